Background: an optimization exercise with open tools, aiming at small area and a short achievable clock period. Do not read the settings as production practice.
In this exercise RTL edits were held to simulation tests only and were not proved equivalent to the original.
Order is by start time. A run may have started before the one above it ended, and the first run may already hold edits.
Some runs may be left out. An edit can pass the tests and still lose a function that they never use.

`design/flow/design.v`:
```
module harmonic_peak_tracker #(
  parameter int MAG_WIDTH = 32,
  parameter int IDX_WIDTH = 11,
  parameter int LAST_BIN  = 511,
  parameter int N_HARM    = 5,
  parameter int WIN       = 2,
  parameter int MIN_FUND  = 2
) (
  input  logic                        clk,
  input  logic                        rst,
  input  logic                        en,
  input  logic                        auto_mode,
  input  logic [IDX_WIDTH-1:0]        fund_idx,
  input  logic                        mag_valid,
  input  logic [IDX_WIDTH-1:0]        mag_index,
  input  logic [MAG_WIDTH-1:0]        mag_data,
  output logic                        busy,
  output logic                        result_valid,
  output logic [N_HARM*MAG_WIDTH-1:0] harm_mag,
  output logic [N_HARM*IDX_WIDTH-1:0] harm_idx,
  output logic [N_HARM-1:0]           harm_ok,
  output logic [IDX_WIDTH-1:0]        fund_used,
  output logic                        frame_err,
  output logic [2*MAG_WIDTH+3:0]      harm_pow_sum
);
  logic scan, pub;
  logic [10:0] f0;
  logic [8:0]  tracked;
  logic        seeded;
  logic [31:0] mmax [5];
  logic [8:0]  midx [5];
  logic [63:3] xsq  [1:4];
  logic [31:0] amax;
  logic [8:0]  aidx;
  logic [159:0] o_mag;
  logic [44:0]  o_idx;
  logic [10:0]  o_fund;
  logic [65:0]  o_pow;
  wire        vbin    = scan & mag_valid;
  wire        idx0    = (mag_index == 11'd0);
  wire        idx511  = (mag_index == 11'd511);
  wire        start   = en & mag_valid & idx0 & ~scan;
  wire        restart = vbin & idx0;
  wire        last    = vbin & idx511;
  wire        clr     = start | restart | pub;
  wire [10:0] f0_sel  = (auto_mode & seeded) ? {2'b00, tracked} : fund_idx;
  function automatic logic [4:0] win_valid(input logic [10:0] f);
    win_valid[0] = (f != 11'd0) && (f <= 11'd513);
    win_valid[1] = (f != 11'd0) && (f <= 11'd256);
    win_valid[2] = (f != 11'd0) && (f <= 11'd171);
    win_valid[3] = (f != 11'd0) && (f <= 11'd128);
    win_valid[4] = (f != 11'd0) && (f <= 11'd102);
  endfunction
  wire [4:0] wv = win_valid(f0);
  logic [4:0]  hit;
  logic [4:0]  cont511;
  logic [31:0] mnx [5];
  logic [8:0]  inx [5];
  for (genvar k = 0; k < 5; k++) begin : g_win
    wire [9:0]  f      = f0[9:0];
    wire [12:0] centre = 13'(k + 1) * 13'(f);
    wire [9:0]  c      = centre[9:0];
    wire [9:0]  lo     = (c > 10'd2) ? c - 10'd2 : 10'd1;
    wire [9:0]  hi     = (c + 10'd2 > 10'd511) ? 10'd511 : c + 10'd2;
    wire        in_win = (mag_index >= {1'b0, lo}) && (mag_index <= {1'b0, hi});
    assign hit[k]     = vbin & wv[k] & in_win & (mag_data > mmax[k]);
    assign cont511[k] = wv[k] & (hi == 10'd511);
    assign mnx[k]     = hit[k] ? mag_data : mmax[k];
    assign inx[k]     = hit[k] ? mag_index[8:0] : midx[k];
  end
  wire ahit = vbin & (mag_index >= 11'd2) & (mag_index <= 11'd511) & (mag_data > amax);
  logic [63:0] xfull [1:4];
  for (genvar k = 1; k < 5; k++) begin : g_x
    assign xfull[k] = {xsq[k], mmax[k][1] & ~mmax[k][0], 1'b0, mmax[k][0]};
  end
  logic [65:0] sa_s, sa_c, s_all;
  hpt_add4 u_add4 (.x0(xfull[1]), .x1(xfull[2]), .x2(xfull[3]), .x3(xfull[4]),
                   .s(sa_s), .c(sa_c));
  assign s_all = sa_s + sa_c;
  logic [63:0] xj;
  always_comb begin
    xj = '0;
    for (int k = 1; k < 5; k++) if (cont511[k]) xj = xj | xfull[k];
  end
  logic [65:0] q_s, q_c, q;
  hpt_sq_tree u_sq (
    .a (mag_data),
    .e0(idx511 ? s_all : 66'd0),
    .e1(idx511 ? ~{2'b00, xj} : 66'd0),
    .ci(idx511),
    .s (q_s),
    .c (q_c)
  );
  assign q = q_s + q_c;
  wire hit14 = |hit[4:1];
  always_ff @(posedge clk) begin
    if (rst) begin
      scan   <= 1'b0;
      pub    <= 1'b0;
      seeded <= 1'b0;
    end else begin
      scan <= start | (scan & ~last);
      pub  <= last;
      if (last && (ahit || amax != 32'd0)) seeded <= 1'b1;
    end
  end
  always_ff @(posedge clk) begin
    if (start || restart) f0 <= f0_sel;
    if (last && (ahit || amax != 32'd0)) tracked <= ahit ? mag_index[8:0] : aidx;
    for (int k = 0; k < 5; k++) begin
      mmax[k] <= clr ? 32'd0 : mnx[k];
      midx[k] <= clr ? 9'd0  : inx[k];
    end
    for (int k = 1; k < 5; k++) begin
      if (clr)         xsq[k] <= '0;
      else if (hit[k]) xsq[k] <= q[63:3];
    end
    if (clr) begin
      amax <= '0;
      aidx <= '0;
    end else if (ahit) begin
      amax <= mag_data;
      aidx <= mag_index[8:0];
    end
  end
  always_ff @(posedge clk) begin
    if (rst) begin
      result_valid <= 1'b0;
      frame_err    <= 1'b0;
      o_mag        <= '0;
      o_idx        <= '0;
      o_fund       <= '0;
      o_pow        <= '0;
    end else begin
      result_valid <= last;
      frame_err    <= restart;
      if (last) begin
        for (int k = 0; k < 5; k++) begin
          o_mag[32*k +: 32] <= mnx[k];
          o_idx[9*k +: 9]   <= inx[k];
        end
        o_fund <= f0;
        o_pow  <= hit14 ? q : s_all;
      end
    end
  end
  assign busy = scan;
  assign harm_mag = o_mag;
  for (genvar k = 0; k < 5; k++) begin : g_oidx
    assign harm_idx[11*k +: 11] = {2'b00, o_idx[9*k +: 9]};
  end
  assign harm_ok      = win_valid(o_fund);
  assign fund_used    = o_fund;
  assign harm_pow_sum = {2'b00, o_pow};
endmodule
module hpt_sq_tree (
  input  logic [31:0] a,
  input  logic [65:0] e0,
  input  logic [65:0] e1,
  input  logic ci,
  output logic [65:0] s,
  output logic [65:0] c
);
  wire t1, t2;
  assign t1 = a[11] ^ (a[0] & a[21]);
  assign t2 = a[11] & (a[0] & a[21]);
  wire t3, t4;
  assign t3 = (a[0] & a[22]) ^ (a[1] & a[21]);
  assign t4 = (a[0] & a[22]) & (a[1] & a[21]);
  wire t5, t6;
  assign t5 = a[12] ^ (a[0] & a[23]) ^ (a[1] & a[22]);
  assign t6 = (a[12] & (a[0] & a[23])) | (a[12] & (a[1] & a[22])) | ((a[0] & a[23]) & (a[1] & a[22]));
  wire t7, t8;
  assign t7 = (a[2] & a[21]) ^ (a[3] & a[20]);
  assign t8 = (a[2] & a[21]) & (a[3] & a[20]);
  wire t9, t10;
  assign t9 = (a[0] & a[24]) ^ (a[1] & a[23]) ^ (a[2] & a[22]);
  assign t10 = ((a[0] & a[24]) & (a[1] & a[23])) | ((a[0] & a[24]) & (a[2] & a[22])) | ((a[1] & a[23]) & (a[2] & a[22]));
  wire t11, t12;
  assign t11 = (a[3] & a[21]) ^ (a[4] & a[20]);
  assign t12 = (a[3] & a[21]) & (a[4] & a[20]);
  wire t13, t14;
  assign t13 = a[13] ^ (a[0] & a[25]) ^ (a[1] & a[24]);
  assign t14 = (a[13] & (a[0] & a[25])) | (a[13] & (a[1] & a[24])) | ((a[0] & a[25]) & (a[1] & a[24]));
  wire t15, t16;
  assign t15 = (a[2] & a[23]) ^ (a[3] & a[22]) ^ (a[4] & a[21]);
  assign t16 = ((a[2] & a[23]) & (a[3] & a[22])) | ((a[2] & a[23]) & (a[4] & a[21])) | ((a[3] & a[22]) & (a[4] & a[21]));
  wire t17, t18;
  assign t17 = (a[5] & a[20]) ^ (a[6] & a[19]);
  assign t18 = (a[5] & a[20]) & (a[6] & a[19]);
  wire t19, t20;
  assign t19 = (a[0] & a[26]) ^ (a[1] & a[25]) ^ (a[2] & a[24]);
  assign t20 = ((a[0] & a[26]) & (a[1] & a[25])) | ((a[0] & a[26]) & (a[2] & a[24])) | ((a[1] & a[25]) & (a[2] & a[24]));
  wire t21, t22;
  assign t21 = (a[3] & a[23]) ^ (a[4] & a[22]) ^ (a[5] & a[21]);
  assign t22 = ((a[3] & a[23]) & (a[4] & a[22])) | ((a[3] & a[23]) & (a[5] & a[21])) | ((a[4] & a[22]) & (a[5] & a[21]));
  wire t23, t24;
  assign t23 = (a[6] & a[20]) ^ (a[7] & a[19]);
  assign t24 = (a[6] & a[20]) & (a[7] & a[19]);
  wire t25, t26;
  assign t25 = a[14] ^ (a[0] & a[27]) ^ (a[1] & a[26]);
  assign t26 = (a[14] & (a[0] & a[27])) | (a[14] & (a[1] & a[26])) | ((a[0] & a[27]) & (a[1] & a[26]));
  wire t27, t28;
  assign t27 = (a[2] & a[25]) ^ (a[3] & a[24]) ^ (a[4] & a[23]);
  assign t28 = ((a[2] & a[25]) & (a[3] & a[24])) | ((a[2] & a[25]) & (a[4] & a[23])) | ((a[3] & a[24]) & (a[4] & a[23]));
  wire t29, t30;
  assign t29 = (a[5] & a[22]) ^ (a[6] & a[21]) ^ (a[7] & a[20]);
  assign t30 = ((a[5] & a[22]) & (a[6] & a[21])) | ((a[5] & a[22]) & (a[7] & a[20])) | ((a[6] & a[21]) & (a[7] & a[20]));
  wire t31, t32;
  assign t31 = (a[8] & a[19]) ^ (a[9] & a[18]);
  assign t32 = (a[8] & a[19]) & (a[9] & a[18]);
  wire t33, t34;
  assign t33 = (a[0] & a[28]) ^ (a[1] & a[27]) ^ (a[2] & a[26]);
  assign t34 = ((a[0] & a[28]) & (a[1] & a[27])) | ((a[0] & a[28]) & (a[2] & a[26])) | ((a[1] & a[27]) & (a[2] & a[26]));
  wire t35, t36;
  assign t35 = (a[3] & a[25]) ^ (a[4] & a[24]) ^ (a[5] & a[23]);
  assign t36 = ((a[3] & a[25]) & (a[4] & a[24])) | ((a[3] & a[25]) & (a[5] & a[23])) | ((a[4] & a[24]) & (a[5] & a[23]));
  wire t37, t38;
  assign t37 = (a[6] & a[22]) ^ (a[7] & a[21]) ^ (a[8] & a[20]);
  assign t38 = ((a[6] & a[22]) & (a[7] & a[21])) | ((a[6] & a[22]) & (a[8] & a[20])) | ((a[7] & a[21]) & (a[8] & a[20]));
  wire t39, t40;
  assign t39 = (a[9] & a[19]) ^ (a[10] & a[18]);
  assign t40 = (a[9] & a[19]) & (a[10] & a[18]);
  wire t41, t42;
  assign t41 = a[15] ^ (a[0] & a[29]) ^ (a[1] & a[28]);
  assign t42 = (a[15] & (a[0] & a[29])) | (a[15] & (a[1] & a[28])) | ((a[0] & a[29]) & (a[1] & a[28]));
  wire t43, t44;
  assign t43 = (a[2] & a[27]) ^ (a[3] & a[26]) ^ (a[4] & a[25]);
  assign t44 = ((a[2] & a[27]) & (a[3] & a[26])) | ((a[2] & a[27]) & (a[4] & a[25])) | ((a[3] & a[26]) & (a[4] & a[25]));
  wire t45, t46;
  assign t45 = (a[5] & a[24]) ^ (a[6] & a[23]) ^ (a[7] & a[22]);
  assign t46 = ((a[5] & a[24]) & (a[6] & a[23])) | ((a[5] & a[24]) & (a[7] & a[22])) | ((a[6] & a[23]) & (a[7] & a[22]));
  wire t47, t48;
  assign t47 = (a[8] & a[21]) ^ (a[9] & a[20]) ^ (a[10] & a[19]);
  assign t48 = ((a[8] & a[21]) & (a[9] & a[20])) | ((a[8] & a[21]) & (a[10] & a[19])) | ((a[9] & a[20]) & (a[10] & a[19]));
  wire t49, t50;
  assign t49 = (a[11] & a[18]) ^ (a[12] & a[17]);
  assign t50 = (a[11] & a[18]) & (a[12] & a[17]);
  wire t51, t52;
  assign t51 = (a[0] & a[30]) ^ (a[1] & a[29]) ^ (a[2] & a[28]);
  assign t52 = ((a[0] & a[30]) & (a[1] & a[29])) | ((a[0] & a[30]) & (a[2] & a[28])) | ((a[1] & a[29]) & (a[2] & a[28]));
  wire t53, t54;
  assign t53 = (a[3] & a[27]) ^ (a[4] & a[26]) ^ (a[5] & a[25]);
  assign t54 = ((a[3] & a[27]) & (a[4] & a[26])) | ((a[3] & a[27]) & (a[5] & a[25])) | ((a[4] & a[26]) & (a[5] & a[25]));
  wire t55, t56;
  assign t55 = (a[6] & a[24]) ^ (a[7] & a[23]) ^ (a[8] & a[22]);
  assign t56 = ((a[6] & a[24]) & (a[7] & a[23])) | ((a[6] & a[24]) & (a[8] & a[22])) | ((a[7] & a[23]) & (a[8] & a[22]));
  wire t57, t58;
  assign t57 = (a[9] & a[21]) ^ (a[10] & a[20]) ^ (a[11] & a[19]);
  assign t58 = ((a[9] & a[21]) & (a[10] & a[20])) | ((a[9] & a[21]) & (a[11] & a[19])) | ((a[10] & a[20]) & (a[11] & a[19]));
  wire t59, t60;
  assign t59 = (a[12] & a[18]) ^ (a[13] & a[17]);
  assign t60 = (a[12] & a[18]) & (a[13] & a[17]);
  wire t61, t62;
  assign t61 = a[16] ^ (a[0] & a[31]) ^ (a[1] & a[30]);
  assign t62 = (a[16] & (a[0] & a[31])) | (a[16] & (a[1] & a[30])) | ((a[0] & a[31]) & (a[1] & a[30]));
  wire t63, t64;
  assign t63 = (a[2] & a[29]) ^ (a[3] & a[28]) ^ (a[4] & a[27]);
  assign t64 = ((a[2] & a[29]) & (a[3] & a[28])) | ((a[2] & a[29]) & (a[4] & a[27])) | ((a[3] & a[28]) & (a[4] & a[27]));
  wire t65, t66;
  assign t65 = (a[5] & a[26]) ^ (a[6] & a[25]) ^ (a[7] & a[24]);
  assign t66 = ((a[5] & a[26]) & (a[6] & a[25])) | ((a[5] & a[26]) & (a[7] & a[24])) | ((a[6] & a[25]) & (a[7] & a[24]));
  wire t67, t68;
  assign t67 = (a[8] & a[23]) ^ (a[9] & a[22]) ^ (a[10] & a[21]);
  assign t68 = ((a[8] & a[23]) & (a[9] & a[22])) | ((a[8] & a[23]) & (a[10] & a[21])) | ((a[9] & a[22]) & (a[10] & a[21]));
  wire t69, t70;
  assign t69 = (a[11] & a[20]) ^ (a[12] & a[19]) ^ (a[13] & a[18]);
  assign t70 = ((a[11] & a[20]) & (a[12] & a[19])) | ((a[11] & a[20]) & (a[13] & a[18])) | ((a[12] & a[19]) & (a[13] & a[18]));
  wire t71, t72;
  assign t71 = (a[14] & a[17]) ^ (a[15] & a[16]);
  assign t72 = (a[14] & a[17]) & (a[15] & a[16]);
  wire t73, t74;
  assign t73 = (a[1] & a[31]) ^ (a[2] & a[30]) ^ (a[3] & a[29]);
  assign t74 = ((a[1] & a[31]) & (a[2] & a[30])) | ((a[1] & a[31]) & (a[3] & a[29])) | ((a[2] & a[30]) & (a[3] & a[29]));
  wire t75, t76;
  assign t75 = (a[4] & a[28]) ^ (a[5] & a[27]) ^ (a[6] & a[26]);
  assign t76 = ((a[4] & a[28]) & (a[5] & a[27])) | ((a[4] & a[28]) & (a[6] & a[26])) | ((a[5] & a[27]) & (a[6] & a[26]));
  wire t77, t78;
  assign t77 = (a[7] & a[25]) ^ (a[8] & a[24]) ^ (a[9] & a[23]);
  assign t78 = ((a[7] & a[25]) & (a[8] & a[24])) | ((a[7] & a[25]) & (a[9] & a[23])) | ((a[8] & a[24]) & (a[9] & a[23]));
  wire t79, t80;
  assign t79 = (a[10] & a[22]) ^ (a[11] & a[21]) ^ (a[12] & a[20]);
  assign t80 = ((a[10] & a[22]) & (a[11] & a[21])) | ((a[10] & a[22]) & (a[12] & a[20])) | ((a[11] & a[21]) & (a[12] & a[20]));
  wire t81, t82;
  assign t81 = (a[13] & a[19]) ^ (a[14] & a[18]) ^ (a[15] & a[17]);
  assign t82 = ((a[13] & a[19]) & (a[14] & a[18])) | ((a[13] & a[19]) & (a[15] & a[17])) | ((a[14] & a[18]) & (a[15] & a[17]));
  wire t83, t84;
  assign t83 = a[17] ^ (a[2] & a[31]) ^ (a[3] & a[30]);
  assign t84 = (a[17] & (a[2] & a[31])) | (a[17] & (a[3] & a[30])) | ((a[2] & a[31]) & (a[3] & a[30]));
  wire t85, t86;
  assign t85 = (a[4] & a[29]) ^ (a[5] & a[28]) ^ (a[6] & a[27]);
  assign t86 = ((a[4] & a[29]) & (a[5] & a[28])) | ((a[4] & a[29]) & (a[6] & a[27])) | ((a[5] & a[28]) & (a[6] & a[27]));
  wire t87, t88;
  assign t87 = (a[7] & a[26]) ^ (a[8] & a[25]) ^ (a[9] & a[24]);
  assign t88 = ((a[7] & a[26]) & (a[8] & a[25])) | ((a[7] & a[26]) & (a[9] & a[24])) | ((a[8] & a[25]) & (a[9] & a[24]));
  wire t89, t90;
  assign t89 = (a[10] & a[23]) ^ (a[11] & a[22]) ^ (a[12] & a[21]);
  assign t90 = ((a[10] & a[23]) & (a[11] & a[22])) | ((a[10] & a[23]) & (a[12] & a[21])) | ((a[11] & a[22]) & (a[12] & a[21]));
  wire t91, t92;
  assign t91 = (a[13] & a[20]) ^ (a[14] & a[19]) ^ (a[15] & a[18]);
  assign t92 = ((a[13] & a[20]) & (a[14] & a[19])) | ((a[13] & a[20]) & (a[15] & a[18])) | ((a[14] & a[19]) & (a[15] & a[18]));
  wire t93, t94;
  assign t93 = (a[3] & a[31]) ^ (a[4] & a[30]) ^ (a[5] & a[29]);
  assign t94 = ((a[3] & a[31]) & (a[4] & a[30])) | ((a[3] & a[31]) & (a[5] & a[29])) | ((a[4] & a[30]) & (a[5] & a[29]));
  wire t95, t96;
  assign t95 = (a[6] & a[28]) ^ (a[7] & a[27]) ^ (a[8] & a[26]);
  assign t96 = ((a[6] & a[28]) & (a[7] & a[27])) | ((a[6] & a[28]) & (a[8] & a[26])) | ((a[7] & a[27]) & (a[8] & a[26]));
  wire t97, t98;
  assign t97 = (a[9] & a[25]) ^ (a[10] & a[24]) ^ (a[11] & a[23]);
  assign t98 = ((a[9] & a[25]) & (a[10] & a[24])) | ((a[9] & a[25]) & (a[11] & a[23])) | ((a[10] & a[24]) & (a[11] & a[23]));
  wire t99, t100;
  assign t99 = (a[12] & a[22]) ^ (a[13] & a[21]) ^ (a[14] & a[20]);
  assign t100 = ((a[12] & a[22]) & (a[13] & a[21])) | ((a[12] & a[22]) & (a[14] & a[20])) | ((a[13] & a[21]) & (a[14] & a[20]));
  wire t101, t102;
  assign t101 = a[18] ^ (a[4] & a[31]) ^ (a[5] & a[30]);
  assign t102 = (a[18] & (a[4] & a[31])) | (a[18] & (a[5] & a[30])) | ((a[4] & a[31]) & (a[5] & a[30]));
  wire t103, t104;
  assign t103 = (a[6] & a[29]) ^ (a[7] & a[28]) ^ (a[8] & a[27]);
  assign t104 = ((a[6] & a[29]) & (a[7] & a[28])) | ((a[6] & a[29]) & (a[8] & a[27])) | ((a[7] & a[28]) & (a[8] & a[27]));
  wire t105, t106;
  assign t105 = (a[9] & a[26]) ^ (a[10] & a[25]) ^ (a[11] & a[24]);
  assign t106 = ((a[9] & a[26]) & (a[10] & a[25])) | ((a[9] & a[26]) & (a[11] & a[24])) | ((a[10] & a[25]) & (a[11] & a[24]));
  wire t107, t108;
  assign t107 = (a[12] & a[23]) ^ (a[13] & a[22]) ^ (a[14] & a[21]);
  assign t108 = ((a[12] & a[23]) & (a[13] & a[22])) | ((a[12] & a[23]) & (a[14] & a[21])) | ((a[13] & a[22]) & (a[14] & a[21]));
  wire t109, t110;
  assign t109 = (a[5] & a[31]) ^ (a[6] & a[30]) ^ (a[7] & a[29]);
  assign t110 = ((a[5] & a[31]) & (a[6] & a[30])) | ((a[5] & a[31]) & (a[7] & a[29])) | ((a[6] & a[30]) & (a[7] & a[29]));
  wire t111, t112;
  assign t111 = (a[8] & a[28]) ^ (a[9] & a[27]) ^ (a[10] & a[26]);
  assign t112 = ((a[8] & a[28]) & (a[9] & a[27])) | ((a[8] & a[28]) & (a[10] & a[26])) | ((a[9] & a[27]) & (a[10] & a[26]));
  wire t113, t114;
  assign t113 = (a[11] & a[25]) ^ (a[12] & a[24]) ^ (a[13] & a[23]);
  assign t114 = ((a[11] & a[25]) & (a[12] & a[24])) | ((a[11] & a[25]) & (a[13] & a[23])) | ((a[12] & a[24]) & (a[13] & a[23]));
  wire t115, t116;
  assign t115 = a[19] ^ (a[6] & a[31]) ^ (a[7] & a[30]);
  assign t116 = (a[19] & (a[6] & a[31])) | (a[19] & (a[7] & a[30])) | ((a[6] & a[31]) & (a[7] & a[30]));
  wire t117, t118;
  assign t117 = (a[8] & a[29]) ^ (a[9] & a[28]) ^ (a[10] & a[27]);
  assign t118 = ((a[8] & a[29]) & (a[9] & a[28])) | ((a[8] & a[29]) & (a[10] & a[27])) | ((a[9] & a[28]) & (a[10] & a[27]));
  wire t119, t120;
  assign t119 = (a[11] & a[26]) ^ (a[12] & a[25]) ^ (a[13] & a[24]);
  assign t120 = ((a[11] & a[26]) & (a[12] & a[25])) | ((a[11] & a[26]) & (a[13] & a[24])) | ((a[12] & a[25]) & (a[13] & a[24]));
  wire t121, t122;
  assign t121 = (a[7] & a[31]) ^ (a[8] & a[30]) ^ (a[9] & a[29]);
  assign t122 = ((a[7] & a[31]) & (a[8] & a[30])) | ((a[7] & a[31]) & (a[9] & a[29])) | ((a[8] & a[30]) & (a[9] & a[29]));
  wire t123, t124;
  assign t123 = (a[10] & a[28]) ^ (a[11] & a[27]) ^ (a[12] & a[26]);
  assign t124 = ((a[10] & a[28]) & (a[11] & a[27])) | ((a[10] & a[28]) & (a[12] & a[26])) | ((a[11] & a[27]) & (a[12] & a[26]));
  wire t125, t126;
  assign t125 = a[20] ^ (a[8] & a[31]) ^ (a[9] & a[30]);
  assign t126 = (a[20] & (a[8] & a[31])) | (a[20] & (a[9] & a[30])) | ((a[8] & a[31]) & (a[9] & a[30]));
  wire t127, t128;
  assign t127 = (a[10] & a[29]) ^ (a[11] & a[28]) ^ (a[12] & a[27]);
  assign t128 = ((a[10] & a[29]) & (a[11] & a[28])) | ((a[10] & a[29]) & (a[12] & a[27])) | ((a[11] & a[28]) & (a[12] & a[27]));
  wire t129, t130;
  assign t129 = (a[9] & a[31]) ^ (a[10] & a[30]) ^ (a[11] & a[29]);
  assign t130 = ((a[9] & a[31]) & (a[10] & a[30])) | ((a[9] & a[31]) & (a[11] & a[29])) | ((a[10] & a[30]) & (a[11] & a[29]));
  wire t131, t132;
  assign t131 = a[21] ^ (a[10] & a[31]) ^ (a[11] & a[30]);
  assign t132 = (a[21] & (a[10] & a[31])) | (a[21] & (a[11] & a[30])) | ((a[10] & a[31]) & (a[11] & a[30]));
  wire t133, t134;
  assign t133 = a[7] ^ (a[0] & a[13]);
  assign t134 = a[7] & (a[0] & a[13]);
  wire t135, t136;
  assign t135 = (a[0] & a[14]) ^ (a[1] & a[13]);
  assign t136 = (a[0] & a[14]) & (a[1] & a[13]);
  wire t137, t138;
  assign t137 = a[8] ^ (a[0] & a[15]) ^ (a[1] & a[14]);
  assign t138 = (a[8] & (a[0] & a[15])) | (a[8] & (a[1] & a[14])) | ((a[0] & a[15]) & (a[1] & a[14]));
  wire t139, t140;
  assign t139 = (a[2] & a[13]) ^ (a[3] & a[12]);
  assign t140 = (a[2] & a[13]) & (a[3] & a[12]);
  wire t141, t142;
  assign t141 = (a[0] & a[16]) ^ (a[1] & a[15]) ^ (a[2] & a[14]);
  assign t142 = ((a[0] & a[16]) & (a[1] & a[15])) | ((a[0] & a[16]) & (a[2] & a[14])) | ((a[1] & a[15]) & (a[2] & a[14]));
  wire t143, t144;
  assign t143 = (a[3] & a[13]) ^ (a[4] & a[12]);
  assign t144 = (a[3] & a[13]) & (a[4] & a[12]);
  wire t145, t146;
  assign t145 = a[9] ^ (a[0] & a[17]) ^ (a[1] & a[16]);
  assign t146 = (a[9] & (a[0] & a[17])) | (a[9] & (a[1] & a[16])) | ((a[0] & a[17]) & (a[1] & a[16]));
  wire t147, t148;
  assign t147 = (a[2] & a[15]) ^ (a[3] & a[14]) ^ (a[4] & a[13]);
  assign t148 = ((a[2] & a[15]) & (a[3] & a[14])) | ((a[2] & a[15]) & (a[4] & a[13])) | ((a[3] & a[14]) & (a[4] & a[13]));
  wire t149, t150;
  assign t149 = (a[5] & a[12]) ^ (a[6] & a[11]);
  assign t150 = (a[5] & a[12]) & (a[6] & a[11]);
  wire t151, t152;
  assign t151 = (a[0] & a[18]) ^ (a[1] & a[17]) ^ (a[2] & a[16]);
  assign t152 = ((a[0] & a[18]) & (a[1] & a[17])) | ((a[0] & a[18]) & (a[2] & a[16])) | ((a[1] & a[17]) & (a[2] & a[16]));
  wire t153, t154;
  assign t153 = (a[3] & a[15]) ^ (a[4] & a[14]) ^ (a[5] & a[13]);
  assign t154 = ((a[3] & a[15]) & (a[4] & a[14])) | ((a[3] & a[15]) & (a[5] & a[13])) | ((a[4] & a[14]) & (a[5] & a[13]));
  wire t155, t156;
  assign t155 = (a[6] & a[12]) ^ (a[7] & a[11]);
  assign t156 = (a[6] & a[12]) & (a[7] & a[11]);
  wire t157, t158;
  assign t157 = a[10] ^ (a[0] & a[19]) ^ (a[1] & a[18]);
  assign t158 = (a[10] & (a[0] & a[19])) | (a[10] & (a[1] & a[18])) | ((a[0] & a[19]) & (a[1] & a[18]));
  wire t159, t160;
  assign t159 = (a[2] & a[17]) ^ (a[3] & a[16]) ^ (a[4] & a[15]);
  assign t160 = ((a[2] & a[17]) & (a[3] & a[16])) | ((a[2] & a[17]) & (a[4] & a[15])) | ((a[3] & a[16]) & (a[4] & a[15]));
  wire t161, t162;
  assign t161 = (a[5] & a[14]) ^ (a[6] & a[13]) ^ (a[7] & a[12]);
  assign t162 = ((a[5] & a[14]) & (a[6] & a[13])) | ((a[5] & a[14]) & (a[7] & a[12])) | ((a[6] & a[13]) & (a[7] & a[12]));
  wire t163, t164;
  assign t163 = (a[8] & a[11]) ^ (a[9] & a[10]);
  assign t164 = (a[8] & a[11]) & (a[9] & a[10]);
  wire t165, t166;
  assign t165 = (a[0] & a[20]) ^ (a[1] & a[19]) ^ (a[2] & a[18]);
  assign t166 = ((a[0] & a[20]) & (a[1] & a[19])) | ((a[0] & a[20]) & (a[2] & a[18])) | ((a[1] & a[19]) & (a[2] & a[18]));
  wire t167, t168;
  assign t167 = (a[3] & a[17]) ^ (a[4] & a[16]) ^ (a[5] & a[15]);
  assign t168 = ((a[3] & a[17]) & (a[4] & a[16])) | ((a[3] & a[17]) & (a[5] & a[15])) | ((a[4] & a[16]) & (a[5] & a[15]));
  wire t169, t170;
  assign t169 = (a[6] & a[14]) ^ (a[7] & a[13]) ^ (a[8] & a[12]);
  assign t170 = ((a[6] & a[14]) & (a[7] & a[13])) | ((a[6] & a[14]) & (a[8] & a[12])) | ((a[7] & a[13]) & (a[8] & a[12]));
  wire t171, t172;
  assign t171 = (a[9] & a[11]) ^ e0[21];
  assign t172 = (a[9] & a[11]) & e0[21];
  wire t173, t174;
  assign t173 = (a[1] & a[20]) ^ (a[2] & a[19]) ^ (a[3] & a[18]);
  assign t174 = ((a[1] & a[20]) & (a[2] & a[19])) | ((a[1] & a[20]) & (a[3] & a[18])) | ((a[2] & a[19]) & (a[3] & a[18]));
  wire t175, t176;
  assign t175 = (a[4] & a[17]) ^ (a[5] & a[16]) ^ (a[6] & a[15]);
  assign t176 = ((a[4] & a[17]) & (a[5] & a[16])) | ((a[4] & a[17]) & (a[6] & a[15])) | ((a[5] & a[16]) & (a[6] & a[15]));
  wire t177, t178;
  assign t177 = (a[7] & a[14]) ^ (a[8] & a[13]) ^ (a[9] & a[12]);
  assign t178 = ((a[7] & a[14]) & (a[8] & a[13])) | ((a[7] & a[14]) & (a[9] & a[12])) | ((a[8] & a[13]) & (a[9] & a[12]));
  wire t179, t180;
  assign t179 = (a[10] & a[11]) ^ t1 ^ e0[22];
  assign t180 = ((a[10] & a[11]) & t1) | ((a[10] & a[11]) & e0[22]) | (t1 & e0[22]);
  wire t181, t182;
  assign t181 = (a[2] & a[20]) ^ (a[3] & a[19]) ^ (a[4] & a[18]);
  assign t182 = ((a[2] & a[20]) & (a[3] & a[19])) | ((a[2] & a[20]) & (a[4] & a[18])) | ((a[3] & a[19]) & (a[4] & a[18]));
  wire t183, t184;
  assign t183 = (a[5] & a[17]) ^ (a[6] & a[16]) ^ (a[7] & a[15]);
  assign t184 = ((a[5] & a[17]) & (a[6] & a[16])) | ((a[5] & a[17]) & (a[7] & a[15])) | ((a[6] & a[16]) & (a[7] & a[15]));
  wire t185, t186;
  assign t185 = (a[8] & a[14]) ^ (a[9] & a[13]) ^ (a[10] & a[12]);
  assign t186 = ((a[8] & a[14]) & (a[9] & a[13])) | ((a[8] & a[14]) & (a[10] & a[12])) | ((a[9] & a[13]) & (a[10] & a[12]));
  wire t187, t188;
  assign t187 = t2 ^ t3 ^ e0[23];
  assign t188 = (t2 & t3) | (t2 & e0[23]) | (t3 & e0[23]);
  wire t189, t190;
  assign t189 = (a[4] & a[19]) ^ (a[5] & a[18]) ^ (a[6] & a[17]);
  assign t190 = ((a[4] & a[19]) & (a[5] & a[18])) | ((a[4] & a[19]) & (a[6] & a[17])) | ((a[5] & a[18]) & (a[6] & a[17]));
  wire t191, t192;
  assign t191 = (a[7] & a[16]) ^ (a[8] & a[15]) ^ (a[9] & a[14]);
  assign t192 = ((a[7] & a[16]) & (a[8] & a[15])) | ((a[7] & a[16]) & (a[9] & a[14])) | ((a[8] & a[15]) & (a[9] & a[14]));
  wire t193, t194;
  assign t193 = (a[10] & a[13]) ^ (a[11] & a[12]) ^ t4;
  assign t194 = ((a[10] & a[13]) & (a[11] & a[12])) | ((a[10] & a[13]) & t4) | ((a[11] & a[12]) & t4);
  wire t195, t196;
  assign t195 = t7 ^ e0[24] ^ e1[24];
  assign t196 = (t7 & e0[24]) | (t7 & e1[24]) | (e0[24] & e1[24]);
  wire t197, t198;
  assign t197 = (a[5] & a[19]) ^ (a[6] & a[18]) ^ (a[7] & a[17]);
  assign t198 = ((a[5] & a[19]) & (a[6] & a[18])) | ((a[5] & a[19]) & (a[7] & a[17])) | ((a[6] & a[18]) & (a[7] & a[17]));
  wire t199, t200;
  assign t199 = (a[8] & a[16]) ^ (a[9] & a[15]) ^ (a[10] & a[14]);
  assign t200 = ((a[8] & a[16]) & (a[9] & a[15])) | ((a[8] & a[16]) & (a[10] & a[14])) | ((a[9] & a[15]) & (a[10] & a[14]));
  wire t201, t202;
  assign t201 = (a[11] & a[13]) ^ t8 ^ t11;
  assign t202 = ((a[11] & a[13]) & t8) | ((a[11] & a[13]) & t11) | (t8 & t11);
  wire t203, t204;
  assign t203 = t6 ^ e0[25] ^ e1[25];
  assign t204 = (t6 & e0[25]) | (t6 & e1[25]) | (e0[25] & e1[25]);
  wire t205, t206;
  assign t205 = (a[7] & a[18]) ^ (a[8] & a[17]) ^ (a[9] & a[16]);
  assign t206 = ((a[7] & a[18]) & (a[8] & a[17])) | ((a[7] & a[18]) & (a[9] & a[16])) | ((a[8] & a[17]) & (a[9] & a[16]));
  wire t207, t208;
  assign t207 = (a[10] & a[15]) ^ (a[11] & a[14]) ^ (a[12] & a[13]);
  assign t208 = ((a[10] & a[15]) & (a[11] & a[14])) | ((a[10] & a[15]) & (a[12] & a[13])) | ((a[11] & a[14]) & (a[12] & a[13]));
  wire t209, t210;
  assign t209 = t12 ^ t17 ^ t10;
  assign t210 = (t12 & t17) | (t12 & t10) | (t17 & t10);
  wire t211, t212;
  assign t211 = e0[26] ^ e1[26] ^ t13;
  assign t212 = (e0[26] & e1[26]) | (e0[26] & t13) | (e1[26] & t13);
  wire t213, t214;
  assign t213 = (a[8] & a[18]) ^ (a[9] & a[17]) ^ (a[10] & a[16]);
  assign t214 = ((a[8] & a[18]) & (a[9] & a[17])) | ((a[8] & a[18]) & (a[10] & a[16])) | ((a[9] & a[17]) & (a[10] & a[16]));
  wire t215, t216;
  assign t215 = (a[11] & a[15]) ^ (a[12] & a[14]) ^ t18;
  assign t216 = ((a[11] & a[15]) & (a[12] & a[14])) | ((a[11] & a[15]) & t18) | ((a[12] & a[14]) & t18);
  wire t217, t218;
  assign t217 = t23 ^ t14 ^ t16;
  assign t218 = (t23 & t14) | (t23 & t16) | (t14 & t16);
  wire t219, t220;
  assign t219 = e0[27] ^ e1[27] ^ t19;
  assign t220 = (e0[27] & e1[27]) | (e0[27] & t19) | (e1[27] & t19);
  wire t221, t222;
  assign t221 = (a[10] & a[17]) ^ (a[11] & a[16]) ^ (a[12] & a[15]);
  assign t222 = ((a[10] & a[17]) & (a[11] & a[16])) | ((a[10] & a[17]) & (a[12] & a[15])) | ((a[11] & a[16]) & (a[12] & a[15]));
  wire t223, t224;
  assign t223 = (a[13] & a[14]) ^ t24 ^ t31;
  assign t224 = ((a[13] & a[14]) & t24) | ((a[13] & a[14]) & t31) | (t24 & t31);
  wire t225, t226;
  assign t225 = t20 ^ t22 ^ e0[28];
  assign t226 = (t20 & t22) | (t20 & e0[28]) | (t22 & e0[28]);
  wire t227, t228;
  assign t227 = e1[28] ^ t25 ^ t27;
  assign t228 = (e1[28] & t25) | (e1[28] & t27) | (t25 & t27);
  wire t229, t230;
  assign t229 = (a[11] & a[17]) ^ (a[12] & a[16]) ^ (a[13] & a[15]);
  assign t230 = ((a[11] & a[17]) & (a[12] & a[16])) | ((a[11] & a[17]) & (a[13] & a[15])) | ((a[12] & a[16]) & (a[13] & a[15]));
  wire t231, t232;
  assign t231 = t32 ^ t39 ^ t26;
  assign t232 = (t32 & t39) | (t32 & t26) | (t39 & t26);
  wire t233, t234;
  assign t233 = t28 ^ t30 ^ e0[29];
  assign t234 = (t28 & t30) | (t28 & e0[29]) | (t30 & e0[29]);
  wire t235, t236;
  assign t235 = e1[29] ^ t33 ^ t35;
  assign t236 = (e1[29] & t33) | (e1[29] & t35) | (t33 & t35);
  wire t237, t238;
  assign t237 = (a[13] & a[16]) ^ (a[14] & a[15]) ^ t40;
  assign t238 = ((a[13] & a[16]) & (a[14] & a[15])) | ((a[13] & a[16]) & t40) | ((a[14] & a[15]) & t40);
  wire t239, t240;
  assign t239 = t49 ^ t34 ^ t36;
  assign t240 = (t49 & t34) | (t49 & t36) | (t34 & t36);
  wire t241, t242;
  assign t241 = t38 ^ e0[30] ^ e1[30];
  assign t242 = (t38 & e0[30]) | (t38 & e1[30]) | (e0[30] & e1[30]);
  wire t243, t244;
  assign t243 = t41 ^ t43 ^ t45;
  assign t244 = (t41 & t43) | (t41 & t45) | (t43 & t45);
  wire t245, t246;
  assign t245 = (a[14] & a[16]) ^ t50 ^ t59;
  assign t246 = ((a[14] & a[16]) & t50) | ((a[14] & a[16]) & t59) | (t50 & t59);
  wire t247, t248;
  assign t247 = t42 ^ t44 ^ t46;
  assign t248 = (t42 & t44) | (t42 & t46) | (t44 & t46);
  wire t249, t250;
  assign t249 = t48 ^ e0[31] ^ e1[31];
  assign t250 = (t48 & e0[31]) | (t48 & e1[31]) | (e0[31] & e1[31]);
  wire t251, t252;
  assign t251 = t51 ^ t53 ^ t55;
  assign t252 = (t51 & t53) | (t51 & t55) | (t53 & t55);
  wire t253, t254;
  assign t253 = t60 ^ t71 ^ t52;
  assign t254 = (t60 & t71) | (t60 & t52) | (t71 & t52);
  wire t255, t256;
  assign t255 = t54 ^ t56 ^ t58;
  assign t256 = (t54 & t56) | (t54 & t58) | (t56 & t58);
  wire t257, t258;
  assign t257 = e0[32] ^ e1[32] ^ t61;
  assign t258 = (e0[32] & e1[32]) | (e0[32] & t61) | (e1[32] & t61);
  wire t259, t260;
  assign t259 = t63 ^ t65 ^ t67;
  assign t260 = (t63 & t65) | (t63 & t67) | (t65 & t67);
  wire t261, t262;
  assign t261 = t72 ^ t62 ^ t64;
  assign t262 = (t72 & t62) | (t72 & t64) | (t62 & t64);
  wire t263, t264;
  assign t263 = t66 ^ t68 ^ t70;
  assign t264 = (t66 & t68) | (t66 & t70) | (t68 & t70);
  wire t265, t266;
  assign t265 = e0[33] ^ e1[33] ^ t73;
  assign t266 = (e0[33] & e1[33]) | (e0[33] & t73) | (e1[33] & t73);
  wire t267, t268;
  assign t267 = t75 ^ t77 ^ t79;
  assign t268 = (t75 & t77) | (t75 & t79) | (t77 & t79);
  wire t269, t270;
  assign t269 = (a[16] & a[17]) ^ t74 ^ t76;
  assign t270 = ((a[16] & a[17]) & t74) | ((a[16] & a[17]) & t76) | (t74 & t76);
  wire t271, t272;
  assign t271 = t78 ^ t80 ^ t82;
  assign t272 = (t78 & t80) | (t78 & t82) | (t80 & t82);
  wire t273, t274;
  assign t273 = e0[34] ^ e1[34] ^ t83;
  assign t274 = (e0[34] & e1[34]) | (e0[34] & t83) | (e1[34] & t83);
  wire t275, t276;
  assign t275 = t85 ^ t87 ^ t89;
  assign t276 = (t85 & t87) | (t85 & t89) | (t87 & t89);
  wire t277, t278;
  assign t277 = (a[15] & a[19]) ^ (a[16] & a[18]) ^ t84;
  assign t278 = ((a[15] & a[19]) & (a[16] & a[18])) | ((a[15] & a[19]) & t84) | ((a[16] & a[18]) & t84);
  wire t279, t280;
  assign t279 = t86 ^ t88 ^ t90;
  assign t280 = (t86 & t88) | (t86 & t90) | (t88 & t90);
  wire t281, t282;
  assign t281 = t92 ^ e0[35] ^ e1[35];
  assign t282 = (t92 & e0[35]) | (t92 & e1[35]) | (e0[35] & e1[35]);
  wire t283, t284;
  assign t283 = t93 ^ t95 ^ t97;
  assign t284 = (t93 & t95) | (t93 & t97) | (t95 & t97);
  wire t285, t286;
  assign t285 = (a[15] & a[20]) ^ (a[16] & a[19]) ^ (a[17] & a[18]);
  assign t286 = ((a[15] & a[20]) & (a[16] & a[19])) | ((a[15] & a[20]) & (a[17] & a[18])) | ((a[16] & a[19]) & (a[17] & a[18]));
  wire t287, t288;
  assign t287 = t94 ^ t96 ^ t98;
  assign t288 = (t94 & t96) | (t94 & t98) | (t96 & t98);
  wire t289, t290;
  assign t289 = t100 ^ e0[36] ^ e1[36];
  assign t290 = (t100 & e0[36]) | (t100 & e1[36]) | (e0[36] & e1[36]);
  wire t291, t292;
  assign t291 = t101 ^ t103 ^ t105;
  assign t292 = (t101 & t103) | (t101 & t105) | (t103 & t105);
  wire t293, t294;
  assign t293 = (a[14] & a[22]) ^ (a[15] & a[21]) ^ (a[16] & a[20]);
  assign t294 = ((a[14] & a[22]) & (a[15] & a[21])) | ((a[14] & a[22]) & (a[16] & a[20])) | ((a[15] & a[21]) & (a[16] & a[20]));
  wire t295, t296;
  assign t295 = (a[17] & a[19]) ^ t102 ^ t104;
  assign t296 = ((a[17] & a[19]) & t102) | ((a[17] & a[19]) & t104) | (t102 & t104);
  wire t297, t298;
  assign t297 = t106 ^ t108 ^ e0[37];
  assign t298 = (t106 & t108) | (t106 & e0[37]) | (t108 & e0[37]);
  wire t299, t300;
  assign t299 = e1[37] ^ t109 ^ t111;
  assign t300 = (e1[37] & t109) | (e1[37] & t111) | (t109 & t111);
  wire t301, t302;
  assign t301 = (a[14] & a[23]) ^ (a[15] & a[22]) ^ (a[16] & a[21]);
  assign t302 = ((a[14] & a[23]) & (a[15] & a[22])) | ((a[14] & a[23]) & (a[16] & a[21])) | ((a[15] & a[22]) & (a[16] & a[21]));
  wire t303, t304;
  assign t303 = (a[17] & a[20]) ^ (a[18] & a[19]) ^ t110;
  assign t304 = ((a[17] & a[20]) & (a[18] & a[19])) | ((a[17] & a[20]) & t110) | ((a[18] & a[19]) & t110);
  wire t305, t306;
  assign t305 = t112 ^ t114 ^ e0[38];
  assign t306 = (t112 & t114) | (t112 & e0[38]) | (t114 & e0[38]);
  wire t307, t308;
  assign t307 = e1[38] ^ t115 ^ t117;
  assign t308 = (e1[38] & t115) | (e1[38] & t117) | (t115 & t117);
  wire t309, t310;
  assign t309 = (a[13] & a[25]) ^ (a[14] & a[24]) ^ (a[15] & a[23]);
  assign t310 = ((a[13] & a[25]) & (a[14] & a[24])) | ((a[13] & a[25]) & (a[15] & a[23])) | ((a[14] & a[24]) & (a[15] & a[23]));
  wire t311, t312;
  assign t311 = (a[16] & a[22]) ^ (a[17] & a[21]) ^ (a[18] & a[20]);
  assign t312 = ((a[16] & a[22]) & (a[17] & a[21])) | ((a[16] & a[22]) & (a[18] & a[20])) | ((a[17] & a[21]) & (a[18] & a[20]));
  wire t313, t314;
  assign t313 = t116 ^ t118 ^ t120;
  assign t314 = (t116 & t118) | (t116 & t120) | (t118 & t120);
  wire t315, t316;
  assign t315 = e0[39] ^ e1[39] ^ t121;
  assign t316 = (e0[39] & e1[39]) | (e0[39] & t121) | (e1[39] & t121);
  wire t317, t318;
  assign t317 = (a[13] & a[26]) ^ (a[14] & a[25]) ^ (a[15] & a[24]);
  assign t318 = ((a[13] & a[26]) & (a[14] & a[25])) | ((a[13] & a[26]) & (a[15] & a[24])) | ((a[14] & a[25]) & (a[15] & a[24]));
  wire t319, t320;
  assign t319 = (a[16] & a[23]) ^ (a[17] & a[22]) ^ (a[18] & a[21]);
  assign t320 = ((a[16] & a[23]) & (a[17] & a[22])) | ((a[16] & a[23]) & (a[18] & a[21])) | ((a[17] & a[22]) & (a[18] & a[21]));
  wire t321, t322;
  assign t321 = (a[19] & a[20]) ^ t122 ^ t124;
  assign t322 = ((a[19] & a[20]) & t122) | ((a[19] & a[20]) & t124) | (t122 & t124);
  wire t323, t324;
  assign t323 = e0[40] ^ e1[40] ^ t125;
  assign t324 = (e0[40] & e1[40]) | (e0[40] & t125) | (e1[40] & t125);
  wire t325, t326;
  assign t325 = (a[12] & a[28]) ^ (a[13] & a[27]) ^ (a[14] & a[26]);
  assign t326 = ((a[12] & a[28]) & (a[13] & a[27])) | ((a[12] & a[28]) & (a[14] & a[26])) | ((a[13] & a[27]) & (a[14] & a[26]));
  wire t327, t328;
  assign t327 = (a[15] & a[25]) ^ (a[16] & a[24]) ^ (a[17] & a[23]);
  assign t328 = ((a[15] & a[25]) & (a[16] & a[24])) | ((a[15] & a[25]) & (a[17] & a[23])) | ((a[16] & a[24]) & (a[17] & a[23]));
  wire t329, t330;
  assign t329 = (a[18] & a[22]) ^ (a[19] & a[21]) ^ t126;
  assign t330 = ((a[18] & a[22]) & (a[19] & a[21])) | ((a[18] & a[22]) & t126) | ((a[19] & a[21]) & t126);
  wire t331, t332;
  assign t331 = t128 ^ e0[41] ^ e1[41];
  assign t332 = (t128 & e0[41]) | (t128 & e1[41]) | (e0[41] & e1[41]);
  wire t333, t334;
  assign t333 = (a[12] & a[29]) ^ (a[13] & a[28]) ^ (a[14] & a[27]);
  assign t334 = ((a[12] & a[29]) & (a[13] & a[28])) | ((a[12] & a[29]) & (a[14] & a[27])) | ((a[13] & a[28]) & (a[14] & a[27]));
  wire t335, t336;
  assign t335 = (a[15] & a[26]) ^ (a[16] & a[25]) ^ (a[17] & a[24]);
  assign t336 = ((a[15] & a[26]) & (a[16] & a[25])) | ((a[15] & a[26]) & (a[17] & a[24])) | ((a[16] & a[25]) & (a[17] & a[24]));
  wire t337, t338;
  assign t337 = (a[18] & a[23]) ^ (a[19] & a[22]) ^ (a[20] & a[21]);
  assign t338 = ((a[18] & a[23]) & (a[19] & a[22])) | ((a[18] & a[23]) & (a[20] & a[21])) | ((a[19] & a[22]) & (a[20] & a[21]));
  wire t339, t340;
  assign t339 = t130 ^ e0[42] ^ e1[42];
  assign t340 = (t130 & e0[42]) | (t130 & e1[42]) | (e0[42] & e1[42]);
  wire t341, t342;
  assign t341 = (a[11] & a[31]) ^ (a[12] & a[30]) ^ (a[13] & a[29]);
  assign t342 = ((a[11] & a[31]) & (a[12] & a[30])) | ((a[11] & a[31]) & (a[13] & a[29])) | ((a[12] & a[30]) & (a[13] & a[29]));
  wire t343, t344;
  assign t343 = (a[14] & a[28]) ^ (a[15] & a[27]) ^ (a[16] & a[26]);
  assign t344 = ((a[14] & a[28]) & (a[15] & a[27])) | ((a[14] & a[28]) & (a[16] & a[26])) | ((a[15] & a[27]) & (a[16] & a[26]));
  wire t345, t346;
  assign t345 = (a[17] & a[25]) ^ (a[18] & a[24]) ^ (a[19] & a[23]);
  assign t346 = ((a[17] & a[25]) & (a[18] & a[24])) | ((a[17] & a[25]) & (a[19] & a[23])) | ((a[18] & a[24]) & (a[19] & a[23]));
  wire t347, t348;
  assign t347 = (a[20] & a[22]) ^ t132 ^ e0[43];
  assign t348 = ((a[20] & a[22]) & t132) | ((a[20] & a[22]) & e0[43]) | (t132 & e0[43]);
  wire t349, t350;
  assign t349 = a[22] ^ (a[12] & a[31]) ^ (a[13] & a[30]);
  assign t350 = (a[22] & (a[12] & a[31])) | (a[22] & (a[13] & a[30])) | ((a[12] & a[31]) & (a[13] & a[30]));
  wire t351, t352;
  assign t351 = (a[14] & a[29]) ^ (a[15] & a[28]) ^ (a[16] & a[27]);
  assign t352 = ((a[14] & a[29]) & (a[15] & a[28])) | ((a[14] & a[29]) & (a[16] & a[27])) | ((a[15] & a[28]) & (a[16] & a[27]));
  wire t353, t354;
  assign t353 = (a[17] & a[26]) ^ (a[18] & a[25]) ^ (a[19] & a[24]);
  assign t354 = ((a[17] & a[26]) & (a[18] & a[25])) | ((a[17] & a[26]) & (a[19] & a[24])) | ((a[18] & a[25]) & (a[19] & a[24]));
  wire t355, t356;
  assign t355 = (a[20] & a[23]) ^ (a[21] & a[22]) ^ e0[44];
  assign t356 = ((a[20] & a[23]) & (a[21] & a[22])) | ((a[20] & a[23]) & e0[44]) | ((a[21] & a[22]) & e0[44]);
  wire t357, t358;
  assign t357 = (a[13] & a[31]) ^ (a[14] & a[30]) ^ (a[15] & a[29]);
  assign t358 = ((a[13] & a[31]) & (a[14] & a[30])) | ((a[13] & a[31]) & (a[15] & a[29])) | ((a[14] & a[30]) & (a[15] & a[29]));
  wire t359, t360;
  assign t359 = (a[16] & a[28]) ^ (a[17] & a[27]) ^ (a[18] & a[26]);
  assign t360 = ((a[16] & a[28]) & (a[17] & a[27])) | ((a[16] & a[28]) & (a[18] & a[26])) | ((a[17] & a[27]) & (a[18] & a[26]));
  wire t361, t362;
  assign t361 = (a[19] & a[25]) ^ (a[20] & a[24]) ^ (a[21] & a[23]);
  assign t362 = ((a[19] & a[25]) & (a[20] & a[24])) | ((a[19] & a[25]) & (a[21] & a[23])) | ((a[20] & a[24]) & (a[21] & a[23]));
  wire t363, t364;
  assign t363 = a[23] ^ (a[14] & a[31]) ^ (a[15] & a[30]);
  assign t364 = (a[23] & (a[14] & a[31])) | (a[23] & (a[15] & a[30])) | ((a[14] & a[31]) & (a[15] & a[30]));
  wire t365, t366;
  assign t365 = (a[16] & a[29]) ^ (a[17] & a[28]) ^ (a[18] & a[27]);
  assign t366 = ((a[16] & a[29]) & (a[17] & a[28])) | ((a[16] & a[29]) & (a[18] & a[27])) | ((a[17] & a[28]) & (a[18] & a[27]));
  wire t367, t368;
  assign t367 = (a[19] & a[26]) ^ (a[20] & a[25]) ^ (a[21] & a[24]);
  assign t368 = ((a[19] & a[26]) & (a[20] & a[25])) | ((a[19] & a[26]) & (a[21] & a[24])) | ((a[20] & a[25]) & (a[21] & a[24]));
  wire t369, t370;
  assign t369 = (a[15] & a[31]) ^ (a[16] & a[30]) ^ (a[17] & a[29]);
  assign t370 = ((a[15] & a[31]) & (a[16] & a[30])) | ((a[15] & a[31]) & (a[17] & a[29])) | ((a[16] & a[30]) & (a[17] & a[29]));
  wire t371, t372;
  assign t371 = (a[18] & a[28]) ^ (a[19] & a[27]) ^ (a[20] & a[26]);
  assign t372 = ((a[18] & a[28]) & (a[19] & a[27])) | ((a[18] & a[28]) & (a[20] & a[26])) | ((a[19] & a[27]) & (a[20] & a[26]));
  wire t373, t374;
  assign t373 = a[24] ^ (a[16] & a[31]) ^ (a[17] & a[30]);
  assign t374 = (a[24] & (a[16] & a[31])) | (a[24] & (a[17] & a[30])) | ((a[16] & a[31]) & (a[17] & a[30]));
  wire t375, t376;
  assign t375 = (a[18] & a[29]) ^ (a[19] & a[28]) ^ (a[20] & a[27]);
  assign t376 = ((a[18] & a[29]) & (a[19] & a[28])) | ((a[18] & a[29]) & (a[20] & a[27])) | ((a[19] & a[28]) & (a[20] & a[27]));
  wire t377, t378;
  assign t377 = (a[17] & a[31]) ^ (a[18] & a[30]) ^ (a[19] & a[29]);
  assign t378 = ((a[17] & a[31]) & (a[18] & a[30])) | ((a[17] & a[31]) & (a[19] & a[29])) | ((a[18] & a[30]) & (a[19] & a[29]));
  wire t379, t380;
  assign t379 = a[25] ^ (a[18] & a[31]) ^ (a[19] & a[30]);
  assign t380 = (a[25] & (a[18] & a[31])) | (a[25] & (a[19] & a[30])) | ((a[18] & a[31]) & (a[19] & a[30]));
  wire t381, t382;
  assign t381 = a[4] ^ (a[0] & a[7]);
  assign t382 = a[4] & (a[0] & a[7]);
  wire t383, t384;
  assign t383 = (a[0] & a[8]) ^ (a[1] & a[7]);
  assign t384 = (a[0] & a[8]) & (a[1] & a[7]);
  wire t385, t386;
  assign t385 = a[5] ^ (a[0] & a[9]) ^ (a[1] & a[8]);
  assign t386 = (a[5] & (a[0] & a[9])) | (a[5] & (a[1] & a[8])) | ((a[0] & a[9]) & (a[1] & a[8]));
  wire t387, t388;
  assign t387 = (a[2] & a[7]) ^ (a[3] & a[6]);
  assign t388 = (a[2] & a[7]) & (a[3] & a[6]);
  wire t389, t390;
  assign t389 = (a[0] & a[10]) ^ (a[1] & a[9]) ^ (a[2] & a[8]);
  assign t390 = ((a[0] & a[10]) & (a[1] & a[9])) | ((a[0] & a[10]) & (a[2] & a[8])) | ((a[1] & a[9]) & (a[2] & a[8]));
  wire t391, t392;
  assign t391 = (a[3] & a[7]) ^ (a[4] & a[6]);
  assign t392 = (a[3] & a[7]) & (a[4] & a[6]);
  wire t393, t394;
  assign t393 = a[6] ^ (a[0] & a[11]) ^ (a[1] & a[10]);
  assign t394 = (a[6] & (a[0] & a[11])) | (a[6] & (a[1] & a[10])) | ((a[0] & a[11]) & (a[1] & a[10]));
  wire t395, t396;
  assign t395 = (a[2] & a[9]) ^ (a[3] & a[8]) ^ (a[4] & a[7]);
  assign t396 = ((a[2] & a[9]) & (a[3] & a[8])) | ((a[2] & a[9]) & (a[4] & a[7])) | ((a[3] & a[8]) & (a[4] & a[7]));
  wire t397, t398;
  assign t397 = (a[5] & a[6]) ^ e0[12];
  assign t398 = (a[5] & a[6]) & e0[12];
  wire t399, t400;
  assign t399 = (a[0] & a[12]) ^ (a[1] & a[11]) ^ (a[2] & a[10]);
  assign t400 = ((a[0] & a[12]) & (a[1] & a[11])) | ((a[0] & a[12]) & (a[2] & a[10])) | ((a[1] & a[11]) & (a[2] & a[10]));
  wire t401, t402;
  assign t401 = (a[3] & a[9]) ^ (a[4] & a[8]) ^ (a[5] & a[7]);
  assign t402 = ((a[3] & a[9]) & (a[4] & a[8])) | ((a[3] & a[9]) & (a[5] & a[7])) | ((a[4] & a[8]) & (a[5] & a[7]));
  wire t403, t404;
  assign t403 = e0[13] ^ e1[13];
  assign t404 = e0[13] & e1[13];
  wire t405, t406;
  assign t405 = (a[1] & a[12]) ^ (a[2] & a[11]) ^ (a[3] & a[10]);
  assign t406 = ((a[1] & a[12]) & (a[2] & a[11])) | ((a[1] & a[12]) & (a[3] & a[10])) | ((a[2] & a[11]) & (a[3] & a[10]));
  wire t407, t408;
  assign t407 = (a[4] & a[9]) ^ (a[5] & a[8]) ^ (a[6] & a[7]);
  assign t408 = ((a[4] & a[9]) & (a[5] & a[8])) | ((a[4] & a[9]) & (a[6] & a[7])) | ((a[5] & a[8]) & (a[6] & a[7]));
  wire t409, t410;
  assign t409 = t133 ^ e0[14] ^ e1[14];
  assign t410 = (t133 & e0[14]) | (t133 & e1[14]) | (e0[14] & e1[14]);
  wire t411, t412;
  assign t411 = (a[2] & a[12]) ^ (a[3] & a[11]) ^ (a[4] & a[10]);
  assign t412 = ((a[2] & a[12]) & (a[3] & a[11])) | ((a[2] & a[12]) & (a[4] & a[10])) | ((a[3] & a[11]) & (a[4] & a[10]));
  wire t413, t414;
  assign t413 = (a[5] & a[9]) ^ (a[6] & a[8]) ^ t134;
  assign t414 = ((a[5] & a[9]) & (a[6] & a[8])) | ((a[5] & a[9]) & t134) | ((a[6] & a[8]) & t134);
  wire t415, t416;
  assign t415 = t135 ^ e0[15] ^ e1[15];
  assign t416 = (t135 & e0[15]) | (t135 & e1[15]) | (e0[15] & e1[15]);
  wire t417, t418;
  assign t417 = (a[4] & a[11]) ^ (a[5] & a[10]) ^ (a[6] & a[9]);
  assign t418 = ((a[4] & a[11]) & (a[5] & a[10])) | ((a[4] & a[11]) & (a[6] & a[9])) | ((a[5] & a[10]) & (a[6] & a[9]));
  wire t419, t420;
  assign t419 = (a[7] & a[8]) ^ t136 ^ t139;
  assign t420 = ((a[7] & a[8]) & t136) | ((a[7] & a[8]) & t139) | (t136 & t139);
  wire t421, t422;
  assign t421 = e0[16] ^ e1[16] ^ t137;
  assign t422 = (e0[16] & e1[16]) | (e0[16] & t137) | (e1[16] & t137);
  wire t423, t424;
  assign t423 = (a[5] & a[11]) ^ (a[6] & a[10]) ^ (a[7] & a[9]);
  assign t424 = ((a[5] & a[11]) & (a[6] & a[10])) | ((a[5] & a[11]) & (a[7] & a[9])) | ((a[6] & a[10]) & (a[7] & a[9]));
  wire t425, t426;
  assign t425 = t140 ^ t143 ^ t138;
  assign t426 = (t140 & t143) | (t140 & t138) | (t143 & t138);
  wire t427, t428;
  assign t427 = e0[17] ^ e1[17] ^ t141;
  assign t428 = (e0[17] & e1[17]) | (e0[17] & t141) | (e1[17] & t141);
  wire t429, t430;
  assign t429 = (a[7] & a[10]) ^ (a[8] & a[9]) ^ t144;
  assign t430 = ((a[7] & a[10]) & (a[8] & a[9])) | ((a[7] & a[10]) & t144) | ((a[8] & a[9]) & t144);
  wire t431, t432;
  assign t431 = t149 ^ t142 ^ e0[18];
  assign t432 = (t149 & t142) | (t149 & e0[18]) | (t142 & e0[18]);
  wire t433, t434;
  assign t433 = e1[18] ^ t145 ^ t147;
  assign t434 = (e1[18] & t145) | (e1[18] & t147) | (t145 & t147);
  wire t435, t436;
  assign t435 = (a[8] & a[10]) ^ t150 ^ t155;
  assign t436 = ((a[8] & a[10]) & t150) | ((a[8] & a[10]) & t155) | (t150 & t155);
  wire t437, t438;
  assign t437 = t146 ^ t148 ^ e0[19];
  assign t438 = (t146 & t148) | (t146 & e0[19]) | (t148 & e0[19]);
  wire t439, t440;
  assign t439 = e1[19] ^ t151 ^ t153;
  assign t440 = (e1[19] & t151) | (e1[19] & t153) | (t151 & t153);
  wire t441, t442;
  assign t441 = t156 ^ t163 ^ t152;
  assign t442 = (t156 & t163) | (t156 & t152) | (t163 & t152);
  wire t443, t444;
  assign t443 = t154 ^ e0[20] ^ e1[20];
  assign t444 = (t154 & e0[20]) | (t154 & e1[20]) | (e0[20] & e1[20]);
  wire t445, t446;
  assign t445 = t157 ^ t159 ^ t161;
  assign t446 = (t157 & t159) | (t157 & t161) | (t159 & t161);
  wire t447, t448;
  assign t447 = t164 ^ t158 ^ t160;
  assign t448 = (t164 & t158) | (t164 & t160) | (t158 & t160);
  wire t449, t450;
  assign t449 = t162 ^ e1[21] ^ t165;
  assign t450 = (t162 & e1[21]) | (t162 & t165) | (e1[21] & t165);
  wire t451, t452;
  assign t451 = t167 ^ t169 ^ t171;
  assign t452 = (t167 & t169) | (t167 & t171) | (t169 & t171);
  wire t453, t454;
  assign t453 = t166 ^ t168 ^ t170;
  assign t454 = (t166 & t168) | (t166 & t170) | (t168 & t170);
  wire t455, t456;
  assign t455 = e1[22] ^ t173 ^ t175;
  assign t456 = (e1[22] & t173) | (e1[22] & t175) | (t173 & t175);
  wire t457, t458;
  assign t457 = t177 ^ t172 ^ t179;
  assign t458 = (t177 & t172) | (t177 & t179) | (t172 & t179);
  wire t459, t460;
  assign t459 = t174 ^ t176 ^ t178;
  assign t460 = (t174 & t176) | (t174 & t178) | (t176 & t178);
  wire t461, t462;
  assign t461 = e1[23] ^ t181 ^ t183;
  assign t462 = (e1[23] & t181) | (e1[23] & t183) | (t181 & t183);
  wire t463, t464;
  assign t463 = t185 ^ t180 ^ t187;
  assign t464 = (t185 & t180) | (t185 & t187) | (t180 & t187);
  wire t465, t466;
  assign t465 = t182 ^ t184 ^ t186;
  assign t466 = (t182 & t184) | (t182 & t186) | (t184 & t186);
  wire t467, t468;
  assign t467 = t5 ^ t189 ^ t191;
  assign t468 = (t5 & t189) | (t5 & t191) | (t189 & t191);
  wire t469, t470;
  assign t469 = t193 ^ t188 ^ t195;
  assign t470 = (t193 & t188) | (t193 & t195) | (t188 & t195);
  wire t471, t472;
  assign t471 = t190 ^ t192 ^ t9;
  assign t472 = (t190 & t192) | (t190 & t9) | (t192 & t9);
  wire t473, t474;
  assign t473 = t197 ^ t199 ^ t194;
  assign t474 = (t197 & t199) | (t197 & t194) | (t199 & t194);
  wire t475, t476;
  assign t475 = t201 ^ t196 ^ t203;
  assign t476 = (t201 & t196) | (t201 & t203) | (t196 & t203);
  wire t477, t478;
  assign t477 = t198 ^ t200 ^ t15;
  assign t478 = (t198 & t200) | (t198 & t15) | (t200 & t15);
  wire t479, t480;
  assign t479 = t205 ^ t207 ^ t202;
  assign t480 = (t205 & t207) | (t205 & t202) | (t207 & t202);
  wire t481, t482;
  assign t481 = t204 ^ t209 ^ t211;
  assign t482 = (t204 & t209) | (t204 & t211) | (t209 & t211);
  wire t483, t484;
  assign t483 = t206 ^ t208 ^ t21;
  assign t484 = (t206 & t208) | (t206 & t21) | (t208 & t21);
  wire t485, t486;
  assign t485 = t213 ^ t215 ^ t210;
  assign t486 = (t213 & t215) | (t213 & t210) | (t215 & t210);
  wire t487, t488;
  assign t487 = t217 ^ t212 ^ t219;
  assign t488 = (t217 & t212) | (t217 & t219) | (t212 & t219);
  wire t489, t490;
  assign t489 = t214 ^ t29 ^ t221;
  assign t490 = (t214 & t29) | (t214 & t221) | (t29 & t221);
  wire t491, t492;
  assign t491 = t216 ^ t218 ^ t223;
  assign t492 = (t216 & t218) | (t216 & t223) | (t218 & t223);
  wire t493, t494;
  assign t493 = t220 ^ t225 ^ t227;
  assign t494 = (t220 & t225) | (t220 & t227) | (t225 & t227);
  wire t495, t496;
  assign t495 = t222 ^ t37 ^ t229;
  assign t496 = (t222 & t37) | (t222 & t229) | (t37 & t229);
  wire t497, t498;
  assign t497 = t224 ^ t226 ^ t231;
  assign t498 = (t224 & t226) | (t224 & t231) | (t226 & t231);
  wire t499, t500;
  assign t499 = t228 ^ t233 ^ t235;
  assign t500 = (t228 & t233) | (t228 & t235) | (t233 & t235);
  wire t501, t502;
  assign t501 = t230 ^ t47 ^ t237;
  assign t502 = (t230 & t47) | (t230 & t237) | (t47 & t237);
  wire t503, t504;
  assign t503 = t232 ^ t234 ^ t239;
  assign t504 = (t232 & t234) | (t232 & t239) | (t234 & t239);
  wire t505, t506;
  assign t505 = t236 ^ t241 ^ t243;
  assign t506 = (t236 & t241) | (t236 & t243) | (t241 & t243);
  wire t507, t508;
  assign t507 = t57 ^ t238 ^ t240;
  assign t508 = (t57 & t238) | (t57 & t240) | (t238 & t240);
  wire t509, t510;
  assign t509 = t245 ^ t242 ^ t247;
  assign t510 = (t245 & t242) | (t245 & t247) | (t242 & t247);
  wire t511, t512;
  assign t511 = t244 ^ t249 ^ t251;
  assign t512 = (t244 & t249) | (t244 & t251) | (t249 & t251);
  wire t513, t514;
  assign t513 = t69 ^ t246 ^ t248;
  assign t514 = (t69 & t246) | (t69 & t248) | (t246 & t248);
  wire t515, t516;
  assign t515 = t250 ^ t253 ^ t255;
  assign t516 = (t250 & t253) | (t250 & t255) | (t253 & t255);
  wire t517, t518;
  assign t517 = t252 ^ t257 ^ t259;
  assign t518 = (t252 & t257) | (t252 & t259) | (t257 & t259);
  wire t519, t520;
  assign t519 = t81 ^ t254 ^ t256;
  assign t520 = (t81 & t254) | (t81 & t256) | (t254 & t256);
  wire t521, t522;
  assign t521 = t261 ^ t263 ^ t258;
  assign t522 = (t261 & t263) | (t261 & t258) | (t263 & t258);
  wire t523, t524;
  assign t523 = t260 ^ t265 ^ t267;
  assign t524 = (t260 & t265) | (t260 & t267) | (t265 & t267);
  wire t525, t526;
  assign t525 = t91 ^ t262 ^ t264;
  assign t526 = (t91 & t262) | (t91 & t264) | (t262 & t264);
  wire t527, t528;
  assign t527 = t269 ^ t271 ^ t266;
  assign t528 = (t269 & t271) | (t269 & t266) | (t271 & t266);
  wire t529, t530;
  assign t529 = t268 ^ t273 ^ t275;
  assign t530 = (t268 & t273) | (t268 & t275) | (t273 & t275);
  wire t531, t532;
  assign t531 = t99 ^ t270 ^ t272;
  assign t532 = (t99 & t270) | (t99 & t272) | (t270 & t272);
  wire t533, t534;
  assign t533 = t277 ^ t279 ^ t274;
  assign t534 = (t277 & t279) | (t277 & t274) | (t279 & t274);
  wire t535, t536;
  assign t535 = t276 ^ t281 ^ t283;
  assign t536 = (t276 & t281) | (t276 & t283) | (t281 & t283);
  wire t537, t538;
  assign t537 = t107 ^ t285 ^ t278;
  assign t538 = (t107 & t285) | (t107 & t278) | (t285 & t278);
  wire t539, t540;
  assign t539 = t280 ^ t282 ^ t287;
  assign t540 = (t280 & t282) | (t280 & t287) | (t282 & t287);
  wire t541, t542;
  assign t541 = t284 ^ t289 ^ t291;
  assign t542 = (t284 & t289) | (t284 & t291) | (t289 & t291);
  wire t543, t544;
  assign t543 = t286 ^ t113 ^ t293;
  assign t544 = (t286 & t113) | (t286 & t293) | (t113 & t293);
  wire t545, t546;
  assign t545 = t288 ^ t290 ^ t295;
  assign t546 = (t288 & t290) | (t288 & t295) | (t290 & t295);
  wire t547, t548;
  assign t547 = t292 ^ t297 ^ t299;
  assign t548 = (t292 & t297) | (t292 & t299) | (t297 & t299);
  wire t549, t550;
  assign t549 = t294 ^ t119 ^ t301;
  assign t550 = (t294 & t119) | (t294 & t301) | (t119 & t301);
  wire t551, t552;
  assign t551 = t296 ^ t298 ^ t303;
  assign t552 = (t296 & t298) | (t296 & t303) | (t298 & t303);
  wire t553, t554;
  assign t553 = t300 ^ t305 ^ t307;
  assign t554 = (t300 & t305) | (t300 & t307) | (t305 & t307);
  wire t555, t556;
  assign t555 = t302 ^ t123 ^ t309;
  assign t556 = (t302 & t123) | (t302 & t309) | (t123 & t309);
  wire t557, t558;
  assign t557 = t311 ^ t304 ^ t306;
  assign t558 = (t311 & t304) | (t311 & t306) | (t304 & t306);
  wire t559, t560;
  assign t559 = t313 ^ t308 ^ t315;
  assign t560 = (t313 & t308) | (t313 & t315) | (t308 & t315);
  wire t561, t562;
  assign t561 = t310 ^ t312 ^ t127;
  assign t562 = (t310 & t312) | (t310 & t127) | (t312 & t127);
  wire t563, t564;
  assign t563 = t317 ^ t319 ^ t314;
  assign t564 = (t317 & t319) | (t317 & t314) | (t319 & t314);
  wire t565, t566;
  assign t565 = t321 ^ t316 ^ t323;
  assign t566 = (t321 & t316) | (t321 & t323) | (t316 & t323);
  wire t567, t568;
  assign t567 = t318 ^ t320 ^ t129;
  assign t568 = (t318 & t320) | (t318 & t129) | (t320 & t129);
  wire t569, t570;
  assign t569 = t325 ^ t327 ^ t322;
  assign t570 = (t325 & t327) | (t325 & t322) | (t327 & t322);
  wire t571, t572;
  assign t571 = t329 ^ t324 ^ t331;
  assign t572 = (t329 & t324) | (t329 & t331) | (t324 & t331);
  wire t573, t574;
  assign t573 = t326 ^ t328 ^ t131;
  assign t574 = (t326 & t328) | (t326 & t131) | (t328 & t131);
  wire t575, t576;
  assign t575 = t333 ^ t335 ^ t337;
  assign t576 = (t333 & t335) | (t333 & t337) | (t335 & t337);
  wire t577, t578;
  assign t577 = t330 ^ t332 ^ t339;
  assign t578 = (t330 & t332) | (t330 & t339) | (t332 & t339);
  wire t579, t580;
  assign t579 = t334 ^ t336 ^ t338;
  assign t580 = (t334 & t336) | (t334 & t338) | (t336 & t338);
  wire t581, t582;
  assign t581 = e1[43] ^ t341 ^ t343;
  assign t582 = (e1[43] & t341) | (e1[43] & t343) | (t341 & t343);
  wire t583, t584;
  assign t583 = t345 ^ t340 ^ t347;
  assign t584 = (t345 & t340) | (t345 & t347) | (t340 & t347);
  wire t585, t586;
  assign t585 = t342 ^ t344 ^ t346;
  assign t586 = (t342 & t344) | (t342 & t346) | (t344 & t346);
  wire t587, t588;
  assign t587 = e1[44] ^ t349 ^ t351;
  assign t588 = (e1[44] & t349) | (e1[44] & t351) | (t349 & t351);
  wire t589, t590;
  assign t589 = t353 ^ t348 ^ t355;
  assign t590 = (t353 & t348) | (t353 & t355) | (t348 & t355);
  wire t591, t592;
  assign t591 = t350 ^ t352 ^ t354;
  assign t592 = (t350 & t352) | (t350 & t354) | (t352 & t354);
  wire t593, t594;
  assign t593 = e0[45] ^ e1[45] ^ t357;
  assign t594 = (e0[45] & e1[45]) | (e0[45] & t357) | (e1[45] & t357);
  wire t595, t596;
  assign t595 = t359 ^ t361 ^ t356;
  assign t596 = (t359 & t361) | (t359 & t356) | (t361 & t356);
  wire t597, t598;
  assign t597 = (a[22] & a[23]) ^ t358 ^ t360;
  assign t598 = ((a[22] & a[23]) & t358) | ((a[22] & a[23]) & t360) | (t358 & t360);
  wire t599, t600;
  assign t599 = t362 ^ e0[46] ^ e1[46];
  assign t600 = (t362 & e0[46]) | (t362 & e1[46]) | (e0[46] & e1[46]);
  wire t601, t602;
  assign t601 = t363 ^ t365 ^ t367;
  assign t602 = (t363 & t365) | (t363 & t367) | (t365 & t367);
  wire t603, t604;
  assign t603 = (a[21] & a[25]) ^ (a[22] & a[24]) ^ t364;
  assign t604 = ((a[21] & a[25]) & (a[22] & a[24])) | ((a[21] & a[25]) & t364) | ((a[22] & a[24]) & t364);
  wire t605, t606;
  assign t605 = t366 ^ t368 ^ e0[47];
  assign t606 = (t366 & t368) | (t366 & e0[47]) | (t368 & e0[47]);
  wire t607, t608;
  assign t607 = e1[47] ^ t369 ^ t371;
  assign t608 = (e1[47] & t369) | (e1[47] & t371) | (t369 & t371);
  wire t609, t610;
  assign t609 = (a[21] & a[26]) ^ (a[22] & a[25]) ^ (a[23] & a[24]);
  assign t610 = ((a[21] & a[26]) & (a[22] & a[25])) | ((a[21] & a[26]) & (a[23] & a[24])) | ((a[22] & a[25]) & (a[23] & a[24]));
  wire t611, t612;
  assign t611 = t370 ^ t372 ^ e0[48];
  assign t612 = (t370 & t372) | (t370 & e0[48]) | (t372 & e0[48]);
  wire t613, t614;
  assign t613 = e1[48] ^ t373 ^ t375;
  assign t614 = (e1[48] & t373) | (e1[48] & t375) | (t373 & t375);
  wire t615, t616;
  assign t615 = (a[20] & a[28]) ^ (a[21] & a[27]) ^ (a[22] & a[26]);
  assign t616 = ((a[20] & a[28]) & (a[21] & a[27])) | ((a[20] & a[28]) & (a[22] & a[26])) | ((a[21] & a[27]) & (a[22] & a[26]));
  wire t617, t618;
  assign t617 = (a[23] & a[25]) ^ t374 ^ t376;
  assign t618 = ((a[23] & a[25]) & t374) | ((a[23] & a[25]) & t376) | (t374 & t376);
  wire t619, t620;
  assign t619 = e0[49] ^ e1[49] ^ t377;
  assign t620 = (e0[49] & e1[49]) | (e0[49] & t377) | (e1[49] & t377);
  wire t621, t622;
  assign t621 = (a[20] & a[29]) ^ (a[21] & a[28]) ^ (a[22] & a[27]);
  assign t622 = ((a[20] & a[29]) & (a[21] & a[28])) | ((a[20] & a[29]) & (a[22] & a[27])) | ((a[21] & a[28]) & (a[22] & a[27]));
  wire t623, t624;
  assign t623 = (a[23] & a[26]) ^ (a[24] & a[25]) ^ t378;
  assign t624 = ((a[23] & a[26]) & (a[24] & a[25])) | ((a[23] & a[26]) & t378) | ((a[24] & a[25]) & t378);
  wire t625, t626;
  assign t625 = e0[50] ^ e1[50] ^ t379;
  assign t626 = (e0[50] & e1[50]) | (e0[50] & t379) | (e1[50] & t379);
  wire t627, t628;
  assign t627 = (a[19] & a[31]) ^ (a[20] & a[30]) ^ (a[21] & a[29]);
  assign t628 = ((a[19] & a[31]) & (a[20] & a[30])) | ((a[19] & a[31]) & (a[21] & a[29])) | ((a[20] & a[30]) & (a[21] & a[29]));
  wire t629, t630;
  assign t629 = (a[22] & a[28]) ^ (a[23] & a[27]) ^ (a[24] & a[26]);
  assign t630 = ((a[22] & a[28]) & (a[23] & a[27])) | ((a[22] & a[28]) & (a[24] & a[26])) | ((a[23] & a[27]) & (a[24] & a[26]));
  wire t631, t632;
  assign t631 = t380 ^ e0[51] ^ e1[51];
  assign t632 = (t380 & e0[51]) | (t380 & e1[51]) | (e0[51] & e1[51]);
  wire t633, t634;
  assign t633 = a[26] ^ (a[20] & a[31]) ^ (a[21] & a[30]);
  assign t634 = (a[26] & (a[20] & a[31])) | (a[26] & (a[21] & a[30])) | ((a[20] & a[31]) & (a[21] & a[30]));
  wire t635, t636;
  assign t635 = (a[22] & a[29]) ^ (a[23] & a[28]) ^ (a[24] & a[27]);
  assign t636 = ((a[22] & a[29]) & (a[23] & a[28])) | ((a[22] & a[29]) & (a[24] & a[27])) | ((a[23] & a[28]) & (a[24] & a[27]));
  wire t637, t638;
  assign t637 = (a[25] & a[26]) ^ e0[52] ^ e1[52];
  assign t638 = ((a[25] & a[26]) & e0[52]) | ((a[25] & a[26]) & e1[52]) | (e0[52] & e1[52]);
  wire t639, t640;
  assign t639 = (a[21] & a[31]) ^ (a[22] & a[30]) ^ (a[23] & a[29]);
  assign t640 = ((a[21] & a[31]) & (a[22] & a[30])) | ((a[21] & a[31]) & (a[23] & a[29])) | ((a[22] & a[30]) & (a[23] & a[29]));
  wire t641, t642;
  assign t641 = (a[24] & a[28]) ^ (a[25] & a[27]) ^ e0[53];
  assign t642 = ((a[24] & a[28]) & (a[25] & a[27])) | ((a[24] & a[28]) & e0[53]) | ((a[25] & a[27]) & e0[53]);
  wire t643, t644;
  assign t643 = a[27] ^ (a[22] & a[31]) ^ (a[23] & a[30]);
  assign t644 = (a[27] & (a[22] & a[31])) | (a[27] & (a[23] & a[30])) | ((a[22] & a[31]) & (a[23] & a[30]));
  wire t645, t646;
  assign t645 = (a[24] & a[29]) ^ (a[25] & a[28]) ^ (a[26] & a[27]);
  assign t646 = ((a[24] & a[29]) & (a[25] & a[28])) | ((a[24] & a[29]) & (a[26] & a[27])) | ((a[25] & a[28]) & (a[26] & a[27]));
  wire t647, t648;
  assign t647 = (a[23] & a[31]) ^ (a[24] & a[30]) ^ (a[25] & a[29]);
  assign t648 = ((a[23] & a[31]) & (a[24] & a[30])) | ((a[23] & a[31]) & (a[25] & a[29])) | ((a[24] & a[30]) & (a[25] & a[29]));
  wire t649, t650;
  assign t649 = a[28] ^ (a[24] & a[31]) ^ (a[25] & a[30]);
  assign t650 = (a[28] & (a[24] & a[31])) | (a[28] & (a[25] & a[30])) | ((a[24] & a[31]) & (a[25] & a[30]));
  wire t651, t652;
  assign t651 = a[2] ^ (a[0] & a[3]);
  assign t652 = a[2] & (a[0] & a[3]);
  wire t653, t654;
  assign t653 = (a[0] & a[4]) ^ (a[1] & a[3]);
  assign t654 = (a[0] & a[4]) & (a[1] & a[3]);
  wire t655, t656;
  assign t655 = a[3] ^ (a[0] & a[5]) ^ (a[1] & a[4]);
  assign t656 = (a[3] & (a[0] & a[5])) | (a[3] & (a[1] & a[4])) | ((a[0] & a[5]) & (a[1] & a[4]));
  wire t657, t658;
  assign t657 = (a[2] & a[3]) ^ e0[6];
  assign t658 = (a[2] & a[3]) & e0[6];
  wire t659, t660;
  assign t659 = (a[0] & a[6]) ^ (a[1] & a[5]) ^ (a[2] & a[4]);
  assign t660 = ((a[0] & a[6]) & (a[1] & a[5])) | ((a[0] & a[6]) & (a[2] & a[4])) | ((a[1] & a[5]) & (a[2] & a[4]));
  wire t661, t662;
  assign t661 = e0[7] ^ e1[7];
  assign t662 = e0[7] & e1[7];
  wire t663, t664;
  assign t663 = (a[1] & a[6]) ^ (a[2] & a[5]) ^ (a[3] & a[4]);
  assign t664 = ((a[1] & a[6]) & (a[2] & a[5])) | ((a[1] & a[6]) & (a[3] & a[4])) | ((a[2] & a[5]) & (a[3] & a[4]));
  wire t665, t666;
  assign t665 = t381 ^ e0[8] ^ e1[8];
  assign t666 = (t381 & e0[8]) | (t381 & e1[8]) | (e0[8] & e1[8]);
  wire t667, t668;
  assign t667 = (a[2] & a[6]) ^ (a[3] & a[5]) ^ t382;
  assign t668 = ((a[2] & a[6]) & (a[3] & a[5])) | ((a[2] & a[6]) & t382) | ((a[3] & a[5]) & t382);
  wire t669, t670;
  assign t669 = t383 ^ e0[9] ^ e1[9];
  assign t670 = (t383 & e0[9]) | (t383 & e1[9]) | (e0[9] & e1[9]);
  wire t671, t672;
  assign t671 = (a[4] & a[5]) ^ t384 ^ t387;
  assign t672 = ((a[4] & a[5]) & t384) | ((a[4] & a[5]) & t387) | (t384 & t387);
  wire t673, t674;
  assign t673 = e0[10] ^ e1[10] ^ t385;
  assign t674 = (e0[10] & e1[10]) | (e0[10] & t385) | (e1[10] & t385);
  wire t675, t676;
  assign t675 = t388 ^ t391 ^ t386;
  assign t676 = (t388 & t391) | (t388 & t386) | (t391 & t386);
  wire t677, t678;
  assign t677 = e0[11] ^ e1[11] ^ t389;
  assign t678 = (e0[11] & e1[11]) | (e0[11] & t389) | (e1[11] & t389);
  wire t679, t680;
  assign t679 = t392 ^ t390 ^ e1[12];
  assign t680 = (t392 & t390) | (t392 & e1[12]) | (t390 & e1[12]);
  wire t681, t682;
  assign t681 = t393 ^ t395 ^ t397;
  assign t682 = (t393 & t395) | (t393 & t397) | (t395 & t397);
  wire t683, t684;
  assign t683 = t394 ^ t396 ^ t399;
  assign t684 = (t394 & t396) | (t394 & t399) | (t396 & t399);
  wire t685, t686;
  assign t685 = t401 ^ t398 ^ t403;
  assign t686 = (t401 & t398) | (t401 & t403) | (t398 & t403);
  wire t687, t688;
  assign t687 = t400 ^ t402 ^ t405;
  assign t688 = (t400 & t402) | (t400 & t405) | (t402 & t405);
  wire t689, t690;
  assign t689 = t407 ^ t404 ^ t409;
  assign t690 = (t407 & t404) | (t407 & t409) | (t404 & t409);
  wire t691, t692;
  assign t691 = t406 ^ t408 ^ t411;
  assign t692 = (t406 & t408) | (t406 & t411) | (t408 & t411);
  wire t693, t694;
  assign t693 = t413 ^ t410 ^ t415;
  assign t694 = (t413 & t410) | (t413 & t415) | (t410 & t415);
  wire t695, t696;
  assign t695 = t412 ^ t417 ^ t414;
  assign t696 = (t412 & t417) | (t412 & t414) | (t417 & t414);
  wire t697, t698;
  assign t697 = t419 ^ t416 ^ t421;
  assign t698 = (t419 & t416) | (t419 & t421) | (t416 & t421);
  wire t699, t700;
  assign t699 = t418 ^ t423 ^ t420;
  assign t700 = (t418 & t423) | (t418 & t420) | (t423 & t420);
  wire t701, t702;
  assign t701 = t425 ^ t422 ^ t427;
  assign t702 = (t425 & t422) | (t425 & t427) | (t422 & t427);
  wire t703, t704;
  assign t703 = t424 ^ t429 ^ t426;
  assign t704 = (t424 & t429) | (t424 & t426) | (t429 & t426);
  wire t705, t706;
  assign t705 = t428 ^ t431 ^ t433;
  assign t706 = (t428 & t431) | (t428 & t433) | (t431 & t433);
  wire t707, t708;
  assign t707 = t430 ^ t435 ^ t432;
  assign t708 = (t430 & t435) | (t430 & t432) | (t435 & t432);
  wire t709, t710;
  assign t709 = t434 ^ t437 ^ t439;
  assign t710 = (t434 & t437) | (t434 & t439) | (t437 & t439);
  wire t711, t712;
  assign t711 = t436 ^ t438 ^ t441;
  assign t712 = (t436 & t438) | (t436 & t441) | (t438 & t441);
  wire t713, t714;
  assign t713 = t440 ^ t443 ^ t445;
  assign t714 = (t440 & t443) | (t440 & t445) | (t443 & t445);
  wire t715, t716;
  assign t715 = t442 ^ t444 ^ t447;
  assign t716 = (t442 & t444) | (t442 & t447) | (t444 & t447);
  wire t717, t718;
  assign t717 = t446 ^ t449 ^ t451;
  assign t718 = (t446 & t449) | (t446 & t451) | (t449 & t451);
  wire t719, t720;
  assign t719 = t448 ^ t453 ^ t450;
  assign t720 = (t448 & t453) | (t448 & t450) | (t453 & t450);
  wire t721, t722;
  assign t721 = t455 ^ t452 ^ t457;
  assign t722 = (t455 & t452) | (t455 & t457) | (t452 & t457);
  wire t723, t724;
  assign t723 = t454 ^ t459 ^ t456;
  assign t724 = (t454 & t459) | (t454 & t456) | (t459 & t456);
  wire t725, t726;
  assign t725 = t461 ^ t458 ^ t463;
  assign t726 = (t461 & t458) | (t461 & t463) | (t458 & t463);
  wire t727, t728;
  assign t727 = t460 ^ t465 ^ t462;
  assign t728 = (t460 & t465) | (t460 & t462) | (t465 & t462);
  wire t729, t730;
  assign t729 = t467 ^ t464 ^ t469;
  assign t730 = (t467 & t464) | (t467 & t469) | (t464 & t469);
  wire t731, t732;
  assign t731 = t466 ^ t468 ^ t471;
  assign t732 = (t466 & t468) | (t466 & t471) | (t468 & t471);
  wire t733, t734;
  assign t733 = t473 ^ t470 ^ t475;
  assign t734 = (t473 & t470) | (t473 & t475) | (t470 & t475);
  wire t735, t736;
  assign t735 = t472 ^ t477 ^ t474;
  assign t736 = (t472 & t477) | (t472 & t474) | (t477 & t474);
  wire t737, t738;
  assign t737 = t479 ^ t476 ^ t481;
  assign t738 = (t479 & t476) | (t479 & t481) | (t476 & t481);
  wire t739, t740;
  assign t739 = t478 ^ t483 ^ t480;
  assign t740 = (t478 & t483) | (t478 & t480) | (t483 & t480);
  wire t741, t742;
  assign t741 = t485 ^ t482 ^ t487;
  assign t742 = (t485 & t482) | (t485 & t487) | (t482 & t487);
  wire t743, t744;
  assign t743 = t484 ^ t489 ^ t486;
  assign t744 = (t484 & t489) | (t484 & t486) | (t489 & t486);
  wire t745, t746;
  assign t745 = t491 ^ t488 ^ t493;
  assign t746 = (t491 & t488) | (t491 & t493) | (t488 & t493);
  wire t747, t748;
  assign t747 = t490 ^ t495 ^ t492;
  assign t748 = (t490 & t495) | (t490 & t492) | (t495 & t492);
  wire t749, t750;
  assign t749 = t497 ^ t494 ^ t499;
  assign t750 = (t497 & t494) | (t497 & t499) | (t494 & t499);
  wire t751, t752;
  assign t751 = t496 ^ t501 ^ t498;
  assign t752 = (t496 & t501) | (t496 & t498) | (t501 & t498);
  wire t753, t754;
  assign t753 = t503 ^ t500 ^ t505;
  assign t754 = (t503 & t500) | (t503 & t505) | (t500 & t505);
  wire t755, t756;
  assign t755 = t502 ^ t507 ^ t504;
  assign t756 = (t502 & t507) | (t502 & t504) | (t507 & t504);
  wire t757, t758;
  assign t757 = t509 ^ t506 ^ t511;
  assign t758 = (t509 & t506) | (t509 & t511) | (t506 & t511);
  wire t759, t760;
  assign t759 = t508 ^ t513 ^ t510;
  assign t760 = (t508 & t513) | (t508 & t510) | (t513 & t510);
  wire t761, t762;
  assign t761 = t515 ^ t512 ^ t517;
  assign t762 = (t515 & t512) | (t515 & t517) | (t512 & t517);
  wire t763, t764;
  assign t763 = t514 ^ t519 ^ t516;
  assign t764 = (t514 & t519) | (t514 & t516) | (t519 & t516);
  wire t765, t766;
  assign t765 = t521 ^ t518 ^ t523;
  assign t766 = (t521 & t518) | (t521 & t523) | (t518 & t523);
  wire t767, t768;
  assign t767 = t520 ^ t525 ^ t522;
  assign t768 = (t520 & t525) | (t520 & t522) | (t525 & t522);
  wire t769, t770;
  assign t769 = t527 ^ t524 ^ t529;
  assign t770 = (t527 & t524) | (t527 & t529) | (t524 & t529);
  wire t771, t772;
  assign t771 = t526 ^ t531 ^ t528;
  assign t772 = (t526 & t531) | (t526 & t528) | (t531 & t528);
  wire t773, t774;
  assign t773 = t533 ^ t530 ^ t535;
  assign t774 = (t533 & t530) | (t533 & t535) | (t530 & t535);
  wire t775, t776;
  assign t775 = t532 ^ t537 ^ t534;
  assign t776 = (t532 & t537) | (t532 & t534) | (t537 & t534);
  wire t777, t778;
  assign t777 = t539 ^ t536 ^ t541;
  assign t778 = (t539 & t536) | (t539 & t541) | (t536 & t541);
  wire t779, t780;
  assign t779 = t543 ^ t538 ^ t540;
  assign t780 = (t543 & t538) | (t543 & t540) | (t538 & t540);
  wire t781, t782;
  assign t781 = t545 ^ t542 ^ t547;
  assign t782 = (t545 & t542) | (t545 & t547) | (t542 & t547);
  wire t783, t784;
  assign t783 = t544 ^ t549 ^ t546;
  assign t784 = (t544 & t549) | (t544 & t546) | (t549 & t546);
  wire t785, t786;
  assign t785 = t551 ^ t548 ^ t553;
  assign t786 = (t551 & t548) | (t551 & t553) | (t548 & t553);
  wire t787, t788;
  assign t787 = t550 ^ t555 ^ t552;
  assign t788 = (t550 & t555) | (t550 & t552) | (t555 & t552);
  wire t789, t790;
  assign t789 = t557 ^ t554 ^ t559;
  assign t790 = (t557 & t554) | (t557 & t559) | (t554 & t559);
  wire t791, t792;
  assign t791 = t556 ^ t561 ^ t558;
  assign t792 = (t556 & t561) | (t556 & t558) | (t561 & t558);
  wire t793, t794;
  assign t793 = t563 ^ t560 ^ t565;
  assign t794 = (t563 & t560) | (t563 & t565) | (t560 & t565);
  wire t795, t796;
  assign t795 = t562 ^ t567 ^ t564;
  assign t796 = (t562 & t567) | (t562 & t564) | (t567 & t564);
  wire t797, t798;
  assign t797 = t569 ^ t566 ^ t571;
  assign t798 = (t569 & t566) | (t569 & t571) | (t566 & t571);
  wire t799, t800;
  assign t799 = t568 ^ t573 ^ t575;
  assign t800 = (t568 & t573) | (t568 & t575) | (t573 & t575);
  wire t801, t802;
  assign t801 = t570 ^ t572 ^ t577;
  assign t802 = (t570 & t572) | (t570 & t577) | (t572 & t577);
  wire t803, t804;
  assign t803 = t579 ^ t574 ^ t576;
  assign t804 = (t579 & t574) | (t579 & t576) | (t574 & t576);
  wire t805, t806;
  assign t805 = t581 ^ t578 ^ t583;
  assign t806 = (t581 & t578) | (t581 & t583) | (t578 & t583);
  wire t807, t808;
  assign t807 = t580 ^ t585 ^ t582;
  assign t808 = (t580 & t585) | (t580 & t582) | (t585 & t582);
  wire t809, t810;
  assign t809 = t587 ^ t584 ^ t589;
  assign t810 = (t587 & t584) | (t587 & t589) | (t584 & t589);
  wire t811, t812;
  assign t811 = t586 ^ t591 ^ t588;
  assign t812 = (t586 & t591) | (t586 & t588) | (t591 & t588);
  wire t813, t814;
  assign t813 = t593 ^ t595 ^ t590;
  assign t814 = (t593 & t595) | (t593 & t590) | (t595 & t590);
  wire t815, t816;
  assign t815 = t592 ^ t597 ^ t594;
  assign t816 = (t592 & t597) | (t592 & t594) | (t597 & t594);
  wire t817, t818;
  assign t817 = t599 ^ t601 ^ t596;
  assign t818 = (t599 & t601) | (t599 & t596) | (t601 & t596);
  wire t819, t820;
  assign t819 = t598 ^ t600 ^ t603;
  assign t820 = (t598 & t600) | (t598 & t603) | (t600 & t603);
  wire t821, t822;
  assign t821 = t602 ^ t605 ^ t607;
  assign t822 = (t602 & t605) | (t602 & t607) | (t605 & t607);
  wire t823, t824;
  assign t823 = t609 ^ t604 ^ t606;
  assign t824 = (t609 & t604) | (t609 & t606) | (t604 & t606);
  wire t825, t826;
  assign t825 = t608 ^ t611 ^ t613;
  assign t826 = (t608 & t611) | (t608 & t613) | (t611 & t613);
  wire t827, t828;
  assign t827 = t610 ^ t615 ^ t612;
  assign t828 = (t610 & t615) | (t610 & t612) | (t615 & t612);
  wire t829, t830;
  assign t829 = t617 ^ t614 ^ t619;
  assign t830 = (t617 & t614) | (t617 & t619) | (t614 & t619);
  wire t831, t832;
  assign t831 = t616 ^ t621 ^ t618;
  assign t832 = (t616 & t621) | (t616 & t618) | (t621 & t618);
  wire t833, t834;
  assign t833 = t623 ^ t620 ^ t625;
  assign t834 = (t623 & t620) | (t623 & t625) | (t620 & t625);
  wire t835, t836;
  assign t835 = t622 ^ t627 ^ t629;
  assign t836 = (t622 & t627) | (t622 & t629) | (t627 & t629);
  wire t837, t838;
  assign t837 = t624 ^ t626 ^ t631;
  assign t838 = (t624 & t626) | (t624 & t631) | (t626 & t631);
  wire t839, t840;
  assign t839 = t628 ^ t630 ^ t633;
  assign t840 = (t628 & t630) | (t628 & t633) | (t630 & t633);
  wire t841, t842;
  assign t841 = t635 ^ t632 ^ t637;
  assign t842 = (t635 & t632) | (t635 & t637) | (t632 & t637);
  wire t843, t844;
  assign t843 = t634 ^ t636 ^ e1[53];
  assign t844 = (t634 & t636) | (t634 & e1[53]) | (t636 & e1[53]);
  wire t845, t846;
  assign t845 = t639 ^ t638 ^ t641;
  assign t846 = (t639 & t638) | (t639 & t641) | (t638 & t641);
  wire t847, t848;
  assign t847 = t640 ^ e0[54] ^ e1[54];
  assign t848 = (t640 & e0[54]) | (t640 & e1[54]) | (e0[54] & e1[54]);
  wire t849, t850;
  assign t849 = t643 ^ t645 ^ t642;
  assign t850 = (t643 & t645) | (t643 & t642) | (t645 & t642);
  wire t851, t852;
  assign t851 = (a[26] & a[28]) ^ t644 ^ t646;
  assign t852 = ((a[26] & a[28]) & t644) | ((a[26] & a[28]) & t646) | (t644 & t646);
  wire t853, t854;
  assign t853 = e0[55] ^ e1[55] ^ t647;
  assign t854 = (e0[55] & e1[55]) | (e0[55] & t647) | (e1[55] & t647);
  wire t855, t856;
  assign t855 = (a[26] & a[29]) ^ (a[27] & a[28]) ^ t648;
  assign t856 = ((a[26] & a[29]) & (a[27] & a[28])) | ((a[26] & a[29]) & t648) | ((a[27] & a[28]) & t648);
  wire t857, t858;
  assign t857 = e0[56] ^ e1[56] ^ t649;
  assign t858 = (e0[56] & e1[56]) | (e0[56] & t649) | (e1[56] & t649);
  wire t859, t860;
  assign t859 = (a[25] & a[31]) ^ (a[26] & a[30]) ^ (a[27] & a[29]);
  assign t860 = ((a[25] & a[31]) & (a[26] & a[30])) | ((a[25] & a[31]) & (a[27] & a[29])) | ((a[26] & a[30]) & (a[27] & a[29]));
  wire t861, t862;
  assign t861 = t650 ^ e0[57] ^ e1[57];
  assign t862 = (t650 & e0[57]) | (t650 & e1[57]) | (e0[57] & e1[57]);
  wire t863, t864;
  assign t863 = a[29] ^ (a[26] & a[31]) ^ (a[27] & a[30]);
  assign t864 = (a[29] & (a[26] & a[31])) | (a[29] & (a[27] & a[30])) | ((a[26] & a[31]) & (a[27] & a[30]));
  wire t865, t866;
  assign t865 = (a[28] & a[29]) ^ e0[58] ^ e1[58];
  assign t866 = ((a[28] & a[29]) & e0[58]) | ((a[28] & a[29]) & e1[58]) | (e0[58] & e1[58]);
  wire t867, t868;
  assign t867 = (a[27] & a[31]) ^ (a[28] & a[30]) ^ e0[59];
  assign t868 = ((a[27] & a[31]) & (a[28] & a[30])) | ((a[27] & a[31]) & e0[59]) | ((a[28] & a[30]) & e0[59]);
  wire t869, t870;
  assign t869 = a[30] ^ (a[28] & a[31]) ^ (a[29] & a[30]);
  assign t870 = (a[30] & (a[28] & a[31])) | (a[30] & (a[29] & a[30])) | ((a[28] & a[31]) & (a[29] & a[30]));
  wire t871, t872;
  assign t871 = a[0] ^ e0[0];
  assign t872 = a[0] & e0[0];
  wire t873, t874;
  assign t873 = a[1] ^ (a[0] & a[1]);
  assign t874 = a[1] & (a[0] & a[1]);
  wire t875, t876;
  assign t875 = (a[0] & a[2]) ^ e0[3];
  assign t876 = (a[0] & a[2]) & e0[3];
  wire t877, t878;
  assign t877 = (a[1] & a[2]) ^ t651 ^ e0[4];
  assign t878 = ((a[1] & a[2]) & t651) | ((a[1] & a[2]) & e0[4]) | (t651 & e0[4]);
  wire t879, t880;
  assign t879 = t652 ^ t653 ^ e0[5];
  assign t880 = (t652 & t653) | (t652 & e0[5]) | (t653 & e0[5]);
  wire t881, t882;
  assign t881 = t654 ^ e1[6] ^ t655;
  assign t882 = (t654 & e1[6]) | (t654 & t655) | (e1[6] & t655);
  wire t883, t884;
  assign t883 = t656 ^ t659 ^ t658;
  assign t884 = (t656 & t659) | (t656 & t658) | (t659 & t658);
  wire t885, t886;
  assign t885 = t660 ^ t663 ^ t662;
  assign t886 = (t660 & t663) | (t660 & t662) | (t663 & t662);
  wire t887, t888;
  assign t887 = t664 ^ t667 ^ t666;
  assign t888 = (t664 & t667) | (t664 & t666) | (t667 & t666);
  wire t889, t890;
  assign t889 = t668 ^ t671 ^ t670;
  assign t890 = (t668 & t671) | (t668 & t670) | (t671 & t670);
  wire t891, t892;
  assign t891 = t672 ^ t675 ^ t674;
  assign t892 = (t672 & t675) | (t672 & t674) | (t675 & t674);
  wire t893, t894;
  assign t893 = t676 ^ t678 ^ t679;
  assign t894 = (t676 & t678) | (t676 & t679) | (t678 & t679);
  wire t895, t896;
  assign t895 = t680 ^ t683 ^ t682;
  assign t896 = (t680 & t683) | (t680 & t682) | (t683 & t682);
  wire t897, t898;
  assign t897 = t684 ^ t687 ^ t686;
  assign t898 = (t684 & t687) | (t684 & t686) | (t687 & t686);
  wire t899, t900;
  assign t899 = t688 ^ t691 ^ t690;
  assign t900 = (t688 & t691) | (t688 & t690) | (t691 & t690);
  wire t901, t902;
  assign t901 = t692 ^ t695 ^ t694;
  assign t902 = (t692 & t695) | (t692 & t694) | (t695 & t694);
  wire t903, t904;
  assign t903 = t696 ^ t699 ^ t698;
  assign t904 = (t696 & t699) | (t696 & t698) | (t699 & t698);
  wire t905, t906;
  assign t905 = t700 ^ t703 ^ t702;
  assign t906 = (t700 & t703) | (t700 & t702) | (t703 & t702);
  wire t907, t908;
  assign t907 = t704 ^ t707 ^ t706;
  assign t908 = (t704 & t707) | (t704 & t706) | (t707 & t706);
  wire t909, t910;
  assign t909 = t708 ^ t711 ^ t710;
  assign t910 = (t708 & t711) | (t708 & t710) | (t711 & t710);
  wire t911, t912;
  assign t911 = t712 ^ t715 ^ t714;
  assign t912 = (t712 & t715) | (t712 & t714) | (t715 & t714);
  wire t913, t914;
  assign t913 = t716 ^ t719 ^ t718;
  assign t914 = (t716 & t719) | (t716 & t718) | (t719 & t718);
  wire t915, t916;
  assign t915 = t720 ^ t723 ^ t722;
  assign t916 = (t720 & t723) | (t720 & t722) | (t723 & t722);
  wire t917, t918;
  assign t917 = t724 ^ t727 ^ t726;
  assign t918 = (t724 & t727) | (t724 & t726) | (t727 & t726);
  wire t919, t920;
  assign t919 = t728 ^ t731 ^ t730;
  assign t920 = (t728 & t731) | (t728 & t730) | (t731 & t730);
  wire t921, t922;
  assign t921 = t732 ^ t735 ^ t734;
  assign t922 = (t732 & t735) | (t732 & t734) | (t735 & t734);
  wire t923, t924;
  assign t923 = t736 ^ t739 ^ t738;
  assign t924 = (t736 & t739) | (t736 & t738) | (t739 & t738);
  wire t925, t926;
  assign t925 = t740 ^ t743 ^ t742;
  assign t926 = (t740 & t743) | (t740 & t742) | (t743 & t742);
  wire t927, t928;
  assign t927 = t744 ^ t747 ^ t746;
  assign t928 = (t744 & t747) | (t744 & t746) | (t747 & t746);
  wire t929, t930;
  assign t929 = t748 ^ t751 ^ t750;
  assign t930 = (t748 & t751) | (t748 & t750) | (t751 & t750);
  wire t931, t932;
  assign t931 = t752 ^ t755 ^ t754;
  assign t932 = (t752 & t755) | (t752 & t754) | (t755 & t754);
  wire t933, t934;
  assign t933 = t756 ^ t759 ^ t758;
  assign t934 = (t756 & t759) | (t756 & t758) | (t759 & t758);
  wire t935, t936;
  assign t935 = t760 ^ t763 ^ t762;
  assign t936 = (t760 & t763) | (t760 & t762) | (t763 & t762);
  wire t937, t938;
  assign t937 = t764 ^ t767 ^ t766;
  assign t938 = (t764 & t767) | (t764 & t766) | (t767 & t766);
  wire t939, t940;
  assign t939 = t768 ^ t771 ^ t770;
  assign t940 = (t768 & t771) | (t768 & t770) | (t771 & t770);
  wire t941, t942;
  assign t941 = t772 ^ t775 ^ t774;
  assign t942 = (t772 & t775) | (t772 & t774) | (t775 & t774);
  wire t943, t944;
  assign t943 = t776 ^ t779 ^ t778;
  assign t944 = (t776 & t779) | (t776 & t778) | (t779 & t778);
  wire t945, t946;
  assign t945 = t780 ^ t783 ^ t782;
  assign t946 = (t780 & t783) | (t780 & t782) | (t783 & t782);
  wire t947, t948;
  assign t947 = t784 ^ t787 ^ t786;
  assign t948 = (t784 & t787) | (t784 & t786) | (t787 & t786);
  wire t949, t950;
  assign t949 = t788 ^ t791 ^ t790;
  assign t950 = (t788 & t791) | (t788 & t790) | (t791 & t790);
  wire t951, t952;
  assign t951 = t792 ^ t795 ^ t794;
  assign t952 = (t792 & t795) | (t792 & t794) | (t795 & t794);
  wire t953, t954;
  assign t953 = t799 ^ t796 ^ t798;
  assign t954 = (t799 & t796) | (t799 & t798) | (t796 & t798);
  wire t955, t956;
  assign t955 = t803 ^ t800 ^ t802;
  assign t956 = (t803 & t800) | (t803 & t802) | (t800 & t802);
  wire t957, t958;
  assign t957 = t804 ^ t807 ^ t806;
  assign t958 = (t804 & t807) | (t804 & t806) | (t807 & t806);
  wire t959, t960;
  assign t959 = t808 ^ t811 ^ t813;
  assign t960 = (t808 & t811) | (t808 & t813) | (t811 & t813);
  wire t961, t962;
  assign t961 = t812 ^ t815 ^ t817;
  assign t962 = (t812 & t815) | (t812 & t817) | (t815 & t817);
  wire t963, t964;
  assign t963 = t816 ^ t819 ^ t821;
  assign t964 = (t816 & t819) | (t816 & t821) | (t819 & t821);
  wire t965, t966;
  assign t965 = t820 ^ t823 ^ t822;
  assign t966 = (t820 & t823) | (t820 & t822) | (t823 & t822);
  wire t967, t968;
  assign t967 = t824 ^ t827 ^ t826;
  assign t968 = (t824 & t827) | (t824 & t826) | (t827 & t826);
  wire t969, t970;
  assign t969 = t828 ^ t831 ^ t830;
  assign t970 = (t828 & t831) | (t828 & t830) | (t831 & t830);
  wire t971, t972;
  assign t971 = t835 ^ t832 ^ t834;
  assign t972 = (t835 & t832) | (t835 & t834) | (t832 & t834);
  wire t973, t974;
  assign t973 = t836 ^ t839 ^ t838;
  assign t974 = (t836 & t839) | (t836 & t838) | (t839 & t838);
  wire t975, t976;
  assign t975 = t840 ^ t843 ^ t842;
  assign t976 = (t840 & t843) | (t840 & t842) | (t843 & t842);
  wire t977, t978;
  assign t977 = t844 ^ t847 ^ t849;
  assign t978 = (t844 & t847) | (t844 & t849) | (t847 & t849);
  wire t979, t980;
  assign t979 = t848 ^ t851 ^ t853;
  assign t980 = (t848 & t851) | (t848 & t853) | (t851 & t853);
  wire t981, t982;
  assign t981 = t852 ^ t855 ^ t854;
  assign t982 = (t852 & t855) | (t852 & t854) | (t855 & t854);
  wire t983, t984;
  assign t983 = t859 ^ t856 ^ t858;
  assign t984 = (t859 & t856) | (t859 & t858) | (t856 & t858);
  wire t985, t986;
  assign t985 = t860 ^ t863 ^ t862;
  assign t986 = (t860 & t863) | (t860 & t862) | (t863 & t862);
  wire t987, t988;
  assign t987 = t864 ^ e1[59] ^ t866;
  assign t988 = (t864 & e1[59]) | (t864 & t866) | (e1[59] & t866);
  wire t989, t990;
  assign t989 = e0[60] ^ e1[60] ^ t869;
  assign t990 = (e0[60] & e1[60]) | (e0[60] & t869) | (e1[60] & t869);
  wire t991, t992;
  assign t991 = (a[29] & a[31]) ^ t870 ^ e0[61];
  assign t992 = ((a[29] & a[31]) & t870) | ((a[29] & a[31]) & e0[61]) | (t870 & e0[61]);
  wire t993, t994;
  assign t993 = a[31] ^ (a[30] & a[31]) ^ e0[62];
  assign t994 = (a[31] & (a[30] & a[31])) | (a[31] & e0[62]) | ((a[30] & a[31]) & e0[62]);
  wire t995, t996;
  assign t995 = e1[0] ^ ci;
  assign t996 = e1[0] & ci;
  wire t997, t998;
  assign t997 = e0[1] ^ e1[1] ^ t872;
  assign t998 = (e0[1] & e1[1]) | (e0[1] & t872) | (e1[1] & t872);
  wire t999, t1000;
  assign t999 = t873 ^ e0[2] ^ e1[2];
  assign t1000 = (t873 & e0[2]) | (t873 & e1[2]) | (e0[2] & e1[2]);
  wire t1001, t1002;
  assign t1001 = t874 ^ e1[3] ^ t875;
  assign t1002 = (t874 & e1[3]) | (t874 & t875) | (e1[3] & t875);
  wire t1003, t1004;
  assign t1003 = e1[4] ^ t876 ^ t877;
  assign t1004 = (e1[4] & t876) | (e1[4] & t877) | (t876 & t877);
  wire t1005, t1006;
  assign t1005 = e1[5] ^ t878 ^ t879;
  assign t1006 = (e1[5] & t878) | (e1[5] & t879) | (t878 & t879);
  wire t1007, t1008;
  assign t1007 = t657 ^ t880 ^ t881;
  assign t1008 = (t657 & t880) | (t657 & t881) | (t880 & t881);
  wire t1009, t1010;
  assign t1009 = t661 ^ t882 ^ t883;
  assign t1010 = (t661 & t882) | (t661 & t883) | (t882 & t883);
  wire t1011, t1012;
  assign t1011 = t665 ^ t884 ^ t885;
  assign t1012 = (t665 & t884) | (t665 & t885) | (t884 & t885);
  wire t1013, t1014;
  assign t1013 = t669 ^ t886 ^ t887;
  assign t1014 = (t669 & t886) | (t669 & t887) | (t886 & t887);
  wire t1015, t1016;
  assign t1015 = t673 ^ t888 ^ t889;
  assign t1016 = (t673 & t888) | (t673 & t889) | (t888 & t889);
  wire t1017, t1018;
  assign t1017 = t677 ^ t890 ^ t891;
  assign t1018 = (t677 & t890) | (t677 & t891) | (t890 & t891);
  wire t1019, t1020;
  assign t1019 = t681 ^ t892 ^ t893;
  assign t1020 = (t681 & t892) | (t681 & t893) | (t892 & t893);
  wire t1021, t1022;
  assign t1021 = t685 ^ t894 ^ t895;
  assign t1022 = (t685 & t894) | (t685 & t895) | (t894 & t895);
  wire t1023, t1024;
  assign t1023 = t689 ^ t896 ^ t897;
  assign t1024 = (t689 & t896) | (t689 & t897) | (t896 & t897);
  wire t1025, t1026;
  assign t1025 = t693 ^ t898 ^ t899;
  assign t1026 = (t693 & t898) | (t693 & t899) | (t898 & t899);
  wire t1027, t1028;
  assign t1027 = t697 ^ t900 ^ t901;
  assign t1028 = (t697 & t900) | (t697 & t901) | (t900 & t901);
  wire t1029, t1030;
  assign t1029 = t701 ^ t902 ^ t903;
  assign t1030 = (t701 & t902) | (t701 & t903) | (t902 & t903);
  wire t1031, t1032;
  assign t1031 = t705 ^ t904 ^ t905;
  assign t1032 = (t705 & t904) | (t705 & t905) | (t904 & t905);
  wire t1033, t1034;
  assign t1033 = t709 ^ t906 ^ t907;
  assign t1034 = (t709 & t906) | (t709 & t907) | (t906 & t907);
  wire t1035, t1036;
  assign t1035 = t713 ^ t908 ^ t909;
  assign t1036 = (t713 & t908) | (t713 & t909) | (t908 & t909);
  wire t1037, t1038;
  assign t1037 = t717 ^ t910 ^ t911;
  assign t1038 = (t717 & t910) | (t717 & t911) | (t910 & t911);
  wire t1039, t1040;
  assign t1039 = t912 ^ t721 ^ t913;
  assign t1040 = (t912 & t721) | (t912 & t913) | (t721 & t913);
  wire t1041, t1042;
  assign t1041 = t725 ^ t914 ^ t915;
  assign t1042 = (t725 & t914) | (t725 & t915) | (t914 & t915);
  wire t1043, t1044;
  assign t1043 = t729 ^ t916 ^ t917;
  assign t1044 = (t729 & t916) | (t729 & t917) | (t916 & t917);
  wire t1045, t1046;
  assign t1045 = t733 ^ t918 ^ t919;
  assign t1046 = (t733 & t918) | (t733 & t919) | (t918 & t919);
  wire t1047, t1048;
  assign t1047 = t737 ^ t920 ^ t921;
  assign t1048 = (t737 & t920) | (t737 & t921) | (t920 & t921);
  wire t1049, t1050;
  assign t1049 = t741 ^ t922 ^ t923;
  assign t1050 = (t741 & t922) | (t741 & t923) | (t922 & t923);
  wire t1051, t1052;
  assign t1051 = t745 ^ t924 ^ t925;
  assign t1052 = (t745 & t924) | (t745 & t925) | (t924 & t925);
  wire t1053, t1054;
  assign t1053 = t749 ^ t926 ^ t927;
  assign t1054 = (t749 & t926) | (t749 & t927) | (t926 & t927);
  wire t1055, t1056;
  assign t1055 = t753 ^ t928 ^ t929;
  assign t1056 = (t753 & t928) | (t753 & t929) | (t928 & t929);
  wire t1057, t1058;
  assign t1057 = t757 ^ t930 ^ t931;
  assign t1058 = (t757 & t930) | (t757 & t931) | (t930 & t931);
  wire t1059, t1060;
  assign t1059 = t761 ^ t932 ^ t933;
  assign t1060 = (t761 & t932) | (t761 & t933) | (t932 & t933);
  wire t1061, t1062;
  assign t1061 = t765 ^ t934 ^ t935;
  assign t1062 = (t765 & t934) | (t765 & t935) | (t934 & t935);
  wire t1063, t1064;
  assign t1063 = t769 ^ t936 ^ t937;
  assign t1064 = (t769 & t936) | (t769 & t937) | (t936 & t937);
  wire t1065, t1066;
  assign t1065 = t773 ^ t938 ^ t939;
  assign t1066 = (t773 & t938) | (t773 & t939) | (t938 & t939);
  wire t1067, t1068;
  assign t1067 = t777 ^ t940 ^ t941;
  assign t1068 = (t777 & t940) | (t777 & t941) | (t940 & t941);
  wire t1069, t1070;
  assign t1069 = t781 ^ t942 ^ t943;
  assign t1070 = (t781 & t942) | (t781 & t943) | (t942 & t943);
  wire t1071, t1072;
  assign t1071 = t785 ^ t944 ^ t945;
  assign t1072 = (t785 & t944) | (t785 & t945) | (t944 & t945);
  wire t1073, t1074;
  assign t1073 = t789 ^ t946 ^ t947;
  assign t1074 = (t789 & t946) | (t789 & t947) | (t946 & t947);
  wire t1075, t1076;
  assign t1075 = t793 ^ t948 ^ t949;
  assign t1076 = (t793 & t948) | (t793 & t949) | (t948 & t949);
  wire t1077, t1078;
  assign t1077 = t797 ^ t950 ^ t951;
  assign t1078 = (t797 & t950) | (t797 & t951) | (t950 & t951);
  wire t1079, t1080;
  assign t1079 = t801 ^ t952 ^ t953;
  assign t1080 = (t801 & t952) | (t801 & t953) | (t952 & t953);
  wire t1081, t1082;
  assign t1081 = t805 ^ t954 ^ t955;
  assign t1082 = (t805 & t954) | (t805 & t955) | (t954 & t955);
  wire t1083, t1084;
  assign t1083 = t809 ^ t956 ^ t957;
  assign t1084 = (t809 & t956) | (t809 & t957) | (t956 & t957);
  wire t1085, t1086;
  assign t1085 = t810 ^ t958 ^ t959;
  assign t1086 = (t810 & t958) | (t810 & t959) | (t958 & t959);
  wire t1087, t1088;
  assign t1087 = t814 ^ t961 ^ t960;
  assign t1088 = (t814 & t961) | (t814 & t960) | (t961 & t960);
  wire t1089, t1090;
  assign t1089 = t818 ^ t963 ^ t962;
  assign t1090 = (t818 & t963) | (t818 & t962) | (t963 & t962);
  wire t1091, t1092;
  assign t1091 = t825 ^ t964 ^ t965;
  assign t1092 = (t825 & t964) | (t825 & t965) | (t964 & t965);
  wire t1093, t1094;
  assign t1093 = t829 ^ t966 ^ t967;
  assign t1094 = (t829 & t966) | (t829 & t967) | (t966 & t967);
  wire t1095, t1096;
  assign t1095 = t833 ^ t968 ^ t969;
  assign t1096 = (t833 & t968) | (t833 & t969) | (t968 & t969);
  wire t1097, t1098;
  assign t1097 = t837 ^ t970 ^ t971;
  assign t1098 = (t837 & t970) | (t837 & t971) | (t970 & t971);
  wire t1099, t1100;
  assign t1099 = t841 ^ t972 ^ t973;
  assign t1100 = (t841 & t972) | (t841 & t973) | (t972 & t973);
  wire t1101, t1102;
  assign t1101 = t845 ^ t974 ^ t975;
  assign t1102 = (t845 & t974) | (t845 & t975) | (t974 & t975);
  wire t1103, t1104;
  assign t1103 = t846 ^ t976 ^ t977;
  assign t1104 = (t846 & t976) | (t846 & t977) | (t976 & t977);
  wire t1105, t1106;
  assign t1105 = t850 ^ t979 ^ t978;
  assign t1106 = (t850 & t979) | (t850 & t978) | (t979 & t978);
  wire t1107, t1108;
  assign t1107 = t857 ^ t981 ^ t980;
  assign t1108 = (t857 & t981) | (t857 & t980) | (t981 & t980);
  wire t1109, t1110;
  assign t1109 = t861 ^ t982 ^ t983;
  assign t1110 = (t861 & t982) | (t861 & t983) | (t982 & t983);
  wire t1111, t1112;
  assign t1111 = t865 ^ t984 ^ t985;
  assign t1112 = (t865 & t984) | (t865 & t985) | (t984 & t985);
  wire t1113, t1114;
  assign t1113 = t867 ^ t986 ^ t987;
  assign t1114 = (t867 & t986) | (t867 & t987) | (t986 & t987);
  wire t1115, t1116;
  assign t1115 = t868 ^ t989 ^ t988;
  assign t1116 = (t868 & t989) | (t868 & t988) | (t989 & t988);
  wire t1117, t1118;
  assign t1117 = e1[61] ^ t990 ^ t991;
  assign t1118 = (e1[61] & t990) | (e1[61] & t991) | (t990 & t991);
  wire t1119, t1120;
  assign t1119 = e1[62] ^ t992 ^ t993;
  assign t1120 = (e1[62] & t992) | (e1[62] & t993) | (t992 & t993);
  wire t1121, t1122;
  assign t1121 = e0[63] ^ e1[63] ^ t994;
  assign t1122 = (e0[63] & e1[63]) | (e0[63] & t994) | (e1[63] & t994);
  wire t1123, t1124;
  assign t1123 = e0[64] ^ e1[64];
  assign t1124 = e0[64] & e1[64];
  wire t1125, t1126;
  assign t1125 = e0[65] ^ e1[65];
  assign t1126 = e0[65] & e1[65];
  assign s[0] = t871;
  assign c[0] = t995;
  assign s[1] = t996;
  assign c[1] = t997;
  assign s[2] = t999;
  assign c[2] = t998;
  assign s[3] = t1000;
  assign c[3] = t1001;
  assign s[4] = t1002;
  assign c[4] = t1003;
  assign s[5] = t1004;
  assign c[5] = t1005;
  assign s[6] = t1006;
  assign c[6] = t1007;
  assign s[7] = t1008;
  assign c[7] = t1009;
  assign s[8] = t1010;
  assign c[8] = t1011;
  assign s[9] = t1012;
  assign c[9] = t1013;
  assign s[10] = t1014;
  assign c[10] = t1015;
  assign s[11] = t1016;
  assign c[11] = t1017;
  assign s[12] = t1018;
  assign c[12] = t1019;
  assign s[13] = t1020;
  assign c[13] = t1021;
  assign s[14] = t1022;
  assign c[14] = t1023;
  assign s[15] = t1024;
  assign c[15] = t1025;
  assign s[16] = t1026;
  assign c[16] = t1027;
  assign s[17] = t1028;
  assign c[17] = t1029;
  assign s[18] = t1030;
  assign c[18] = t1031;
  assign s[19] = t1032;
  assign c[19] = t1033;
  assign s[20] = t1034;
  assign c[20] = t1035;
  assign s[21] = t1036;
  assign c[21] = t1037;
  assign s[22] = t1038;
  assign c[22] = t1039;
  assign s[23] = t1040;
  assign c[23] = t1041;
  assign s[24] = t1042;
  assign c[24] = t1043;
  assign s[25] = t1044;
  assign c[25] = t1045;
  assign s[26] = t1046;
  assign c[26] = t1047;
  assign s[27] = t1048;
  assign c[27] = t1049;
  assign s[28] = t1050;
  assign c[28] = t1051;
  assign s[29] = t1052;
  assign c[29] = t1053;
  assign s[30] = t1054;
  assign c[30] = t1055;
  assign s[31] = t1056;
  assign c[31] = t1057;
  assign s[32] = t1058;
  assign c[32] = t1059;
  assign s[33] = t1060;
  assign c[33] = t1061;
  assign s[34] = t1062;
  assign c[34] = t1063;
  assign s[35] = t1064;
  assign c[35] = t1065;
  assign s[36] = t1066;
  assign c[36] = t1067;
  assign s[37] = t1068;
  assign c[37] = t1069;
  assign s[38] = t1070;
  assign c[38] = t1071;
  assign s[39] = t1072;
  assign c[39] = t1073;
  assign s[40] = t1074;
  assign c[40] = t1075;
  assign s[41] = t1076;
  assign c[41] = t1077;
  assign s[42] = t1078;
  assign c[42] = t1079;
  assign s[43] = t1080;
  assign c[43] = t1081;
  assign s[44] = t1082;
  assign c[44] = t1083;
  assign s[45] = t1084;
  assign c[45] = t1085;
  assign s[46] = t1087;
  assign c[46] = t1086;
  assign s[47] = t1089;
  assign c[47] = t1088;
  assign s[48] = t1091;
  assign c[48] = t1090;
  assign s[49] = t1092;
  assign c[49] = t1093;
  assign s[50] = t1094;
  assign c[50] = t1095;
  assign s[51] = t1096;
  assign c[51] = t1097;
  assign s[52] = t1098;
  assign c[52] = t1099;
  assign s[53] = t1100;
  assign c[53] = t1101;
  assign s[54] = t1102;
  assign c[54] = t1103;
  assign s[55] = t1104;
  assign c[55] = t1105;
  assign s[56] = t1107;
  assign c[56] = t1106;
  assign s[57] = t1108;
  assign c[57] = t1109;
  assign s[58] = t1110;
  assign c[58] = t1111;
  assign s[59] = t1112;
  assign c[59] = t1113;
  assign s[60] = t1115;
  assign c[60] = t1114;
  assign s[61] = t1117;
  assign c[61] = t1116;
  assign s[62] = t1118;
  assign c[62] = t1119;
  assign s[63] = t1121;
  assign c[63] = t1120;
  assign s[64] = t1123;
  assign c[64] = t1122;
  assign s[65] = t1124;
  assign c[65] = t1125;
endmodule
module hpt_add4 (
  input  logic [63:0] x0,
  input  logic [63:0] x1,
  input  logic [63:0] x2,
  input  logic [63:0] x3,
  output logic [65:0] s,
  output logic [65:0] c
);
  wire t1, t2;
  assign t1 = x0[0] ^ x1[0];
  assign t2 = x0[0] & x1[0];
  wire t3, t4;
  assign t3 = x0[1] ^ x1[1] ^ x2[1];
  assign t4 = (x0[1] & x1[1]) | (x0[1] & x2[1]) | (x1[1] & x2[1]);
  wire t5, t6;
  assign t5 = x0[2] ^ x1[2] ^ x2[2];
  assign t6 = (x0[2] & x1[2]) | (x0[2] & x2[2]) | (x1[2] & x2[2]);
  wire t7, t8;
  assign t7 = x0[3] ^ x1[3] ^ x2[3];
  assign t8 = (x0[3] & x1[3]) | (x0[3] & x2[3]) | (x1[3] & x2[3]);
  wire t9, t10;
  assign t9 = x0[4] ^ x1[4] ^ x2[4];
  assign t10 = (x0[4] & x1[4]) | (x0[4] & x2[4]) | (x1[4] & x2[4]);
  wire t11, t12;
  assign t11 = x0[5] ^ x1[5] ^ x2[5];
  assign t12 = (x0[5] & x1[5]) | (x0[5] & x2[5]) | (x1[5] & x2[5]);
  wire t13, t14;
  assign t13 = x0[6] ^ x1[6] ^ x2[6];
  assign t14 = (x0[6] & x1[6]) | (x0[6] & x2[6]) | (x1[6] & x2[6]);
  wire t15, t16;
  assign t15 = x0[7] ^ x1[7] ^ x2[7];
  assign t16 = (x0[7] & x1[7]) | (x0[7] & x2[7]) | (x1[7] & x2[7]);
  wire t17, t18;
  assign t17 = x0[8] ^ x1[8] ^ x2[8];
  assign t18 = (x0[8] & x1[8]) | (x0[8] & x2[8]) | (x1[8] & x2[8]);
  wire t19, t20;
  assign t19 = x0[9] ^ x1[9] ^ x2[9];
  assign t20 = (x0[9] & x1[9]) | (x0[9] & x2[9]) | (x1[9] & x2[9]);
  wire t21, t22;
  assign t21 = x0[10] ^ x1[10] ^ x2[10];
  assign t22 = (x0[10] & x1[10]) | (x0[10] & x2[10]) | (x1[10] & x2[10]);
  wire t23, t24;
  assign t23 = x0[11] ^ x1[11] ^ x2[11];
  assign t24 = (x0[11] & x1[11]) | (x0[11] & x2[11]) | (x1[11] & x2[11]);
  wire t25, t26;
  assign t25 = x0[12] ^ x1[12] ^ x2[12];
  assign t26 = (x0[12] & x1[12]) | (x0[12] & x2[12]) | (x1[12] & x2[12]);
  wire t27, t28;
  assign t27 = x0[13] ^ x1[13] ^ x2[13];
  assign t28 = (x0[13] & x1[13]) | (x0[13] & x2[13]) | (x1[13] & x2[13]);
  wire t29, t30;
  assign t29 = x0[14] ^ x1[14] ^ x2[14];
  assign t30 = (x0[14] & x1[14]) | (x0[14] & x2[14]) | (x1[14] & x2[14]);
  wire t31, t32;
  assign t31 = x0[15] ^ x1[15] ^ x2[15];
  assign t32 = (x0[15] & x1[15]) | (x0[15] & x2[15]) | (x1[15] & x2[15]);
  wire t33, t34;
  assign t33 = x0[16] ^ x1[16] ^ x2[16];
  assign t34 = (x0[16] & x1[16]) | (x0[16] & x2[16]) | (x1[16] & x2[16]);
  wire t35, t36;
  assign t35 = x0[17] ^ x1[17] ^ x2[17];
  assign t36 = (x0[17] & x1[17]) | (x0[17] & x2[17]) | (x1[17] & x2[17]);
  wire t37, t38;
  assign t37 = x0[18] ^ x1[18] ^ x2[18];
  assign t38 = (x0[18] & x1[18]) | (x0[18] & x2[18]) | (x1[18] & x2[18]);
  wire t39, t40;
  assign t39 = x0[19] ^ x1[19] ^ x2[19];
  assign t40 = (x0[19] & x1[19]) | (x0[19] & x2[19]) | (x1[19] & x2[19]);
  wire t41, t42;
  assign t41 = x0[20] ^ x1[20] ^ x2[20];
  assign t42 = (x0[20] & x1[20]) | (x0[20] & x2[20]) | (x1[20] & x2[20]);
  wire t43, t44;
  assign t43 = x0[21] ^ x1[21] ^ x2[21];
  assign t44 = (x0[21] & x1[21]) | (x0[21] & x2[21]) | (x1[21] & x2[21]);
  wire t45, t46;
  assign t45 = x0[22] ^ x1[22] ^ x2[22];
  assign t46 = (x0[22] & x1[22]) | (x0[22] & x2[22]) | (x1[22] & x2[22]);
  wire t47, t48;
  assign t47 = x0[23] ^ x1[23] ^ x2[23];
  assign t48 = (x0[23] & x1[23]) | (x0[23] & x2[23]) | (x1[23] & x2[23]);
  wire t49, t50;
  assign t49 = x0[24] ^ x1[24] ^ x2[24];
  assign t50 = (x0[24] & x1[24]) | (x0[24] & x2[24]) | (x1[24] & x2[24]);
  wire t51, t52;
  assign t51 = x0[25] ^ x1[25] ^ x2[25];
  assign t52 = (x0[25] & x1[25]) | (x0[25] & x2[25]) | (x1[25] & x2[25]);
  wire t53, t54;
  assign t53 = x0[26] ^ x1[26] ^ x2[26];
  assign t54 = (x0[26] & x1[26]) | (x0[26] & x2[26]) | (x1[26] & x2[26]);
  wire t55, t56;
  assign t55 = x0[27] ^ x1[27] ^ x2[27];
  assign t56 = (x0[27] & x1[27]) | (x0[27] & x2[27]) | (x1[27] & x2[27]);
  wire t57, t58;
  assign t57 = x0[28] ^ x1[28] ^ x2[28];
  assign t58 = (x0[28] & x1[28]) | (x0[28] & x2[28]) | (x1[28] & x2[28]);
  wire t59, t60;
  assign t59 = x0[29] ^ x1[29] ^ x2[29];
  assign t60 = (x0[29] & x1[29]) | (x0[29] & x2[29]) | (x1[29] & x2[29]);
  wire t61, t62;
  assign t61 = x0[30] ^ x1[30] ^ x2[30];
  assign t62 = (x0[30] & x1[30]) | (x0[30] & x2[30]) | (x1[30] & x2[30]);
  wire t63, t64;
  assign t63 = x0[31] ^ x1[31] ^ x2[31];
  assign t64 = (x0[31] & x1[31]) | (x0[31] & x2[31]) | (x1[31] & x2[31]);
  wire t65, t66;
  assign t65 = x0[32] ^ x1[32] ^ x2[32];
  assign t66 = (x0[32] & x1[32]) | (x0[32] & x2[32]) | (x1[32] & x2[32]);
  wire t67, t68;
  assign t67 = x0[33] ^ x1[33] ^ x2[33];
  assign t68 = (x0[33] & x1[33]) | (x0[33] & x2[33]) | (x1[33] & x2[33]);
  wire t69, t70;
  assign t69 = x0[34] ^ x1[34] ^ x2[34];
  assign t70 = (x0[34] & x1[34]) | (x0[34] & x2[34]) | (x1[34] & x2[34]);
  wire t71, t72;
  assign t71 = x0[35] ^ x1[35] ^ x2[35];
  assign t72 = (x0[35] & x1[35]) | (x0[35] & x2[35]) | (x1[35] & x2[35]);
  wire t73, t74;
  assign t73 = x0[36] ^ x1[36] ^ x2[36];
  assign t74 = (x0[36] & x1[36]) | (x0[36] & x2[36]) | (x1[36] & x2[36]);
  wire t75, t76;
  assign t75 = x0[37] ^ x1[37] ^ x2[37];
  assign t76 = (x0[37] & x1[37]) | (x0[37] & x2[37]) | (x1[37] & x2[37]);
  wire t77, t78;
  assign t77 = x0[38] ^ x1[38] ^ x2[38];
  assign t78 = (x0[38] & x1[38]) | (x0[38] & x2[38]) | (x1[38] & x2[38]);
  wire t79, t80;
  assign t79 = x0[39] ^ x1[39] ^ x2[39];
  assign t80 = (x0[39] & x1[39]) | (x0[39] & x2[39]) | (x1[39] & x2[39]);
  wire t81, t82;
  assign t81 = x0[40] ^ x1[40] ^ x2[40];
  assign t82 = (x0[40] & x1[40]) | (x0[40] & x2[40]) | (x1[40] & x2[40]);
  wire t83, t84;
  assign t83 = x0[41] ^ x1[41] ^ x2[41];
  assign t84 = (x0[41] & x1[41]) | (x0[41] & x2[41]) | (x1[41] & x2[41]);
  wire t85, t86;
  assign t85 = x0[42] ^ x1[42] ^ x2[42];
  assign t86 = (x0[42] & x1[42]) | (x0[42] & x2[42]) | (x1[42] & x2[42]);
  wire t87, t88;
  assign t87 = x0[43] ^ x1[43] ^ x2[43];
  assign t88 = (x0[43] & x1[43]) | (x0[43] & x2[43]) | (x1[43] & x2[43]);
  wire t89, t90;
  assign t89 = x0[44] ^ x1[44] ^ x2[44];
  assign t90 = (x0[44] & x1[44]) | (x0[44] & x2[44]) | (x1[44] & x2[44]);
  wire t91, t92;
  assign t91 = x0[45] ^ x1[45] ^ x2[45];
  assign t92 = (x0[45] & x1[45]) | (x0[45] & x2[45]) | (x1[45] & x2[45]);
  wire t93, t94;
  assign t93 = x0[46] ^ x1[46] ^ x2[46];
  assign t94 = (x0[46] & x1[46]) | (x0[46] & x2[46]) | (x1[46] & x2[46]);
  wire t95, t96;
  assign t95 = x0[47] ^ x1[47] ^ x2[47];
  assign t96 = (x0[47] & x1[47]) | (x0[47] & x2[47]) | (x1[47] & x2[47]);
  wire t97, t98;
  assign t97 = x0[48] ^ x1[48] ^ x2[48];
  assign t98 = (x0[48] & x1[48]) | (x0[48] & x2[48]) | (x1[48] & x2[48]);
  wire t99, t100;
  assign t99 = x0[49] ^ x1[49] ^ x2[49];
  assign t100 = (x0[49] & x1[49]) | (x0[49] & x2[49]) | (x1[49] & x2[49]);
  wire t101, t102;
  assign t101 = x0[50] ^ x1[50] ^ x2[50];
  assign t102 = (x0[50] & x1[50]) | (x0[50] & x2[50]) | (x1[50] & x2[50]);
  wire t103, t104;
  assign t103 = x0[51] ^ x1[51] ^ x2[51];
  assign t104 = (x0[51] & x1[51]) | (x0[51] & x2[51]) | (x1[51] & x2[51]);
  wire t105, t106;
  assign t105 = x0[52] ^ x1[52] ^ x2[52];
  assign t106 = (x0[52] & x1[52]) | (x0[52] & x2[52]) | (x1[52] & x2[52]);
  wire t107, t108;
  assign t107 = x0[53] ^ x1[53] ^ x2[53];
  assign t108 = (x0[53] & x1[53]) | (x0[53] & x2[53]) | (x1[53] & x2[53]);
  wire t109, t110;
  assign t109 = x0[54] ^ x1[54] ^ x2[54];
  assign t110 = (x0[54] & x1[54]) | (x0[54] & x2[54]) | (x1[54] & x2[54]);
  wire t111, t112;
  assign t111 = x0[55] ^ x1[55] ^ x2[55];
  assign t112 = (x0[55] & x1[55]) | (x0[55] & x2[55]) | (x1[55] & x2[55]);
  wire t113, t114;
  assign t113 = x0[56] ^ x1[56] ^ x2[56];
  assign t114 = (x0[56] & x1[56]) | (x0[56] & x2[56]) | (x1[56] & x2[56]);
  wire t115, t116;
  assign t115 = x0[57] ^ x1[57] ^ x2[57];
  assign t116 = (x0[57] & x1[57]) | (x0[57] & x2[57]) | (x1[57] & x2[57]);
  wire t117, t118;
  assign t117 = x0[58] ^ x1[58] ^ x2[58];
  assign t118 = (x0[58] & x1[58]) | (x0[58] & x2[58]) | (x1[58] & x2[58]);
  wire t119, t120;
  assign t119 = x0[59] ^ x1[59] ^ x2[59];
  assign t120 = (x0[59] & x1[59]) | (x0[59] & x2[59]) | (x1[59] & x2[59]);
  wire t121, t122;
  assign t121 = x0[60] ^ x1[60] ^ x2[60];
  assign t122 = (x0[60] & x1[60]) | (x0[60] & x2[60]) | (x1[60] & x2[60]);
  wire t123, t124;
  assign t123 = x0[61] ^ x1[61] ^ x2[61];
  assign t124 = (x0[61] & x1[61]) | (x0[61] & x2[61]) | (x1[61] & x2[61]);
  wire t125, t126;
  assign t125 = x0[62] ^ x1[62] ^ x2[62];
  assign t126 = (x0[62] & x1[62]) | (x0[62] & x2[62]) | (x1[62] & x2[62]);
  wire t127, t128;
  assign t127 = x0[63] ^ x1[63] ^ x2[63];
  assign t128 = (x0[63] & x1[63]) | (x0[63] & x2[63]) | (x1[63] & x2[63]);
  wire t129, t130;
  assign t129 = x2[0] ^ x3[0];
  assign t130 = x2[0] & x3[0];
  wire t131, t132;
  assign t131 = x3[1] ^ t2 ^ t3;
  assign t132 = (x3[1] & t2) | (x3[1] & t3) | (t2 & t3);
  wire t133, t134;
  assign t133 = x3[2] ^ t4 ^ t5;
  assign t134 = (x3[2] & t4) | (x3[2] & t5) | (t4 & t5);
  wire t135, t136;
  assign t135 = x3[3] ^ t6 ^ t7;
  assign t136 = (x3[3] & t6) | (x3[3] & t7) | (t6 & t7);
  wire t137, t138;
  assign t137 = x3[4] ^ t8 ^ t9;
  assign t138 = (x3[4] & t8) | (x3[4] & t9) | (t8 & t9);
  wire t139, t140;
  assign t139 = x3[5] ^ t10 ^ t11;
  assign t140 = (x3[5] & t10) | (x3[5] & t11) | (t10 & t11);
  wire t141, t142;
  assign t141 = x3[6] ^ t12 ^ t13;
  assign t142 = (x3[6] & t12) | (x3[6] & t13) | (t12 & t13);
  wire t143, t144;
  assign t143 = x3[7] ^ t14 ^ t15;
  assign t144 = (x3[7] & t14) | (x3[7] & t15) | (t14 & t15);
  wire t145, t146;
  assign t145 = x3[8] ^ t16 ^ t17;
  assign t146 = (x3[8] & t16) | (x3[8] & t17) | (t16 & t17);
  wire t147, t148;
  assign t147 = x3[9] ^ t18 ^ t19;
  assign t148 = (x3[9] & t18) | (x3[9] & t19) | (t18 & t19);
  wire t149, t150;
  assign t149 = x3[10] ^ t20 ^ t21;
  assign t150 = (x3[10] & t20) | (x3[10] & t21) | (t20 & t21);
  wire t151, t152;
  assign t151 = x3[11] ^ t22 ^ t23;
  assign t152 = (x3[11] & t22) | (x3[11] & t23) | (t22 & t23);
  wire t153, t154;
  assign t153 = x3[12] ^ t24 ^ t25;
  assign t154 = (x3[12] & t24) | (x3[12] & t25) | (t24 & t25);
  wire t155, t156;
  assign t155 = x3[13] ^ t26 ^ t27;
  assign t156 = (x3[13] & t26) | (x3[13] & t27) | (t26 & t27);
  wire t157, t158;
  assign t157 = x3[14] ^ t28 ^ t29;
  assign t158 = (x3[14] & t28) | (x3[14] & t29) | (t28 & t29);
  wire t159, t160;
  assign t159 = x3[15] ^ t30 ^ t31;
  assign t160 = (x3[15] & t30) | (x3[15] & t31) | (t30 & t31);
  wire t161, t162;
  assign t161 = x3[16] ^ t32 ^ t33;
  assign t162 = (x3[16] & t32) | (x3[16] & t33) | (t32 & t33);
  wire t163, t164;
  assign t163 = x3[17] ^ t34 ^ t35;
  assign t164 = (x3[17] & t34) | (x3[17] & t35) | (t34 & t35);
  wire t165, t166;
  assign t165 = x3[18] ^ t36 ^ t37;
  assign t166 = (x3[18] & t36) | (x3[18] & t37) | (t36 & t37);
  wire t167, t168;
  assign t167 = x3[19] ^ t38 ^ t39;
  assign t168 = (x3[19] & t38) | (x3[19] & t39) | (t38 & t39);
  wire t169, t170;
  assign t169 = x3[20] ^ t40 ^ t41;
  assign t170 = (x3[20] & t40) | (x3[20] & t41) | (t40 & t41);
  wire t171, t172;
  assign t171 = x3[21] ^ t42 ^ t43;
  assign t172 = (x3[21] & t42) | (x3[21] & t43) | (t42 & t43);
  wire t173, t174;
  assign t173 = x3[22] ^ t44 ^ t45;
  assign t174 = (x3[22] & t44) | (x3[22] & t45) | (t44 & t45);
  wire t175, t176;
  assign t175 = x3[23] ^ t46 ^ t47;
  assign t176 = (x3[23] & t46) | (x3[23] & t47) | (t46 & t47);
  wire t177, t178;
  assign t177 = x3[24] ^ t48 ^ t49;
  assign t178 = (x3[24] & t48) | (x3[24] & t49) | (t48 & t49);
  wire t179, t180;
  assign t179 = x3[25] ^ t50 ^ t51;
  assign t180 = (x3[25] & t50) | (x3[25] & t51) | (t50 & t51);
  wire t181, t182;
  assign t181 = x3[26] ^ t52 ^ t53;
  assign t182 = (x3[26] & t52) | (x3[26] & t53) | (t52 & t53);
  wire t183, t184;
  assign t183 = x3[27] ^ t54 ^ t55;
  assign t184 = (x3[27] & t54) | (x3[27] & t55) | (t54 & t55);
  wire t185, t186;
  assign t185 = x3[28] ^ t56 ^ t57;
  assign t186 = (x3[28] & t56) | (x3[28] & t57) | (t56 & t57);
  wire t187, t188;
  assign t187 = x3[29] ^ t58 ^ t59;
  assign t188 = (x3[29] & t58) | (x3[29] & t59) | (t58 & t59);
  wire t189, t190;
  assign t189 = x3[30] ^ t60 ^ t61;
  assign t190 = (x3[30] & t60) | (x3[30] & t61) | (t60 & t61);
  wire t191, t192;
  assign t191 = x3[31] ^ t62 ^ t63;
  assign t192 = (x3[31] & t62) | (x3[31] & t63) | (t62 & t63);
  wire t193, t194;
  assign t193 = x3[32] ^ t64 ^ t65;
  assign t194 = (x3[32] & t64) | (x3[32] & t65) | (t64 & t65);
  wire t195, t196;
  assign t195 = x3[33] ^ t66 ^ t67;
  assign t196 = (x3[33] & t66) | (x3[33] & t67) | (t66 & t67);
  wire t197, t198;
  assign t197 = x3[34] ^ t68 ^ t69;
  assign t198 = (x3[34] & t68) | (x3[34] & t69) | (t68 & t69);
  wire t199, t200;
  assign t199 = x3[35] ^ t70 ^ t71;
  assign t200 = (x3[35] & t70) | (x3[35] & t71) | (t70 & t71);
  wire t201, t202;
  assign t201 = x3[36] ^ t72 ^ t73;
  assign t202 = (x3[36] & t72) | (x3[36] & t73) | (t72 & t73);
  wire t203, t204;
  assign t203 = x3[37] ^ t74 ^ t75;
  assign t204 = (x3[37] & t74) | (x3[37] & t75) | (t74 & t75);
  wire t205, t206;
  assign t205 = x3[38] ^ t76 ^ t77;
  assign t206 = (x3[38] & t76) | (x3[38] & t77) | (t76 & t77);
  wire t207, t208;
  assign t207 = x3[39] ^ t78 ^ t79;
  assign t208 = (x3[39] & t78) | (x3[39] & t79) | (t78 & t79);
  wire t209, t210;
  assign t209 = x3[40] ^ t80 ^ t81;
  assign t210 = (x3[40] & t80) | (x3[40] & t81) | (t80 & t81);
  wire t211, t212;
  assign t211 = x3[41] ^ t82 ^ t83;
  assign t212 = (x3[41] & t82) | (x3[41] & t83) | (t82 & t83);
  wire t213, t214;
  assign t213 = x3[42] ^ t84 ^ t85;
  assign t214 = (x3[42] & t84) | (x3[42] & t85) | (t84 & t85);
  wire t215, t216;
  assign t215 = x3[43] ^ t86 ^ t87;
  assign t216 = (x3[43] & t86) | (x3[43] & t87) | (t86 & t87);
  wire t217, t218;
  assign t217 = x3[44] ^ t88 ^ t89;
  assign t218 = (x3[44] & t88) | (x3[44] & t89) | (t88 & t89);
  wire t219, t220;
  assign t219 = x3[45] ^ t90 ^ t91;
  assign t220 = (x3[45] & t90) | (x3[45] & t91) | (t90 & t91);
  wire t221, t222;
  assign t221 = x3[46] ^ t92 ^ t93;
  assign t222 = (x3[46] & t92) | (x3[46] & t93) | (t92 & t93);
  wire t223, t224;
  assign t223 = x3[47] ^ t94 ^ t95;
  assign t224 = (x3[47] & t94) | (x3[47] & t95) | (t94 & t95);
  wire t225, t226;
  assign t225 = x3[48] ^ t96 ^ t97;
  assign t226 = (x3[48] & t96) | (x3[48] & t97) | (t96 & t97);
  wire t227, t228;
  assign t227 = x3[49] ^ t98 ^ t99;
  assign t228 = (x3[49] & t98) | (x3[49] & t99) | (t98 & t99);
  wire t229, t230;
  assign t229 = x3[50] ^ t100 ^ t101;
  assign t230 = (x3[50] & t100) | (x3[50] & t101) | (t100 & t101);
  wire t231, t232;
  assign t231 = x3[51] ^ t102 ^ t103;
  assign t232 = (x3[51] & t102) | (x3[51] & t103) | (t102 & t103);
  wire t233, t234;
  assign t233 = x3[52] ^ t104 ^ t105;
  assign t234 = (x3[52] & t104) | (x3[52] & t105) | (t104 & t105);
  wire t235, t236;
  assign t235 = x3[53] ^ t106 ^ t107;
  assign t236 = (x3[53] & t106) | (x3[53] & t107) | (t106 & t107);
  wire t237, t238;
  assign t237 = x3[54] ^ t108 ^ t109;
  assign t238 = (x3[54] & t108) | (x3[54] & t109) | (t108 & t109);
  wire t239, t240;
  assign t239 = x3[55] ^ t110 ^ t111;
  assign t240 = (x3[55] & t110) | (x3[55] & t111) | (t110 & t111);
  wire t241, t242;
  assign t241 = x3[56] ^ t112 ^ t113;
  assign t242 = (x3[56] & t112) | (x3[56] & t113) | (t112 & t113);
  wire t243, t244;
  assign t243 = x3[57] ^ t114 ^ t115;
  assign t244 = (x3[57] & t114) | (x3[57] & t115) | (t114 & t115);
  wire t245, t246;
  assign t245 = x3[58] ^ t116 ^ t117;
  assign t246 = (x3[58] & t116) | (x3[58] & t117) | (t116 & t117);
  wire t247, t248;
  assign t247 = x3[59] ^ t118 ^ t119;
  assign t248 = (x3[59] & t118) | (x3[59] & t119) | (t118 & t119);
  wire t249, t250;
  assign t249 = x3[60] ^ t120 ^ t121;
  assign t250 = (x3[60] & t120) | (x3[60] & t121) | (t120 & t121);
  wire t251, t252;
  assign t251 = x3[61] ^ t122 ^ t123;
  assign t252 = (x3[61] & t122) | (x3[61] & t123) | (t122 & t123);
  wire t253, t254;
  assign t253 = x3[62] ^ t124 ^ t125;
  assign t254 = (x3[62] & t124) | (x3[62] & t125) | (t124 & t125);
  wire t255, t256;
  assign t255 = x3[63] ^ t126 ^ t127;
  assign t256 = (x3[63] & t126) | (x3[63] & t127) | (t126 & t127);
  assign s[0] = t1;
  assign c[0] = t129;
  assign s[1] = t130;
  assign c[1] = t131;
  assign s[2] = t132;
  assign c[2] = t133;
  assign s[3] = t134;
  assign c[3] = t135;
  assign s[4] = t136;
  assign c[4] = t137;
  assign s[5] = t138;
  assign c[5] = t139;
  assign s[6] = t140;
  assign c[6] = t141;
  assign s[7] = t142;
  assign c[7] = t143;
  assign s[8] = t144;
  assign c[8] = t145;
  assign s[9] = t146;
  assign c[9] = t147;
  assign s[10] = t148;
  assign c[10] = t149;
  assign s[11] = t150;
  assign c[11] = t151;
  assign s[12] = t152;
  assign c[12] = t153;
  assign s[13] = t154;
  assign c[13] = t155;
  assign s[14] = t156;
  assign c[14] = t157;
  assign s[15] = t158;
  assign c[15] = t159;
  assign s[16] = t160;
  assign c[16] = t161;
  assign s[17] = t162;
  assign c[17] = t163;
  assign s[18] = t164;
  assign c[18] = t165;
  assign s[19] = t166;
  assign c[19] = t167;
  assign s[20] = t168;
  assign c[20] = t169;
  assign s[21] = t170;
  assign c[21] = t171;
  assign s[22] = t172;
  assign c[22] = t173;
  assign s[23] = t174;
  assign c[23] = t175;
  assign s[24] = t176;
  assign c[24] = t177;
  assign s[25] = t178;
  assign c[25] = t179;
  assign s[26] = t180;
  assign c[26] = t181;
  assign s[27] = t182;
  assign c[27] = t183;
  assign s[28] = t184;
  assign c[28] = t185;
  assign s[29] = t186;
  assign c[29] = t187;
  assign s[30] = t188;
  assign c[30] = t189;
  assign s[31] = t190;
  assign c[31] = t191;
  assign s[32] = t192;
  assign c[32] = t193;
  assign s[33] = t194;
  assign c[33] = t195;
  assign s[34] = t196;
  assign c[34] = t197;
  assign s[35] = t198;
  assign c[35] = t199;
  assign s[36] = t200;
  assign c[36] = t201;
  assign s[37] = t202;
  assign c[37] = t203;
  assign s[38] = t204;
  assign c[38] = t205;
  assign s[39] = t206;
  assign c[39] = t207;
  assign s[40] = t208;
  assign c[40] = t209;
  assign s[41] = t210;
  assign c[41] = t211;
  assign s[42] = t212;
  assign c[42] = t213;
  assign s[43] = t214;
  assign c[43] = t215;
  assign s[44] = t216;
  assign c[44] = t217;
  assign s[45] = t218;
  assign c[45] = t219;
  assign s[46] = t220;
  assign c[46] = t221;
  assign s[47] = t222;
  assign c[47] = t223;
  assign s[48] = t224;
  assign c[48] = t225;
  assign s[49] = t226;
  assign c[49] = t227;
  assign s[50] = t228;
  assign c[50] = t229;
  assign s[51] = t230;
  assign c[51] = t231;
  assign s[52] = t232;
  assign c[52] = t233;
  assign s[53] = t234;
  assign c[53] = t235;
  assign s[54] = t236;
  assign c[54] = t237;
  assign s[55] = t238;
  assign c[55] = t239;
  assign s[56] = t240;
  assign c[56] = t241;
  assign s[57] = t242;
  assign c[57] = t243;
  assign s[58] = t244;
  assign c[58] = t245;
  assign s[59] = t246;
  assign c[59] = t247;
  assign s[60] = t248;
  assign c[60] = t249;
  assign s[61] = t250;
  assign c[61] = t251;
  assign s[62] = t252;
  assign c[62] = t253;
  assign s[63] = t254;
  assign c[63] = t255;
  assign s[64] = t128;
  assign c[64] = t256;
  assign s[65] = 1'b0;
  assign c[65] = 1'b0;
endmodule
```
`design/flow/run.sh`:
```
#!/bin/bash
# synth_recipe.tcl (not shown) runs the flow's synth.tcl, then flattens the netlist and writes it again
# the make line also repeats each setting of config.mk as NAME=value (left out here)
make -C /OpenROAD-flow-scripts/flow DESIGN_CONFIG=/design/flow/config.mk WORK_HOME=/design/flow/orfs CLKGATE_MAP_FILE= SYNTH_SCRIPT=/design/flow/synth_recipe.tcl finish
```
`design/flow/config.mk`:
```
export PLATFORM = sky130hd
export DESIGN_NAME = harmonic_peak_tracker
export DESIGN_NICKNAME = harmonic_peak_tracker
export VERILOG_FILES = /design/flow/design.v
export SDC_FILE = /design/flow/constraint.sdc
export NUM_CORES = 4
export LEC_CHECK = 0
export CAP_MARGIN = 20
export CORE_MARGIN = 2
export CORE_UTILIZATION = 40
export SLEW_MARGIN = 20
```
`design/flow/constraint.sdc`:
```
create_clock -name core_clock -period 18.0 [get_ports {clk}]
set_input_delay 3.6000 -clock core_clock [delete_from_list [all_inputs] [get_ports {clk}]]
set_output_delay 3.6000 -clock core_clock [all_outputs]
set_load 0.01 [all_outputs]
```
==> results of run 1 <==
[worst min-delay path, delay by kind of cell, from the launching register on]
family	cells	cell delay (ns)
DFF	1	0.31
and+or+nand+nor	1	0.05
AOI/OAI and AO/OA	1	0.05
[flip-flops by register name (all words and copies together), names as in the netlist]
name / cells
frame_err: 1
scan: 1
seeded: 1
o_idx: 45
amax: 32
xsq: 244
f0: 11
o_fund: 11
mmax: 160
aidx: 9
midx: 45
pub: 1
o_pow: 66
tracked: 9
o_mag: 160
[metrics by stage]
stage / instances / utilization, %
after floorplan: 7611 / -
after global placement: 9755 / 43.45
after detailed placement: 9755 / 43.46
after CTS: 9930 / 45.50
after global routing: 9930 / 45.50
final: 9934 / 45.50
[how the worst min path moves through the flow]
stage                     end       from  cells after the start  slack [ns]
floorplan              seeded     seeded                      1        0.44
global placement    o_pow[14]  o_pow[14]                      2        0.44
CTS                 o_pow[14]  o_pow[14]                      2        0.46
finish               o_pow[8]   o_pow[8]                      2        0.46
global route         o_pow[2]   o_pow[2]                      2        0.48
detailed placement   o_pow[8]   o_pow[8]                      2        0.46
[placed cells by master, fill, tap and decap left out, types with 17 or more instances in the layout]
cell,n
nor2_1,1054
inv_1,842
dfxtp_1,776
fa_1,652
nand2_1,614
ha_1,502
a21oi_1,445
and2_1,329
clkdlybuf4s50_1,316
mux2i_1,275
a211oi_1,274
o21ai_0,137
xnor2_1,129
a21o_1,111
a221o_1,105
buf_4,100
clkbuf_16,94
nand4_1,93
nor3_1,87
nand3_1,85
xor2_1,66
o21a_1,38
nor2b_1,35
o21bai_1,32
a221oi_1,31
buf_2,31
o211ai_1,30
nand2b_1,27
a31oi_1,26
nor4_1,26
and3_1,25
a311oi_1,24
clkbuf_1,22
edfxtp_1,20
mux2_2,18
clkbuf_8,17
[area by class of cell]
type	count	area, sq um
antenna	4	10.01
clock buffer	133	2669
clock inverter	42	658.1
fill	15970	88910
inverter	844	3168
multi-input combinational	5487	44690
sequential	796	16140
tap	2175	2721
timing repair buffer	453	4184
[routing by layer]
layer / share of wire, % / routed length (microns) / GRT usage, %
met5: 0.0034 / 8 / 0
met4: 4.4 / 10360 / 11.31
met3: 7.1 / 16740 / 4.159
met2: 47 / 110000 / 45.65
met1: 42 / 98840 / 36.50
[cells by family (layout without fill, tap and decap cells)]
| logic type | count (synthesis) | in the layout | share of synthesized area (%) |
|---|---|---|---|
| and+or+nand+nor | 2441 | 2441 | 16.69 |
| AOI/OAI and AO/OA | 1387 | 1387 | 14.38 |
| buffers and inverters | 1328 | 1472 | 7.948 |
| adders and majority gates | 1154 | 1154 | 29.35 |
| DFF | 796 | 796 | 24.49 |
| muxes | 293 | 293 | 4.486 |
| xor gates and xnor gates | 197 | 197 | 2.642 |
| other | 2 | 19 | 0.01140 |
==> PnR_summary.wiki, run 1 <==
{| class="wikitable"
! Metric !! Value
|-
| Buffers and inverters on the worst path || 2
|-
| Top-count cell post-synth || nor2_1
|-
| Io pins || 361
|-
| Top achievable clock speed || 81.00 MHz
|-
| Critical path endpoint || o_pow[58]
|-
| Post-CTS setup buffer count || 0
|-
| Area share of the largest cell type after synthesis || 23.58%
|-
| Cell types occupying the most area after synthesis || dfxtp_1, fa_1, ha_1, nor2_1, inv_1
|-
| Via count of the first global-routing pass || 55660
|-
| Synthesized netlist cell count || 7598
|-
| Worst skew pair latency || 0.79 ns
|-
| Fraction of the cycle the final worst path needs || 68.58%
|-
| Number of optimization iterations in the first detailed-route pass || 6
|-
| Clock skew || 0.1134 ns
|-
| Proportion of layout cells with a drive suffix above 1 || 4.758%
|-
| Total of hold buffers inserted after clock tree synthesis || 0
|-
| Unrepaired setup endpoints after global routing || false
|-
| Clock Sink Count || 796
|-
| Largest net degree at the start of global routing || 239
|-
| Clk pin slew, worst setup/hold paths || 0.06 ns
|-
| Initial core utilization || 40.38%
|-
| Number of cells on the worst reg-to-reg path || 33
|-
| Post-synth top area cell || dfxtp_1
|-
| Die width || 409.8 microns
|-
| Critical path data arrival time || 12.99 ns
|-
| Outcome || no timing/DRC/antenna violations
|-
| Final setup violation count || 0
|-
| CP required || 18.65 ns
|-
| Area of all placed cells without fillers || 74230 sq um
|-
| Share of the yosys chip area belonging to registers || 24.49%
|-
| Flops & latches, synth || 796
|-
| Classification of the worst-slack hold path || reg -> reg
|-
| Clock buffer count from CTS || 94
|-
| Cells resized by post-CTS repair || 0
|-
| Top cell types by occurrence after synthesis || nor2_1, inv_1, dfxtp_1
|-
| Vias per cell || 5.604
|-
| Vias || 55670
|-
| Placer congestion estimate || 0.9597
|-
| Family with the most delay on the worst path || compound AO/OA/AOI/OAI gates
|-
| Reg2reg setup slack || 6.01 ns
|-
| DPL Wire Length || 173.9 mm
|-
| Actual transition at the worst max-transition pin || 1.104 ns
|-
| Area after detailed placement || 70890 sq um
|-
| Ys Warns || 13
|-
| Pre-CTS WS || 5.192 ns
|-
| Share of synthesized registers carrying an async set or reset || 0%
|-
| Placement Rows || 148
|-
| Capturing point of the worst reg2reg path || o_pow[58]
|-
| DR WL/cell || 23.76 microns
|-
| Number of antenna violations at the first check in global routing || 3
|-
| Root Buffer || clkbuf_16
|-
| Number of flops mapped to enable cells by yosys || 20
|-
| Total routed wirelength || 236.0 mm
|-
| Floorplan Core Area || 163100 sq um
|-
| Dominant synthesized flop cell || dfxtp_1
|-
| Startpoint type of the worst setup path || primary input
|-
| Detail Route Antenna Nets || 0
|-
| Crit. path cell count || 25
|-
| Reg-to-Reg Start || mmax[3][1]
|-
| Chip Height || 409.8 microns
|-
| Critical path origin || mag_index[9]
|-
| DRC violation total after the first TritonRoute iteration || 4357
|-
| I/O Buffers || 348
|-
| Die Outline Area || 168000 sq um
|-
| Cell repeated most along the worst path || fa_1
|-
| Capturing element type of the critical path || flip-flop
|-
| Unique cell type count in the Yosys netlist || 104
|-
| Minimum clock period after layout || 12.35 ns
|-
| Critical Path Fanout Max || 99
|-
| Post-synthesis instance area || 65880 sq um
|-
| Maximum single-stage delay on the critical path || 0.86 ns
|-
| Post-Route Setup TNS || 0 ns
|-
| Layout-stage area growth over the synthesis result || 12.68%
|-
| Final worst hold slack || 0.4607 ns
|-
| Final worst setup slack || 5.655 ns
|-
| Max capacitance violation total || 0
|-
| Pins over their slew limit || 0
|-
| Hold violation total from the final report || 0
|-
| Clock tree from TritonCTS || done
|-
| Rel. slew slack || 26.41%
|-
| Global route total overflow || 0
|-
| Net count reported at finish || 8889
|-
| Cell at the slowest stage of the critical path || o31ai_1
|-
| CTS max path bufs || 3
|-
| Category of the most critical setup path || in -> reg
|-
| All-Layer GR Usage || 27.78%
|-
| Wire length of the first global-routing pass || 355.5 mm
|-
| H-tree lvl count || 3
|-
| Synth Area per Inst || 8.671 sq um
|-
| Drc violations || 0
|}
Power of run 1 is not shown: the default activity estimate is doubtful for this run.
==> run 2, diff against run 1 <==
--- a/design/flow/design.v
+++ b/design/flow/design.v
@@ -69,31 +69,41 @@
     assign inx[k]     = hit[k] ? mag_index[8:0] : midx[k];
   end
   wire ahit = vbin & (mag_index >= 11'd2) & (mag_index <= 11'd511) & (mag_data > amax);
-  logic [63:0] xfull [1:4];
+  logic [65:0] pa, pb, q;
+  logic [4:1]  xhit;
+  assign q = pa + pb;
+  logic [63:0] xcur [1:4];
   for (genvar k = 1; k < 5; k++) begin : g_x
-    assign xfull[k] = {xsq[k], mmax[k][1] & ~mmax[k][0], 1'b0, mmax[k][0]};
+    assign xcur[k] = xhit[k] ? q[63:0]
+                             : {xsq[k], mmax[k][1] & ~mmax[k][0], 1'b0, mmax[k][0]};
   end
-  logic [65:0] sa_s, sa_c, s_all;
-  hpt_add4 u_add4 (.x0(xfull[1]), .x1(xfull[2]), .x2(xfull[3]), .x3(xfull[4]),
-                   .s(sa_s), .c(sa_c));
-  assign s_all = sa_s + sa_c;
+  logic [63:0] xm [1:4];
   logic [63:0] xj;
   always_comb begin
     xj = '0;
-    for (int k = 1; k < 5; k++) if (cont511[k]) xj = xj | xfull[k];
+    for (int k = 1; k < 5; k++) begin
+      xm[k] = cont511[k] ? 64'd0 : xcur[k];
+      if (cont511[k]) xj = xj | xcur[k];
+    end
   end
-  logic [65:0] q_s, q_c, q;
+  logic [65:0] r_s, r_c, n_s, n_c;
+  hpt_add4 u_add4 (.x0(xm[1]), .x1(xm[2]), .x2(xm[3]), .x3(xm[4]), .s(r_s), .c(r_c));
+  hpt_add3 u_add3 (.x0(r_s), .x1(r_c), .x2({2'b00, xj}), .s(n_s), .c(n_c));
+  logic [65:0] t_s, t_c;
   hpt_sq_tree u_sq (
     .a (mag_data),
-    .e0(idx511 ? s_all : 66'd0),
-    .e1(idx511 ? ~{2'b00, xj} : 66'd0),
-    .ci(idx511),
-    .s (q_s),
-    .c (q_c)
+    .e0(idx511 ? r_s : 66'd0),
+    .e1(idx511 ? r_c : 66'd0),
+    .s (t_s),
+    .c (t_c)
   );
-  assign q = q_s + q_c;
   wire hit14 = |hit[4:1];
   always_ff @(posedge clk) begin
+    pa   <= hit14 ? t_s : n_s;
+    pb   <= hit14 ? t_c : n_c;
+    xhit <= clr ? 4'd0 : hit[4:1];
+  end
+  always_ff @(posedge clk) begin
     if (rst) begin
       scan   <= 1'b0;
       pub    <= 1'b0;
@@ -111,10 +121,7 @@
       mmax[k] <= clr ? 32'd0 : mnx[k];
       midx[k] <= clr ? 9'd0  : inx[k];
     end
-    for (int k = 1; k < 5; k++) begin
-      if (clr)         xsq[k] <= '0;
-      else if (hit[k]) xsq[k] <= q[63:3];
-    end
+    for (int k = 1; k < 5; k++) xsq[k] <= clr ? 61'd0 : xcur[k][63:3];
     if (clr) begin
       amax <= '0;
       aidx <= '0;
@@ -140,8 +147,8 @@
           o_idx[9*k +: 9]   <= inx[k];
         end
         o_fund <= f0;
-        o_pow  <= hit14 ? q : s_all;
       end
+      if (pub) o_pow <= q;
     end
   end
   assign busy = scan;
@@ -151,13 +158,12 @@
   end
   assign harm_ok      = win_valid(o_fund);
   assign fund_used    = o_fund;
-  assign harm_pow_sum = {2'b00, o_pow};
+  assign harm_pow_sum = {2'b00, pub ? q : o_pow};
 endmodule
 module hpt_sq_tree (
   input  logic [31:0] a,
   input  logic [65:0] e0,
   input  logic [65:0] e1,
-  input  logic ci,
   output logic [65:0] s,
   output logic [65:0] c
 );
@@ -1467,521 +1473,856 @@
   assign t869 = a[30] ^ (a[28] & a[31]) ^ (a[29] & a[30]);
   assign t870 = (a[30] & (a[28] & a[31])) | (a[30] & (a[29] & a[30])) | ((a[28] & a[31]) & (a[29] & a[30]));
   wire t871, t872;
-  assign t871 = a[0] ^ e0[0];
-  assign t872 = a[0] & e0[0];
+  assign t871 = a[1] ^ (a[0] & a[1]);
+  assign t872 = a[1] & (a[0] & a[1]);
   wire t873, t874;
-  assign t873 = a[1] ^ (a[0] & a[1]);
-  assign t874 = a[1] & (a[0] & a[1]);
+  assign t873 = (a[0] & a[2]) ^ e0[3];
+  assign t874 = (a[0] & a[2]) & e0[3];
   wire t875, t876;
-  assign t875 = (a[0] & a[2]) ^ e0[3];
-  assign t876 = (a[0] & a[2]) & e0[3];
+  assign t875 = (a[1] & a[2]) ^ t651 ^ e0[4];
+  assign t876 = ((a[1] & a[2]) & t651) | ((a[1] & a[2]) & e0[4]) | (t651 & e0[4]);
   wire t877, t878;
-  assign t877 = (a[1] & a[2]) ^ t651 ^ e0[4];
-  assign t878 = ((a[1] & a[2]) & t651) | ((a[1] & a[2]) & e0[4]) | (t651 & e0[4]);
+  assign t877 = t652 ^ t653 ^ e0[5];
+  assign t878 = (t652 & t653) | (t652 & e0[5]) | (t653 & e0[5]);
   wire t879, t880;
-  assign t879 = t652 ^ t653 ^ e0[5];
-  assign t880 = (t652 & t653) | (t652 & e0[5]) | (t653 & e0[5]);
+  assign t879 = t654 ^ e1[6] ^ t655;
+  assign t880 = (t654 & e1[6]) | (t654 & t655) | (e1[6] & t655);
   wire t881, t882;
-  assign t881 = t654 ^ e1[6] ^ t655;
-  assign t882 = (t654 & e1[6]) | (t654 & t655) | (e1[6] & t655);
+  assign t881 = t656 ^ t659 ^ t658;
+  assign t882 = (t656 & t659) | (t656 & t658) | (t659 & t658);
   wire t883, t884;
-  assign t883 = t656 ^ t659 ^ t658;
-  assign t884 = (t656 & t659) | (t656 & t658) | (t659 & t658);
+  assign t883 = t660 ^ t663 ^ t662;
+  assign t884 = (t660 & t663) | (t660 & t662) | (t663 & t662);
   wire t885, t886;
-  assign t885 = t660 ^ t663 ^ t662;
-  assign t886 = (t660 & t663) | (t660 & t662) | (t663 & t662);
+  assign t885 = t664 ^ t667 ^ t666;
+  assign t886 = (t664 & t667) | (t664 & t666) | (t667 & t666);
   wire t887, t888;
-  assign t887 = t664 ^ t667 ^ t666;
-  assign t888 = (t664 & t667) | (t664 & t666) | (t667 & t666);
+  assign t887 = t668 ^ t671 ^ t670;
+  assign t888 = (t668 & t671) | (t668 & t670) | (t671 & t670);
   wire t889, t890;
-  assign t889 = t668 ^ t671 ^ t670;
-  assign t890 = (t668 & t671) | (t668 & t670) | (t671 & t670);
+  assign t889 = t672 ^ t675 ^ t674;
+  assign t890 = (t672 & t675) | (t672 & t674) | (t675 & t674);
   wire t891, t892;
-  assign t891 = t672 ^ t675 ^ t674;
-  assign t892 = (t672 & t675) | (t672 & t674) | (t675 & t674);
+  assign t891 = t676 ^ t678 ^ t679;
+  assign t892 = (t676 & t678) | (t676 & t679) | (t678 & t679);
   wire t893, t894;
-  assign t893 = t676 ^ t678 ^ t679;
-  assign t894 = (t676 & t678) | (t676 & t679) | (t678 & t679);
+  assign t893 = t680 ^ t683 ^ t682;
+  assign t894 = (t680 & t683) | (t680 & t682) | (t683 & t682);
   wire t895, t896;
-  assign t895 = t680 ^ t683 ^ t682;
-  assign t896 = (t680 & t683) | (t680 & t682) | (t683 & t682);
+  assign t895 = t684 ^ t687 ^ t686;
+  assign t896 = (t684 & t687) | (t684 & t686) | (t687 & t686);
   wire t897, t898;
-  assign t897 = t684 ^ t687 ^ t686;
-  assign t898 = (t684 & t687) | (t684 & t686) | (t687 & t686);
+  assign t897 = t688 ^ t691 ^ t690;
+  assign t898 = (t688 & t691) | (t688 & t690) | (t691 & t690);
   wire t899, t900;
-  assign t899 = t688 ^ t691 ^ t690;
-  assign t900 = (t688 & t691) | (t688 & t690) | (t691 & t690);
+  assign t899 = t692 ^ t695 ^ t694;
+  assign t900 = (t692 & t695) | (t692 & t694) | (t695 & t694);
   wire t901, t902;
-  assign t901 = t692 ^ t695 ^ t694;
-  assign t902 = (t692 & t695) | (t692 & t694) | (t695 & t694);
+  assign t901 = t696 ^ t699 ^ t698;
+  assign t902 = (t696 & t699) | (t696 & t698) | (t699 & t698);
   wire t903, t904;
-  assign t903 = t696 ^ t699 ^ t698;
-  assign t904 = (t696 & t699) | (t696 & t698) | (t699 & t698);
+  assign t903 = t700 ^ t703 ^ t702;
+  assign t904 = (t700 & t703) | (t700 & t702) | (t703 & t702);
   wire t905, t906;
-  assign t905 = t700 ^ t703 ^ t702;
-  assign t906 = (t700 & t703) | (t700 & t702) | (t703 & t702);
+  assign t905 = t704 ^ t707 ^ t706;
+  assign t906 = (t704 & t707) | (t704 & t706) | (t707 & t706);
   wire t907, t908;
-  assign t907 = t704 ^ t707 ^ t706;
-  assign t908 = (t704 & t707) | (t704 & t706) | (t707 & t706);
+  assign t907 = t708 ^ t711 ^ t710;
+  assign t908 = (t708 & t711) | (t708 & t710) | (t711 & t710);
   wire t909, t910;
-  assign t909 = t708 ^ t711 ^ t710;
-  assign t910 = (t708 & t711) | (t708 & t710) | (t711 & t710);
+  assign t909 = t712 ^ t715 ^ t714;
+  assign t910 = (t712 & t715) | (t712 & t714) | (t715 & t714);
   wire t911, t912;
-  assign t911 = t712 ^ t715 ^ t714;
-  assign t912 = (t712 & t715) | (t712 & t714) | (t715 & t714);
+  assign t911 = t716 ^ t719 ^ t718;
+  assign t912 = (t716 & t719) | (t716 & t718) | (t719 & t718);
   wire t913, t914;
-  assign t913 = t716 ^ t719 ^ t718;
-  assign t914 = (t716 & t719) | (t716 & t718) | (t719 & t718);
+  assign t913 = t720 ^ t723 ^ t722;
+  assign t914 = (t720 & t723) | (t720 & t722) | (t723 & t722);
   wire t915, t916;
-  assign t915 = t720 ^ t723 ^ t722;
-  assign t916 = (t720 & t723) | (t720 & t722) | (t723 & t722);
+  assign t915 = t724 ^ t727 ^ t726;
+  assign t916 = (t724 & t727) | (t724 & t726) | (t727 & t726);
   wire t917, t918;
-  assign t917 = t724 ^ t727 ^ t726;
-  assign t918 = (t724 & t727) | (t724 & t726) | (t727 & t726);
+  assign t917 = t728 ^ t731 ^ t730;
+  assign t918 = (t728 & t731) | (t728 & t730) | (t731 & t730);
   wire t919, t920;
-  assign t919 = t728 ^ t731 ^ t730;
-  assign t920 = (t728 & t731) | (t728 & t730) | (t731 & t730);
+  assign t919 = t732 ^ t735 ^ t734;
+  assign t920 = (t732 & t735) | (t732 & t734) | (t735 & t734);
   wire t921, t922;
-  assign t921 = t732 ^ t735 ^ t734;
-  assign t922 = (t732 & t735) | (t732 & t734) | (t735 & t734);
+  assign t921 = t736 ^ t739 ^ t738;
+  assign t922 = (t736 & t739) | (t736 & t738) | (t739 & t738);
   wire t923, t924;
-  assign t923 = t736 ^ t739 ^ t738;
-  assign t924 = (t736 & t739) | (t736 & t738) | (t739 & t738);
+  assign t923 = t740 ^ t743 ^ t742;
+  assign t924 = (t740 & t743) | (t740 & t742) | (t743 & t742);
   wire t925, t926;
-  assign t925 = t740 ^ t743 ^ t742;
-  assign t926 = (t740 & t743) | (t740 & t742) | (t743 & t742);
+  assign t925 = t744 ^ t747 ^ t746;
+  assign t926 = (t744 & t747) | (t744 & t746) | (t747 & t746);
   wire t927, t928;
-  assign t927 = t744 ^ t747 ^ t746;
-  assign t928 = (t744 & t747) | (t744 & t746) | (t747 & t746);
+  assign t927 = t748 ^ t751 ^ t750;
+  assign t928 = (t748 & t751) | (t748 & t750) | (t751 & t750);
   wire t929, t930;
-  assign t929 = t748 ^ t751 ^ t750;
-  assign t930 = (t748 & t751) | (t748 & t750) | (t751 & t750);
+  assign t929 = t752 ^ t755 ^ t754;
+  assign t930 = (t752 & t755) | (t752 & t754) | (t755 & t754);
   wire t931, t932;
-  assign t931 = t752 ^ t755 ^ t754;
-  assign t932 = (t752 & t755) | (t752 & t754) | (t755 & t754);
+  assign t931 = t756 ^ t759 ^ t758;
+  assign t932 = (t756 & t759) | (t756 & t758) | (t759 & t758);
   wire t933, t934;
-  assign t933 = t756 ^ t759 ^ t758;
-  assign t934 = (t756 & t759) | (t756 & t758) | (t759 & t758);
+  assign t933 = t760 ^ t763 ^ t762;
+  assign t934 = (t760 & t763) | (t760 & t762) | (t763 & t762);
   wire t935, t936;
-  assign t935 = t760 ^ t763 ^ t762;
-  assign t936 = (t760 & t763) | (t760 & t762) | (t763 & t762);
+  assign t935 = t764 ^ t767 ^ t766;
+  assign t936 = (t764 & t767) | (t764 & t766) | (t767 & t766);
   wire t937, t938;
-  assign t937 = t764 ^ t767 ^ t766;
-  assign t938 = (t764 & t767) | (t764 & t766) | (t767 & t766);
+  assign t937 = t768 ^ t771 ^ t770;
+  assign t938 = (t768 & t771) | (t768 & t770) | (t771 & t770);
   wire t939, t940;
-  assign t939 = t768 ^ t771 ^ t770;
-  assign t940 = (t768 & t771) | (t768 & t770) | (t771 & t770);
+  assign t939 = t772 ^ t775 ^ t774;
+  assign t940 = (t772 & t775) | (t772 & t774) | (t775 & t774);
   wire t941, t942;
-  assign t941 = t772 ^ t775 ^ t774;
-  assign t942 = (t772 & t775) | (t772 & t774) | (t775 & t774);
+  assign t941 = t776 ^ t779 ^ t778;
+  assign t942 = (t776 & t779) | (t776 & t778) | (t779 & t778);
   wire t943, t944;
-  assign t943 = t776 ^ t779 ^ t778;
-  assign t944 = (t776 & t779) | (t776 & t778) | (t779 & t778);
+  assign t943 = t780 ^ t783 ^ t782;
+  assign t944 = (t780 & t783) | (t780 & t782) | (t783 & t782);
   wire t945, t946;
-  assign t945 = t780 ^ t783 ^ t782;
-  assign t946 = (t780 & t783) | (t780 & t782) | (t783 & t782);
+  assign t945 = t784 ^ t787 ^ t786;
+  assign t946 = (t784 & t787) | (t784 & t786) | (t787 & t786);
   wire t947, t948;
-  assign t947 = t784 ^ t787 ^ t786;
-  assign t948 = (t784 & t787) | (t784 & t786) | (t787 & t786);
+  assign t947 = t788 ^ t791 ^ t790;
+  assign t948 = (t788 & t791) | (t788 & t790) | (t791 & t790);
   wire t949, t950;
-  assign t949 = t788 ^ t791 ^ t790;
-  assign t950 = (t788 & t791) | (t788 & t790) | (t791 & t790);
+  assign t949 = t792 ^ t795 ^ t794;
+  assign t950 = (t792 & t795) | (t792 & t794) | (t795 & t794);
   wire t951, t952;
-  assign t951 = t792 ^ t795 ^ t794;
-  assign t952 = (t792 & t795) | (t792 & t794) | (t795 & t794);
+  assign t951 = t799 ^ t796 ^ t798;
+  assign t952 = (t799 & t796) | (t799 & t798) | (t796 & t798);
   wire t953, t954;
-  assign t953 = t799 ^ t796 ^ t798;
-  assign t954 = (t799 & t796) | (t799 & t798) | (t796 & t798);
+  assign t953 = t803 ^ t800 ^ t802;
+  assign t954 = (t803 & t800) | (t803 & t802) | (t800 & t802);
   wire t955, t956;
-  assign t955 = t803 ^ t800 ^ t802;
-  assign t956 = (t803 & t800) | (t803 & t802) | (t800 & t802);
+  assign t955 = t804 ^ t807 ^ t806;
+  assign t956 = (t804 & t807) | (t804 & t806) | (t807 & t806);
   wire t957, t958;
-  assign t957 = t804 ^ t807 ^ t806;
-  assign t958 = (t804 & t807) | (t804 & t806) | (t807 & t806);
+  assign t957 = t808 ^ t811 ^ t813;
+  assign t958 = (t808 & t811) | (t808 & t813) | (t811 & t813);
   wire t959, t960;
-  assign t959 = t808 ^ t811 ^ t813;
-  assign t960 = (t808 & t811) | (t808 & t813) | (t811 & t813);
+  assign t959 = t812 ^ t815 ^ t817;
+  assign t960 = (t812 & t815) | (t812 & t817) | (t815 & t817);
   wire t961, t962;
-  assign t961 = t812 ^ t815 ^ t817;
-  assign t962 = (t812 & t815) | (t812 & t817) | (t815 & t817);
+  assign t961 = t816 ^ t819 ^ t821;
+  assign t962 = (t816 & t819) | (t816 & t821) | (t819 & t821);
   wire t963, t964;
-  assign t963 = t816 ^ t819 ^ t821;
-  assign t964 = (t816 & t819) | (t816 & t821) | (t819 & t821);
+  assign t963 = t820 ^ t823 ^ t822;
+  assign t964 = (t820 & t823) | (t820 & t822) | (t823 & t822);
   wire t965, t966;
-  assign t965 = t820 ^ t823 ^ t822;
-  assign t966 = (t820 & t823) | (t820 & t822) | (t823 & t822);
+  assign t965 = t824 ^ t827 ^ t826;
+  assign t966 = (t824 & t827) | (t824 & t826) | (t827 & t826);
   wire t967, t968;
-  assign t967 = t824 ^ t827 ^ t826;
-  assign t968 = (t824 & t827) | (t824 & t826) | (t827 & t826);
+  assign t967 = t828 ^ t831 ^ t830;
+  assign t968 = (t828 & t831) | (t828 & t830) | (t831 & t830);
   wire t969, t970;
-  assign t969 = t828 ^ t831 ^ t830;
-  assign t970 = (t828 & t831) | (t828 & t830) | (t831 & t830);
+  assign t969 = t835 ^ t832 ^ t834;
+  assign t970 = (t835 & t832) | (t835 & t834) | (t832 & t834);
   wire t971, t972;
-  assign t971 = t835 ^ t832 ^ t834;
-  assign t972 = (t835 & t832) | (t835 & t834) | (t832 & t834);
+  assign t971 = t836 ^ t839 ^ t838;
+  assign t972 = (t836 & t839) | (t836 & t838) | (t839 & t838);
   wire t973, t974;
-  assign t973 = t836 ^ t839 ^ t838;
-  assign t974 = (t836 & t839) | (t836 & t838) | (t839 & t838);
+  assign t973 = t840 ^ t843 ^ t842;
+  assign t974 = (t840 & t843) | (t840 & t842) | (t843 & t842);
   wire t975, t976;
-  assign t975 = t840 ^ t843 ^ t842;
-  assign t976 = (t840 & t843) | (t840 & t842) | (t843 & t842);
+  assign t975 = t844 ^ t847 ^ t849;
+  assign t976 = (t844 & t847) | (t844 & t849) | (t847 & t849);
   wire t977, t978;
-  assign t977 = t844 ^ t847 ^ t849;
-  assign t978 = (t844 & t847) | (t844 & t849) | (t847 & t849);
+  assign t977 = t848 ^ t851 ^ t853;
+  assign t978 = (t848 & t851) | (t848 & t853) | (t851 & t853);
   wire t979, t980;
-  assign t979 = t848 ^ t851 ^ t853;
-  assign t980 = (t848 & t851) | (t848 & t853) | (t851 & t853);
+  assign t979 = t852 ^ t855 ^ t854;
+  assign t980 = (t852 & t855) | (t852 & t854) | (t855 & t854);
   wire t981, t982;
-  assign t981 = t852 ^ t855 ^ t854;
-  assign t982 = (t852 & t855) | (t852 & t854) | (t855 & t854);
+  assign t981 = t859 ^ t856 ^ t858;
+  assign t982 = (t859 & t856) | (t859 & t858) | (t856 & t858);
   wire t983, t984;
-  assign t983 = t859 ^ t856 ^ t858;
-  assign t984 = (t859 & t856) | (t859 & t858) | (t856 & t858);
+  assign t983 = t860 ^ t863 ^ t862;
+  assign t984 = (t860 & t863) | (t860 & t862) | (t863 & t862);
   wire t985, t986;
-  assign t985 = t860 ^ t863 ^ t862;
-  assign t986 = (t860 & t863) | (t860 & t862) | (t863 & t862);
+  assign t985 = t864 ^ e1[59] ^ t866;
+  assign t986 = (t864 & e1[59]) | (t864 & t866) | (e1[59] & t866);
   wire t987, t988;
-  assign t987 = t864 ^ e1[59] ^ t866;
-  assign t988 = (t864 & e1[59]) | (t864 & t866) | (e1[59] & t866);
+  assign t987 = e0[60] ^ e1[60] ^ t869;
+  assign t988 = (e0[60] & e1[60]) | (e0[60] & t869) | (e1[60] & t869);
   wire t989, t990;
-  assign t989 = e0[60] ^ e1[60] ^ t869;
-  assign t990 = (e0[60] & e1[60]) | (e0[60] & t869) | (e1[60] & t869);
+  assign t989 = (a[29] & a[31]) ^ t870 ^ e0[61];
+  assign t990 = ((a[29] & a[31]) & t870) | ((a[29] & a[31]) & e0[61]) | (t870 & e0[61]);
   wire t991, t992;
-  assign t991 = (a[29] & a[31]) ^ t870 ^ e0[61];
-  assign t992 = ((a[29] & a[31]) & t870) | ((a[29] & a[31]) & e0[61]) | (t870 & e0[61]);
+  assign t991 = a[31] ^ (a[30] & a[31]) ^ e0[62];
+  assign t992 = (a[31] & (a[30] & a[31])) | (a[31] & e0[62]) | ((a[30] & a[31]) & e0[62]);
   wire t993, t994;
-  assign t993 = a[31] ^ (a[30] & a[31]) ^ e0[62];
-  assign t994 = (a[31] & (a[30] & a[31])) | (a[31] & e0[62]) | ((a[30] & a[31]) & e0[62]);
+  assign t993 = a[0] ^ e0[0];
+  assign t994 = a[0] & e0[0];
   wire t995, t996;
-  assign t995 = e1[0] ^ ci;
-  assign t996 = e1[0] & ci;
+  assign t995 = e0[1] ^ e1[1];
+  assign t996 = e0[1] & e1[1];
   wire t997, t998;
-  assign t997 = e0[1] ^ e1[1] ^ t872;
-  assign t998 = (e0[1] & e1[1]) | (e0[1] & t872) | (e1[1] & t872);
+  assign t997 = t871 ^ e0[2] ^ e1[2];
+  assign t998 = (t871 & e0[2]) | (t871 & e1[2]) | (e0[2] & e1[2]);
   wire t999, t1000;
-  assign t999 = t873 ^ e0[2] ^ e1[2];
-  assign t1000 = (t873 & e0[2]) | (t873 & e1[2]) | (e0[2] & e1[2]);
+  assign t999 = t872 ^ e1[3] ^ t873;
+  assign t1000 = (t872 & e1[3]) | (t872 & t873) | (e1[3] & t873);
   wire t1001, t1002;
-  assign t1001 = t874 ^ e1[3] ^ t875;
-  assign t1002 = (t874 & e1[3]) | (t874 & t875) | (e1[3] & t875);
+  assign t1001 = e1[4] ^ t874 ^ t875;
+  assign t1002 = (e1[4] & t874) | (e1[4] & t875) | (t874 & t875);
   wire t1003, t1004;
-  assign t1003 = e1[4] ^ t876 ^ t877;
-  assign t1004 = (e1[4] & t876) | (e1[4] & t877) | (t876 & t877);
+  assign t1003 = e1[5] ^ t876 ^ t877;
+  assign t1004 = (e1[5] & t876) | (e1[5] & t877) | (t876 & t877);
   wire t1005, t1006;
-  assign t1005 = e1[5] ^ t878 ^ t879;
-  assign t1006 = (e1[5] & t878) | (e1[5] & t879) | (t878 & t879);
+  assign t1005 = t657 ^ t878 ^ t879;
+  assign t1006 = (t657 & t878) | (t657 & t879) | (t878 & t879);
   wire t1007, t1008;
-  assign t1007 = t657 ^ t880 ^ t881;
-  assign t1008 = (t657 & t880) | (t657 & t881) | (t880 & t881);
+  assign t1007 = t661 ^ t880 ^ t881;
+  assign t1008 = (t661 & t880) | (t661 & t881) | (t880 & t881);
   wire t1009, t1010;
-  assign t1009 = t661 ^ t882 ^ t883;
-  assign t1010 = (t661 & t882) | (t661 & t883) | (t882 & t883);
+  assign t1009 = t665 ^ t882 ^ t883;
+  assign t1010 = (t665 & t882) | (t665 & t883) | (t882 & t883);
   wire t1011, t1012;
-  assign t1011 = t665 ^ t884 ^ t885;
-  assign t1012 = (t665 & t884) | (t665 & t885) | (t884 & t885);
+  assign t1011 = t669 ^ t884 ^ t885;
+  assign t1012 = (t669 & t884) | (t669 & t885) | (t884 & t885);
   wire t1013, t1014;
-  assign t1013 = t669 ^ t886 ^ t887;
-  assign t1014 = (t669 & t886) | (t669 & t887) | (t886 & t887);
+  assign t1013 = t673 ^ t886 ^ t887;
+  assign t1014 = (t673 & t886) | (t673 & t887) | (t886 & t887);
   wire t1015, t1016;
-  assign t1015 = t673 ^ t888 ^ t889;
-  assign t1016 = (t673 & t888) | (t673 & t889) | (t888 & t889);
+  assign t1015 = t677 ^ t888 ^ t889;
+  assign t1016 = (t677 & t888) | (t677 & t889) | (t888 & t889);
   wire t1017, t1018;
-  assign t1017 = t677 ^ t890 ^ t891;
-  assign t1018 = (t677 & t890) | (t677 & t891) | (t890 & t891);
+  assign t1017 = t681 ^ t890 ^ t891;
+  assign t1018 = (t681 & t890) | (t681 & t891) | (t890 & t891);
   wire t1019, t1020;
-  assign t1019 = t681 ^ t892 ^ t893;
-  assign t1020 = (t681 & t892) | (t681 & t893) | (t892 & t893);
+  assign t1019 = t685 ^ t892 ^ t893;
+  assign t1020 = (t685 & t892) | (t685 & t893) | (t892 & t893);
   wire t1021, t1022;
-  assign t1021 = t685 ^ t894 ^ t895;
-  assign t1022 = (t685 & t894) | (t685 & t895) | (t894 & t895);
+  assign t1021 = t689 ^ t894 ^ t895;
+  assign t1022 = (t689 & t894) | (t689 & t895) | (t894 & t895);
   wire t1023, t1024;
-  assign t1023 = t689 ^ t896 ^ t897;
-  assign t1024 = (t689 & t896) | (t689 & t897) | (t896 & t897);
+  assign t1023 = t693 ^ t896 ^ t897;
+  assign t1024 = (t693 & t896) | (t693 & t897) | (t896 & t897);
   wire t1025, t1026;
-  assign t1025 = t693 ^ t898 ^ t899;
-  assign t1026 = (t693 & t898) | (t693 & t899) | (t898 & t899);
+  assign t1025 = t697 ^ t898 ^ t899;
+  assign t1026 = (t697 & t898) | (t697 & t899) | (t898 & t899);
   wire t1027, t1028;
-  assign t1027 = t697 ^ t900 ^ t901;
-  assign t1028 = (t697 & t900) | (t697 & t901) | (t900 & t901);
+  assign t1027 = t701 ^ t900 ^ t901;
+  assign t1028 = (t701 & t900) | (t701 & t901) | (t900 & t901);
   wire t1029, t1030;
-  assign t1029 = t701 ^ t902 ^ t903;
-  assign t1030 = (t701 & t902) | (t701 & t903) | (t902 & t903);
+  assign t1029 = t705 ^ t902 ^ t903;
+  assign t1030 = (t705 & t902) | (t705 & t903) | (t902 & t903);
   wire t1031, t1032;
-  assign t1031 = t705 ^ t904 ^ t905;
-  assign t1032 = (t705 & t904) | (t705 & t905) | (t904 & t905);
+  assign t1031 = t709 ^ t904 ^ t905;
+  assign t1032 = (t709 & t904) | (t709 & t905) | (t904 & t905);
   wire t1033, t1034;
-  assign t1033 = t709 ^ t906 ^ t907;
-  assign t1034 = (t709 & t906) | (t709 & t907) | (t906 & t907);
+  assign t1033 = t713 ^ t906 ^ t907;
+  assign t1034 = (t713 & t906) | (t713 & t907) | (t906 & t907);
   wire t1035, t1036;
-  assign t1035 = t713 ^ t908 ^ t909;
-  assign t1036 = (t713 & t908) | (t713 & t909) | (t908 & t909);
+  assign t1035 = t717 ^ t908 ^ t909;
+  assign t1036 = (t717 & t908) | (t717 & t909) | (t908 & t909);
   wire t1037, t1038;
-  assign t1037 = t717 ^ t910 ^ t911;
-  assign t1038 = (t717 & t910) | (t717 & t911) | (t910 & t911);
+  assign t1037 = t910 ^ t721 ^ t911;
+  assign t1038 = (t910 & t721) | (t910 & t911) | (t721 & t911);
   wire t1039, t1040;
-  assign t1039 = t912 ^ t721 ^ t913;
-  assign t1040 = (t912 & t721) | (t912 & t913) | (t721 & t913);
+  assign t1039 = t725 ^ t912 ^ t913;
+  assign t1040 = (t725 & t912) | (t725 & t913) | (t912 & t913);
   wire t1041, t1042;
-  assign t1041 = t725 ^ t914 ^ t915;
-  assign t1042 = (t725 & t914) | (t725 & t915) | (t914 & t915);
+  assign t1041 = t729 ^ t914 ^ t915;
+  assign t1042 = (t729 & t914) | (t729 & t915) | (t914 & t915);
   wire t1043, t1044;
-  assign t1043 = t729 ^ t916 ^ t917;
-  assign t1044 = (t729 & t916) | (t729 & t917) | (t916 & t917);
+  assign t1043 = t733 ^ t916 ^ t917;
+  assign t1044 = (t733 & t916) | (t733 & t917) | (t916 & t917);
   wire t1045, t1046;
-  assign t1045 = t733 ^ t918 ^ t919;
-  assign t1046 = (t733 & t918) | (t733 & t919) | (t918 & t919);
+  assign t1045 = t737 ^ t918 ^ t919;
+  assign t1046 = (t737 & t918) | (t737 & t919) | (t918 & t919);
   wire t1047, t1048;
-  assign t1047 = t737 ^ t920 ^ t921;
-  assign t1048 = (t737 & t920) | (t737 & t921) | (t920 & t921);
+  assign t1047 = t741 ^ t920 ^ t921;
+  assign t1048 = (t741 & t920) | (t741 & t921) | (t920 & t921);
   wire t1049, t1050;
-  assign t1049 = t741 ^ t922 ^ t923;
-  assign t1050 = (t741 & t922) | (t741 & t923) | (t922 & t923);
+  assign t1049 = t745 ^ t922 ^ t923;
+  assign t1050 = (t745 & t922) | (t745 & t923) | (t922 & t923);
   wire t1051, t1052;
-  assign t1051 = t745 ^ t924 ^ t925;
-  assign t1052 = (t745 & t924) | (t745 & t925) | (t924 & t925);
+  assign t1051 = t749 ^ t924 ^ t925;
+  assign t1052 = (t749 & t924) | (t749 & t925) | (t924 & t925);
   wire t1053, t1054;
-  assign t1053 = t749 ^ t926 ^ t927;
-  assign t1054 = (t749 & t926) | (t749 & t927) | (t926 & t927);
+  assign t1053 = t753 ^ t926 ^ t927;
+  assign t1054 = (t753 & t926) | (t753 & t927) | (t926 & t927);
   wire t1055, t1056;
-  assign t1055 = t753 ^ t928 ^ t929;
-  assign t1056 = (t753 & t928) | (t753 & t929) | (t928 & t929);
+  assign t1055 = t757 ^ t928 ^ t929;
+  assign t1056 = (t757 & t928) | (t757 & t929) | (t928 & t929);
   wire t1057, t1058;
-  assign t1057 = t757 ^ t930 ^ t931;
-  assign t1058 = (t757 & t930) | (t757 & t931) | (t930 & t931);
+  assign t1057 = t761 ^ t930 ^ t931;
+  assign t1058 = (t761 & t930) | (t761 & t931) | (t930 & t931);
   wire t1059, t1060;
-  assign t1059 = t761 ^ t932 ^ t933;
-  assign t1060 = (t761 & t932) | (t761 & t933) | (t932 & t933);
+  assign t1059 = t765 ^ t932 ^ t933;
+  assign t1060 = (t765 & t932) | (t765 & t933) | (t932 & t933);
   wire t1061, t1062;
-  assign t1061 = t765 ^ t934 ^ t935;
-  assign t1062 = (t765 & t934) | (t765 & t935) | (t934 & t935);
+  assign t1061 = t769 ^ t934 ^ t935;
+  assign t1062 = (t769 & t934) | (t769 & t935) | (t934 & t935);
   wire t1063, t1064;
-  assign t1063 = t769 ^ t936 ^ t937;
-  assign t1064 = (t769 & t936) | (t769 & t937) | (t936 & t937);
+  assign t1063 = t773 ^ t936 ^ t937;
+  assign t1064 = (t773 & t936) | (t773 & t937) | (t936 & t937);
   wire t1065, t1066;
-  assign t1065 = t773 ^ t938 ^ t939;
-  assign t1066 = (t773 & t938) | (t773 & t939) | (t938 & t939);
+  assign t1065 = t777 ^ t938 ^ t939;
+  assign t1066 = (t777 & t938) | (t777 & t939) | (t938 & t939);
   wire t1067, t1068;
-  assign t1067 = t777 ^ t940 ^ t941;
-  assign t1068 = (t777 & t940) | (t777 & t941) | (t940 & t941);
+  assign t1067 = t781 ^ t940 ^ t941;
+  assign t1068 = (t781 & t940) | (t781 & t941) | (t940 & t941);
   wire t1069, t1070;
-  assign t1069 = t781 ^ t942 ^ t943;
-  assign t1070 = (t781 & t942) | (t781 & t943) | (t942 & t943);
+  assign t1069 = t785 ^ t942 ^ t943;
+  assign t1070 = (t785 & t942) | (t785 & t943) | (t942 & t943);
   wire t1071, t1072;
-  assign t1071 = t785 ^ t944 ^ t945;
-  assign t1072 = (t785 & t944) | (t785 & t945) | (t944 & t945);
+  assign t1071 = t789 ^ t944 ^ t945;
+  assign t1072 = (t789 & t944) | (t789 & t945) | (t944 & t945);
   wire t1073, t1074;
-  assign t1073 = t789 ^ t946 ^ t947;
-  assign t1074 = (t789 & t946) | (t789 & t947) | (t946 & t947);
+  assign t1073 = t793 ^ t946 ^ t947;
+  assign t1074 = (t793 & t946) | (t793 & t947) | (t946 & t947);
   wire t1075, t1076;
-  assign t1075 = t793 ^ t948 ^ t949;
-  assign t1076 = (t793 & t948) | (t793 & t949) | (t948 & t949);
+  assign t1075 = t797 ^ t948 ^ t949;
+  assign t1076 = (t797 & t948) | (t797 & t949) | (t948 & t949);
   wire t1077, t1078;
-  assign t1077 = t797 ^ t950 ^ t951;
-  assign t1078 = (t797 & t950) | (t797 & t951) | (t950 & t951);
+  assign t1077 = t801 ^ t950 ^ t951;
+  assign t1078 = (t801 & t950) | (t801 & t951) | (t950 & t951);
   wire t1079, t1080;
-  assign t1079 = t801 ^ t952 ^ t953;
-  assign t1080 = (t801 & t952) | (t801 & t953) | (t952 & t953);
+  assign t1079 = t805 ^ t952 ^ t953;
+  assign t1080 = (t805 & t952) | (t805 & t953) | (t952 & t953);
   wire t1081, t1082;
-  assign t1081 = t805 ^ t954 ^ t955;
-  assign t1082 = (t805 & t954) | (t805 & t955) | (t954 & t955);
+  assign t1081 = t809 ^ t954 ^ t955;
+  assign t1082 = (t809 & t954) | (t809 & t955) | (t954 & t955);
   wire t1083, t1084;
-  assign t1083 = t809 ^ t956 ^ t957;
-  assign t1084 = (t809 & t956) | (t809 & t957) | (t956 & t957);
+  assign t1083 = t810 ^ t956 ^ t957;
+  assign t1084 = (t810 & t956) | (t810 & t957) | (t956 & t957);
   wire t1085, t1086;
-  assign t1085 = t810 ^ t958 ^ t959;
-  assign t1086 = (t810 & t958) | (t810 & t959) | (t958 & t959);
+  assign t1085 = t814 ^ t959 ^ t958;
+  assign t1086 = (t814 & t959) | (t814 & t958) | (t959 & t958);
   wire t1087, t1088;
-  assign t1087 = t814 ^ t961 ^ t960;
-  assign t1088 = (t814 & t961) | (t814 & t960) | (t961 & t960);
+  assign t1087 = t818 ^ t961 ^ t960;
+  assign t1088 = (t818 & t961) | (t818 & t960) | (t961 & t960);
   wire t1089, t1090;
-  assign t1089 = t818 ^ t963 ^ t962;
-  assign t1090 = (t818 & t963) | (t818 & t962) | (t963 & t962);
+  assign t1089 = t825 ^ t962 ^ t963;
+  assign t1090 = (t825 & t962) | (t825 & t963) | (t962 & t963);
   wire t1091, t1092;
-  assign t1091 = t825 ^ t964 ^ t965;
-  assign t1092 = (t825 & t964) | (t825 & t965) | (t964 & t965);
+  assign t1091 = t829 ^ t964 ^ t965;
+  assign t1092 = (t829 & t964) | (t829 & t965) | (t964 & t965);
   wire t1093, t1094;
-  assign t1093 = t829 ^ t966 ^ t967;
-  assign t1094 = (t829 & t966) | (t829 & t967) | (t966 & t967);
+  assign t1093 = t833 ^ t966 ^ t967;
+  assign t1094 = (t833 & t966) | (t833 & t967) | (t966 & t967);
   wire t1095, t1096;
-  assign t1095 = t833 ^ t968 ^ t969;
-  assign t1096 = (t833 & t968) | (t833 & t969) | (t968 & t969);
+  assign t1095 = t837 ^ t968 ^ t969;
+  assign t1096 = (t837 & t968) | (t837 & t969) | (t968 & t969);
   wire t1097, t1098;
-  assign t1097 = t837 ^ t970 ^ t971;
-  assign t1098 = (t837 & t970) | (t837 & t971) | (t970 & t971);
+  assign t1097 = t841 ^ t970 ^ t971;
+  assign t1098 = (t841 & t970) | (t841 & t971) | (t970 & t971);
   wire t1099, t1100;
-  assign t1099 = t841 ^ t972 ^ t973;
-  assign t1100 = (t841 & t972) | (t841 & t973) | (t972 & t973);
+  assign t1099 = t845 ^ t972 ^ t973;
+  assign t1100 = (t845 & t972) | (t845 & t973) | (t972 & t973);
   wire t1101, t1102;
-  assign t1101 = t845 ^ t974 ^ t975;
-  assign t1102 = (t845 & t974) | (t845 & t975) | (t974 & t975);
+  assign t1101 = t846 ^ t974 ^ t975;
+  assign t1102 = (t846 & t974) | (t846 & t975) | (t974 & t975);
   wire t1103, t1104;
-  assign t1103 = t846 ^ t976 ^ t977;
-  assign t1104 = (t846 & t976) | (t846 & t977) | (t976 & t977);
+  assign t1103 = t850 ^ t977 ^ t976;
+  assign t1104 = (t850 & t977) | (t850 & t976) | (t977 & t976);
   wire t1105, t1106;
-  assign t1105 = t850 ^ t979 ^ t978;
-  assign t1106 = (t850 & t979) | (t850 & t978) | (t979 & t978);
+  assign t1105 = t857 ^ t979 ^ t978;
+  assign t1106 = (t857 & t979) | (t857 & t978) | (t979 & t978);
   wire t1107, t1108;
-  assign t1107 = t857 ^ t981 ^ t980;
-  assign t1108 = (t857 & t981) | (t857 & t980) | (t981 & t980);
+  assign t1107 = t861 ^ t980 ^ t981;
+  assign t1108 = (t861 & t980) | (t861 & t981) | (t980 & t981);
   wire t1109, t1110;
-  assign t1109 = t861 ^ t982 ^ t983;
-  assign t1110 = (t861 & t982) | (t861 & t983) | (t982 & t983);
+  assign t1109 = t865 ^ t982 ^ t983;
+  assign t1110 = (t865 & t982) | (t865 & t983) | (t982 & t983);
   wire t1111, t1112;
-  assign t1111 = t865 ^ t984 ^ t985;
-  assign t1112 = (t865 & t984) | (t865 & t985) | (t984 & t985);
+  assign t1111 = t867 ^ t984 ^ t985;
+  assign t1112 = (t867 & t984) | (t867 & t985) | (t984 & t985);
   wire t1113, t1114;
-  assign t1113 = t867 ^ t986 ^ t987;
-  assign t1114 = (t867 & t986) | (t867 & t987) | (t986 & t987);
+  assign t1113 = t868 ^ t987 ^ t986;
+  assign t1114 = (t868 & t987) | (t868 & t986) | (t987 & t986);
   wire t1115, t1116;
-  assign t1115 = t868 ^ t989 ^ t988;
-  assign t1116 = (t868 & t989) | (t868 & t988) | (t989 & t988);
+  assign t1115 = e1[61] ^ t988 ^ t989;
+  assign t1116 = (e1[61] & t988) | (e1[61] & t989) | (t988 & t989);
   wire t1117, t1118;
-  assign t1117 = e1[61] ^ t990 ^ t991;
-  assign t1118 = (e1[61] & t990) | (e1[61] & t991) | (t990 & t991);
+  assign t1117 = e1[62] ^ t990 ^ t991;
+  assign t1118 = (e1[62] & t990) | (e1[62] & t991) | (t990 & t991);
   wire t1119, t1120;
-  assign t1119 = e1[62] ^ t992 ^ t993;
-  assign t1120 = (e1[62] & t992) | (e1[62] & t993) | (t992 & t993);
+  assign t1119 = e0[63] ^ e1[63] ^ t992;
+  assign t1120 = (e0[63] & e1[63]) | (e0[63] & t992) | (e1[63] & t992);
   wire t1121, t1122;
-  assign t1121 = e0[63] ^ e1[63] ^ t994;
-  assign t1122 = (e0[63] & e1[63]) | (e0[63] & t994) | (e1[63] & t994);
+  assign t1121 = e0[64] ^ e1[64];
+  assign t1122 = e0[64] & e1[64];
   wire t1123, t1124;
-  assign t1123 = e0[64] ^ e1[64];
-  assign t1124 = e0[64] & e1[64];
-  wire t1125, t1126;
-  assign t1125 = e0[65] ^ e1[65];
-  assign t1126 = e0[65] & e1[65];
-  assign s[0] = t871;
-  assign c[0] = t995;
-  assign s[1] = t996;
-  assign c[1] = t997;
-  assign s[2] = t999;
-  assign c[2] = t998;
-  assign s[3] = t1000;
-  assign c[3] = t1001;
-  assign s[4] = t1002;
-  assign c[4] = t1003;
-  assign s[5] = t1004;
-  assign c[5] = t1005;
-  assign s[6] = t1006;
-  assign c[6] = t1007;
-  assign s[7] = t1008;
-  assign c[7] = t1009;
-  assign s[8] = t1010;
-  assign c[8] = t1011;
-  assign s[9] = t1012;
-  assign c[9] = t1013;
-  assign s[10] = t1014;
-  assign c[10] = t1015;
-  assign s[11] = t1016;
-  assign c[11] = t1017;
-  assign s[12] = t1018;
-  assign c[12] = t1019;
-  assign s[13] = t1020;
-  assign c[13] = t1021;
-  assign s[14] = t1022;
-  assign c[14] = t1023;
-  assign s[15] = t1024;
-  assign c[15] = t1025;
-  assign s[16] = t1026;
-  assign c[16] = t1027;
-  assign s[17] = t1028;
-  assign c[17] = t1029;
-  assign s[18] = t1030;
-  assign c[18] = t1031;
-  assign s[19] = t1032;
-  assign c[19] = t1033;
-  assign s[20] = t1034;
-  assign c[20] = t1035;
-  assign s[21] = t1036;
-  assign c[21] = t1037;
-  assign s[22] = t1038;
-  assign c[22] = t1039;
-  assign s[23] = t1040;
-  assign c[23] = t1041;
-  assign s[24] = t1042;
-  assign c[24] = t1043;
-  assign s[25] = t1044;
-  assign c[25] = t1045;
-  assign s[26] = t1046;
-  assign c[26] = t1047;
-  assign s[27] = t1048;
-  assign c[27] = t1049;
-  assign s[28] = t1050;
-  assign c[28] = t1051;
-  assign s[29] = t1052;
-  assign c[29] = t1053;
-  assign s[30] = t1054;
-  assign c[30] = t1055;
-  assign s[31] = t1056;
-  assign c[31] = t1057;
-  assign s[32] = t1058;
-  assign c[32] = t1059;
-  assign s[33] = t1060;
-  assign c[33] = t1061;
-  assign s[34] = t1062;
-  assign c[34] = t1063;
-  assign s[35] = t1064;
-  assign c[35] = t1065;
-  assign s[36] = t1066;
-  assign c[36] = t1067;
-  assign s[37] = t1068;
-  assign c[37] = t1069;
-  assign s[38] = t1070;
-  assign c[38] = t1071;
-  assign s[39] = t1072;
-  assign c[39] = t1073;
-  assign s[40] = t1074;
-  assign c[40] = t1075;
-  assign s[41] = t1076;
-  assign c[41] = t1077;
-  assign s[42] = t1078;
-  assign c[42] = t1079;
-  assign s[43] = t1080;
-  assign c[43] = t1081;
-  assign s[44] = t1082;
-  assign c[44] = t1083;
-  assign s[45] = t1084;
-  assign c[45] = t1085;
-  assign s[46] = t1087;
-  assign c[46] = t1086;
-  assign s[47] = t1089;
-  assign c[47] = t1088;
-  assign s[48] = t1091;
-  assign c[48] = t1090;
-  assign s[49] = t1092;
-  assign c[49] = t1093;
-  assign s[50] = t1094;
-  assign c[50] = t1095;
-  assign s[51] = t1096;
-  assign c[51] = t1097;
-  assign s[52] = t1098;
-  assign c[52] = t1099;
-  assign s[53] = t1100;
-  assign c[53] = t1101;
-  assign s[54] = t1102;
-  assign c[54] = t1103;
-  assign s[55] = t1104;
-  assign c[55] = t1105;
-  assign s[56] = t1107;
-  assign c[56] = t1106;
-  assign s[57] = t1108;
-  assign c[57] = t1109;
-  assign s[58] = t1110;
-  assign c[58] = t1111;
-  assign s[59] = t1112;
-  assign c[59] = t1113;
-  assign s[60] = t1115;
-  assign c[60] = t1114;
-  assign s[61] = t1117;
-  assign c[61] = t1116;
-  assign s[62] = t1118;
-  assign c[62] = t1119;
-  assign s[63] = t1121;
-  assign c[63] = t1120;
-  assign s[64] = t1123;
-  assign c[64] = t1122;
-  assign s[65] = t1124;
-  assign c[65] = t1125;
+  assign t1123 = e0[65] ^ e1[65];
+  assign t1124 = e0[65] & e1[65];
+  assign s[0] = e1[0];
+  assign c[0] = t993;
+  assign s[1] = t994;
+  assign c[1] = t995;
+  assign s[2] = t996;
+  assign c[2] = t997;
+  assign s[3] = t998;
+  assign c[3] = t999;
+  assign s[4] = t1000;
+  assign c[4] = t1001;
+  assign s[5] = t1002;
+  assign c[5] = t1003;
+  assign s[6] = t1004;
+  assign c[6] = t1005;
+  assign s[7] = t1006;
+  assign c[7] = t1007;
+  assign s[8] = t1008;
+  assign c[8] = t1009;
+  assign s[9] = t1010;
+  assign c[9] = t1011;
+  assign s[10] = t1012;
+  assign c[10] = t1013;
+  assign s[11] = t1014;
+  assign c[11] = t1015;
+  assign s[12] = t1016;
+  assign c[12] = t1017;
+  assign s[13] = t1018;
+  assign c[13] = t1019;
+  assign s[14] = t1020;
+  assign c[14] = t1021;
+  assign s[15] = t1022;
+  assign c[15] = t1023;
+  assign s[16] = t1024;
+  assign c[16] = t1025;
+  assign s[17] = t1026;
+  assign c[17] = t1027;
+  assign s[18] = t1028;
+  assign c[18] = t1029;
+  assign s[19] = t1030;
+  assign c[19] = t1031;
+  assign s[20] = t1032;
+  assign c[20] = t1033;
+  assign s[21] = t1034;
+  assign c[21] = t1035;
+  assign s[22] = t1036;
+  assign c[22] = t1037;
+  assign s[23] = t1038;
+  assign c[23] = t1039;
+  assign s[24] = t1040;
+  assign c[24] = t1041;
+  assign s[25] = t1042;
+  assign c[25] = t1043;
+  assign s[26] = t1044;
+  assign c[26] = t1045;
+  assign s[27] = t1046;
+  assign c[27] = t1047;
+  assign s[28] = t1048;
+  assign c[28] = t1049;
+  assign s[29] = t1050;
+  assign c[29] = t1051;
+  assign s[30] = t1052;
+  assign c[30] = t1053;
+  assign s[31] = t1054;
+  assign c[31] = t1055;
+  assign s[32] = t1056;
+  assign c[32] = t1057;
+  assign s[33] = t1058;
+  assign c[33] = t1059;
+  assign s[34] = t1060;
+  assign c[34] = t1061;
+  assign s[35] = t1062;
+  assign c[35] = t1063;
+  assign s[36] = t1064;
+  assign c[36] = t1065;
+  assign s[37] = t1066;
+  assign c[37] = t1067;
+  assign s[38] = t1068;
+  assign c[38] = t1069;
+  assign s[39] = t1070;
+  assign c[39] = t1071;
+  assign s[40] = t1072;
+  assign c[40] = t1073;
+  assign s[41] = t1074;
+  assign c[41] = t1075;
+  assign s[42] = t1076;
+  assign c[42] = t1077;
+  assign s[43] = t1078;
+  assign c[43] = t1079;
+  assign s[44] = t1080;
+  assign c[44] = t1081;
+  assign s[45] = t1082;
+  assign c[45] = t1083;
+  assign s[46] = t1085;
+  assign c[46] = t1084;
+  assign s[47] = t1087;
+  assign c[47] = t1086;
+  assign s[48] = t1089;
+  assign c[48] = t1088;
+  assign s[49] = t1090;
+  assign c[49] = t1091;
+  assign s[50] = t1092;
+  assign c[50] = t1093;
+  assign s[51] = t1094;
+  assign c[51] = t1095;
+  assign s[52] = t1096;
+  assign c[52] = t1097;
+  assign s[53] = t1098;
+  assign c[53] = t1099;
+  assign s[54] = t1100;
+  assign c[54] = t1101;
+  assign s[55] = t1102;
+  assign c[55] = t1103;
+  assign s[56] = t1105;
+  assign c[56] = t1104;
+  assign s[57] = t1106;
+  assign c[57] = t1107;
+  assign s[58] = t1108;
+  assign c[58] = t1109;
+  assign s[59] = t1110;
+  assign c[59] = t1111;
+  assign s[60] = t1113;
+  assign c[60] = t1112;
+  assign s[61] = t1115;
+  assign c[61] = t1114;
+  assign s[62] = t1116;
+  assign c[62] = t1117;
+  assign s[63] = t1119;
+  assign c[63] = t1118;
+  assign s[64] = t1121;
+  assign c[64] = t1120;
+  assign s[65] = t1122;
+  assign c[65] = t1123;
+endmodule
+module hpt_add3 (
+  input  logic [65:0] x0,
+  input  logic [65:0] x1,
+  input  logic [65:0] x2,
+  output logic [65:0] s,
+  output logic [65:0] c
+);
+  wire t1, t2;
+  assign t1 = x0[0] ^ x1[0];
+  assign t2 = x0[0] & x1[0];
+  wire t3, t4;
+  assign t3 = x0[1] ^ x1[1] ^ x2[1];
+  assign t4 = (x0[1] & x1[1]) | (x0[1] & x2[1]) | (x1[1] & x2[1]);
+  wire t5, t6;
+  assign t5 = x0[2] ^ x1[2] ^ x2[2];
+  assign t6 = (x0[2] & x1[2]) | (x0[2] & x2[2]) | (x1[2] & x2[2]);
+  wire t7, t8;
+  assign t7 = x0[3] ^ x1[3] ^ x2[3];
+  assign t8 = (x0[3] & x1[3]) | (x0[3] & x2[3]) | (x1[3] & x2[3]);
+  wire t9, t10;
+  assign t9 = x0[4] ^ x1[4] ^ x2[4];
+  assign t10 = (x0[4] & x1[4]) | (x0[4] & x2[4]) | (x1[4] & x2[4]);
+  wire t11, t12;
+  assign t11 = x0[5] ^ x1[5] ^ x2[5];
+  assign t12 = (x0[5] & x1[5]) | (x0[5] & x2[5]) | (x1[5] & x2[5]);
+  wire t13, t14;
+  assign t13 = x0[6] ^ x1[6] ^ x2[6];
+  assign t14 = (x0[6] & x1[6]) | (x0[6] & x2[6]) | (x1[6] & x2[6]);
+  wire t15, t16;
+  assign t15 = x0[7] ^ x1[7] ^ x2[7];
+  assign t16 = (x0[7] & x1[7]) | (x0[7] & x2[7]) | (x1[7] & x2[7]);
+  wire t17, t18;
+  assign t17 = x0[8] ^ x1[8] ^ x2[8];
+  assign t18 = (x0[8] & x1[8]) | (x0[8] & x2[8]) | (x1[8] & x2[8]);
+  wire t19, t20;
+  assign t19 = x0[9] ^ x1[9] ^ x2[9];
+  assign t20 = (x0[9] & x1[9]) | (x0[9] & x2[9]) | (x1[9] & x2[9]);
+  wire t21, t22;
+  assign t21 = x0[10] ^ x1[10] ^ x2[10];
+  assign t22 = (x0[10] & x1[10]) | (x0[10] & x2[10]) | (x1[10] & x2[10]);
+  wire t23, t24;
+  assign t23 = x0[11] ^ x1[11] ^ x2[11];
+  assign t24 = (x0[11] & x1[11]) | (x0[11] & x2[11]) | (x1[11] & x2[11]);
+  wire t25, t26;
+  assign t25 = x0[12] ^ x1[12] ^ x2[12];
+  assign t26 = (x0[12] & x1[12]) | (x0[12] & x2[12]) | (x1[12] & x2[12]);
+  wire t27, t28;
+  assign t27 = x0[13] ^ x1[13] ^ x2[13];
+  assign t28 = (x0[13] & x1[13]) | (x0[13] & x2[13]) | (x1[13] & x2[13]);
+  wire t29, t30;
+  assign t29 = x0[14] ^ x1[14] ^ x2[14];
+  assign t30 = (x0[14] & x1[14]) | (x0[14] & x2[14]) | (x1[14] & x2[14]);
+  wire t31, t32;
+  assign t31 = x0[15] ^ x1[15] ^ x2[15];
+  assign t32 = (x0[15] & x1[15]) | (x0[15] & x2[15]) | (x1[15] & x2[15]);
+  wire t33, t34;
+  assign t33 = x0[16] ^ x1[16] ^ x2[16];
+  assign t34 = (x0[16] & x1[16]) | (x0[16] & x2[16]) | (x1[16] & x2[16]);
+  wire t35, t36;
+  assign t35 = x0[17] ^ x1[17] ^ x2[17];
+  assign t36 = (x0[17] & x1[17]) | (x0[17] & x2[17]) | (x1[17] & x2[17]);
+  wire t37, t38;
+  assign t37 = x0[18] ^ x1[18] ^ x2[18];
+  assign t38 = (x0[18] & x1[18]) | (x0[18] & x2[18]) | (x1[18] & x2[18]);
+  wire t39, t40;
+  assign t39 = x0[19] ^ x1[19] ^ x2[19];
+  assign t40 = (x0[19] & x1[19]) | (x0[19] & x2[19]) | (x1[19] & x2[19]);
+  wire t41, t42;
+  assign t41 = x0[20] ^ x1[20] ^ x2[20];
+  assign t42 = (x0[20] & x1[20]) | (x0[20] & x2[20]) | (x1[20] & x2[20]);
+  wire t43, t44;
+  assign t43 = x0[21] ^ x1[21] ^ x2[21];
+  assign t44 = (x0[21] & x1[21]) | (x0[21] & x2[21]) | (x1[21] & x2[21]);
+  wire t45, t46;
+  assign t45 = x0[22] ^ x1[22] ^ x2[22];
+  assign t46 = (x0[22] & x1[22]) | (x0[22] & x2[22]) | (x1[22] & x2[22]);
+  wire t47, t48;
+  assign t47 = x0[23] ^ x1[23] ^ x2[23];
+  assign t48 = (x0[23] & x1[23]) | (x0[23] & x2[23]) | (x1[23] & x2[23]);
+  wire t49, t50;
+  assign t49 = x0[24] ^ x1[24] ^ x2[24];
+  assign t50 = (x0[24] & x1[24]) | (x0[24] & x2[24]) | (x1[24] & x2[24]);
+  wire t51, t52;
+  assign t51 = x0[25] ^ x1[25] ^ x2[25];
+  assign t52 = (x0[25] & x1[25]) | (x0[25] & x2[25]) | (x1[25] & x2[25]);
+  wire t53, t54;
+  assign t53 = x0[26] ^ x1[26] ^ x2[26];
+  assign t54 = (x0[26] & x1[26]) | (x0[26] & x2[26]) | (x1[26] & x2[26]);
+  wire t55, t56;
+  assign t55 = x0[27] ^ x1[27] ^ x2[27];
+  assign t56 = (x0[27] & x1[27]) | (x0[27] & x2[27]) | (x1[27] & x2[27]);
+  wire t57, t58;
+  assign t57 = x0[28] ^ x1[28] ^ x2[28];
+  assign t58 = (x0[28] & x1[28]) | (x0[28] & x2[28]) | (x1[28] & x2[28]);
+  wire t59, t60;
+  assign t59 = x0[29] ^ x1[29] ^ x2[29];
+  assign t60 = (x0[29] & x1[29]) | (x0[29] & x2[29]) | (x1[29] & x2[29]);
+  wire t61, t62;
+  assign t61 = x0[30] ^ x1[30] ^ x2[30];
+  assign t62 = (x0[30] & x1[30]) | (x0[30] & x2[30]) | (x1[30] & x2[30]);
+  wire t63, t64;
+  assign t63 = x0[31] ^ x1[31] ^ x2[31];
+  assign t64 = (x0[31] & x1[31]) | (x0[31] & x2[31]) | (x1[31] & x2[31]);
+  wire t65, t66;
+  assign t65 = x0[32] ^ x1[32] ^ x2[32];
+  assign t66 = (x0[32] & x1[32]) | (x0[32] & x2[32]) | (x1[32] & x2[32]);
+  wire t67, t68;
+  assign t67 = x0[33] ^ x1[33] ^ x2[33];
+  assign t68 = (x0[33] & x1[33]) | (x0[33] & x2[33]) | (x1[33] & x2[33]);
+  wire t69, t70;
+  assign t69 = x0[34] ^ x1[34] ^ x2[34];
+  assign t70 = (x0[34] & x1[34]) | (x0[34] & x2[34]) | (x1[34] & x2[34]);
+  wire t71, t72;
+  assign t71 = x0[35] ^ x1[35] ^ x2[35];
+  assign t72 = (x0[35] & x1[35]) | (x0[35] & x2[35]) | (x1[35] & x2[35]);
+  wire t73, t74;
+  assign t73 = x0[36] ^ x1[36] ^ x2[36];
+  assign t74 = (x0[36] & x1[36]) | (x0[36] & x2[36]) | (x1[36] & x2[36]);
+  wire t75, t76;
+  assign t75 = x0[37] ^ x1[37] ^ x2[37];
+  assign t76 = (x0[37] & x1[37]) | (x0[37] & x2[37]) | (x1[37] & x2[37]);
+  wire t77, t78;
+  assign t77 = x0[38] ^ x1[38] ^ x2[38];
+  assign t78 = (x0[38] & x1[38]) | (x0[38] & x2[38]) | (x1[38] & x2[38]);
+  wire t79, t80;
+  assign t79 = x0[39] ^ x1[39] ^ x2[39];
+  assign t80 = (x0[39] & x1[39]) | (x0[39] & x2[39]) | (x1[39] & x2[39]);
+  wire t81, t82;
+  assign t81 = x0[40] ^ x1[40] ^ x2[40];
+  assign t82 = (x0[40] & x1[40]) | (x0[40] & x2[40]) | (x1[40] & x2[40]);
+  wire t83, t84;
+  assign t83 = x0[41] ^ x1[41] ^ x2[41];
+  assign t84 = (x0[41] & x1[41]) | (x0[41] & x2[41]) | (x1[41] & x2[41]);
+  wire t85, t86;
+  assign t85 = x0[42] ^ x1[42] ^ x2[42];
+  assign t86 = (x0[42] & x1[42]) | (x0[42] & x2[42]) | (x1[42] & x2[42]);
+  wire t87, t88;
+  assign t87 = x0[43] ^ x1[43] ^ x2[43];
+  assign t88 = (x0[43] & x1[43]) | (x0[43] & x2[43]) | (x1[43] & x2[43]);
+  wire t89, t90;
+  assign t89 = x0[44] ^ x1[44] ^ x2[44];
+  assign t90 = (x0[44] & x1[44]) | (x0[44] & x2[44]) | (x1[44] & x2[44]);
+  wire t91, t92;
+  assign t91 = x0[45] ^ x1[45] ^ x2[45];
+  assign t92 = (x0[45] & x1[45]) | (x0[45] & x2[45]) | (x1[45] & x2[45]);
+  wire t93, t94;
+  assign t93 = x0[46] ^ x1[46] ^ x2[46];
+  assign t94 = (x0[46] & x1[46]) | (x0[46] & x2[46]) | (x1[46] & x2[46]);
+  wire t95, t96;
+  assign t95 = x0[47] ^ x1[47] ^ x2[47];
+  assign t96 = (x0[47] & x1[47]) | (x0[47] & x2[47]) | (x1[47] & x2[47]);
+  wire t97, t98;
+  assign t97 = x0[48] ^ x1[48] ^ x2[48];
+  assign t98 = (x0[48] & x1[48]) | (x0[48] & x2[48]) | (x1[48] & x2[48]);
+  wire t99, t100;
+  assign t99 = x0[49] ^ x1[49] ^ x2[49];
+  assign t100 = (x0[49] & x1[49]) | (x0[49] & x2[49]) | (x1[49] & x2[49]);
+  wire t101, t102;
+  assign t101 = x0[50] ^ x1[50] ^ x2[50];
+  assign t102 = (x0[50] & x1[50]) | (x0[50] & x2[50]) | (x1[50] & x2[50]);
+  wire t103, t104;
+  assign t103 = x0[51] ^ x1[51] ^ x2[51];
+  assign t104 = (x0[51] & x1[51]) | (x0[51] & x2[51]) | (x1[51] & x2[51]);
+  wire t105, t106;
+  assign t105 = x0[52] ^ x1[52] ^ x2[52];
+  assign t106 = (x0[52] & x1[52]) | (x0[52] & x2[52]) | (x1[52] & x2[52]);
+  wire t107, t108;
+  assign t107 = x0[53] ^ x1[53] ^ x2[53];
+  assign t108 = (x0[53] & x1[53]) | (x0[53] & x2[53]) | (x1[53] & x2[53]);
+  wire t109, t110;
+  assign t109 = x0[54] ^ x1[54] ^ x2[54];
+  assign t110 = (x0[54] & x1[54]) | (x0[54] & x2[54]) | (x1[54] & x2[54]);
+  wire t111, t112;
+  assign t111 = x0[55] ^ x1[55] ^ x2[55];
+  assign t112 = (x0[55] & x1[55]) | (x0[55] & x2[55]) | (x1[55] & x2[55]);
+  wire t113, t114;
+  assign t113 = x0[56] ^ x1[56] ^ x2[56];
+  assign t114 = (x0[56] & x1[56]) | (x0[56] & x2[56]) | (x1[56] & x2[56]);
+  wire t115, t116;
+  assign t115 = x0[57] ^ x1[57] ^ x2[57];
+  assign t116 = (x0[57] & x1[57]) | (x0[57] & x2[57]) | (x1[57] & x2[57]);
+  wire t117, t118;
+  assign t117 = x0[58] ^ x1[58] ^ x2[58];
+  assign t118 = (x0[58] & x1[58]) | (x0[58] & x2[58]) | (x1[58] & x2[58]);
+  wire t119, t120;
+  assign t119 = x0[59] ^ x1[59] ^ x2[59];
+  assign t120 = (x0[59] & x1[59]) | (x0[59] & x2[59]) | (x1[59] & x2[59]);
+  wire t121, t122;
+  assign t121 = x0[60] ^ x1[60] ^ x2[60];
+  assign t122 = (x0[60] & x1[60]) | (x0[60] & x2[60]) | (x1[60] & x2[60]);
+  wire t123, t124;
+  assign t123 = x0[61] ^ x1[61] ^ x2[61];
+  assign t124 = (x0[61] & x1[61]) | (x0[61] & x2[61]) | (x1[61] & x2[61]);
+  wire t125, t126;
+  assign t125 = x0[62] ^ x1[62] ^ x2[62];
+  assign t126 = (x0[62] & x1[62]) | (x0[62] & x2[62]) | (x1[62] & x2[62]);
+  wire t127, t128;
+  assign t127 = x0[63] ^ x1[63] ^ x2[63];
+  assign t128 = (x0[63] & x1[63]) | (x0[63] & x2[63]) | (x1[63] & x2[63]);
+  wire t129, t130;
+  assign t129 = x0[64] ^ x1[64] ^ x2[64];
+  assign t130 = (x0[64] & x1[64]) | (x0[64] & x2[64]) | (x1[64] & x2[64]);
+  wire t131, t132;
+  assign t131 = x0[65] ^ x1[65] ^ x2[65];
+  assign t132 = (x0[65] & x1[65]) | (x0[65] & x2[65]) | (x1[65] & x2[65]);
+  assign s[0] = x2[0];
+  assign c[0] = t1;
+  assign s[1] = t2;
+  assign c[1] = t3;
+  assign s[2] = t4;
+  assign c[2] = t5;
+  assign s[3] = t6;
+  assign c[3] = t7;
+  assign s[4] = t8;
+  assign c[4] = t9;
+  assign s[5] = t10;
+  assign c[5] = t11;
+  assign s[6] = t12;
+  assign c[6] = t13;
+  assign s[7] = t14;
+  assign c[7] = t15;
+  assign s[8] = t16;
+  assign c[8] = t17;
+  assign s[9] = t18;
+  assign c[9] = t19;
+  assign s[10] = t20;
+  assign c[10] = t21;
+  assign s[11] = t22;
+  assign c[11] = t23;
+  assign s[12] = t24;
+  assign c[12] = t25;
+  assign s[13] = t26;
+  assign c[13] = t27;
+  assign s[14] = t28;
+  assign c[14] = t29;
+  assign s[15] = t30;
+  assign c[15] = t31;
+  assign s[16] = t32;
+  assign c[16] = t33;
+  assign s[17] = t34;
+  assign c[17] = t35;
+  assign s[18] = t36;
+  assign c[18] = t37;
+  assign s[19] = t38;
+  assign c[19] = t39;
+  assign s[20] = t40;
+  assign c[20] = t41;
+  assign s[21] = t42;
+  assign c[21] = t43;
+  assign s[22] = t44;
+  assign c[22] = t45;
+  assign s[23] = t46;
+  assign c[23] = t47;
+  assign s[24] = t48;
+  assign c[24] = t49;
+  assign s[25] = t50;
+  assign c[25] = t51;
+  assign s[26] = t52;
+  assign c[26] = t53;
+  assign s[27] = t54;
+  assign c[27] = t55;
+  assign s[28] = t56;
+  assign c[28] = t57;
+  assign s[29] = t58;
+  assign c[29] = t59;
+  assign s[30] = t60;
+  assign c[30] = t61;
+  assign s[31] = t62;
+  assign c[31] = t63;
+  assign s[32] = t64;
+  assign c[32] = t65;
+  assign s[33] = t66;
+  assign c[33] = t67;
+  assign s[34] = t68;
+  assign c[34] = t69;
+  assign s[35] = t70;
+  assign c[35] = t71;
+  assign s[36] = t72;
+  assign c[36] = t73;
+  assign s[37] = t74;
+  assign c[37] = t75;
+  assign s[38] = t76;
+  assign c[38] = t77;
+  assign s[39] = t78;
+  assign c[39] = t79;
+  assign s[40] = t80;
+  assign c[40] = t81;
+  assign s[41] = t82;
+  assign c[41] = t83;
+  assign s[42] = t84;
+  assign c[42] = t85;
+  assign s[43] = t86;
+  assign c[43] = t87;
+  assign s[44] = t88;
+  assign c[44] = t89;
+  assign s[45] = t90;
+  assign c[45] = t91;
+  assign s[46] = t92;
+  assign c[46] = t93;
+  assign s[47] = t94;
+  assign c[47] = t95;
+  assign s[48] = t96;
+  assign c[48] = t97;
+  assign s[49] = t98;
+  assign c[49] = t99;
+  assign s[50] = t100;
+  assign c[50] = t101;
+  assign s[51] = t102;
+  assign c[51] = t103;
+  assign s[52] = t104;
+  assign c[52] = t105;
+  assign s[53] = t106;
+  assign c[53] = t107;
+  assign s[54] = t108;
+  assign c[54] = t109;
+  assign s[55] = t110;
+  assign c[55] = t111;
+  assign s[56] = t112;
+  assign c[56] = t113;
+  assign s[57] = t114;
+  assign c[57] = t115;
+  assign s[58] = t116;
+  assign c[58] = t117;
+  assign s[59] = t118;
+  assign c[59] = t119;
+  assign s[60] = t120;
+  assign c[60] = t121;
+  assign s[61] = t122;
+  assign c[61] = t123;
+  assign s[62] = t124;
+  assign c[62] = t125;
+  assign s[63] = t126;
+  assign c[63] = t127;
+  assign s[64] = t128;
+  assign c[64] = t129;
+  assign s[65] = t130;
+  assign c[65] = t131;
 endmodule
 module hpt_add4 (
   input  logic [63:0] x0,
==> PnR_summary.wiki, run 2 <==
{| class="wikitable"
! Metric !! Value
|-
| Total of hold buffers inserted after clock tree synthesis || 0 (unchanged)
|-
| Footprint of the multi-input gates || 47440 sq um (+6.2%)
|-
| Clock skew || 0.06218 ns (-0.05126 ns)
|-
| Clk pin slew, worst setup/hold paths || 0.06 ns (about the same)
|-
| Net count reported at finish || 9135 (+2.8%)
|-
| Outcome || no timing/DRC/antenna violations
|-
| Number of optimization iterations in the first detailed-route pass || 9 (+3)
|-
| Final setup violation count || 0 (unchanged)
|-
| Fraction of the cycle the final worst path needs || 51.07% (-18 points)
|-
| Commonest cells after routing, fill and taps aside || nor2_1, inv_1, dfxtp_1
|-
| Total routed wirelength || 234.6 mm (-0.59%)
|-
| Drc violations || 0 (unchanged)
|-
| Global route total overflow || 0 (unchanged)
|-
| Floorplan Core Area || 178400 sq um (+9.4%)
|-
| Vias per cell || 5.415 (-3.4%)
|-
| Post-CTS setup buffer count || 0 (unchanged)
|-
| Clock Sink Count || 931 (+17%)
|-
| Worst skew pair latency || 0.78 ns (about the same)
|-
| Biggest register || xsq
|-
| Ys Warns || 15 (+2)
|-
| Die width || 427.7 microns (+4.4%)
|-
| Clock buffer count from CTS || 107 (+14%)
|-
| Clock tree from TritonCTS || done
|-
| Top Registers || xsq (244), mmax (160), o_mag (160)
|-
| Hold violation total from the final report || 0 (unchanged)
|-
| Root Buffer || clkbuf_16
|-
| Rel. slew slack || 10.15% (-16 points)
|-
| Dominant synthesized flop cell || dfxtp_1
|-
| Share of the yosys chip area belonging to registers || 26.24% (+1.7 points)
|-
| Number of flip-flops under the largest register name || 244 (unchanged)
|-
| Layout-stage area growth over the synthesis result || 12.41%
|-
| Number of antenna violations at the first check in global routing || 3 (unchanged)
|-
| Synthesized netlist cell count || 7851 (+3.3%)
|-
| Unrepaired setup endpoints after global routing || false
|-
| Flops & latches, synth || 931 (+17%)
|-
| Placement Rows || 155 (+4.7%)
|-
| Share of synthesized registers carrying an async set or reset || 0% (unchanged)
|-
| Minimum clock period after layout || 9.192 ns (-3.153 ns)
|-
| Capturing element type of the critical path || output port
|-
| Cell count of the worst hold path || 2 (unchanged)
|-
| Vias || 56130 (+0.82%)
|-
| Number of flops mapped to enable cells by yosys || 20 (unchanged)
|-
| Via count of the first global-routing pass || 56380 (+1.3%)
|-
| Largest net degree at the start of global routing || 196 (-18%)
|-
| Critical Path Fanout Max || 8 (-92%)
|-
| Area of all sequential standard cells || 18860 sq um (+17%)
|-
| Top-count cell post-synth || nor2_1
|-
| Cell types occupying the most area after synthesis || dfxtp_1, fa_1, ha_1, mux2i_1, nor2_1
|-
| Most frequent standard cell in the layout excluding fill and tap cells || nor2_1
|-
| Top achievable clock speed || 108.8 MHz (+34%)
|-
| Placer congestion estimate || 0.9131 (-4.9%)
|-
| Die Outline Area || 182900 sq um (+8.9%)
|-
| Classification of the worst-slack hold path || reg -> reg
|-
| Final worst hold slack || 0.4842 ns (+0.02344 ns)
|-
| CTS max path bufs || 3 (unchanged)
|-
| CP required || 14.40 ns (-4.25 ns)
|-
| All-Layer GR Usage || 25.36% (-2.4 points)
|-
| Post-Route Setup TNS || 0 ns (unchanged)
|-
| Proportion of layout cells with a drive suffix above 1 || 9.292% (+4.5 points)
|-
| Fill cell count || 17090 (+7.0%)
|-
| Post-synthesis instance area || 71800 sq um (+9.0%)
|-
| Category of the most critical setup path || reg -> out
|-
| Startpoint type of the worst setup path || flip-flop
|-
| Chip Height || 427.7 microns (+4.4%)
|-
| Cells resized by post-CTS repair || 0 (unchanged)
|-
| DR WL/cell || 22.63 microns (-4.7%)
|-
| Io pins || 361 (unchanged)
|-
| Max capacitance violation total || 0 (unchanged)
|-
| Actual transition at the worst max-transition pin || 1.348 ns (+0.2440 ns)
|-
| Unique cell type count in the Yosys netlist || 107 (+2.9%)
|-
| Wire length of the first global-routing pass || 354.1 mm (-0.38%)
|-
| Post-synth top area cell || dfxtp_1
|-
| DPL Wire Length || 167.7 mm (-3.6%)
|-
| Area share of the largest cell type after synthesis || 25.40% (+1.8 points)
|-
| H-tree lvl count || 3 (unchanged)
|-
| Synth Area per Inst || 9.145 sq um (+5.5%)
|-
| Top cell types by occurrence after synthesis || nor2_1, inv_1, dfxtp_1
|-
| DRC violation total after the first TritonRoute iteration || 4394 (+0.85%)
|-
| Critical path data arrival time || 5.59 ns (-7.40 ns)
|-
| Detail Route Antenna Nets || 0 (unchanged)
|-
| Pins over their slew limit || 0 (unchanged)
|-
| I/O Buffers || 348 (unchanged)
|-
| Number of cells on the worst reg-to-reg path || 26 (-21%)
|-
| Initial core utilization || 40.24% (-0.14 points)
|}
## run 2: worst paths after layout
kind,start,end,slack (ns)
worst min register to register,o_pow[60],o_pow[60],0.48
worst max-delay path,pa[8],harm_pow_sum[65],8.81
worst max register to register,f0[0],pb[28],9.09
worst min-delay path,o_pow[60],o_pow[60],0.48
## run 2: per-layer routing
metal	GRT usage (%)	wire, microns	vias up
met4	7.912	7250	2
met1	36.40	108800	28070
met2	38.86	101800	1997
li1	-	-	25740
met5	0	16	-
met3	4.199	16770	319
## run 2: kinds of logic (layout without fill, tap and decap cells)
group | Yosys count | count (layout) | share of synthesized area (%)
fa+ha+maj | 1159 | 1159 | 27.68
other cells | 2 | 18 | 0.01046
xor+xnor | 110 | 110 | 1.396
compound gates | 1038 | 1038 | 10.26
buf+inv | 1445 | 1588 | 7.906
simple gates | 2516 | 2516 | 16.61
mux | 650 | 650 | 9.902
flops | 931 | 931 | 26.24
## run 2: metrics by stage
stage / utilization, % / cell area, sq um / std cells / worst slack (ns)
after global routing: 45.23 / 80700 / 10360 / 8.714
after floorplan: - / 71850 / 7864 / 10.24
after CTS: 45.22 / 80690 / 10360 / 8.822
final: 45.24 / 80710 / 10370 / 8.808
after global placement: 43.08 / 76870 / 10160 / 8.360
after detailed placement: 43.08 / 76870 / 10160 / 8.329
## run 2: layout make-up
type,count,share of cell area [%]
repair buffers,447,5.082
clock inverters,45,0.8573
multi-input cells,5488,58.78
clock buffers,154,3.877
well taps,2355,3.651
flip-flops and latches,931,23.36
inverters,942,4.381
diodes,3,0.009301
## run 2: critical path: stages (launching register included)
cell,delay [ns]
dfxtp_1,0.33
ha_1,0.47
and4_4,0.31
nand3_1,0.10
a21oi_2,0.28
o21ai_0,0.40
a2111oi_1,1.05
o2111ai_1,0.45
a41oi_1,0.43
xor2_1,0.27
mux2_2,0.21
clkdlybuf4s50_1,0.54
Power of run 2 is not shown: the default activity estimate is doubtful for this run.

what the ideal ports hide:
In the flow no input, the clock included, has a driving cell. The finished layouts below were timed again as built, in two steps.
Step 1: set_driving_cell puts a clkbuf_16 on clk and a buf_2 on each other input, an assumption about the parent block.
Step 2 adds t to the input delays and takes it off the output delays; t is the mean of the earliest and latest rising clock arrival at the registers after step 1. Input paths then give back, and output paths get back, about the clock's delay inside the block.
Three values: ideal ports, drivers, drivers and shift; two values: the first two.
| run | shift t [ns] | setup slack, ns | hold WS [ns] | worst setup path at the end |
|---|---|---|---|---|
| run 1 | 0.812 | 5.655 / 5.706 / 4.894 | 0.461 / 0.461 / 0.461 | input to register |
| run 2 | 0.834 | 8.808 / 8.720 / 8.333 | 0.484 / 0.484 / 0.484 | input to register |
After both steps setup and hold are still met in every run listed. The setup slack of run 1, which loses most, moves by +0.051 ns with the drivers and by -0.761 ns with both steps.
